From an optimization exercise on the open Yosys and OpenROAD flow, aimed at small area, a short achievable clock period and few clock cycles per item; shortcuts taken in it are not production practice. Where RTL was checked, it was by simulation tests only, not by an equivalence proof against the original. Order is by start time. A run may have started before the one above it ended, and the first run may already hold edits. Some runs may be left out. An edit can pass the tests and still lose a function that they never use. For runs 2 to 4, only the layout was checked, not whether the RTL still works.

File: design/flow/run.sh
#!/bin/bash
# synth_recipe.tcl (not shown) runs the flow's synth.tcl, then flattens the netlist and writes it again
# the make line also repeats each setting of config.mk as NAME=value (left out here)
make -C /OpenROAD-flow-scripts/flow DESIGN_CONFIG=/design/flow/config.mk WORK_HOME=/design/flow/orfs CLKGATE_MAP_FILE= SYNTH_SCRIPT=/design/flow/synth_recipe.tcl finish
File: design/flow/config.mk
export PLATFORM = sky130hd
export DESIGN_NAME = keyed_sponge_hash_64
export DESIGN_NICKNAME = keyed_sponge_hash_64
export VERILOG_FILES = /design/flow/design.v
export SDC_FILE = /design/flow/constraint.sdc
export NUM_CORES = 4
export LEC_CHECK = 0
export CAP_MARGIN = 20
export CORE_MARGIN = 2
export CORE_UTILIZATION = 40
export SLEW_MARGIN = 20
File: design/flow/constraint.sdc
create_clock -name core_clock -period 8.0 [get_ports {clock}]
set_input_delay 1.6000 -clock core_clock [delete_from_list [all_inputs] [get_ports {clock}]]
set_output_delay 1.6000 -clock core_clock [all_outputs]
set_load 0.01 [all_outputs]
File: design/flow/design.v
module ksh64_ctrl (
   input  logic       clock,
   input  logic       reset,
   input  logic       req_valid,
   input  logic [2:0] req_byte_count,
   input  logic       req_last_block,
   output logic       req_ready,
   input  logic       rsp_ready,
   output logic       rsp_valid,
   output logic [4:0] cmd
);
   localparam logic [2:0] AbsorbRounds = 3'd2;
   localparam logic [2:0] FinalRounds  = 3'd4;
   localparam logic [2:0] AllRounds    = 3'd6;
   localparam logic [1:0] S_IDLE = 2'd0;
   localparam logic [1:0] S_RUN  = 2'd1;
   localparam logic [1:0] S_DONE = 2'd2;
   logic [1:0] state_ff, state_in;
   logic [2:0] cnt_ff, cnt_in;
   logic       last_ff, last_in;
   logic       pad_pend_ff, pad_pend_in;
   logic       mid_ff, mid_in;
   logic       rsp_valid_ff, rsp_valid_in;
   logic [3:0] n_eff;
   logic       accept;
   logic       cmd_load, cmd_fresh, cmd_pad, cmd_round, cmd_out_load;
   assign req_ready = (state_ff == S_IDLE);
   assign accept    = req_valid && req_ready;
   assign rsp_valid = rsp_valid_ff;
   assign cmd       = {cmd_load, cmd_fresh, cmd_pad, cmd_round, cmd_out_load};
   always_comb begin
      n_eff        = (req_byte_count > 3'd4) ? 4'd4 : {1'b0, req_byte_count};
      state_in     = state_ff;
      cnt_in       = cnt_ff;
      last_in      = last_ff;
      pad_pend_in  = pad_pend_ff;
      mid_in       = mid_ff;
      rsp_valid_in = rsp_valid_ff && !rsp_ready;
      cmd_load     = 1'b0;
      cmd_fresh    = 1'b0;
      cmd_pad      = 1'b0;
      cmd_round    = 1'b0;
      cmd_out_load = 1'b0;
      case (state_ff)
         S_IDLE: begin
            if (accept && (n_eff != 4'd0 || req_last_block)) begin
               cmd_load    = 1'b1;
               cmd_fresh   = !mid_ff;
               cmd_pad     = (n_eff == 4'd0);
               mid_in      = !req_last_block;
               last_in     = req_last_block;
               pad_pend_in = req_last_block && (n_eff != 4'd0);
               if (n_eff == 4'd0) begin
                  cnt_in = FinalRounds;
               end else if (req_last_block) begin
                  cnt_in = AllRounds;
               end else begin
                  cnt_in = AbsorbRounds;
               end
               state_in = S_RUN;
            end
         end
         S_RUN: begin
            cmd_round = 1'b1;
            cmd_pad   = pad_pend_ff && (cnt_ff == FinalRounds);
            cnt_in    = cnt_ff - 3'd1;
            if (cnt_ff == 3'd1) begin
               state_in = last_ff ? S_DONE : S_IDLE;
            end
         end
         S_DONE: begin
            if (!rsp_valid_ff || rsp_ready) begin
               cmd_out_load = 1'b1;
               rsp_valid_in = 1'b1;
               state_in     = S_IDLE;
            end
         end
         default: begin
            state_in = S_IDLE;
         end
      endcase
   end
   always_ff @(posedge clock) begin
      if (reset) begin
         state_ff     <= S_IDLE;
         cnt_ff       <= 3'd0;
         last_ff      <= 1'b0;
         pad_pend_ff  <= 1'b0;
         mid_ff       <= 1'b0;
         rsp_valid_ff <= 1'b0;
      end else begin
         state_ff     <= state_in;
         cnt_ff       <= cnt_in;
         last_ff      <= last_in;
         pad_pend_ff  <= pad_pend_in;
         mid_ff       <= mid_in;
         rsp_valid_ff <= rsp_valid_in;
      end
   end
endmodule
module ksh64_datapath (
   input  logic        clock,
   input  logic        reset,
   input  logic [4:0]  cmd,
   input  logic [31:0] req_data_bytes,
   input  logic [2:0]  req_byte_count,
   input  logic        csr_write_enable,
   input  logic [63:0] csr_write_data,
   output logic [63:0] rsp_digest
);
   localparam logic [7:0] PadFirst = 8'h1F;
   localparam logic [7:0] PadLast  = 8'h80;
   function automatic logic [31:0] rotl32(input logic [31:0] x, input integer r);
      rotl32 = (x << r) | (x >> (32 - r));
   endfunction
   function automatic logic [127:0] arx_round(input logic [127:0] w);
      logic [31:0] a, b, c, d;
      a = w[31:0];
      b = w[63:32];
      c = w[95:64];
      d = w[127:96];
      a = a + b; b = rotl32(b, 5);  b = b ^ a; a = rotl32(a, 16);
      c = c + d; d = rotl32(d, 8);  d = d ^ c;
      a = a + d; d = rotl32(d, 13); d = d ^ a;
      c = c + b; b = rotl32(b, 7);  b = b ^ c; c = rotl32(c, 16);
      arx_round = {d, c, b, a};
   endfunction
   function automatic logic [127:0] absorb_mask(input logic [31:0] data, input logic [3:0] n);
      logic [127:0] m;
      m = 128'd0;
      for (integer i = 0; i < 4; i = i + 1) begin
         if (i < n) begin
            m[8*i+:8] = data[8*i+:8];
         end
      end
      absorb_mask = m;
   endfunction
   function automatic logic [127:0] pad_mask(input logic [3:0] n);
      logic [127:0] m;
      m = 128'd0;
      m[31:24] = PadLast;
      m = m ^ ({120'd0, PadFirst} << (8 * n));
      pad_mask = m;
   endfunction
   logic         cmd_load, cmd_fresh, cmd_pad, cmd_round, cmd_out_load;
   logic [63:0]  seed_ff, seed_in;
   logic [127:0] words_ff, words_in;
   logic [3:0]   n_ff, n_in;
   logic [63:0]  digest_ff, digest_in;
   logic [3:0]   n_eff;
   logic [127:0] base;
   logic [127:0] pad_now;
   assign {cmd_load, cmd_fresh, cmd_pad, cmd_round, cmd_out_load} = cmd;
   always_comb begin
      n_eff    = (req_byte_count > 3'd4) ? 4'd4 : {1'b0, req_byte_count};
      seed_in  = csr_write_enable ? csr_write_data : seed_ff;
      base     = cmd_fresh ? {seed_ff[63:32], 32'h0, seed_ff[31:0], 32'h0} : words_ff;
      pad_now  = 128'd0;
      n_in     = n_ff;
      words_in = words_ff;
      if (cmd_load) begin
         n_in = n_eff;
         if (cmd_pad) begin
            pad_now = pad_mask(n_eff);
         end
         words_in = base ^ absorb_mask(req_data_bytes, n_eff) ^ pad_now;
      end else if (cmd_round) begin
         if (cmd_pad) begin
            pad_now = pad_mask(n_ff);
         end
         words_in = arx_round(words_ff ^ pad_now);
      end
      digest_in = cmd_out_load ? words_ff[63:0] : digest_ff;
   end
   always_ff @(posedge clock) begin
      if (reset) begin
         seed_ff  <= 64'd0;
         words_ff <= 128'd0;
         n_ff     <= 4'd0;
      end else begin
         seed_ff  <= seed_in;
         words_ff <= words_in;
         n_ff     <= n_in;
      end
      digest_ff <= digest_in;
   end
   assign rsp_digest = digest_ff;
endmodule
module keyed_sponge_hash_64
(
   input  logic        clock,
   input  logic        reset,
   input  logic        req_valid,
   output logic        req_ready,
   input  logic [31:0] req_data_bytes,
   input  logic [2:0]  req_byte_count,
   input  logic        req_last_block,
   output logic        rsp_valid,
   input  logic        rsp_ready,
   output logic [63:0] rsp_digest,
   input  logic        csr_write_enable,
   input  logic [63:0] csr_write_data
);
   logic [4:0] cmd;
   ksh64_ctrl u_ctrl (
      .clock          (clock),
      .reset          (reset),
      .req_valid      (req_valid),
      .req_byte_count (req_byte_count),
      .req_last_block (req_last_block),
      .req_ready      (req_ready),
      .rsp_ready      (rsp_ready),
      .rsp_valid      (rsp_valid),
      .cmd            (cmd)
   );
   ksh64_datapath u_datapath (
      .clock            (clock),
      .reset            (reset),
      .cmd              (cmd),
      .req_data_bytes   (req_data_bytes),
      .req_byte_count   (req_byte_count),
      .csr_write_enable (csr_write_enable),
      .csr_write_data   (csr_write_data),
      .rsp_digest       (rsp_digest)
   );
endmodule
==> impl_metrics.prom, run 1 <==
# TYPE chip_impl_metric gauge
chip_impl_metric{name="period_needed",unit="ns"} 7.72
chip_impl_metric{name="crit_required",unit="ns"} 8.52
chip_impl_info{name="worstSetupEndpointType",value="flop"} 1
chip_impl_metric{name="async_flop_share",unit="%"} 0
chip_impl_metric{name="clock_path_buffers",unit=""} 3
chip_impl_metric{name="drt-vias-per-instance",unit=""} 5.72
chip_impl_metric{name="place.gp.congestion",unit=""} 0.969
chip_impl_metric{name="cts.clk_slew.worst_paths",unit="ns"} 0.07
chip_impl_metric{name="timing.critical_path.arrival",unit="ns"} 8.25
chip_impl_info{name="hold_class",value="reg2reg"} 1
chip_impl_metric{name="slew_violations",unit=""} 0
chip_impl_info{name="grt_setup_unrepaired",value="true"} 1
chip_impl_metric{name="timing.critical_path.fanout_max",unit=""} 6
chip_impl_info{name="clock_root_cell",value="sky130_fd_sc_hd__clkbuf_16"} 1
chip_impl_metric{name="rows",unit=""} 79
chip_impl_info{name="status",value="no timing/DRC/antenna violations"} 1
chip_impl_info{name="layout_common_cells",value="270 x sky130_fd_sc_hd__buf_4, 217 x sky130_fd_sc_hd__nand2_1, 206 x sky130_fd_sc_hd__nor2_1, 204 x sky130_fd_sc_hd__dfxtp_1, 170 x sky130_fd_sc_hd__a21oi_1"} 1
chip_impl_info{name="path_class",value="in2reg"} 1
chip_impl_metric{name="final_worst_setup_slack",unit="ns"} 0.275
chip_impl_metric{name="finish.cell_count_without_fillers",unit=""} 3149
chip_impl_info{name="timing.rr.end",value="u_datapath.words_ff[79]$_SDFFE_PP0P_"} 1
chip_impl_metric{name="syn-mean-instance-area",unit="sq um"} 8.67
chip_impl_info{name="setup.worst_path.start_class",value="input pin"} 1
chip_impl_metric{name="synth_seq_area_share",unit="%"} 32.2
chip_impl_info{name="grt_most_used_layer",value="met2"} 1
chip_impl_metric{name="core-area",unit="sq mm"} 0.0463
chip_impl_info{name="min_to",value="u_ctrl.pad_pend_ff$_SDFFE_PP0P_"} 1
chip_impl_metric{name="finalCoreUtilization",unit="%"} 52.0
chip_impl_metric{name="holdWs",unit="ns"} 0.452
chip_impl_metric{name="first_global_vias",unit=""} 17000
chip_impl_metric{name="groute.layer.met2.usage",unit="%"} 49.8
chip_impl_metric{name="global_route.usage.met1",unit="%"} 41.2
chip_impl_metric{name="dp_worst_setup_slack",unit="ns"} -0.636
chip_impl_metric{name="drive_above_1_share",unit="%"} 15.7
chip_impl_metric{name="tightestPinTransition",unit="ns"} 1.05
chip_impl_metric{name="slew-limit-headroom",unit="%"} 29.9
chip_impl_metric{name="wl_per_cell",unit="microns"} 24.1
chip_impl_metric{name="ioPinCount",unit=""} 171
chip_impl_metric{name="grt_max_degree",unit=""} 110
chip_impl_metric{name="synthDistinctLibCells",unit=""} 89
chip_impl_metric{name="detail_placement_hpwl",unit="microns"} 60300
chip_impl_metric{name="start_util",unit="%"} 40.3
chip_impl_metric{name="whs_path_depth",unit=""} 2
chip_impl_metric{name="die_width",unit="microns"} 220
chip_impl_metric{name="antenna_violations_before_repair",unit=""} 0
chip_impl_info{name="cts_tree",value="done"} 1
chip_impl_metric{name="num_vias",unit=""} 18000
chip_impl_metric{name="max_cap_violations",unit=""} 0
chip_impl_metric{name="cts_htree_levels",unit=""} 1
chip_impl_metric{name="route.detailed.drc",unit=""} 0
chip_impl_metric{name="ys_ff_latch",unit=""} 268
chip_impl_info{name="layout.cells.most_common",value="sky130_fd_sc_hd__buf_4"} 1
chip_impl_info{name="crit-reg2reg-launch",value="u_ctrl.cnt_ff[0]$_SDFFE_PP0P_"} 1
chip_impl_metric{name="grt_usage",unit="%"} 30.7
chip_impl_metric{name="synth_fp_nets",unit=""} 2386
chip_impl_metric{name="final_nets",unit=""} 2754
chip_impl_metric{name="clock_skew",unit="ns"} 0.0259
chip_impl_metric{name="clock_latency",unit="ns"} 0.59
chip_impl_metric{name="final_setup_violations",unit=""} 0
chip_impl_metric{name="post-route-period-util",unit="%"} 96.6
chip_impl_metric{name="port_buffers",unit=""} 170
chip_impl_metric{name="max_clock_freq",unit="MHz"} 129
chip_impl_info{name="min-delay-start",value="u_ctrl.pad_pend_ff$_SDFFE_PP0P_"} 1
chip_impl_metric{name="finalHoldViolCount",unit=""} 0
chip_impl_metric{name="wl",unit="microns"} 76000
chip_impl_info{name="synth_flop_cell",value="sky130_fd_sc_hd__dfxtp_1"} 1
chip_impl_metric{name="gr-usage-met3",unit="%"} 3.93
chip_impl_metric{name="ys_warn_count",unit=""} 2
chip_impl_metric{name="die-area",unit="sq mm"} 0.0484
chip_impl_metric{name="cts.sink_count",unit=""} 268
chip_impl_metric{name="first_pass_grt_wire_length",unit="microns"} 109000
chip_impl_metric{name="netlist_instances",unit=""} 2150
chip_impl_metric{name="overflow",unit=""} 0
chip_impl_metric{name="cts_made_buffers",unit=""} 30
chip_impl_metric{name="insertedDiodeCount",unit=""} 0
chip_impl_metric{name="first_pass_iteration_count_of_the_detailed_router",unit=""} 5
chip_impl_metric{name="worstRegToRegCells",unit=""} 29
chip_impl_metric{name="worst-r2r-setup-slack",unit="ns"} 1.21
chip_impl_metric{name="detail_route.iter0.violations",unit=""} 1677
chip_impl_metric{name="number_of_flops_mapped_to_enable_cells_by_yosys",unit=""} 64
chip_impl_metric{name="synth_to_final_area_change",unit="%"} 29.0
chip_impl_metric{name="detail-route-antenna-nets",unit=""} 0
chip_impl_metric{name="dp_cells",unit=""} 3091
chip_impl_metric{name="hold_buffers_post_cts",unit=""} 0
chip_impl_metric{name="synthesis.area",unit="sq mm"} 0.0186
chip_impl_metric{name="fp.dieH",unit="microns"} 220
==> worst max-delay path: stages <==
cell,delay (ns)
sky130_fd_sc_hd__clkdlybuf4s50_1,0.42
sky130_fd_sc_hd__or3_4,0.41
sky130_fd_sc_hd__o22ai_4,0.20
sky130_fd_sc_hd__buf_6,0.17
sky130_fd_sc_hd__nand4b_1,0.24
sky130_fd_sc_hd__buf_4,0.27
sky130_fd_sc_hd__xnor2_2,0.15
sky130_fd_sc_hd__ha_1,0.36
sky130_fd_sc_hd__and3_1,0.20
sky130_fd_sc_hd__or4bb_4,0.48
sky130_fd_sc_hd__nand4_1,0.19
sky130_fd_sc_hd__a41o_2,0.30
sky130_fd_sc_hd__a31o_1,0.22
sky130_fd_sc_hd__a21oi_2,0.09
sky130_fd_sc_hd__xnor2_2,0.36
sky130_fd_sc_hd__xor2_2,0.18
sky130_fd_sc_hd__ha_1,0.33
sky130_fd_sc_hd__and3_4,0.20
sky130_fd_sc_hd__and2_1,0.17
sky130_fd_sc_hd__o2111a_1,0.19
sky130_fd_sc_hd__a21boi_0,0.11
sky130_fd_sc_hd__or3_4,0.39
sky130_fd_sc_hd__a31oi_4,0.18
sky130_fd_sc_hd__o22ai_1,0.11
sky130_fd_sc_hd__xor2_1,0.19
sky130_fd_sc_hd__xnor2_2,0.27
sky130_fd_sc_hd__nand2_1,0.10
sky130_fd_sc_hd__a21oi_2,0.15
==> stage by stage <==
step / TNS (ns) / cell area [sq um]
2_1_floorplan: 0 / 18600
3_3_place_gp: -16.17 / 22800
3_5_place_dp: -20.24 / 22800
4_1_cts: 0 / 23800
5_1_grt: -0.0193 / 24100
6_report: 0 / 24100
==> area by class of cell <==
cell class / count / area [sq um]
fillers: 4413 / 22200
multi-input cells: 1729 / 12400
flip-flops and latches: 268 / 6010
repair buffers: 440 / 3730
clock buffers: 39 / 857
well taps: 607 / 759
inverters: 49 / 184
clock inverters: 17 / 151
==> logic make-up after synthesis <==
group                    after synthesis  share of synthesized area, %
multiplexers                          74                          3.97
AO/OA/AOI/OAI                        571                          20.5
XOR/XNOR                             308                          15.3
adder cells (fa/ha/maj)              131                          8.95
flip-flops                           268                          32.2
buffers and inverters                153                          3.13
AND/OR/NAND/NOR                      645                          15.9
==> Yosys cell counts (all sizes together) (15+ instances only) <==
| cell type | n | area share, % |
|---|---|---|
| nor3 | 34 | 1.0 |
| inv | 49 | 0.99 |
| xor2 | 142 | 6.7 |
| a211oi | 46 | 1.9 |
| nand4 | 15 | 0.58 |
| o21ai | 83 | 2.2 |
| clkbuf | 86 | 1.7 |
| nand2b | 16 | 0.54 |
| o21bai | 18 | 0.72 |
| and3 | 19 | 0.64 |
| a311oi | 21 | 0.99 |
| nand3 | 60 | 1.6 |
| dfxtp | 204 | 22 |
| edfxtp | 64 | 10 |
| o211ai | 15 | 0.60 |
| nand2 | 217 | 4.4 |
| a31oi | 20 | 0.74 |
| o22ai | 23 | 0.85 |
| buf | 18 | 0.42 |
| xnor2 | 156 | 7.4 |
| a21oi | 178 | 4.9 |
| o21a | 20 | 0.81 |
| a21o | 59 | 2.4 |
| mux2i | 74 | 4.0 |
| ha | 127 | 8.5 |
| nor2 | 208 | 4.2 |
==> layer usage <==
metal  vias to the layer above  routed length (microns)
li1                       8492                        -
met4                         0                     3350
met3                       137                     4680
met2                       657                    34700
met1                      8727                    33200
met5                         -                        0
==> repair_timing <==
action,4_1_cts,5_1_grt
endpoints found under the setup margin,3,55
setup buffers,0,2
pin swaps,0,13
resized for setup,3,49
==> state kept, by name, indices dropped and copies added (netlist names) <==
signal	count
u_ctrl.cnt_ff	3
u_ctrl.last_ff	1
u_ctrl.mid_ff	1
u_ctrl.pad_pend_ff	1
u_ctrl.rsp_valid_ff	1
u_ctrl.state_ff	2
u_datapath.digest_ff	64
u_datapath.n_ff	3
u_datapath.seed_ff	64
u_datapath.words_ff	128
==> how the worst max path moves through the flow <==
stage	startpoint	to	slack, ns	depth (start not counted)
6_report	req_byte_count[0]	u_datapath.words_ff[79]$_SDFFE_PP0P_	0.28	28
5_1_grt	req_byte_count[0]	u_datapath.words_ff[31]$_SDFFE_PP0P_	-0.01	30
4_1_cts	req_byte_count[0]	u_datapath.words_ff[127]$_SDFFE_PP0P_	0.04	30
3_5_place_dp	req_byte_count[0]	u_datapath.words_ff[79]$_SDFFE_PP0P_	-0.64	29
3_3_place_gp	req_byte_count[0]	u_datapath.words_ff[79]$_SDFFE_PP0P_	-0.53	29
2_1_floorplan	req_byte_count[0]	u_datapath.words_ff[127]$_SDFFE_PP0P_	0.13	28
Testbench counts, summed over its fixed seeds: cycles 32,725, items 9,227.
Power of run 1 is not shown: the default activity estimate is doubtful for this run.
==> run 2: changes to the inputs <==
==> design/flow/design.v (replaced) <==
module keyed_sponge_hash_64
(
   input  logic        clock,
   input  logic        reset,
   input  logic        req_valid,
   output logic        req_ready,
   input  logic [31:0] req_data_bytes,
   input  logic [2:0]  req_byte_count,
   input  logic        req_last_block,
   output logic        rsp_valid,
   input  logic        rsp_ready,
   output logic [63:0] rsp_digest,
   input  logic        csr_write_enable,
   input  logic [63:0] csr_write_data
);
   localparam int RPC = 1;           
   localparam logic [2:0] BodySteps  = 3'(2 / RPC);
   localparam logic [2:0] EmptySteps = 3'(4 / RPC);
   localparam logic [2:0] FinalSteps = 3'(6 / RPC);
   localparam logic [2:0] PadStep    = 3'(FinalSteps - BodySteps + 1);
   function automatic logic [31:0] rotl32(input logic [31:0] x, input integer r);
      rotl32 = (x << r) | (x >> (32 - r));
   endfunction
   function automatic logic [127:0] arx_round(input logic [127:0] w);
      logic [31:0] a, b, c, d;
      a = w[31:0];
      b = w[63:32];
      c = w[95:64];
      d = w[127:96];
      a = a + b; b = rotl32(b, 5);  b = b ^ a; a = rotl32(a, 16);
      c = c + d; d = rotl32(d, 8);  d = d ^ c;
      a = a + d; d = rotl32(d, 13); d = d ^ a;
      c = c + b; b = rotl32(b, 7);  b = b ^ c; c = rotl32(c, 16);
      arx_round = {d, c, b, a};
   endfunction
   logic        open_ff;         
   logic [2:0]  rem_ff;          
   logic        fin_ff;          
   logic        padp_ff;         
   logic [2:0]  padn_ff;         
   logic        rsp_valid_ff;
   logic [63:0]  seed_ff;
   logic [127:0] words_ff;
   logic [63:0]  digest_ff;
   logic [2:0]  n;
   logic        n_nz;
   logic        take;
   logic        take_data;       
   logic        take_pad0;       
   logic        take_open;       
   logic        step;            
   logic        close;           
   logic        stall;           
   logic        use_init;        
   assign n         = req_byte_count[2] ? 3'd4 : req_byte_count;
   assign n_nz      = (req_byte_count != 3'd0);
   assign close     = fin_ff && (rem_ff == 3'd1);
   assign stall     = close && rsp_valid_ff;
   assign step      = (rem_ff != 3'd0) && !stall;
   assign req_ready = (rem_ff == 3'd0) || ((rem_ff == 3'd1) && !stall);
   assign take      = req_valid && req_ready && !reset;
   assign take_data = take && n_nz;
   assign take_pad0 = take && !n_nz && req_last_block;
   assign take_open = take && (n_nz || req_last_block);
   assign use_init  = close ? 1'b1 : (!open_ff && (rem_ff == 3'd0));
   logic [127:0] xin;
   always_comb begin
      xin = 128'd0;
      for (int i = 0; i < 4; i++) begin
         if (take_data && (n > 3'(i))) xin[8*i+:8] = req_data_bytes[8*i+:8];
      end
      if (take_pad0) begin
         xin[7:0]   = xin[7:0]   ^ 8'h1F;
         xin[31:24] = xin[31:24] ^ 8'h80;
      end
      if (padp_ff && (rem_ff == PadStep)) begin
         xin[31:24] = xin[31:24] ^ 8'h80;
         case (padn_ff)
            3'd1:    xin[15:8]  = xin[15:8]  ^ 8'h1F;
            3'd2:    xin[23:16] = xin[23:16] ^ 8'h1F;
            3'd3:    xin[31:24] = xin[31:24] ^ 8'h1F;
            default: xin[39:32] = xin[39:32] ^ 8'h1F;
         endcase
      end
   end
   logic [127:0] rnd;
   logic [127:0] init;
   logic [127:0] base;
   always_comb begin
      rnd = words_ff;
      for (int r = 0; r < RPC; r++) rnd = arx_round(rnd);
      init = {seed_ff[63:32], 32'd0, seed_ff[31:0], 32'd0};
      if (step && !close) base = rnd;
      else if (use_init && !stall) base = init;
      else base = words_ff;
   end
   always_ff @(posedge clock) begin
      words_ff <= base ^ xin;
      if (close && !stall) digest_ff <= rnd[63:0];
   end
   always_ff @(posedge clock) begin
      if (reset) begin
         seed_ff      <= 64'd0;
         open_ff      <= 1'b0;
         rem_ff       <= 3'd0;
         fin_ff       <= 1'b0;
         padp_ff      <= 1'b0;
         padn_ff      <= 3'd0;
         rsp_valid_ff <= 1'b0;
      end else begin
         if (csr_write_enable) seed_ff <= csr_write_data;
         rsp_valid_ff <= (rsp_valid_ff && !rsp_ready) || (close && !stall);
         if (step) rem_ff <= rem_ff - 3'd1;
         if (close && !stall) fin_ff <= 1'b0;
         if (take_open) begin
            if (req_last_block) begin
               open_ff <= 1'b0;
               fin_ff  <= 1'b1;
               padp_ff <= n_nz;
               padn_ff <= n;
               rem_ff  <= n_nz ? FinalSteps : EmptySteps;
            end else begin
               open_ff <= 1'b1;
               rem_ff  <= BodySteps;
            end
         end
      end
   end
   assign rsp_valid  = rsp_valid_ff;
   assign rsp_digest = digest_ff;
endmodule
==> run 2 against run 1 <==
Still clean. Largest cell class unchanged. Design area decreased by 12%. Via count decreased by 17%. Routed wire length decreased by 8.7%. Worst setup slack improved by 1.2 ns. Clock skew decreased by 0.011 ns. Non-clock buffer count decreased by 260. Global-route usage decreased by 1.3 points. Synthesized cell count decreased by 16%.
==> impl_metrics.prom, run 2 <==
# TYPE chip_impl_metric gauge
chip_impl_info{name="layout_common_cells",value="168 x sky130_fd_sc_hd__clkdlybuf4s50_1, 155 x sky130_fd_sc_hd__edfxtp_1, 153 x sky130_fd_sc_hd__a21oi_1, 142 x sky130_fd_sc_hd__nor2_1, 138 x sky130_fd_sc_hd__nand2_1"} 1
chip_impl_metric{name="wl_per_cell",unit="microns"} 27.0
chip_impl_metric{name="crit_required",unit="ns"} 8.31
chip_impl_metric{name="first_global_vias",unit=""} 14600
chip_impl_metric{name="post-route-period-util",unit="%"} 81.1
chip_impl_info{name="most_common_library_cells_after_synthesis",value="155 x sky130_fd_sc_hd__edfxtp_1, 153 x sky130_fd_sc_hd__a21oi_1, 143 x sky130_fd_sc_hd__nor2_1"} 1
chip_impl_metric{name="postPlaceCellArea",unit="sq mm"} 0.0201
chip_impl_metric{name="die_width",unit="microns"} 215
chip_impl_metric{name="max_cap_violations",unit=""} 0
chip_impl_metric{name="drive_above_1_share",unit="%"} 5.35
chip_impl_metric{name="rows",unit=""} 77
chip_impl_metric{name="period_needed",unit="ns"} 6.49
chip_impl_metric{name="ioPinCount",unit=""} 171
chip_impl_metric{name="num_vias",unit=""} 14900
chip_impl_info{name="worstSetupEndpointType",value="flop"} 1
chip_impl_info{name="largest_regs",value="words_ff: 128 flops, digest_ff: 64 flops, seed_ff: 64 flops"} 1
chip_impl_metric{name="syn-mean-instance-area",unit="sq um"} 9.86
chip_impl_metric{name="grt_max_degree",unit=""} 83
chip_impl_metric{name="max_clock_freq",unit="MHz"} 154
chip_impl_info{name="cts_tree",value="done"} 1
chip_impl_info{name="timing.critical_path.slowest_stage_cell",value="sky130_fd_sc_hd__a221oi_1"} 1
chip_impl_metric{name="port_buffers",unit=""} 170
chip_impl_metric{name="cts_made_buffers",unit=""} 30
chip_impl_info{name="clock_root_cell",value="sky130_fd_sc_hd__clkbuf_16"} 1
chip_impl_metric{name="finish.cell_count_without_fillers",unit=""} 2572
chip_impl_metric{name="cts_htree_levels",unit=""} 1
chip_impl_metric{name="core-area",unit="sq mm"} 0.0441
chip_impl_metric{name="stdcell_area",unit="sq mm"} 0.0211
chip_impl_metric{name="tightestPinTransition",unit="ns"} 1.20
chip_impl_info{name="grt_setup_unrepaired",value="false"} 1
chip_impl_metric{name="first_pass_grt_wire_length",unit="microns"} 99600
chip_impl_metric{name="clock_latency",unit="ns"} 0.60
chip_impl_metric{name="post_cts_buffers",unit=""} 0
chip_impl_metric{name="xor_and_xnor_fraction_of_the_mapped_netlist_area",unit="%"} 14.6
chip_impl_metric{name="slew-limit-headroom",unit="%"} 19.5
chip_impl_metric{name="ys_warn_count",unit=""} 1
chip_impl_info{name="top_register_by_number_of_flip_flops",value="words_ff"} 1
chip_impl_metric{name="synthDistinctLibCells",unit=""} 94
chip_impl_metric{name="synth_to_final_area_change",unit="%"} 18.2
chip_impl_metric{name="route.detailed.drc",unit=""} 0
chip_impl_metric{name="start_util",unit="%"} 40.5
chip_impl_metric{name="wl",unit="microns"} 69400
chip_impl_metric{name="synthDominantCellAreaShare",unit="%"} 26.1
chip_impl_info{name="path_class",value="reg2reg"} 1
chip_impl_metric{name="netlist_instances",unit=""} 1812
chip_impl_metric{name="insertedDiodeCount",unit=""} 0
chip_impl_metric{name="detail_route.iter0.violations",unit=""} 1418
chip_impl_metric{name="drt-vias-per-instance",unit=""} 5.78
chip_impl_metric{name="largest_reg_flops",unit=""} 128
chip_impl_metric{name="synth_fa_ha_area_share",unit="%"} 9.34
chip_impl_info{name="synth_flop_cell",value="sky130_fd_sc_hd__edfxtp_1"} 1
chip_impl_metric{name="synth_seq_area_share",unit="%"} 38.5
chip_impl_metric{name="synthesis.area",unit="sq mm"} 0.0179
chip_impl_metric{name="detail-route-antenna-nets",unit=""} 0
chip_impl_info{name="setup.worst_path.start_class",value="flop"} 1
chip_impl_metric{name="cts_resized",unit=""} 0
chip_impl_metric{name="antenna_violations_before_repair",unit=""} 3
chip_impl_metric{name="final_nets",unit=""} 2192
chip_impl_metric{name="place.gp.congestion",unit=""} 0.971
chip_impl_metric{name="hold_buffers_post_cts",unit=""} 0
chip_impl_metric{name="dp_cells",unit=""} 2516
chip_impl_metric{name="detail_placement_hpwl",unit="microns"} 55800
chip_impl_metric{name="final_setup_violations",unit=""} 0
chip_impl_metric{name="crit_path_max_incr_delay",unit="ns"} 0.83
chip_impl_metric{name="async_flop_share",unit="%"} 0
chip_impl_metric{name="clock_skew",unit="ns"} 0.0144
chip_impl_info{name="synth.most_common_cell",value="sky130_fd_sc_hd__edfxtp_1"} 1
chip_impl_metric{name="die-area",unit="sq mm"} 0.0464
chip_impl_metric{name="clock_path_buffers",unit=""} 3
chip_impl_metric{name="synth_fp_nets",unit=""} 2048
chip_impl_metric{name="first_pass_iteration_count_of_the_detailed_router",unit=""} 5
chip_impl_metric{name="ys_ff_latch",unit=""} 266
chip_impl_metric{name="timing.critical_path.arrival",unit="ns"} 6.80
chip_impl_info{name="synth_area_leader_cell",value="sky130_fd_sc_hd__edfxtp_1"} 1
chip_impl_info{name="synth_comb_area_leader",value="compound AO/OA/AOI/OAI gates"} 1
chip_impl_metric{name="synth_compound_area_share",unit="%"} 19.0
chip_impl_metric{name="cts.clk_slew.worst_paths",unit="ns"} 0.06
chip_impl_metric{name="grt_usage",unit="%"} 29.3
chip_impl_metric{name="fp.dieH",unit="microns"} 215
chip_impl_info{name="hold_class",value="reg2reg"} 1
chip_impl_metric{name="cts.sink_count",unit=""} 266
chip_impl_metric{name="final_worst_setup_slack",unit="ns"} 1.51
chip_impl_info{name="layout.cells.most_common",value="sky130_fd_sc_hd__clkdlybuf4s50_1"} 1
chip_impl_metric{name="slew_violations",unit=""} 0
chip_impl_metric{name="timing.critical_path.fanout_max",unit=""} 7
chip_impl_metric{name="overflow",unit=""} 0
chip_impl_info{name="critical_path.cell_chain",value="ha_1, a2111o_1, o21bai_4, a41oi_4, o21a_4, o21ai_0, xor2_1, xor2_1, ha_1, nand2_1, nor4_1, a31o_2, a31oi_1, o31ai_1, a21oi_1, a221oi_1, xnor2_1, o21ai_0"} 1
chip_impl_metric{name="fin_tns_setup",unit="ns"} 0
chip_impl_metric{name="fraction_of_synthesized_area_in_multiplexers",unit="%"} 4.11
chip_impl_info{name="status",value="no timing/DRC/antenna violations"} 1
chip_impl_metric{name="dp_worst_setup_slack",unit="ns"} 1.72
chip_impl_info{name="post_synth_main_area_contributors",value="sky130_fd_sc_hd__edfxtp_1 26%, sky130_fd_sc_hd__dfxtp_1 12%, sky130_fd_sc_hd__ha_1 8.9%, sky130_fd_sc_hd__xor2_1 6.7%, sky130_fd_sc_hd__xnor2_1 6.1%"} 1
chip_impl_metric{name="finalHoldViolCount",unit=""} 0
chip_impl_metric{name="post_synth_and_or_nand_nor_area_fraction",unit="%"} 12.1
chip_impl_metric{name="number_of_flops_mapped_to_enable_cells_by_yosys",unit=""} 155
run 2: cells by family after synthesis:
kind of cell	Yosys count
multiplexers	73
adder cells (fa/ha/maj)	131
AO/OA/AOI/OAI	503
XOR/XNOR	276
flip-flops	266
AND/OR/NAND/NOR	458
buffers and inverters	105
run 2: final timing paths:
path	from	depth (start not counted)	end	slack [ns]
worst max-delay path	words_ff[100]$_DFFE_PP_	18	words_ff[125]$_DFFE_PP_	1.51
worst min-delay path	seed_ff[3]$_SDFFE_PP0P_	2	words_ff[35]$_DFF_P_	0.48
worst min register to register	seed_ff[3]$_SDFFE_PP0P_	2	words_ff[35]$_DFF_P_	0.48
worst max register to register	words_ff[100]$_DFFE_PP_	18	words_ff[125]$_DFFE_PP_	1.51
run 2: cell type report:
| cell class | instances | area (sq um) |
|---|---|---|
| clock inverters | 15 | 158 |
| clock buffers | 41 | 822 |
| flip-flops and latches | 266 | 6880 |
| inverters | 37 | 140 |
| repair buffers | 180 | 1770 |
| fillers | 4287 | 23000 |
| well taps | 592 | 741 |
| multi-input cells | 1441 | 10600 |
run 2: worst max-delay path, delay by kind of cell (launching register included):
kind / cells / cell delay [ns]
AO/OA/AOI/OAI: 11 / 3.03
XOR/XNOR: 3 / 1.34
adder cells (fa/ha/maj): 2 / 0.79
AND/OR/NAND/NOR: 2 / 0.60
flip-flops: 1 / 0.44
run 2: per-stage QoR:
step / hold WS, ns / util, %
finish: 0.479 / 47.9
global placement: 0.468 / 45.6
floorplan: 0.451 / -
detailed placement: 0.469 / 45.6
global route: 0.511 / 47.9
CTS: 0.480 / 47.8
run 2: routing by layer:
layer	global-route usage, %	routed length (microns)	share of wire (%)	vias up
li1	-	-	-	6895
met1	41.4	31800	46	7272
met2	46.0	30700	44	581
met3	4.39	4290	6.2	115
met4	9.63	2570	3.7	2
met5	0	13	0.019	-
Power of run 2 is left out: the tool's default activity adds up to more than one toggle a clock period on the data nets, which glitch-free logic cannot reach.
==> run 3: changes to the inputs <==
--- a/design/flow/design.v
+++ b/design/flow/design.v
@@ -13,7 +13,7 @@
    input  logic        csr_write_enable,
    input  logic [63:0] csr_write_data
 );
-   localparam int RPC = 1;           
+   localparam int RPC = 2;           
    localparam logic [2:0] BodySteps  = 3'(2 / RPC);
    localparam logic [2:0] EmptySteps = 3'(4 / RPC);
    localparam logic [2:0] FinalSteps = 3'(6 / RPC);
==> run 3 against run 2 <==
Now fails the layout checks on setup timing. Global-route usage grew 12 points. Routed wire length grew 92%. Final cell count grew 96%. Core utilization grew 23 points. Fmax shrank 32%. Worst setup slack lost 3.0 ns. Highest routed layer unchanged.
==> impl_metrics.prom, run 3 <==
# TYPE chip_impl_metric gauge
chip_impl_info{name="status",value="failed layout checks"} 1
chip_impl_info{name="violations",value="setup timing"} 1
chip_impl_metric{name="fp.dieH",unit="microns"} 250
chip_impl_metric{name="num_vias",unit=""} 27900
chip_impl_metric{name="period_needed",unit="ns"} 9.48
chip_impl_metric{name="synth_fp_nets",unit=""} 2990
chip_impl_info{name="synth_flop_cell",value="sky130_fd_sc_hd__edfxtp_1"} 1
chip_impl_metric{name="async_flop_share",unit="%"} 0
chip_impl_metric{name="detail_route.iter0.violations",unit=""} 2694
chip_impl_metric{name="finalHoldViolCount",unit=""} 0
chip_impl_metric{name="rows",unit=""} 90
chip_impl_info{name="critical_path.most_common_cell",value="sky130_fd_sc_hd__a21o_1"} 1
chip_impl_metric{name="max_clock_freq",unit="MHz"} 105
chip_impl_metric{name="place.gp.congestion",unit=""} 1.10
chip_impl_metric{name="grt_max_degree",unit=""} 76
chip_impl_metric{name="detail_placement_hpwl",unit="microns"} 110000
chip_impl_metric{name="route.detailed.drc",unit=""} 0
chip_impl_metric{name="ys_warn_count",unit=""} 1
chip_impl_metric{name="start_util",unit="%"} 40.2
chip_impl_info{name="largest_regs",value="words_ff: 128 flops, digest_ff: 64 flops, seed_ff: 64 flops"} 1
chip_impl_info{name="hold_class",value="reg2reg"} 1
chip_impl_info{name="layout_common_cells",value="1326 x sky130_fd_sc_hd__buf_4, 214 x sky130_fd_sc_hd__xor2_1, 212 x sky130_fd_sc_hd__ha_1, 178 x sky130_fd_sc_hd__nor2_1, 172 x sky130_fd_sc_hd__xnor2_1"} 1
chip_impl_metric{name="drt-vias-per-instance",unit=""} 5.52
chip_impl_info{name="clock_root_cell",value="sky130_fd_sc_hd__clkbuf_16"} 1
chip_impl_info{name="post_synth_main_area_contributors",value="sky130_fd_sc_hd__edfxtp_1 19%, sky130_fd_sc_hd__ha_1 13%, sky130_fd_sc_hd__xnor2_1 9.9%, sky130_fd_sc_hd__dfxtp_1 9.2%, sky130_fd_sc_hd__xor2_1 9.2%"} 1
chip_impl_info{name="path_class",value="reg2reg"} 1
chip_impl_info{name="crit_family",value="compound AO/OA/AOI/OAI gates"} 1
chip_impl_metric{name="synth_to_final_area_change",unit="%"} 76.6
chip_impl_metric{name="drive_above_1_share",unit="%"} 46.4
chip_impl_metric{name="cts.clk_slew.worst_paths",unit="ns"} 0.06
chip_impl_metric{name="critical_path_depth",unit=""} 53
chip_impl_metric{name="timing.critical_path.arrival",unit="ns"} 9.81
chip_impl_info{name="cts_tree",value="done"} 1
chip_impl_metric{name="detail-route-antenna-nets",unit=""} 0
chip_impl_info{name="timing.rr.end",value="words_ff[62]$_DFFE_PP_"} 1
chip_impl_info{name="synth.most_common_cell",value="sky130_fd_sc_hd__xnor2_1"} 1
chip_impl_metric{name="slew-limit-headroom",unit="%"} 37.3
chip_impl_metric{name="die-area",unit="sq mm"} 0.0623
chip_impl_metric{name="synthDominantCellAreaShare",unit="%"} 19.3
chip_impl_metric{name="die_width",unit="microns"} 250
chip_impl_metric{name="cts.sink_count",unit=""} 266
chip_impl_metric{name="final_worst_setup_slack",unit="ns"} -1.48
chip_impl_metric{name="worst-r2r-setup-slack",unit="ns"} -1.48
chip_impl_metric{name="first_pass_grt_wire_length",unit="microns"} 186000
chip_impl_info{name="grt_setup_unrepaired",value="true"} 1
chip_impl_info{name="min-delay-start",value="padn_ff[2]$_SDFFE_PP0P_"} 1
chip_impl_metric{name="max_cap_violations",unit=""} 0
chip_impl_metric{name="port_buffers",unit=""} 170
chip_impl_metric{name="clock_skew",unit="ns"} 0.0173
chip_impl_info{name="top_register_by_number_of_flip_flops",value="words_ff"} 1
chip_impl_metric{name="worstRegToRegCells",unit=""} 53
chip_impl_info{name="layout.cells.most_common",value="sky130_fd_sc_hd__buf_4"} 1
chip_impl_metric{name="post-route-period-util",unit="%"} 119
chip_impl_info{name="timing.critical_path.slowest_stage_cell",value="sky130_fd_sc_hd__fa_2"} 1
chip_impl_info{name="setup.worst_path.end",value="words_ff[62]$_DFFE_PP_"} 1
chip_impl_metric{name="wl",unit="microns"} 133000
chip_impl_info{name="synth_area_leader_cell",value="sky130_fd_sc_hd__edfxtp_1"} 1
chip_impl_metric{name="cts_htree_levels",unit=""} 1
chip_impl_metric{name="holdWs",unit="ns"} 0.489
chip_impl_metric{name="overflow",unit=""} 0
chip_impl_metric{name="first_global_vias",unit=""} 28000
chip_impl_info{name="setup.worst_path.start_class",value="flop"} 1
chip_impl_metric{name="ioPinCount",unit=""} 171
chip_impl_metric{name="slew_violations",unit=""} 0
chip_impl_metric{name="synthesis.area",unit="sq mm"} 0.0241
chip_impl_metric{name="final_nets",unit=""} 4605
chip_impl_metric{name="timing.critical_path.fanout_max",unit=""} 3
chip_impl_metric{name="netlist_instances",unit=""} 2625
chip_impl_metric{name="syn-mean-instance-area",unit="sq um"} 9.19
chip_impl_metric{name="crit_required",unit="ns"} 8.33
chip_impl_info{name="worstSetupEndpointType",value="flop"} 1
chip_impl_metric{name="clock_latency",unit="ns"} 0.59
chip_impl_metric{name="largest_reg_flops",unit=""} 128
chip_impl_metric{name="clock_path_buffers",unit=""} 3
chip_impl_metric{name="ys_ff_latch",unit=""} 266
chip_impl_metric{name="dp_worst_setup_slack",unit="ns"} -1.91
chip_impl_info{name="most_common_library_cells_after_synthesis",value="273 x sky130_fd_sc_hd__xnor2_1, 253 x sky130_fd_sc_hd__xor2_1, 252 x sky130_fd_sc_hd__ha_1"} 1
chip_impl_metric{name="number_of_flops_mapped_to_enable_cells_by_yosys",unit=""} 155
chip_impl_metric{name="grt_usage",unit="%"} 41.3
chip_impl_info{name="worst_setup_path_startpoint",value="words_ff[0]$_DFF_P_"} 1
chip_impl_metric{name="antenna_violations_before_repair",unit=""} 7
chip_impl_metric{name="worst-path-buf-inv",unit=""} 9
chip_impl_info{name="crit-reg2reg-launch",value="words_ff[0]$_DFF_P_"} 1
chip_impl_metric{name="synthDistinctLibCells",unit=""} 79
chip_impl_metric{name="first_pass_iteration_count_of_the_detailed_router",unit=""} 7
chip_impl_metric{name="final_setup_violations",unit=""} 154
chip_impl_metric{name="synth_seq_area_share",unit="%"} 28.5
chip_impl_metric{name="crit_path_max_incr_delay",unit="ns"} 0.40
chip_impl_metric{name="core-area",unit="sq mm"} 0.0600
chip_impl_metric{name="cts_made_buffers",unit=""} 28
chip_impl_metric{name="tightestPinTransition",unit="ns"} 0.940
chip_impl_metric{name="wl_per_cell",unit="microns"} 26.4
run 3: timing repair:
action,4_1_cts,5_1_grt
hold buffers,0,0
pin swaps,291,141
setup buffers,156,57
gates resized for setup,480,189
setup endpoints to repair,168,177
run 3: kinds of logic after synthesis:
family / count (synthesis) / share of synthesized area [%]
compound gates: 738 / 19.8
fa+ha+maj: 260 / 13.7
flops: 266 / 28.5
xor+xnor: 549 / 21.1
mux: 71 / 2.95
simple gates: 595 / 11.6
buf+inv: 146 / 2.27
run 3: how the worst min path moves through the flow:
stage / to / cells after the start
floorplan: padn_ff[2]$_SDFFE_PP0P_ / 2
global placement: padn_ff[2]$_SDFFE_PP0P_ / 2
detailed placement: padn_ff[2]$_SDFFE_PP0P_ / 2
CTS: padn_ff[2]$_SDFFE_PP0P_ / 2
global route: padp_ff$_SDFFE_PP0P_ / 2
finish: padn_ff[2]$_SDFFE_PP0P_ / 2
run 3: final cells by class:
| type | count | area, sq um |
|---|---|---|
| Inverter | 97 | 365 |
| Clock inverter | 16 | 165 |
| Tap cell | 782 | 978 |
| Timing Repair Buffer | 1634 | 13300 |
| Clock buffer | 36 | 782 |
| Fill cell | 4501 | 17400 |
| Sequential cell | 266 | 6880 |
| Multi-Input combinational cell | 2213 | 20100 |
| Antenna cell | 1 | 2.50 |
run 3: routing by layer:
layer | track usage, % | share of wire [%] | up-vias
met4 | 26.8 | 7.7 | 8
met2 | 64.8 | 44 | 1293
met3 | 7.61 | 8.5 | 355
met1 | 52.3 | 40 | 13600
li1 | - | - | 12600
met5 | 0 | 0.042 | -
run 3: tightest hold or removal path, stage by stage (launching register included):
cell                      delay (ns)
sky130_fd_sc_hd__dfxtp_1        0.33
sky130_fd_sc_hd__nand2_1        0.06
sky130_fd_sc_hd__a21oi_1        0.06
run 3: through the flow:
stage | std cells | area (sq um) | setup TNS (ns) | util, %
floorplan | 2625 | 24400 | -4.07 | -
global placement | 4826 | 36700 | -165.28 | 61.2
detailed placement | 4826 | 36700 | -186.47 | 61.2
CTS | 5006 | 41300 | -105.84 | 68.9
global route | 5044 | 42600 | -188.93 | 70.9
finish | 5045 | 42600 | -128.33 | 70.9
Power of run 3 is left out for the same reason.
==> run 4: changes to the inputs <==
--- a/design/flow/design.v
+++ b/design/flow/design.v
@@ -13,7 +13,7 @@
    input  logic        csr_write_enable,
    input  logic [63:0] csr_write_data
 );
-   localparam int RPC = 2;           
+   localparam int RPC = 1;           
    localparam logic [2:0] BodySteps  = 3'(2 / RPC);
    localparam logic [2:0] EmptySteps = 3'(4 / RPC);
    localparam logic [2:0] FinalSteps = 3'(6 / RPC);
--- a/design/flow/config.mk
+++ b/design/flow/config.mk
@@ -8,4 +8,5 @@
 export CAP_MARGIN = 20
 export CORE_MARGIN = 2
 export CORE_UTILIZATION = 40
+export SETUP_SLACK_MARGIN = 5
 export SLEW_MARGIN = 20
==> run 4 against run 3 <==
The run now finishes clean. Clock skew is 0.0081 ns higher. Worst setup slack better by 4.2 ns. Flip-flop and latch count stayed put. Synthesized cell count is 31% lower. Die area is 26% lower. Global-route usage is 8.8 points lower. Core utilization is 4.0 points lower. Sequential share of layout area is 7.2 points higher. Largest cell class unchanged. Highest routed layer is now met4.
==> impl_metrics.prom, run 4 <==
# TYPE chip_impl_metric gauge
chip_impl_info{name="status",value="no timing/DRC/antenna violations"} 1
chip_impl_metric{name="max_clock_freq",unit="MHz"} 188
chip_impl_metric{name="cts.clk_slew.worst_paths",unit="ns"} 0.06
chip_impl_metric{name="syn-mean-instance-area",unit="sq um"} 9.86
chip_impl_metric{name="post-route-period-util",unit="%"} 66.5
chip_impl_metric{name="cts_made_buffers",unit=""} 31
chip_impl_metric{name="synth_seq_area_share",unit="%"} 38.5
chip_impl_metric{name="port_buffers",unit=""} 170
chip_impl_metric{name="cts_htree_levels",unit=""} 1
chip_impl_metric{name="first_pass_grt_wire_length",unit="microns"} 111000
chip_impl_metric{name="grt_max_degree",unit=""} 84
chip_impl_info{name="cts_tree",value="done"} 1
chip_impl_metric{name="grt_usage",unit="%"} 32.5
chip_impl_metric{name="timing.critical_path.fanout_max",unit=""} 3
chip_impl_metric{name="synthDistinctLibCells",unit=""} 94
chip_impl_metric{name="crit_path_max_incr_delay",unit="ns"} 0.40
chip_impl_metric{name="final_nets",unit=""} 2552
chip_impl_metric{name="final_setup_violations",unit=""} 0
chip_impl_metric{name="synth_fp_nets",unit=""} 2048
chip_impl_metric{name="slew-limit-headroom",unit="%"} 23.3
chip_impl_info{name="worst_setup_path_startpoint",value="words_ff[96]$_DFFE_PP_"} 1
chip_impl_metric{name="synth_to_final_area_change",unit="%"} 65.3
chip_impl_metric{name="first_global_vias",unit=""} 16500
chip_impl_metric{name="core-area",unit="sq mm"} 0.0441
chip_impl_metric{name="antenna_violations_before_repair",unit=""} 0
chip_impl_metric{name="number_of_flops_mapped_to_enable_cells_by_yosys",unit=""} 155
chip_impl_metric{name="dp_worst_setup_slack",unit="ns"} 1.90
chip_impl_metric{name="wl_per_cell",unit="microns"} 26.7
chip_impl_metric{name="detail-route-antenna-nets",unit=""} 0
chip_impl_metric{name="ys_ff_latch",unit=""} 266
chip_impl_metric{name="synthesis.area",unit="sq mm"} 0.0179
chip_impl_info{name="clock_root_cell",value="sky130_fd_sc_hd__clkbuf_16"} 1
chip_impl_info{name="layout_common_cells",value="231 x sky130_fd_sc_hd__buf_4, 155 x sky130_fd_sc_hd__edfxtp_1, 119 x sky130_fd_sc_hd__nand2_1, 117 x sky130_fd_sc_hd__nor2_1, 116 x sky130_fd_sc_hd__buf_6"} 1
chip_impl_metric{name="n_fill_cell",unit=""} 3469
chip_impl_metric{name="tightestPinTransition",unit="ns"} 1.14
chip_impl_info{name="most_common_library_cells_after_synthesis",value="155 x sky130_fd_sc_hd__edfxtp_1, 153 x sky130_fd_sc_hd__a21oi_1, 143 x sky130_fd_sc_hd__nor2_1"} 1
chip_impl_metric{name="clock_latency",unit="ns"} 0.61
chip_impl_metric{name="clock_path_buffers",unit=""} 3
chip_impl_metric{name="route.detailed.drc",unit=""} 0
chip_impl_metric{name="overflow",unit=""} 0
chip_impl_info{name="top_register_by_number_of_flip_flops",value="words_ff"} 1
chip_impl_info{name="synth_area_leader_cell",value="sky130_fd_sc_hd__edfxtp_1"} 1
chip_impl_metric{name="synthDominantCellAreaShare",unit="%"} 26.1
chip_impl_metric{name="ys_warn_count",unit=""} 1
chip_impl_info{name="layout.cells.most_common",value="sky130_fd_sc_hd__buf_4"} 1
chip_impl_info{name="synth.most_common_cell",value="sky130_fd_sc_hd__edfxtp_1"} 1
chip_impl_metric{name="ioPinCount",unit=""} 171
chip_impl_metric{name="detail_route.iter0.violations",unit=""} 1466
chip_impl_info{name="synth_flop_cell",value="sky130_fd_sc_hd__edfxtp_1"} 1
chip_impl_info{name="path_class",value="reg2reg"} 1
chip_impl_metric{name="final_worst_setup_slack",unit="ns"} 2.68
chip_impl_info{name="setup.worst_path.start_class",value="flop"} 1
chip_impl_metric{name="place.gp.congestion",unit=""} 0.963
chip_impl_metric{name="detail_placement_hpwl",unit="microns"} 57400
chip_impl_metric{name="crit_required",unit="ns"} 8.45
chip_impl_metric{name="finalHoldViolCount",unit=""} 0
chip_impl_metric{name="wl",unit="microns"} 78400
chip_impl_metric{name="period_needed",unit="ns"} 5.32
chip_impl_info{name="timing.critical_path.slowest_stage_cell",value="sky130_fd_sc_hd__edfxtp_1"} 1
chip_impl_metric{name="async_flop_share",unit="%"} 0
chip_impl_metric{name="netlist_instances",unit=""} 1812
chip_impl_metric{name="timing.critical_path.arrival",unit="ns"} 5.77
chip_impl_metric{name="rows",unit=""} 77
chip_impl_info{name="post_synth_main_area_contributors",value="sky130_fd_sc_hd__edfxtp_1 26%, sky130_fd_sc_hd__dfxtp_1 12%, sky130_fd_sc_hd__ha_1 8.9%, sky130_fd_sc_hd__xor2_1 6.7%, sky130_fd_sc_hd__xnor2_1 6.1%"} 1
chip_impl_metric{name="num_vias",unit=""} 16800
chip_impl_metric{name="cts.sink_count",unit=""} 266
chip_impl_metric{name="drive_above_1_share",unit="%"} 43.0
chip_impl_metric{name="clock_skew",unit="ns"} 0.0254
chip_impl_metric{name="start_util",unit="%"} 40.5
chip_impl_info{name="hold_class",value="reg2reg"} 1
chip_impl_metric{name="hold_buffers_post_cts",unit=""} 0
chip_impl_metric{name="insertedDiodeCount",unit=""} 0
chip_impl_metric{name="largest_reg_flops",unit=""} 128
chip_impl_metric{name="drt-vias-per-instance",unit=""} 5.73
chip_impl_info{name="min-delay-start",value="seed_ff[3]$_SDFFE_PP0P_"} 1
chip_impl_metric{name="slew_violations",unit=""} 0
chip_impl_info{name="critical_path.cell_chain",value="ha_2, fa_2, a21o_1, a311oi_2, o31a_1, o221a_4, o21ai_4, a21o_1, a21oi_4, xnor2_4, buf_12, xor2_4, ha_4, nand4_1, nor4_4, a31o_2, a31oi_4, o31ai_4, o21ai_2, xnor2_2, xnor2_2, xnor3_1, o21ai_1"} 1
chip_impl_info{name="worstSetupEndpointType",value="flop"} 1
chip_impl_metric{name="first_pass_iteration_count_of_the_detailed_router",unit=""} 6
chip_impl_metric{name="max_cap_violations",unit=""} 0
chip_impl_metric{name="die_width",unit="microns"} 215
chip_impl_metric{name="fin_tns_setup",unit="ns"} 0
chip_impl_info{name="grt_setup_unrepaired",value="true"} 1
chip_impl_metric{name="fp.dieH",unit="microns"} 215
chip_impl_info{name="largest_regs",value="words_ff: 128 flops, digest_ff: 64 flops, seed_ff: 64 flops"} 1
chip_impl_info{name="crit-reg2reg-launch",value="words_ff[96]$_DFFE_PP_"} 1
chip_impl_metric{name="die-area",unit="sq mm"} 0.0464
## run 4: changes by cell type in the layout (fill, tap and decap cells not counted), moves of 35 or more
cell                              delta
sky130_fd_sc_hd__nor2_1             -61
sky130_fd_sc_hd__xnor2_1           -148
sky130_fd_sc_hd__a21oi_1            -41
sky130_fd_sc_hd__buf_4            -1095
sky130_fd_sc_hd__inv_1              -60
sky130_fd_sc_hd__dlygate4sd2_1      +65
sky130_fd_sc_hd__o21ai_0            -63
sky130_fd_sc_hd__a21o_1             -63
sky130_fd_sc_hd__nand2_1            -35
sky130_fd_sc_hd__ha_1              -165
sky130_fd_sc_hd__xor2_1            -159
sky130_fd_sc_hd__clkdlybuf4s50_1    -66
## run 4: kinds of logic (layout without fill, tap and decap cells)
kind of cell	count (synthesis)	count (layout)	share of synthesized area [%]
AO/OA/AOI/OAI	503	503	19.0
AND/OR/NAND/NOR	458	459	12.1
adder cells (fa/ha/maj)	131	131	9.34
XOR/XNOR	276	276	14.6
flip-flops	266	266	38.5
buffers and inverters	105	633	2.30
multiplexers	73	73	4.11
## run 4: final timing paths
path	end	slack, ns	cells past startpoint
max	words_ff[127]$_DFFE_PP_	2.68	23
min	words_ff[35]$_DFF_P_	0.48	2
max reg2reg	words_ff[127]$_DFFE_PP_	2.68	23
min reg2reg	words_ff[35]$_DFF_P_	0.48	2
## run 4: area by class of cell
class,instances,area [sq um],area share (%)
clock buffers,43,903,3.06
clock inverters,15,181,0.615
inverters,37,150,0.509
multi-input cells,1442,15600,52.8
flip-flops and latches,266,6900,23.4
well taps,592,741,2.51
repair buffers,537,5060,17.1
repair inverters,1,7.51,0.0254
## run 4: stage by stage
stage               instance area (sq um)  instances  utilization (%)  hold slack (ns)
floorplan                           18600       1812                -            0.451
global placement                    20700       2513             47.0            0.474
detailed placement                  20700       2513             47.0            0.482
CTS                                 27200       2828             61.7            0.489
global route                        29500       2933             66.9            0.523
finish                              29500       2933             66.9            0.482
## run 4: repair_timing
action / in CTS / in global routing
gates resized for setup: 628 / 254
setup buffers: 255 / 105
setup endpoints to repair: 350 / 252
pin swaps: 177 / 183
cloned: 2 / 0
## run 4: worst max-delay path, delay by kind of cell (launching register included)
| family | cells | cell delay (ns) |
|---|---|---|
| buffers and inverters | 1 | 0.16 |
| and+or+nand+nor | 2 | 0.38 |
| DFF | 1 | 0.40 |
| xor gates and xnor gates | 5 | 1.09 |
| adders and majority gates | 3 | 0.86 |
| AOI/OAI and AO/OA | 12 | 2.25 |
## run 4: layer usage
layer  wire [microns]  GRT usage (%)  share of wire, %  vias to the layer above
met2            35500           51.8                45                      698
met1            33200           43.8                42                     8335
li1                 -              -                 -                     7582
met4             4500           14.3               5.7                        0
met5                0              0                 0                        -
met3             5220           4.83               6.7                      202
Power of run 4 is left out for the same reason.
==> run 5: changes to the inputs <==
--- a/design/flow/design.v
+++ b/design/flow/design.v
@@ -21,16 +21,32 @@
    function automatic logic [31:0] rotl32(input logic [31:0] x, input integer r);
       rotl32 = (x << r) | (x >> (32 - r));
    endfunction
+   function automatic logic [31:0] add32(input logic [31:0] x, input logic [31:0] y);
+      logic [31:0] g, p, gg, pp;
+      g  = x & y;
+      p  = x ^ y;
+      gg = g;
+      pp = p;
+      for (int l = 0; l < 5; l++) begin
+         for (int i = 0; i < 32; i++) begin
+            if (((i >> l) & 1) == 1) begin
+               gg[i] = gg[i] | (pp[i] & gg[((i >> l) << l) - 1]);
+               pp[i] = pp[i] & pp[((i >> l) << l) - 1];
+            end
+         end
+      end
+      add32 = p ^ {gg[30:0], 1'b0};
+   endfunction
    function automatic logic [127:0] arx_round(input logic [127:0] w);
       logic [31:0] a, b, c, d;
       a = w[31:0];
       b = w[63:32];
       c = w[95:64];
       d = w[127:96];
-      a = a + b; b = rotl32(b, 5);  b = b ^ a; a = rotl32(a, 16);
-      c = c + d; d = rotl32(d, 8);  d = d ^ c;
-      a = a + d; d = rotl32(d, 13); d = d ^ a;
-      c = c + b; b = rotl32(b, 7);  b = b ^ c; c = rotl32(c, 16);
+      a = add32(a, b); b = rotl32(b, 5);  b = b ^ a; a = rotl32(a, 16);
+      c = add32(c, d); d = rotl32(d, 8);  d = d ^ c;
+      a = add32(a, d); d = rotl32(d, 13); d = d ^ a;
+      c = add32(c, b); b = rotl32(b, 7);  b = b ^ c; c = rotl32(c, 16);
       arx_round = {d, c, b, a};
    endfunction
    logic        open_ff;         
@@ -90,12 +106,12 @@
       rnd = words_ff;
       for (int r = 0; r < RPC; r++) rnd = arx_round(rnd);
       init = {seed_ff[63:32], 32'd0, seed_ff[31:0], 32'd0};
-      if (step && !close) base = rnd;
-      else if (use_init && !stall) base = init;
-      else base = words_ff;
+      if (step && !close) base = rnd ^ words_ff;
+      else if (use_init && !stall) base = init ^ words_ff;
+      else base = 128'd0;
    end
    always_ff @(posedge clock) begin
-      words_ff <= base ^ xin;
+      words_ff <= words_ff ^ base ^ xin;
       if (close && !stall) digest_ff <= rnd[63:0];
    end
    always_ff @(posedge clock) begin
==> design/flow/flow/run.sh (new file) <==
#!/bin/bash
# The standard layout, with every port buffered by the smallest buffer
# (sky130_fd_sc_hd__buf_1) instead of the cell buffer_ports picks by default.
set -euo pipefail
bash standard.sh "BUFFER_PORTS_ARGS=-buffer_cell sky130_fd_sc_hd__buf_1" finish > standard.log 2>&1
==> design/flow/standard.sh (new file) <==
#!/bin/bash
# synth_recipe.tcl (not shown) runs the flow's synth.tcl, then flattens the netlist and writes it again
# the make line also repeats each setting of config.mk as NAME=value (left out here)
make -C /OpenROAD-flow-scripts/flow DESIGN_CONFIG=/design/flow/config.mk WORK_HOME=/design/flow/orfs CLKGATE_MAP_FILE= SYNTH_SCRIPT=/design/flow/synth_recipe.tcl "${@:-finish}"
--- a/design/flow/config.mk
+++ b/design/flow/config.mk
@@ -8,5 +8,5 @@
 export CAP_MARGIN = 20
 export CORE_MARGIN = 2
 export CORE_UTILIZATION = 40
-export SETUP_SLACK_MARGIN = 5
+export SETUP_SLACK_MARGIN = 3
 export SLEW_MARGIN = 20
removed: design/flow/run.sh
==> run 5 against run 4 <==
Still clean on timing, DRC and antenna. Count of clock-buffer cells in the layout down 5. Worst setup slack better by 0.20 ns. Area after synthesis down 7.8%. Critical path depth down 2. Synthesized cell count down 1.2%. Flip-flop and latch count unchanged. Fmax up 4.0%. Final cell count down 12%. Clock skew up 0.0020 ns. Hold slack worse by 0.018 ns. Global-route usage down 3.7 points. Register-to-register slack better by 0.20 ns. Critical path type unchanged. Highest routed layer is now met5.
==> impl_metrics.prom, run 5 <==
# TYPE chip_impl_metric gauge
chip_impl_info{name="clock_root_cell",value="sky130_fd_sc_hd__clkbuf_16"} 1
chip_impl_metric{name="synth_to_final_area_change",unit="%"} 26.9
chip_impl_metric{name="final_worst_setup_slack",unit="ns"} 2.88
chip_impl_metric{name="finalHoldViolCount",unit=""} 0
chip_impl_metric{name="grt_max_degree",unit=""} 99
chip_impl_info{name="layout_common_cells",value="209 x sky130_fd_sc_hd__nand2_1, 173 x sky130_fd_sc_hd__dfxtp_1, 168 x sky130_fd_sc_hd__buf_1, 139 x sky130_fd_sc_hd__nor2_1, 124 x sky130_fd_sc_hd__a21oi_1"} 1
chip_impl_metric{name="slew_violations",unit=""} 0
chip_impl_metric{name="period_needed",unit="ns"} 5.12
chip_impl_metric{name="holdWs",unit="ns"} 0.464
chip_impl_metric{name="detail_placement_hpwl",unit="microns"} 48600
chip_impl_metric{name="antenna_violations_before_repair",unit=""} 3
chip_impl_metric{name="grt_usage",unit="%"} 28.7
chip_impl_metric{name="async_flop_share",unit="%"} 0
chip_impl_metric{name="wl",unit="microns"} 62900
chip_impl_metric{name="dp_worst_setup_slack",unit="ns"} 2.07
chip_impl_metric{name="num_vias",unit=""} 14400
chip_impl_info{name="top_register_by_number_of_flip_flops",value="words_ff"} 1
chip_impl_metric{name="cts_made_buffers",unit=""} 31
chip_impl_metric{name="drive_above_1_share",unit="%"} 18.9
chip_impl_metric{name="drt-vias-per-instance",unit=""} 5.62
chip_impl_metric{name="overflow",unit=""} 0
chip_impl_info{name="layout.cells.most_common",value="sky130_fd_sc_hd__nand2_1"} 1
chip_impl_metric{name="crit_path_max_incr_delay",unit="ns"} 0.40
chip_impl_info{name="synth_flop_cell",value="sky130_fd_sc_hd__dfxtp_1"} 1
chip_impl_metric{name="crit_required",unit="ns"} 8.54
chip_impl_metric{name="timing.critical_path.arrival",unit="ns"} 5.66
chip_impl_metric{name="netlist_instances",unit=""} 1790
chip_impl_metric{name="fp.dieH",unit="microns"} 207
chip_impl_metric{name="clock_skew",unit="ns"} 0.0274
chip_impl_info{name="timing.critical_path.slowest_stage_cell",value="sky130_fd_sc_hd__or3_1"} 1
chip_impl_info{name="worstSetupEndpointType",value="flop"} 1
chip_impl_metric{name="post-route-period-util",unit="%"} 63.9
chip_impl_info{name="status",value="no timing/DRC/antenna violations"} 1
chip_impl_info{name="critical_path.cell_chain",value="ha_4, inv_2, fa_2, nand2b_4, a21o_1, a211o_4, a21oi_2, or2_4, a21o_4, xor2_4, xor2_4, ha_4, a21o_1, a21o_1, a221oi_2, o211a_1, a211oi_2, or3_1, a211o_1, a31oi_1, xor2_1"} 1
chip_impl_metric{name="die-area",unit="sq mm"} 0.0428
chip_impl_metric{name="final_nets",unit=""} 2259
chip_impl_metric{name="clock_latency",unit="ns"} 0.61
chip_impl_metric{name="rows",unit=""} 74
chip_impl_metric{name="tightestPinTransition",unit="ns"} 1.14
chip_impl_metric{name="max_cap_violations",unit=""} 0
chip_impl_metric{name="number_of_flops_mapped_to_enable_cells_by_yosys",unit=""} 64
chip_impl_metric{name="syn-mean-instance-area",unit="sq um"} 9.21
chip_impl_metric{name="final_setup_violations",unit=""} 0
chip_impl_metric{name="route.detailed.drc",unit=""} 0
chip_impl_info{name="setup.worst_path.start_class",value="flop"} 1
chip_impl_info{name="path_class",value="reg2reg"} 1
chip_impl_metric{name="detail_route.iter0.violations",unit=""} 1144
chip_impl_metric{name="core-area",unit="sq mm"} 0.0407
chip_impl_metric{name="clock_path_buffers",unit=""} 3
chip_impl_metric{name="ys_ff_latch",unit=""} 266
chip_impl_metric{name="first_pass_iteration_count_of_the_detailed_router",unit=""} 6
chip_impl_metric{name="start_util",unit="%"} 40.4
chip_impl_metric{name="first_pass_grt_wire_length",unit="microns"} 88900
chip_impl_info{name="grt_setup_unrepaired",value="true"} 1
chip_impl_metric{name="cts.sink_count",unit=""} 266
chip_impl_metric{name="multi_input_comb_area",unit="sq mm"} 0.0115
chip_impl_metric{name="timing.critical_path.fanout_max",unit=""} 4
chip_impl_metric{name="synth_fp_nets",unit=""} 2038
chip_impl_info{name="synth_area_leader_cell",value="sky130_fd_sc_hd__dfxtp_1"} 1
chip_impl_metric{name="die_width",unit="microns"} 207
chip_impl_metric{name="synthDominantCellAreaShare",unit="%"} 24.5
chip_impl_metric{name="place.gp.congestion",unit=""} 1.02
chip_impl_metric{name="hold_buffers_post_cts",unit=""} 0
chip_impl_metric{name="n_fill_cell",unit=""} 3794
chip_impl_metric{name="wl_per_cell",unit="microns"} 24.5
chip_impl_metric{name="synthDistinctLibCells",unit=""} 66
chip_impl_info{name="most_common_library_cells_after_synthesis",value="212 x sky130_fd_sc_hd__nand2_1, 202 x sky130_fd_sc_hd__dfxtp_1, 152 x sky130_fd_sc_hd__a21oi_1, 152 x sky130_fd_sc_hd__nor2_1, 125 x sky130_fd_sc_hd__xor2_1"} 1
chip_impl_metric{name="ioPinCount",unit=""} 171
chip_impl_metric{name="slew-limit-headroom",unit="%"} 23.4
chip_impl_info{name="synth.most_common_cell",value="sky130_fd_sc_hd__nand2_1"} 1
chip_impl_metric{name="ys_warn_count",unit=""} 1
chip_impl_info{name="post_synth_main_area_contributors",value="sky130_fd_sc_hd__dfxtp_1 25%, sky130_fd_sc_hd__edfxtp_1 12%, sky130_fd_sc_hd__ha_1 9.3%, sky130_fd_sc_hd__xor2_1 6.6%, sky130_fd_sc_hd__xnor2_1 5.6%"} 1
chip_impl_info{name="critical_path.most_common_cell",value="sky130_fd_sc_hd__a21o_1"} 1
chip_impl_info{name="hold_class",value="reg2reg"} 1
chip_impl_metric{name="first_global_vias",unit=""} 13300
chip_impl_metric{name="synthesis.area",unit="sq mm"} 0.0165
chip_impl_metric{name="dp_cells",unit=""} 2435
chip_impl_metric{name="detail-route-antenna-nets",unit=""} 0
chip_impl_info{name="largest_regs",value="words_ff: 128 flops, digest_ff: 64 flops, seed_ff: 64 flops"} 1
chip_impl_metric{name="port_buffers",unit=""} 170
chip_impl_metric{name="largest_reg_flops",unit=""} 128
chip_impl_metric{name="max_clock_freq",unit="MHz"} 195
chip_impl_metric{name="fin_tns_setup",unit="ns"} 0
chip_impl_info{name="cts_tree",value="done"} 1
chip_impl_metric{name="finish.cell_count_without_fillers",unit=""} 2569
chip_impl_metric{name="synth_seq_area_share",unit="%"} 36.2
chip_impl_metric{name="cts.clk_slew.worst_paths",unit="ns"} 0.07
chip_impl_metric{name="flip_flop_and_latch_area",unit="sq mm"} 0.00601
chip_impl_metric{name="cts_htree_levels",unit=""} 1
## run 5: cell types whose count changed after synthesis, moves of 18 or more
| cell | delta |
|---|---|
| sky130_fd_sc_hd__a22oi_1 | -23 |
| sky130_fd_sc_hd__and2_1 | -28 |
| sky130_fd_sc_hd__edfxtp_1 | -91 |
| sky130_fd_sc_hd__nand2_1 | +74 |
| sky130_fd_sc_hd__dfxtp_1 | +91 |
| sky130_fd_sc_hd__inv_1 | +34 |
| sky130_fd_sc_hd__a31oi_1 | +20 |
| sky130_fd_sc_hd__xnor2_1 | -18 |
| sky130_fd_sc_hd__o21ai_0 | -46 |
| sky130_fd_sc_hd__and3_1 | +31 |
| sky130_fd_sc_hd__a22o_1 | -27 |
## run 5: timing repair
action	CTS	global route
endpoints found under the setup margin	117	121
pin swaps	37	71
resized for setup	156	136
setup buffers	29	45
## run 5: area by class of cell
class / count / area share (%)
timing repair buffer: 254 / 6.32
multi-input combinational: 1387 / 55.1
inverter: 71 / 1.27
tap: 532 / 3.18
clock buffer: 38 / 4.09
sequential: 266 / 28.7
antenna: 1 / 0.0120
clock inverter: 20 / 1.26
## run 5: final timing paths
| path | from | endpoint | slack (ns) | cells after the start |
|---|---|---|---|---|
| max | words_ff[96]$_DFF_P_ | words_ff[31]$_DFF_P_ | 2.88 | 21 |
| min | words_ff[69]$_DFF_P_ | words_ff[69]$_DFF_P_ | 0.46 | 2 |
| min reg2reg | words_ff[69]$_DFF_P_ | words_ff[69]$_DFF_P_ | 0.46 | 2 |
| max reg2reg | words_ff[96]$_DFF_P_ | words_ff[31]$_DFF_P_ | 2.88 | 21 |
## run 5: cells by family after synthesis
family | count (synthesis) | synth area share, %
AND/OR/NAND/NOR | 537 | 14.8
AO/OA/AOI/OAI | 389 | 14.9
flip-flops | 266 | 36.2
XOR/XNOR | 253 | 15.3
adder cells (fa/ha/maj) | 143 | 11.8
buffers and inverters | 137 | 3.12
multiplexers | 65 | 3.95
## run 5: critical path, delay by kind of cell (launching register included)
family | cells | cell delay, ns
AOI/OAI and AO/OA | 11 | 2.60
adders and majority gates | 3 | 0.73
DFF | 1 | 0.36
and+or+nand+nor | 3 | 0.70
buffers and inverters | 1 | 0.03
xor gates and xnor gates | 3 | 0.62
## run 5: metrics by stage
step           util, %  cell area [sq um]
5_1_grt           51.3              20900
6_report          51.3              20900
3_5_place_dp      43.3              17600
4_1_cts           48.8              19900
2_1_floorplan        -              16500
3_3_place_gp      43.3              17600
## run 5: metal layers
layer	up-vias	GRT usage [%]	wire (microns)
li1	6677	-	-
met1	7008	40.9	27400
met2	594	43.8	27400
met3	149	4.69	5150
met4	4	10.7	2940
met5	-	0	19
Testbench counts for the RTL of run 5, summed over its fixed seeds: cycles 22,649, items 9,227.
Power of run 5 is left out for the same reason.
==> run 6: changes to the inputs <==
==> design/flow/run.sh (new file) <==
#!/bin/bash
# synth_recipe.tcl (not shown) runs the flow's synth.tcl, then flattens the netlist and writes it again
# the make line also repeats each setting of config.mk as NAME=value (left out here)
make -C /OpenROAD-flow-scripts/flow DESIGN_CONFIG=/design/flow/config.mk WORK_HOME=/design/flow/orfs CLKGATE_MAP_FILE= SYNTH_SCRIPT=/design/flow/synth_recipe.tcl finish
removed: design/flow/flow/run.sh
removed: design/flow/standard.sh
==> run 6 against run 5 <==
Still clean on timing, DRC and antenna. Critical path depth stayed put. Routed wire length is 2.1% higher. Non-clock buffer count is 3 higher. Clock skew is 0.0072 ns lower. Hold slack worse by 0.0020 ns. Global-route usage is 0.78 points higher. First-iteration DRC count is 7.3% higher. Worst setup slack better by 0.015 ns. Area after synthesis stayed put. Synthesized cell count stayed put. Register-to-register slack hardly changed.
==> impl_metrics.prom, run 6 <==
# TYPE chip_impl_metric gauge
chip_impl_info{name="status",value="no timing/DRC/antenna violations"} 1
chip_impl_metric{name="detail_placement_hpwl",unit="microns"} 49400
chip_impl_metric{name="dp_cells",unit=""} 2434
chip_impl_metric{name="antenna_violations_before_repair",unit=""} 1
chip_impl_metric{name="max_clock_freq",unit="MHz"} 196
chip_impl_info{name="top_register_by_number_of_flip_flops",value="words_ff"} 1
chip_impl_metric{name="tightestPinTransition",unit="ns"} 1.13
chip_impl_metric{name="synth_to_final_area_change",unit="%"} 34.1
chip_impl_info{name="synth_flop_cell",value="sky130_fd_sc_hd__dfxtp_1"} 1
chip_impl_metric{name="rows",unit=""} 74
chip_impl_metric{name="overflow",unit=""} 0
chip_impl_metric{name="synth_fp_nets",unit=""} 2038
chip_impl_metric{name="netlist_instances",unit=""} 1790
chip_impl_metric{name="cts.clk_slew.worst_paths",unit="ns"} 0.06
chip_impl_metric{name="final_nets",unit=""} 2265
chip_impl_metric{name="die-area",unit="sq mm"} 0.0428
chip_impl_metric{name="finalHoldViolCount",unit=""} 0
chip_impl_info{name="synth.most_common_cell",value="sky130_fd_sc_hd__nand2_1"} 1
chip_impl_metric{name="clock_skew",unit="ns"} 0.0202
chip_impl_metric{name="route.detailed.drc",unit=""} 0
chip_impl_metric{name="worst-r2r-setup-slack",unit="ns"} 2.90
chip_impl_metric{name="number_of_flops_mapped_to_enable_cells_by_yosys",unit=""} 64
chip_impl_metric{name="grt_usage",unit="%"} 29.5
chip_impl_metric{name="synthDistinctLibCells",unit=""} 66
chip_impl_metric{name="slew-limit-headroom",unit="%"} 24.6
chip_impl_metric{name="async_flop_share",unit="%"} 0
chip_impl_metric{name="num_vias",unit=""} 14500
chip_impl_metric{name="hold_buffers_post_cts",unit=""} 0
chip_impl_metric{name="crit_path_max_incr_delay",unit="ns"} 0.39
chip_impl_metric{name="period_needed",unit="ns"} 5.10
chip_impl_metric{name="synthDominantCellAreaShare",unit="%"} 24.5
chip_impl_metric{name="cts.sink_count",unit=""} 266
chip_impl_metric{name="die_width",unit="microns"} 207
chip_impl_metric{name="finish.cell_count_without_fillers",unit=""} 2574
chip_impl_metric{name="port_buffers",unit=""} 170
chip_impl_info{name="clock_root_cell",value="sky130_fd_sc_hd__clkbuf_16"} 1
chip_impl_info{name="layout_common_cells",value="208 x sky130_fd_sc_hd__nand2_1, 183 x sky130_fd_sc_hd__dfxtp_1, 168 x sky130_fd_sc_hd__clkdlybuf4s50_1, 136 x sky130_fd_sc_hd__nor2_1, 126 x sky130_fd_sc_hd__a21oi_1"} 1
chip_impl_info{name="hold_class",value="reg2reg"} 1
chip_impl_metric{name="fin_tns_setup",unit="ns"} 0
chip_impl_metric{name="cts_htree_levels",unit=""} 2
chip_impl_metric{name="first_pass_iteration_count_of_the_detailed_router",unit=""} 7
chip_impl_metric{name="timing.critical_path.arrival",unit="ns"} 5.57
chip_impl_metric{name="largest_reg_flops",unit=""} 128
chip_impl_metric{name="drt-vias-per-instance",unit=""} 5.65
chip_impl_metric{name="grt_max_degree",unit=""} 102
chip_impl_metric{name="slew_violations",unit=""} 0
chip_impl_metric{name="ys_ff_latch",unit=""} 266
chip_impl_metric{name="syn-mean-instance-area",unit="sq um"} 9.21
chip_impl_info{name="timing.critical_path.slowest_stage_cell",value="sky130_fd_sc_hd__a211o_4"} 1
chip_impl_metric{name="cts_made_buffers",unit=""} 34
chip_impl_info{name="critical_path.most_common_cell",value="sky130_fd_sc_hd__a21o_1"} 1
chip_impl_metric{name="timing.critical_path.fanout_max",unit=""} 4
chip_impl_info{name="cts_tree",value="done"} 1
chip_impl_metric{name="clock_latency",unit="ns"} 0.55
chip_impl_metric{name="clock_path_buffers",unit=""} 3
chip_impl_metric{name="wl",unit="microns"} 64200
chip_impl_metric{name="insertedDiodeCount",unit=""} 0
chip_impl_info{name="post_synth_main_area_contributors",value="sky130_fd_sc_hd__dfxtp_1 25%, sky130_fd_sc_hd__edfxtp_1 12%, sky130_fd_sc_hd__ha_1 9.3%, sky130_fd_sc_hd__xor2_1 6.6%, sky130_fd_sc_hd__xnor2_1 5.6%"} 1
chip_impl_metric{name="ys_warn_count",unit=""} 1
chip_impl_info{name="layout.cells.most_common",value="sky130_fd_sc_hd__nand2_1"} 1
chip_impl_info{name="largest_regs",value="words_ff: 128 flops, digest_ff: 64 flops, seed_ff: 64 flops"} 1
chip_impl_metric{name="synthesis.area",unit="sq mm"} 0.0165
chip_impl_metric{name="fp.dieH",unit="microns"} 207
chip_impl_metric{name="detail-route-antenna-nets",unit=""} 0
chip_impl_info{name="critical_path.cell_chain",value="ha_4, inv_2, fa_2, nand2b_4, a21o_1, a211o_4, a21oi_2, or2_4, a21o_4, xor2_4, xor2_4, ha_4, a21o_1, a21o_1, a221oi_2, o211a_4, a211oi_2, or3_1, a211o_1, a31oi_1, xor2_1"} 1
chip_impl_info{name="most_common_library_cells_after_synthesis",value="212 x sky130_fd_sc_hd__nand2_1, 202 x sky130_fd_sc_hd__dfxtp_1, 152 x sky130_fd_sc_hd__a21oi_1, 152 x sky130_fd_sc_hd__nor2_1, 125 x sky130_fd_sc_hd__xor2_1"} 1
chip_impl_metric{name="wl_per_cell",unit="microns"} 25.0
chip_impl_metric{name="drive_above_1_share",unit="%"} 19.6
chip_impl_metric{name="post-route-period-util",unit="%"} 63.8
chip_impl_metric{name="synth_seq_area_share",unit="%"} 36.2
chip_impl_metric{name="place.gp.congestion",unit=""} 0.993
chip_impl_info{name="worstSetupEndpointType",value="flop"} 1
chip_impl_metric{name="crit_required",unit="ns"} 8.47
chip_impl_info{name="synth_area_leader_cell",value="sky130_fd_sc_hd__dfxtp_1"} 1
chip_impl_metric{name="final_setup_violations",unit=""} 0
chip_impl_metric{name="first_global_vias",unit=""} 13500
chip_impl_info{name="setup.worst_path.start_class",value="flop"} 1
chip_impl_metric{name="start_util",unit="%"} 40.4
chip_impl_info{name="path_class",value="reg2reg"} 1
chip_impl_metric{name="ioPinCount",unit=""} 171
chip_impl_info{name="grt_setup_unrepaired",value="true"} 1
chip_impl_metric{name="detail_route.iter0.violations",unit=""} 1228
chip_impl_metric{name="core-area",unit="sq mm"} 0.0407
chip_impl_metric{name="first_pass_grt_wire_length",unit="microns"} 90100
chip_impl_metric{name="max_cap_violations",unit=""} 0
[run 6: cell counts after synthesis]
No cell type changed its count.
[run 6: worst max-delay path, delay by kind of cell, from the launching register on]
| kind | cells | cell delay (ns) |
|---|---|---|
| compound gates | 11 | 2.53 |
| xor+xnor | 3 | 0.64 |
| fa+ha+maj | 3 | 0.76 |
| buf+inv | 1 | 0.03 |
| flops | 1 | 0.36 |
| simple gates | 3 | 0.67 |
[run 6: timing repair]
| action | CTS | global route |
|---|---|---|
| pin swaps | 50 | 68 |
| gates resized for setup | 138 | 174 |
| setup endpoints to repair | 111 | 117 |
| setup buffers | 44 | 35 |
[run 6: cell families (layout without fill, tap and decap cells)]
| family | Yosys count | count (layout) | share of synthesized area, % |
|---|---|---|---|
| multiplexers | 65 | 65 | 3.95 |
| XOR/XNOR | 253 | 253 | 15.3 |
| AO/OA/AOI/OAI | 389 | 389 | 14.9 |
| AND/OR/NAND/NOR | 537 | 537 | 14.8 |
| flip-flops | 266 | 266 | 36.2 |
| adder cells (fa/ha/maj) | 143 | 143 | 11.8 |
| buffers and inverters | 137 | 389 | 3.12 |
[run 6: stage by stage]
step / utilization (%) / hold slack [ns] / worst slack [ns] / area, sq um
6_report: 54.3 / 0.462 / 2.90 / 22100
5_1_grt: 54.3 / 0.478 / 2.81 / 22100
4_1_cts: 51.4 / 0.463 / 2.78 / 20900
3_5_place_dp: 45.9 / 0.452 / 2.03 / 18700
3_3_place_gp: 45.9 / 0.453 / 1.97 / 18700
2_1_floorplan: - / 0.438 / 3.17 / 16500
[run 6: worst paths after layout]
kind                          endpoint  cells after the start                  from
hold reg to reg   words_ff[69]$_DFF_P_                      2  words_ff[69]$_DFF_P_
hold / removal    words_ff[69]$_DFF_P_                      2  words_ff[69]$_DFF_P_
setup / recovery  words_ff[31]$_DFF_P_                     21  words_ff[64]$_DFF_P_
setup reg to reg  words_ff[31]$_DFF_P_                     21  words_ff[64]$_DFF_P_
[run 6: layout make-up]
| type | count | area [sq um] |
|---|---|---|
| multi-input combinational | 1387 | 11700 |
| fill | 3709 | 18600 |
| clock inverter | 14 | 104 |
| tap | 532 | 666 |
| timing repair buffer | 257 | 2390 |
| inverter | 71 | 267 |
| sequential | 266 | 5990 |
| clock buffer | 47 | 1000 |
[run 6: metal layers]
layer  part of all wire [%]  global-route usage, %  routed length (microns)
met5                      0                      0                        0
met4                    4.3                   11.4                     2740
met3                    7.9                   6.33                     5060
met2                     44                   45.5                    28500
met1                     43                   40.5                    27900
Power of run 6 is left out for the same reason.
==> run 7: changes to the inputs <==
--- a/design/flow/design.v
+++ b/design/flow/design.v
@@ -60,7 +60,8 @@
    logic [63:0]  digest_ff;
    logic [2:0]  n;
    logic        n_nz;
-   logic        take;
+   logic        slot;            
+   logic        take;            
    logic        take_data;       
    logic        take_pad0;       
    logic        take_open;       
@@ -73,8 +74,9 @@
    assign close     = fin_ff && (rem_ff == 3'd1);
    assign stall     = close && rsp_valid_ff;
    assign step      = (rem_ff != 3'd0) && !stall;
-   assign req_ready = (rem_ff == 3'd0) || ((rem_ff == 3'd1) && !stall);
-   assign take      = req_valid && req_ready && !reset;
+   assign slot      = (rem_ff == 3'd0) || ((rem_ff == 3'd1) && !stall);
+   assign req_ready = slot || (!n_nz && !req_last_block);
+   assign take      = req_valid && slot && !reset;
    assign take_data = take && n_nz;
    assign take_pad0 = take && !n_nz && req_last_block;
    assign take_open = take && (n_nz || req_last_block);
==> design/flow/flow/run.sh (new file) <==
#!/bin/bash
# The standard layout, with every port buffered by the smallest buffer
# (sky130_fd_sc_hd__buf_1) instead of the cell buffer_ports picks by default.
set -euo pipefail
bash standard.sh "BUFFER_PORTS_ARGS=-buffer_cell sky130_fd_sc_hd__buf_1" finish > standard.log 2>&1
==> design/flow/standard.sh (new file) <==
#!/bin/bash
# synth_recipe.tcl (not shown) runs the flow's synth.tcl, then flattens the netlist and writes it again
# the make line also repeats each setting of config.mk as NAME=value (left out here)
make -C /OpenROAD-flow-scripts/flow DESIGN_CONFIG=/design/flow/config.mk WORK_HOME=/design/flow/orfs CLKGATE_MAP_FILE= SYNTH_SCRIPT=/design/flow/synth_recipe.tcl "${@:-finish}"
removed: design/flow/run.sh
==> run 7 against run 6 <==
Highest routed layer is now met5. Global-route usage decreased by 1.6 points. Fmax increased by 0.38%. Synthesized cell count increased by 0.17%. Flip-flop and latch count unchanged. Still clean. Via count decreased by 0.21%.
==> impl_metrics.prom, run 7 <==
# TYPE chip_impl_metric gauge
chip_impl_metric{name="place.gp.congestion",unit=""} 1.03
chip_impl_metric{name="ys_warn_count",unit=""} 1
chip_impl_metric{name="cts.sink_count",unit=""} 266
chip_impl_metric{name="route.detailed.drc",unit=""} 0
chip_impl_metric{name="clock_skew",unit="ns"} 0.0342
chip_impl_metric{name="die-area",unit="sq mm"} 0.0429
chip_impl_metric{name="number_of_flops_mapped_to_enable_cells_by_yosys",unit=""} 64
chip_impl_metric{name="port_buffers",unit=""} 170
chip_impl_metric{name="cts_made_buffers",unit=""} 31
chip_impl_metric{name="max_clock_freq",unit="MHz"} 197
chip_impl_metric{name="finish.cell_count_without_fillers",unit=""} 2558
chip_impl_metric{name="wl_per_cell",unit="microns"} 24.4
chip_impl_metric{name="core-area",unit="sq mm"} 0.0407
chip_impl_info{name="top_register_by_number_of_flip_flops",value="words_ff"} 1
chip_impl_info{name="synth_flop_cell",value="sky130_fd_sc_hd__dfxtp_1"} 1
chip_impl_metric{name="postPlaceCellArea",unit="sq mm"} 0.0177
chip_impl_metric{name="finalHoldViolCount",unit=""} 0
chip_impl_metric{name="drive_above_1_share",unit="%"} 18.9
chip_impl_info{name="grt_setup_unrepaired",value="true"} 1
chip_impl_metric{name="grt_usage",unit="%"} 27.9
chip_impl_metric{name="period_needed",unit="ns"} 5.08
chip_impl_metric{name="rows",unit=""} 74
chip_impl_metric{name="synth_seq_area_share",unit="%"} 36.1
chip_impl_info{name="status",value="no timing/DRC/antenna violations"} 1
chip_impl_metric{name="tightestPinTransition",unit="ns"} 1.09
chip_impl_metric{name="detail-route-antenna-nets",unit=""} 0
chip_impl_metric{name="synthesis.area",unit="sq mm"} 0.0165
chip_impl_metric{name="synth_fp_nets",unit=""} 2041
chip_impl_metric{name="crit_path_max_incr_delay",unit="ns"} 0.45
chip_impl_metric{name="first_global_vias",unit=""} 13800
chip_impl_metric{name="fin_tns_setup",unit="ns"} 0
chip_impl_metric{name="clock_path_buffers",unit=""} 3
chip_impl_metric{name="slew_violations",unit=""} 0
chip_impl_info{name="timing.critical_path.slowest_stage_cell",value="sky130_fd_sc_hd__dfxtp_2"} 1
chip_impl_info{name="setup.worst_path.start_class",value="flop"} 1
chip_impl_metric{name="crit_required",unit="ns"} 8.53
chip_impl_metric{name="largest_reg_flops",unit=""} 128
chip_impl_metric{name="syn-mean-instance-area",unit="sq um"} 9.21
chip_impl_metric{name="synthDominantCellAreaShare",unit="%"} 24.5
chip_impl_metric{name="detail_placement_hpwl",unit="microns"} 48000
chip_impl_info{name="largest_regs",value="words_ff: 128 flops, digest_ff: 64 flops, seed_ff: 64 flops"} 1
chip_impl_metric{name="antenna_violations_before_repair",unit=""} 1
chip_impl_metric{name="start_util",unit="%"} 40.5
chip_impl_info{name="cts_tree",value="done"} 1
chip_impl_metric{name="first_pass_iteration_count_of_the_detailed_router",unit=""} 5
chip_impl_metric{name="multi_input_comb_area",unit="sq mm"} 0.0117
chip_impl_metric{name="stdcell_area",unit="sq mm"} 0.0209
chip_impl_metric{name="detail_route.iter0.violations",unit=""} 1314
chip_impl_info{name="clock_root_cell",value="sky130_fd_sc_hd__clkbuf_16"} 1
chip_impl_metric{name="flip_flop_and_latch_area",unit="sq mm"} 0.00600
chip_impl_info{name="path_class",value="reg2reg"} 1
chip_impl_metric{name="max_cap_violations",unit=""} 0
chip_impl_metric{name="final_nets",unit=""} 2248
chip_impl_info{name="critical_path.cell_chain",value="ha_1, a21oi_1, o21ai_2, a32o_1, a21oi_4, o21ai_4, o211a_4, o311ai_4, ha_4, and3_1, and4_1, a32o_2, o21ai_2, o211a_4, a211oi_2, or3_4, a211o_4, a31oi_2, xor2_1"} 1
chip_impl_metric{name="synth_to_final_area_change",unit="%"} 26.4
chip_impl_metric{name="timing.critical_path.fanout_max",unit=""} 5
chip_impl_metric{name="slew-limit-headroom",unit="%"} 26.8
chip_impl_metric{name="netlist_instances",unit=""} 1793
chip_impl_info{name="layout_common_cells",value="212 x sky130_fd_sc_hd__nand2_1, 179 x sky130_fd_sc_hd__dfxtp_1, 168 x sky130_fd_sc_hd__buf_1, 130 x sky130_fd_sc_hd__nor2_1, 127 x sky130_fd_sc_hd__a21oi_1"} 1
chip_impl_info{name="worstSetupEndpointType",value="flop"} 1
chip_impl_metric{name="overflow",unit=""} 0
chip_impl_metric{name="wl",unit="microns"} 62500
chip_impl_metric{name="n_fill_cell",unit=""} 3760
chip_impl_metric{name="cts_htree_levels",unit=""} 1
chip_impl_info{name="hold_class",value="reg2reg"} 1
chip_impl_metric{name="drt-vias-per-instance",unit=""} 5.67
chip_impl_metric{name="fp.dieH",unit="microns"} 207
chip_impl_metric{name="die_width",unit="microns"} 207
chip_impl_metric{name="dp_cells",unit=""} 2436
chip_impl_metric{name="grt_max_degree",unit=""} 97
chip_impl_metric{name="synthDistinctLibCells",unit=""} 67
chip_impl_info{name="most_common_library_cells_after_synthesis",value="216 x sky130_fd_sc_hd__nand2_1, 202 x sky130_fd_sc_hd__dfxtp_1, 152 x sky130_fd_sc_hd__a21oi_1"} 1
chip_impl_info{name="post_synth_main_area_contributors",value="sky130_fd_sc_hd__dfxtp_1 24%, sky130_fd_sc_hd__edfxtp_1 12%, sky130_fd_sc_hd__ha_1 9.3%, sky130_fd_sc_hd__xor2_1 6.6%, sky130_fd_sc_hd__xnor2_1 5.6%"} 1
chip_impl_metric{name="post-route-period-util",unit="%"} 63.5
chip_impl_metric{name="final_setup_violations",unit=""} 0
chip_impl_metric{name="async_flop_share",unit="%"} 0
chip_impl_metric{name="first_pass_grt_wire_length",unit="microns"} 89400
chip_impl_info{name="synth.most_common_cell",value="sky130_fd_sc_hd__nand2_1"} 1
chip_impl_info{name="synth_area_leader_cell",value="sky130_fd_sc_hd__dfxtp_1"} 1
chip_impl_metric{name="clock_latency",unit="ns"} 0.61
chip_impl_metric{name="ys_ff_latch",unit=""} 266
chip_impl_metric{name="timing.critical_path.arrival",unit="ns"} 5.61
chip_impl_metric{name="num_vias",unit=""} 14500
chip_impl_info{name="layout.cells.most_common",value="sky130_fd_sc_hd__nand2_1"} 1
chip_impl_metric{name="cts.clk_slew.worst_paths",unit="ns"} 0.06
chip_impl_metric{name="ioPinCount",unit=""} 171
run 7: cell count changes in the layout (fill, tap and decap cells not counted), sizes merged, moves of 2 or more:
cell,previous run,this run
and2,4,6
o21ai,55,52
buf,89,241
clkinv,11,7
nand2,212,216
clkdlybuf4s50,168,0
nor2,152,145
run 7: layout make-up:
type	instances	area share [%]
Antenna cell	1	0.0120
Clock buffer	46	4.38
Clock inverter	12	0.564
Inverter	70	1.26
Multi-Input combinational cell	1388	56.0
Sequential cell	266	28.8
Tap cell	532	3.19
Timing Repair Buffer	243	5.84
run 7: metal layers:
metal  vias up  wire (microns)  track usage [%]  share of wire (%)
met1      7041           26700             38.6                 43
met2       625           27000             42.2                 43
met4         2            3260             12.6                5.2
met3       160            5530             5.32                8.8
li1       6674               -                -                  -
met5         -              11                0              0.018
run 7: cell families after synthesis:
logic type               share of synthesized area (%)
adder cells (fa/ha/maj)                           11.7
XOR/XNOR                                          15.3
multiplexers                                      3.94
flip-flops                                        36.1
AO/OA/AOI/OAI                                     14.8
buffers and inverters                             3.17
AND/OR/NAND/NOR                                   14.9
run 7: path summary, 6_finish.rpt:
check                           slack, ns                startpoint                   end  cells past startpoint
worst max register to register       2.92      words_ff[43]$_DFF_P_  words_ff[31]$_DFF_P_                     19
worst max-delay path                 2.92      words_ff[43]$_DFF_P_  words_ff[31]$_DFF_P_                     19
worst min register to register       0.46  seed_ff[16]$_SDFFE_PP0P_  words_ff[48]$_DFF_P_                      2
worst min-delay path                 0.46  seed_ff[16]$_SDFFE_PP0P_  words_ff[48]$_DFF_P_                      2
run 7: what timing repair did:
item,4_1_cts,5_1_grt
setup endpoints to repair,110,106
pin swaps,56,62
resized for setup,153,153
setup buffers,31,32
hold buffers,0,0
run 7: worst max-delay path: cells and delay by family, from the launching register on:
family / cells / cell delay, ns
DFF: 1 / 0.45
xor gates and xnor gates: 1 / 0.17
adders and majority gates: 2 / 0.61
and+or+nand+nor: 3 / 0.78
AOI/OAI and AO/OA: 13 / 2.99
run 7: per-stage QoR:
stage          hold slack (ns)  utilization (%)  worst slack (ns)
5_1_grt                  0.481             51.2              2.82
2_1_floorplan            0.438                -              3.17
6_report                 0.464             51.2              2.92
3_3_place_gp             0.448             43.4              2.20
3_5_place_dp             0.455             43.4              2.21
4_1_cts                  0.465             48.5              2.85
Testbench counts for the RTL of run 7, summed over its fixed seeds: cycles 22,239, items 9,227.
Power of run 7 is left out for the same reason.
==> run 8: changes to the inputs <==
--- a/design/flow/config.mk
+++ b/design/flow/config.mk
@@ -7,6 +7,6 @@
 export LEC_CHECK = 0
 export CAP_MARGIN = 20
 export CORE_MARGIN = 2
-export CORE_UTILIZATION = 40
+export CORE_UTILIZATION = 60
 export SETUP_SLACK_MARGIN = 3
 export SLEW_MARGIN = 20
==> run 8 against run 7 <==
Synthesized cell count unchanged. Still clean on timing, DRC and antenna. Die area down 33%. Non-clock buffer count down 1. Highest routed layer unchanged. Routed wire length down 0.59%. Fmax up 0.64%. Clock skew down 0.0082 ns. Flip-flop and latch count unchanged. First-iteration DRC count up 32%. Count of clock-buffer cells in the layout down 11. Design area down 2.6%.
==> impl_metrics.prom, run 8 <==
# TYPE chip_impl_metric gauge
chip_impl_metric{name="met2RoutedLength",unit="microns"} 26700
chip_impl_info{name="timing.rr.end",value="words_ff[31]$_DFF_P_"} 1
chip_impl_metric{name="first_global_vias",unit=""} 13700
chip_impl_metric{name="synthDistinctLibCells",unit=""} 67
chip_impl_info{name="clock_root_cell",value="sky130_fd_sc_hd__clkbuf_16"} 1
chip_impl_info{name="most_common_library_cells_after_synthesis",value="216 x sky130_fd_sc_hd__nand2_1, 202 x sky130_fd_sc_hd__dfxtp_1, 152 x sky130_fd_sc_hd__a21oi_1"} 1
chip_impl_metric{name="detail_placement_hpwl",unit="microns"} 47000
chip_impl_info{name="layout.cells.most_common",value="sky130_fd_sc_hd__nand2_1"} 1
chip_impl_metric{name="hold_buffers_post_cts",unit=""} 0
chip_impl_metric{name="max_clock_freq",unit="MHz"} 198
chip_impl_metric{name="die_width",unit="microns"} 170
chip_impl_metric{name="finalHoldViolCount",unit=""} 0
chip_impl_metric{name="ioPinCount",unit=""} 171
chip_impl_metric{name="drive_above_1_share",unit="%"} 17.4
chip_impl_metric{name="crit_required",unit="ns"} 8.49
chip_impl_metric{name="detail-route-antenna-nets",unit=""} 0
chip_impl_metric{name="die-area",unit="sq mm"} 0.0289
chip_impl_info{name="min-delay-start",value="words_ff[87]$_DFF_P_"} 1
chip_impl_metric{name="place.gp.congestion",unit=""} 1.08
chip_impl_metric{name="worstRegToRegCells",unit=""} 21
chip_impl_metric{name="grt_max_degree",unit=""} 97
chip_impl_metric{name="clock_skew",unit="ns"} 0.0261
chip_impl_metric{name="timing.critical_path.fanout_max",unit=""} 5
chip_impl_metric{name="route.detailed.drc",unit=""} 0
chip_impl_metric{name="rows",unit=""} 60
chip_impl_info{name="synth_flop_cell",value="sky130_fd_sc_hd__dfxtp_1"} 1
chip_impl_info{name="hold_class",value="reg2reg"} 1
chip_impl_metric{name="detail_route.iter0.violations",unit=""} 1733
chip_impl_metric{name="drt-vias-per-instance",unit=""} 6.31
chip_impl_metric{name="wl",unit="microns"} 62100
chip_impl_metric{name="fin_tns_setup",unit="ns"} 0
chip_impl_metric{name="grt_usage",unit="%"} 42.1
chip_impl_metric{name="num_vias",unit=""} 14900
chip_impl_metric{name="overflow",unit=""} 0
chip_impl_metric{name="met3_length",unit="microns"} 7360
chip_impl_metric{name="ys_warn_count",unit=""} 1
chip_impl_metric{name="ys_ff_latch",unit=""} 266
chip_impl_metric{name="synthesis.area",unit="sq mm"} 0.0165
chip_impl_metric{name="final_nets",unit=""} 2244
chip_impl_metric{name="slew_violations",unit=""} 0
chip_impl_metric{name="number_of_flops_mapped_to_enable_cells_by_yosys",unit=""} 64
chip_impl_metric{name="worst-r2r-setup-slack",unit="ns"} 2.95
chip_impl_metric{name="cts.sink_count",unit=""} 266
chip_impl_info{name="worstSetupEndpointType",value="flop"} 1
chip_impl_metric{name="netlist_instances",unit=""} 1793
chip_impl_metric{name="postPlaceCellArea",unit="sq mm"} 0.0174
chip_impl_metric{name="tightestPinTransition",unit="ns"} 1.09
chip_impl_info{name="synth_area_leader_cell",value="sky130_fd_sc_hd__dfxtp_1"} 1
chip_impl_metric{name="detail_route.wirelength.met1",unit="microns"} 24700
chip_impl_metric{name="period_needed",unit="ns"} 5.05
chip_impl_metric{name="largest_reg_flops",unit=""} 128
chip_impl_metric{name="insertedDiodeCount",unit=""} 0
chip_impl_info{name="setup.worst_path.start_class",value="flop"} 1
chip_impl_metric{name="clock_latency",unit="ns"} 0.58
chip_impl_metric{name="final_setup_violations",unit=""} 0
chip_impl_info{name="largest_regs",value="words_ff: 128 flops, digest_ff: 64 flops, seed_ff: 64 flops"} 1
chip_impl_metric{name="antenna_violations_before_repair",unit=""} 2
chip_impl_metric{name="core-area",unit="sq mm"} 0.0270
chip_impl_metric{name="synth_to_final_area_change",unit="%"} 23.2
chip_impl_metric{name="port_buffers",unit=""} 170
chip_impl_info{name="top_layer",value="met5"} 1
chip_impl_info{name="synth.most_common_cell",value="sky130_fd_sc_hd__nand2_1"} 1
chip_impl_info{name="crit-reg2reg-launch",value="words_ff[96]$_DFF_P_"} 1
chip_impl_metric{name="first_pass_grt_wire_length",unit="microns"} 87800
chip_impl_metric{name="slew-limit-headroom",unit="%"} 27.6
chip_impl_info{name="status",value="no timing/DRC/antenna violations"} 1
chip_impl_metric{name="synthDominantCellAreaShare",unit="%"} 24.5
chip_impl_info{name="grt_setup_unrepaired",value="true"} 1
chip_impl_metric{name="async_flop_share",unit="%"} 0
chip_impl_info{name="post_synth_main_area_contributors",value="sky130_fd_sc_hd__dfxtp_1 24%, sky130_fd_sc_hd__edfxtp_1 12%, sky130_fd_sc_hd__ha_1 9.3%, sky130_fd_sc_hd__xor2_1 6.6%, sky130_fd_sc_hd__xnor2_1 5.6%"} 1
chip_impl_info{name="top_register_by_number_of_flip_flops",value="words_ff"} 1
chip_impl_metric{name="whs_path_depth",unit=""} 2
chip_impl_metric{name="start_util",unit="%"} 61.2
chip_impl_metric{name="cts_made_buffers",unit=""} 28
chip_impl_metric{name="stdcell_area",unit="sq mm"} 0.0203
chip_impl_metric{name="clock_path_buffers",unit=""} 3
chip_impl_info{name="layout_common_cells",value="211 x sky130_fd_sc_hd__nand2_1, 169 x sky130_fd_sc_hd__dfxtp_1, 168 x sky130_fd_sc_hd__buf_1, 133 x sky130_fd_sc_hd__nor2_1, 132 x sky130_fd_sc_hd__a21oi_1"} 1
chip_impl_metric{name="synth_seq_area_share",unit="%"} 36.1
chip_impl_metric{name="timing.critical_path.arrival",unit="ns"} 5.54
chip_impl_metric{name="synth_fp_nets",unit=""} 2041
chip_impl_metric{name="cts_htree_levels",unit=""} 1
chip_impl_metric{name="first_pass_iteration_count_of_the_detailed_router",unit=""} 5
chip_impl_info{name="path_class",value="reg2reg"} 1
chip_impl_metric{name="syn-mean-instance-area",unit="sq um"} 9.21
chip_impl_info{name="min_to",value="words_ff[87]$_DFF_P_"} 1
chip_impl_metric{name="post-route-period-util",unit="%"} 63.1
chip_impl_metric{name="wl_per_cell",unit="microns"} 26.3
chip_impl_metric{name="fp.dieH",unit="microns"} 170
chip_impl_metric{name="max_cap_violations",unit=""} 0
chip_impl_metric{name="cts.clk_slew.worst_paths",unit="ns"} 0.07
chip_impl_info{name="cts_tree",value="done"} 1
## run 8: cell counts after synthesis
No cell type changed its count.
## run 8: worst max-delay path by stage
stage / start / end / slack, ns
global placement: words_ff[96]$_DFF_P_ / words_ff[31]$_DFF_P_ / 2.20
CTS: words_ff[49]$_DFF_P_ / words_ff[31]$_DFF_P_ / 2.97
floorplan: words_ff[107]$_DFF_P_ / words_ff[31]$_DFF_P_ / 3.17
detailed placement: words_ff[96]$_DFF_P_ / words_ff[31]$_DFF_P_ / 2.29
finish: words_ff[96]$_DFF_P_ / words_ff[31]$_DFF_P_ / 2.95
global route: words_ff[96]$_DFF_P_ / words_ff[127]$_DFF_P_ / 2.84
## run 8: logic make-up (layout without fill, tap and decap cells)
kind of cell	after synthesis	count (layout)	synth area share [%]
simple gates	539	539	14.9
fa+ha+maj	143	143	11.7
xor+xnor	253	253	15.3
compound gates	388	388	14.8
flops	266	266	36.1
mux	65	65	3.94
buf+inv	139	364	3.17
## run 8: through the flow
stage          setup slack [ns]  utilization (%)  instances  hold slack (ns)
2_1_floorplan              3.17                -       1793            0.438
5_1_grt                    2.84             75.4       2359            0.493
3_5_place_dp               2.29             64.6       2244            0.455
6_report                   2.95             75.4       2359            0.467
4_1_cts                    2.97             72.0       2326            0.464
3_3_place_gp               2.20             64.6       2244            0.449
## run 8: timing repair
action	4_1_cts	5_1_grt
endpoints found under the setup margin	113	111
setup buffers	30	32
pin swaps	37	63
resized for setup	128	139
## run 8: metal layers
metal	global-route usage [%]	vias up
met1	57.8	7128
li1	-	6656
met3	10.6	169
met5	0.348	-
met4	20.0	2
met2	62.5	940
## run 8: worst max-delay path, stage by stage, from the launching register on
cell	delay, ns
sky130_fd_sc_hd__dfxtp_4	0.36
sky130_fd_sc_hd__ha_4	0.13
sky130_fd_sc_hd__inv_2	0.03
sky130_fd_sc_hd__fa_2	0.38
sky130_fd_sc_hd__nand2b_4	0.16
sky130_fd_sc_hd__a21o_1	0.21
sky130_fd_sc_hd__a211o_4	0.38
sky130_fd_sc_hd__nand2_2	0.09
sky130_fd_sc_hd__fa_2	0.24
sky130_fd_sc_hd__xor2_4	0.19
sky130_fd_sc_hd__xor2_2	0.17
sky130_fd_sc_hd__buf_6	0.14
sky130_fd_sc_hd__ha_4	0.22
sky130_fd_sc_hd__a21o_1	0.19
sky130_fd_sc_hd__a221o_1	0.34
sky130_fd_sc_hd__a221oi_2	0.27
sky130_fd_sc_hd__o211a_1	0.27
sky130_fd_sc_hd__a211oi_2	0.10
sky130_fd_sc_hd__or3_1	0.40
sky130_fd_sc_hd__a211o_1	0.36
sky130_fd_sc_hd__a31oi_2	0.19
sky130_fd_sc_hd__xor2_1	0.15
## run 8: cell type report
| class | instances | area, sq um |
|---|---|---|
| repair buffers | 242 | 1230 |
| flip-flops and latches | 266 | 6020 |
| multi-input cells | 1388 | 11400 |
| well taps | 341 | 427 |
| inverters | 70 | 263 |
| clock buffers | 35 | 737 |
| clock inverters | 17 | 273 |
| fillers | 1935 | 6620 |
Power of run 8 is left out for the same reason.
==> run 9: changes to the inputs <==
--- a/design/flow/design.v
+++ b/design/flow/design.v
@@ -103,17 +103,19 @@
    end
    logic [127:0] rnd;
    logic [127:0] init;
+   logic         sel_rnd, sel_init, sel_hold;
    logic [127:0] base;
+   assign sel_rnd  = step && !close;
+   assign sel_init = !sel_rnd && use_init && !stall;
+   assign sel_hold = !sel_rnd && !sel_init;
    always_comb begin
       rnd = words_ff;
       for (int r = 0; r < RPC; r++) rnd = arx_round(rnd);
       init = {seed_ff[63:32], 32'd0, seed_ff[31:0], 32'd0};
-      if (step && !close) base = rnd ^ words_ff;
-      else if (use_init && !stall) base = init ^ words_ff;
-      else base = 128'd0;
+      base = (rnd & {128{sel_rnd}}) | (init & {128{sel_init}}) | (words_ff & {128{sel_hold}});
    end
    always_ff @(posedge clock) begin
-      words_ff <= words_ff ^ base ^ xin;
+      words_ff <= base ^ xin;
       if (close && !stall) digest_ff <= rnd[63:0];
    end
    always_ff @(posedge clock) begin
==> run 9 against run 8 <==
Clock skew is 0.017 ns lower. Area after synthesis is 3.1% lower. Critical path depth is 3 higher. Still clean. Via count is 2.9% lower. Die area is 3.0% lower. Worst setup slack worse by 0.45 ns. Synthesized cell count is 7.0% lower. Hold slack better by 0.017 ns. Routed wire length is 5.3% lower. Core utilization is 3.9 points higher.
==> impl_metrics.prom, run 9 <==
# TYPE chip_impl_metric gauge
chip_impl_metric{name="wl_per_cell",unit="microns"} 25.8
chip_impl_metric{name="die_width",unit="microns"} 167
chip_impl_metric{name="die-area",unit="sq mm"} 0.0280
chip_impl_metric{name="rows",unit=""} 59
chip_impl_metric{name="first_pass_iteration_count_of_the_detailed_router",unit=""} 22
chip_impl_metric{name="grt_usage",unit="%"} 39.3
chip_impl_metric{name="route.detailed.drc",unit=""} 0
chip_impl_metric{name="fp.dieH",unit="microns"} 167
chip_impl_info{name="path_class",value="reg2reg"} 1
chip_impl_metric{name="crit_required",unit="ns"} 8.51
chip_impl_info{name="most_common_library_cells_after_synthesis",value="202 x sky130_fd_sc_hd__dfxtp_1, 125 x sky130_fd_sc_hd__xor2_1, 124 x sky130_fd_sc_hd__a21oi_1, 124 x sky130_fd_sc_hd__nor2_1"} 1
chip_impl_metric{name="max_cap_violations",unit=""} 0
chip_impl_metric{name="first_pass_grt_wire_length",unit="microns"} 82300
chip_impl_metric{name="clock_path_buffers",unit=""} 3
chip_impl_info{name="setup.worst_path.start_class",value="flop"} 1
chip_impl_metric{name="largest_reg_flops",unit=""} 128
chip_impl_metric{name="drt-vias-per-instance",unit=""} 6.35
chip_impl_metric{name="netlist_instances",unit=""} 1667
chip_impl_metric{name="core-area",unit="sq mm"} 0.0261
chip_impl_metric{name="overflow",unit=""} 0
chip_impl_info{name="cts_tree",value="done"} 1
chip_impl_metric{name="slew-limit-headroom",unit="%"} 24.5
chip_impl_metric{name="cts.sink_count",unit=""} 266
chip_impl_metric{name="final_nets",unit=""} 2169
chip_impl_metric{name="detail-route-antenna-nets",unit=""} 0
chip_impl_metric{name="synth_fp_nets",unit=""} 1915
chip_impl_metric{name="port_buffers",unit=""} 170
chip_impl_metric{name="async_flop_share",unit="%"} 0
chip_impl_metric{name="grt_max_degree",unit=""} 76
chip_impl_metric{name="place.gp.congestion",unit=""} 1.04
chip_impl_metric{name="max_clock_freq",unit="MHz"} 182
chip_impl_info{name="synth_flop_cell",value="sky130_fd_sc_hd__dfxtp_1"} 1
chip_impl_metric{name="insertedDiodeCount",unit=""} 0
chip_impl_metric{name="num_vias",unit=""} 14500
chip_impl_metric{name="ys_warn_count",unit=""} 1
chip_impl_info{name="largest_regs",value="words_ff: 128 flops, digest_ff: 64 flops, seed_ff: 64 flops"} 1
chip_impl_metric{name="ys_ff_latch",unit=""} 266
chip_impl_metric{name="synthDominantCellAreaShare",unit="%"} 25.3
chip_impl_metric{name="drive_above_1_share",unit="%"} 22.2
chip_impl_metric{name="syn-mean-instance-area",unit="sq um"} 9.59
chip_impl_metric{name="cts.clk_slew.worst_paths",unit="ns"} 0.07
chip_impl_metric{name="ioPinCount",unit=""} 171
chip_impl_metric{name="post-route-period-util",unit="%"} 68.7
chip_impl_info{name="synth.most_common_cell",value="sky130_fd_sc_hd__dfxtp_1"} 1
chip_impl_metric{name="synth_seq_area_share",unit="%"} 37.3
chip_impl_metric{name="synthesis.area",unit="sq mm"} 0.0160
chip_impl_metric{name="start_util",unit="%"} 61.2
chip_impl_metric{name="number_of_flops_mapped_to_enable_cells_by_yosys",unit=""} 64
chip_impl_metric{name="finalHoldViolCount",unit=""} 0
chip_impl_metric{name="dp_cells",unit=""} 2118
chip_impl_info{name="layout.cells.most_common",value="sky130_fd_sc_hd__dfxtp_1"} 1
chip_impl_info{name="grt_setup_unrepaired",value="true"} 1
chip_impl_metric{name="cts_made_buffers",unit=""} 28
chip_impl_metric{name="detail_route.iter0.violations",unit=""} 1617
chip_impl_info{name="worstSetupEndpointType",value="flop"} 1
chip_impl_info{name="synth_area_leader_cell",value="sky130_fd_sc_hd__dfxtp_1"} 1
chip_impl_metric{name="hold_buffers_post_cts",unit=""} 0
chip_impl_metric{name="holdWs",unit="ns"} 0.484
chip_impl_info{name="post_synth_main_area_contributors",value="sky130_fd_sc_hd__dfxtp_1 25%, sky130_fd_sc_hd__edfxtp_1 12%, sky130_fd_sc_hd__ha_1 9.6%, sky130_fd_sc_hd__xor2_1 6.8%, sky130_fd_sc_hd__xnor2_1 6.7%"} 1
chip_impl_metric{name="timing.critical_path.fanout_max",unit=""} 5
chip_impl_metric{name="first_global_vias",unit=""} 13600
chip_impl_metric{name="synth_to_final_area_change",unit="%"} 29.6
chip_impl_metric{name="wl",unit="microns"} 58800
chip_impl_metric{name="clock_skew",unit="ns"} 0.00901
chip_impl_metric{name="fin_tns_setup",unit="ns"} 0
chip_impl_metric{name="period_needed",unit="ns"} 5.50
chip_impl_info{name="clock_root_cell",value="sky130_fd_sc_hd__clkbuf_16"} 1
chip_impl_metric{name="slew_violations",unit=""} 0
chip_impl_metric{name="antenna_violations_before_repair",unit=""} 0
chip_impl_metric{name="timing.critical_path.arrival",unit="ns"} 6.00
chip_impl_metric{name="synthDistinctLibCells",unit=""} 66
chip_impl_metric{name="finish.cell_count_without_fillers",unit=""} 2277
chip_impl_metric{name="cts_htree_levels",unit=""} 1
chip_impl_info{name="top_register_by_number_of_flip_flops",value="words_ff"} 1
chip_impl_info{name="status",value="no timing/DRC/antenna violations"} 1
chip_impl_info{name="layout_common_cells",value="184 x sky130_fd_sc_hd__dfxtp_1, 168 x sky130_fd_sc_hd__buf_1, 114 x sky130_fd_sc_hd__nor2_1, 113 x sky130_fd_sc_hd__nand2_1, 97 x sky130_fd_sc_hd__buf_4"} 1
chip_impl_metric{name="tightestPinTransition",unit="ns"} 1.12
chip_impl_metric{name="finalCoreUtilization",unit="%"} 79.3
chip_impl_info{name="hold_class",value="reg2reg"} 1
chip_impl_metric{name="final_setup_violations",unit=""} 0
chip_impl_metric{name="clock_latency",unit="ns"} 0.57
chip_impl_metric{name="detail_placement_hpwl",unit="microns"} 42300
-- run 9: changes by cell type after synthesis, sizes merged, moves of 15 or more --
cell   change
nand2     -95
a22oi     +57
a21oi     -28
a31oi     -28
o21ai     +27
nor2      -21
and3      -19
xnor2     +18
a22o      +15
-- run 9: what timing repair did --
item	CTS	global route
pin swaps	62	120
setup buffers	57	51
endpoints found under the setup margin	122	102
gates resized for setup	163	181
gates cloned	0	0
-- run 9: worst max-delay path, cell delays in order, from the launching register on --
cell,delay (ns)
sky130_fd_sc_hd__dfxtp_4,0.36
sky130_fd_sc_hd__ha_4,0.15
sky130_fd_sc_hd__inv_2,0.06
sky130_fd_sc_hd__fa_2,0.21
sky130_fd_sc_hd__nand2b_4,0.15
sky130_fd_sc_hd__a21oi_4,0.07
sky130_fd_sc_hd__o41ai_4,0.40
sky130_fd_sc_hd__buf_4,0.19
sky130_fd_sc_hd__a211oi_4,0.06
sky130_fd_sc_hd__or2_2,0.32
sky130_fd_sc_hd__a21o_4,0.25
sky130_fd_sc_hd__xor2_2,0.25
sky130_fd_sc_hd__xor2_1,0.46
sky130_fd_sc_hd__ha_1,0.41
sky130_fd_sc_hd__a21o_1,0.21
sky130_fd_sc_hd__a21o_1,0.22
sky130_fd_sc_hd__a21o_1,0.24
sky130_fd_sc_hd__and2_1,0.20
sky130_fd_sc_hd__a31oi_4,0.27
sky130_fd_sc_hd__buf_6,0.15
sky130_fd_sc_hd__nand2b_4,0.08
sky130_fd_sc_hd__a21oi_4,0.14
sky130_fd_sc_hd__xnor2_2,0.15
sky130_fd_sc_hd__xor2_2,0.24
sky130_fd_sc_hd__a21o_1,0.17
-- run 9: metal layers --
metal	wire (microns)	global-route usage, %	vias up	share of wire, %
li1	-	-	6389	-
met1	22800	52.8	6992	39
met2	26300	61.9	867	45
met3	5670	5.44	218	9.6
met4	4100	21.6	0	7.0
met5	0	0	-	0
-- run 9: worst paths after layout --
path | startpoint | endpoint | slack (ns) | cells after the start
worst max-delay path | words_ff[32]$_DFF_P_ | words_ff[60]$_DFF_P_ | 2.50 | 24
worst min-delay path | words_ff[85]$_DFF_P_ | words_ff[85]$_DFF_P_ | 0.48 | 2
worst max register to register | words_ff[32]$_DFF_P_ | words_ff[60]$_DFF_P_ | 2.50 | 24
worst min register to register | words_ff[85]$_DFF_P_ | words_ff[85]$_DFF_P_ | 0.48 | 2
-- run 9: cells by family (layout without fill, tap and decap cells) --
| kind of cell | after synthesis | count (layout) | synth area share (%) |
|---|---|---|---|
| XOR/XNOR | 260 | 260 | 15.3 |
| adder cells (fa/ha/maj) | 143 | 143 | 12.1 |
| AO/OA/AOI/OAI | 402 | 402 | 16.2 |
| buffers and inverters | 130 | 405 | 3.05 |
| AND/OR/NAND/NOR | 397 | 397 | 11.6 |
| flip-flops | 266 | 266 | 37.3 |
| multiplexers | 69 | 69 | 4.51 |
-- run 9: cell type report --
type | instances | area [sq um]
inverters | 67 | 254
multi-input cells | 1271 | 11400
fillers | 1675 | 5400
well taps | 335 | 419
clock inverters | 19 | 269
repair buffers | 287 | 1600
flip-flops and latches | 266 | 6010
clock buffers | 32 | 790
-- run 9: per-stage QoR --
stage               area [sq um]  setup slack (ns)
global placement           17000              1.83
finish                     20700              2.50
CTS                        19400              2.72
detailed placement         17000              1.99
global route               20700              2.42
floorplan                  16000              2.97
Testbench counts for the RTL of run 9, summed over its fixed seeds: cycles 22,239, items 9,227.
Power of run 9 is left out for the same reason.
==> run 10: changes to the inputs <==
--- a/design/flow/design.v
+++ b/design/flow/design.v
@@ -112,10 +112,10 @@
       rnd = words_ff;
       for (int r = 0; r < RPC; r++) rnd = arx_round(rnd);
       init = {seed_ff[63:32], 32'd0, seed_ff[31:0], 32'd0};
-      base = (rnd & {128{sel_rnd}}) | (init & {128{sel_init}}) | (words_ff & {128{sel_hold}});
+      base = (init & {128{sel_init}}) | (words_ff & {128{sel_hold}});
    end
    always_ff @(posedge clock) begin
-      words_ff <= base ^ xin;
+      words_ff <= sel_rnd ? (rnd ^ xin) : (base ^ xin);
       if (close && !stall) digest_ff <= rnd[63:0];
    end
    always_ff @(posedge clock) begin
==> run 10 against run 9 <==
Still clean. Via count grew 3.7%. Count of clock-buffer cells in the layout grew 5. Core utilization shrank 1.9 points. Worst setup slack gained 0.40 ns. Hold slack lost 0.022 ns. Routed wire length grew 2.8%. Flip-flop and latch count is the same. Synthesized cell count grew 7.1%. Area after synthesis grew 2.6%. Non-clock buffer count shrank 15. Final cell count grew 4.6%. Critical path type unchanged. Critical endpoint is now words_ff[127]$_DFF_P_.
==> impl_metrics.prom, run 10 <==
# TYPE chip_impl_metric gauge
chip_impl_metric{name="start_util",unit="%"} 61.0
chip_impl_metric{name="timing.critical_path.fanout_max",unit=""} 4
chip_impl_metric{name="detail-route-antenna-nets",unit=""} 0
chip_impl_info{name="clock_root_cell",value="sky130_fd_sc_hd__clkbuf_16"} 1
chip_impl_metric{name="slew_violations",unit=""} 0
chip_impl_metric{name="insertedDiodeCount",unit=""} 0
chip_impl_metric{name="final_setup_violations",unit=""} 0
chip_impl_metric{name="final_nets",unit=""} 2266
chip_impl_metric{name="route.detailed.drc",unit=""} 0
chip_impl_metric{name="port_buffers",unit=""} 170
chip_impl_info{name="synth_flop_cell",value="sky130_fd_sc_hd__dfxtp_1"} 1
chip_impl_info{name="worstSetupEndpointType",value="flop"} 1
chip_impl_metric{name="post-route-period-util",unit="%"} 63.7
chip_impl_metric{name="clock_path_buffers",unit=""} 3
chip_impl_metric{name="ys_warn_count",unit=""} 1
chip_impl_metric{name="detail_placement_hpwl",unit="microns"} 44500
chip_impl_info{name="setup.worst_path.end",value="words_ff[127]$_DFF_P_"} 1
chip_impl_metric{name="netlist_instances",unit=""} 1785
chip_impl_metric{name="ys_ff_latch",unit=""} 266
chip_impl_metric{name="wl",unit="microns"} 60500
chip_impl_metric{name="max_cap_violations",unit=""} 0
chip_impl_info{name="timing.critical_path.slowest_stage_cell",value="sky130_fd_sc_hd__a211o_4"} 1
chip_impl_info{name="synth.most_common_cell",value="sky130_fd_sc_hd__nand2_1"} 1
chip_impl_metric{name="drt-vias-per-instance",unit=""} 6.30
chip_impl_metric{name="synth_fp_nets",unit=""} 2033
chip_impl_metric{name="finalHoldViolCount",unit=""} 0
chip_impl_metric{name="first_pass_grt_wire_length",unit="microns"} 85500
chip_impl_metric{name="cts.clk_slew.worst_paths",unit="ns"} 0.07
chip_impl_info{name="top_register_by_number_of_flip_flops",value="words_ff"} 1
chip_impl_metric{name="number_of_flops_mapped_to_enable_cells_by_yosys",unit=""} 64
chip_impl_metric{name="first_pass_iteration_count_of_the_detailed_router",unit=""} 5
chip_impl_metric{name="largest_reg_flops",unit=""} 128
chip_impl_info{name="synth_area_leader_cell",value="sky130_fd_sc_hd__dfxtp_1"} 1
chip_impl_metric{name="synthDistinctLibCells",unit=""} 75
chip_impl_metric{name="synthesis.area",unit="sq mm"} 0.0164
chip_impl_metric{name="drive_above_1_share",unit="%"} 20.4
chip_impl_metric{name="tightestPinTransition",unit="ns"} 1.03
chip_impl_metric{name="max_clock_freq",unit="MHz"} 196
chip_impl_metric{name="overflow",unit=""} 0
chip_impl_metric{name="synthDominantCellAreaShare",unit="%"} 24.7
chip_impl_metric{name="n_fill_cell",unit=""} 1868
chip_impl_info{name="grt_setup_unrepaired",value="true"} 1
chip_impl_metric{name="cts_made_buffers",unit=""} 29
chip_impl_metric{name="cts.sink_count",unit=""} 266
chip_impl_info{name="layout_common_cells",value="205 x sky130_fd_sc_hd__nand2_1, 174 x sky130_fd_sc_hd__dfxtp_1, 168 x sky130_fd_sc_hd__buf_1, 143 x sky130_fd_sc_hd__nor2_1, 114 x sky130_fd_sc_hd__a21oi_1"} 1
chip_impl_info{name="crit-reg2reg-launch",value="words_ff[32]$_DFF_P_"} 1
chip_impl_metric{name="clock_skew",unit="ns"} 0.0118
chip_impl_metric{name="hold_buffers_post_cts",unit=""} 0
chip_impl_metric{name="dp_cells",unit=""} 2234
chip_impl_metric{name="die_width",unit="microns"} 169
chip_impl_metric{name="wl_per_cell",unit="microns"} 25.4
chip_impl_metric{name="grt_usage",unit="%"} 40.5
chip_impl_info{name="path_class",value="reg2reg"} 1
chip_impl_metric{name="clock_latency",unit="ns"} 0.56
chip_impl_info{name="worst_setup_path_startpoint",value="words_ff[32]$_DFF_P_"} 1
chip_impl_metric{name="period_needed",unit="ns"} 5.09
chip_impl_metric{name="crit_required",unit="ns"} 8.40
chip_impl_metric{name="cts_htree_levels",unit=""} 1
chip_impl_info{name="layout.cells.most_common",value="sky130_fd_sc_hd__nand2_1"} 1
chip_impl_metric{name="core-area",unit="sq mm"} 0.0269
chip_impl_metric{name="fp.dieH",unit="microns"} 169
chip_impl_info{name="status",value="no timing/DRC/antenna violations"} 1
chip_impl_metric{name="worst-r2r-setup-slack",unit="ns"} 2.91
chip_impl_info{name="post_synth_main_area_contributors",value="sky130_fd_sc_hd__dfxtp_1 25%, sky130_fd_sc_hd__edfxtp_1 12%, sky130_fd_sc_hd__ha_1 9.4%, sky130_fd_sc_hd__xor2_1 7.0%, sky130_fd_sc_hd__xnor2_1 5.7%"} 1
chip_impl_info{name="hold_class",value="reg2reg"} 1
chip_impl_metric{name="synth_to_final_area_change",unit="%"} 26.9
chip_impl_metric{name="crit_path_max_incr_delay",unit="ns"} 0.40
chip_impl_metric{name="die-area",unit="sq mm"} 0.0287
chip_impl_metric{name="worstRegToRegCells",unit=""} 21
chip_impl_metric{name="async_flop_share",unit="%"} 0
chip_impl_metric{name="rows",unit=""} 60
chip_impl_metric{name="syn-mean-instance-area",unit="sq um"} 9.19
chip_impl_metric{name="slew-limit-headroom",unit="%"} 31.6
chip_impl_info{name="timing.rr.end",value="words_ff[127]$_DFF_P_"} 1
chip_impl_metric{name="first_global_vias",unit=""} 14100
chip_impl_metric{name="ioPinCount",unit=""} 171
chip_impl_metric{name="num_vias",unit=""} 15000
chip_impl_metric{name="place.gp.congestion",unit=""} 1.03
chip_impl_metric{name="finish.cell_count_without_fillers",unit=""} 2381
chip_impl_metric{name="antenna_violations_before_repair",unit=""} 1
chip_impl_metric{name="timing.critical_path.arrival",unit="ns"} 5.50
chip_impl_info{name="cts_tree",value="done"} 1
chip_impl_info{name="critical_path.cell_chain",value="ha_4, inv_2, fa_2, nand2b_4, a21o_1, a211o_4, and3b_2, o211ai_4, a21oi_4, xnor2_4, ha_4, a21o_1, and3_4, o21a_4, o31ai_4, a21oi_2, a2111oi_4, xor2_2, xnor2_2, xnor2_1, a21oi_1"} 1
chip_impl_info{name="largest_regs",value="words_ff: 128 flops, digest_ff: 64 flops, seed_ff: 64 flops"} 1
chip_impl_metric{name="detail_route.iter0.violations",unit=""} 1864
chip_impl_metric{name="grt_max_degree",unit=""} 94
chip_impl_metric{name="synth_seq_area_share",unit="%"} 36.4
chip_impl_metric{name="fin_tns_setup",unit="ns"} 0
chip_impl_info{name="setup.worst_path.start_class",value="flop"} 1
chip_impl_info{name="most_common_library_cells_after_synthesis",value="207 x sky130_fd_sc_hd__nand2_1, 202 x sky130_fd_sc_hd__dfxtp_1, 155 x sky130_fd_sc_hd__nor2_1"} 1
-- run 10: changes by cell type in the layout (fill, tap and decap cells not counted), moves of 11 or more --
cell	previous run	this run
sky130_fd_sc_hd__nand3_1	29	49
sky130_fd_sc_hd__buf_6	20	4
sky130_fd_sc_hd__a22oi_1	58	1
sky130_fd_sc_hd__a21oi_1	95	114
sky130_fd_sc_hd__a31oi_1	5	42
sky130_fd_sc_hd__xor2_1	81	96
sky130_fd_sc_hd__xnor2_1	81	65
sky130_fd_sc_hd__nand2_1	113	205
sky130_fd_sc_hd__o211ai_1	4	15
sky130_fd_sc_hd__and3_1	28	46
sky130_fd_sc_hd__nor2_1	114	143
sky130_fd_sc_hd__dfxtp_2	11	24
sky130_fd_sc_hd__o21ai_0	56	37
sky130_fd_sc_hd__a22o_1	15	0
-- run 10: worst max-delay path: cells and delay by family, from the launching register on --
kind | cells | cell delay, ns
simple gates | 3 | 0.61
flops | 1 | 0.37
buf+inv | 1 | 0.03
fa+ha+maj | 3 | 0.77
xor+xnor | 4 | 0.82
compound gates | 10 | 2.35
-- run 10: how the worst min path moves through the flow --
stage | cells past startpoint | end | start
final | 2 | words_ff[48]$_DFF_P_ | seed_ff[16]$_SDFFE_PP0P_
after global routing | 2 | words_ff[105]$_DFF_P_ | seed_ff[41]$_SDFFE_PP0P_
after CTS | 2 | words_ff[70]$_DFF_P_ | words_ff[70]$_DFF_P_
after detailed placement | 2 | words_ff[70]$_DFF_P_ | words_ff[70]$_DFF_P_
after global placement | 2 | words_ff[70]$_DFF_P_ | words_ff[70]$_DFF_P_
after floorplan | 2 | words_ff[67]$_DFF_P_ | words_ff[67]$_DFF_P_
-- run 10: routing by layer --
metal / up-vias / part of all wire [%] / track usage, % / wire (microns)
met2: 938 / 43 / 61.9 / 26000
met5: - / 0.017 / 0 / 10
met1: 7139 / 39 / 53.6 / 23400
li1: 6683 / - / - / -
met3: 239 / 11 / 9.12 / 6660
met4: 2 / 7.4 / 22.4 / 4450
-- run 10: kinds of logic (layout without fill, tap and decap cells) --
logic type | Yosys count | count (layout) | share of synthesized area [%]
adder cells (fa/ha/maj) | 143 | 143 | 11.8
AO/OA/AOI/OAI | 377 | 377 | 14.9
XOR/XNOR | 256 | 256 | 15.0
AND/OR/NAND/NOR | 539 | 539 | 14.7
multiplexers | 66 | 66 | 4.03
buffers and inverters | 138 | 393 | 3.16
flip-flops | 266 | 266 | 36.4
-- run 10: through the flow --
step	instance area (sq um)	setup WS, ns	utilization [%]	hold slack, ns
finish	20800	2.91	77.5	0.462
global route	20800	2.79	77.5	0.494
CTS	19600	3.00	72.8	0.465
detailed placement	17300	1.96	64.4	0.455
global placement	17300	1.97	64.4	0.449
floorplan	16400	3.20	-	0.438
-- run 10: area by class of cell --
class	instances	area, sq um	share of cell area (%)
Clock buffer	37	807	3.88
Clock inverter	16	200	0.961
Inverter	68	255	1.23
Multi-Input combinational cell	1381	11700	56.1
Sequential cell	266	6010	28.9
Tap cell	341	427	2.05
Timing Repair Buffer	272	1440	6.90
-- run 10: timing repair --
item,in CTS,in global routing
pin swaps,59,117
gates resized for setup,165,153
setup endpoints to repair,122,100
hold endpoints to repair,0,0
setup buffers,36,58
Testbench counts for the RTL of run 10, summed over its fixed seeds: cycles 22,239, items 9,227.
Power of run 10 is left out for the same reason.
==> run 11: changes to the inputs <==
--- a/design/flow/config.mk
+++ b/design/flow/config.mk
@@ -8,5 +8,5 @@
 export CAP_MARGIN = 20
 export CORE_MARGIN = 2
 export CORE_UTILIZATION = 60
-export SETUP_SLACK_MARGIN = 3
+export SETUP_SLACK_MARGIN = 3.2
 export SLEW_MARGIN = 20
==> run 11 against run 10 <==
Synthesized cell count unchanged. Hold slack improved by 0.0037 ns. Via count increased by 1.2%. Worst setup slack improved by 0.060 ns. Critical path depth unchanged. Core utilization increased by 2.4 points. Fmax increased by 1.2%. Count of clock-buffer cells in the layout decreased by 4. Design area increased by 3.1%. Sequential share of layout area decreased by 0.81 points. Non-clock buffer count increased by 23. Largest cell class unchanged.
==> impl_metrics.prom, run 11 <==
# TYPE chip_impl_metric gauge
chip_impl_info{name="status",value="no timing/DRC/antenna violations"} 1
chip_impl_metric{name="cts_htree_levels",unit=""} 1
chip_impl_metric{name="final_nets",unit=""} 2289
chip_impl_metric{name="flip_flop_and_latch_area",unit="sq mm"} 0.00602
chip_impl_metric{name="slew_violations",unit=""} 0
chip_impl_metric{name="final_setup_violations",unit=""} 0
chip_impl_metric{name="synth_fa_ha_area_share",unit="%"} 11.8
chip_impl_metric{name="route.detailed.drc",unit=""} 0
chip_impl_metric{name="largest_reg_flops",unit=""} 128
chip_impl_info{name="timing.critical_path.slowest_stage_cell",value="sky130_fd_sc_hd__fa_2"} 1
chip_impl_info{name="synth_area_leader_cell",value="sky130_fd_sc_hd__dfxtp_1"} 1
chip_impl_metric{name="first_global_vias",unit=""} 14300
chip_impl_metric{name="num_vias",unit=""} 15200
chip_impl_metric{name="dp_cells",unit=""} 2234
chip_impl_info{name="synth_flop_cell",value="sky130_fd_sc_hd__dfxtp_1"} 1
chip_impl_metric{name="place.gp.congestion",unit=""} 1.07
chip_impl_metric{name="detail_placement_hpwl",unit="microns"} 44300
chip_impl_metric{name="number_of_flops_mapped_to_enable_cells_by_yosys",unit=""} 64
chip_impl_metric{name="drive_above_1_share",unit="%"} 25.0
chip_impl_metric{name="synth_compound_area_share",unit="%"} 14.9
chip_impl_metric{name="tightestPinTransition",unit="ns"} 1.05
chip_impl_metric{name="final_worst_setup_slack",unit="ns"} 2.97
chip_impl_metric{name="max_clock_freq",unit="MHz"} 199
chip_impl_metric{name="wl_per_cell",unit="microns"} 25.3
chip_impl_metric{name="synth_to_final_area_change",unit="%"} 30.9
chip_impl_metric{name="clock_latency",unit="ns"} 0.58
chip_impl_metric{name="post_synth_and_or_nand_nor_area_fraction",unit="%"} 14.7
chip_impl_metric{name="fp.dieH",unit="microns"} 169
chip_impl_metric{name="fin_tns_setup",unit="ns"} 0
chip_impl_info{name="setup.worst_path.start_class",value="flop"} 1
chip_impl_metric{name="cts.sink_count",unit=""} 266
chip_impl_info{name="min_to",value="words_ff[105]$_DFF_P_"} 1
chip_impl_metric{name="netlist_instances",unit=""} 1785
chip_impl_metric{name="async_flop_share",unit="%"} 0
chip_impl_metric{name="overflow",unit=""} 0
chip_impl_metric{name="first_pass_iteration_count_of_the_detailed_router",unit=""} 6
chip_impl_metric{name="synth_fp_nets",unit=""} 2033
chip_impl_metric{name="worst-r2r-setup-slack",unit="ns"} 2.97
chip_impl_info{name="timing.rr.end",value="words_ff[62]$_DFF_P_"} 1
chip_impl_metric{name="finalHoldViolCount",unit=""} 0
chip_impl_metric{name="ioPinCount",unit=""} 171
chip_impl_metric{name="worstRegToRegCells",unit=""} 21
chip_impl_metric{name="synthDistinctLibCells",unit=""} 75
chip_impl_metric{name="ys_warn_count",unit=""} 1
chip_impl_metric{name="wl",unit="microns"} 60800
chip_impl_metric{name="crit_path_max_incr_delay",unit="ns"} 0.41
chip_impl_metric{name="drt-vias-per-instance",unit=""} 6.31
chip_impl_metric{name="post-route-period-util",unit="%"} 62.9
chip_impl_metric{name="timing.critical_path.fanout_max",unit=""} 5
chip_impl_info{name="crit-reg2reg-launch",value="words_ff[41]$_DFF_P_"} 1
chip_impl_metric{name="finalCoreUtilization",unit="%"} 79.9
chip_impl_metric{name="worst-path-buf-inv",unit=""} 2
chip_impl_info{name="layout_common_cells",value="200 x sky130_fd_sc_hd__nand2_1, 172 x sky130_fd_sc_hd__dfxtp_1, 168 x sky130_fd_sc_hd__buf_1, 138 x sky130_fd_sc_hd__nor2_1, 119 x sky130_fd_sc_hd__buf_4"} 1
chip_impl_info{name="min-delay-start",value="seed_ff[41]$_SDFFE_PP0P_"} 1
chip_impl_info{name="path_class",value="reg2reg"} 1
chip_impl_metric{name="die-area",unit="sq mm"} 0.0287
chip_impl_metric{name="ys_ff_latch",unit=""} 266
chip_impl_metric{name="clock_path_buffers",unit=""} 3
chip_impl_metric{name="synthesis.area",unit="sq mm"} 0.0164
chip_impl_metric{name="syn-mean-instance-area",unit="sq um"} 9.19
chip_impl_metric{name="start_util",unit="%"} 61.0
chip_impl_metric{name="fraction_of_synthesized_area_in_multiplexers",unit="%"} 4.03
chip_impl_metric{name="grt_max_degree",unit=""} 111
chip_impl_info{name="hold_class",value="reg2reg"} 1
chip_impl_metric{name="max_cap_violations",unit=""} 0
chip_impl_metric{name="cts_made_buffers",unit=""} 29
chip_impl_metric{name="n_fill_cell",unit=""} 1672
chip_impl_info{name="worstSetupEndpointType",value="flop"} 1
chip_impl_info{name="clock_root_cell",value="sky130_fd_sc_hd__clkbuf_16"} 1
chip_impl_metric{name="multi_input_comb_area",unit="sq mm"} 0.0121
chip_impl_metric{name="period_needed",unit="ns"} 5.03
chip_impl_metric{name="synth_seq_area_share",unit="%"} 36.4
chip_impl_metric{name="port_buffers",unit=""} 170
chip_impl_info{name="crit_family",value="compound AO/OA/AOI/OAI gates"} 1
chip_impl_info{name="most_common_library_cells_after_synthesis",value="207 x sky130_fd_sc_hd__nand2_1, 202 x sky130_fd_sc_hd__dfxtp_1, 155 x sky130_fd_sc_hd__nor2_1"} 1
chip_impl_metric{name="timing.critical_path.arrival",unit="ns"} 5.53
chip_impl_metric{name="die_width",unit="microns"} 169
chip_impl_info{name="largest_regs",value="words_ff: 128 flops, digest_ff: 64 flops, seed_ff: 64 flops"} 1
chip_impl_metric{name="detail-route-antenna-nets",unit=""} 0
chip_impl_metric{name="xor_and_xnor_fraction_of_the_mapped_netlist_area",unit="%"} 15.0
chip_impl_metric{name="first_pass_grt_wire_length",unit="microns"} 86900
chip_impl_metric{name="whs_path_depth",unit=""} 2
chip_impl_info{name="top_register_by_number_of_flip_flops",value="words_ff"} 1
chip_impl_metric{name="slew-limit-headroom",unit="%"} 30.1
chip_impl_metric{name="dp_worst_setup_slack",unit="ns"} 2.02
chip_impl_metric{name="rows",unit=""} 60
chip_impl_info{name="layout.cells.most_common",value="sky130_fd_sc_hd__nand2_1"} 1
chip_impl_info{name="cts_tree",value="done"} 1
chip_impl_metric{name="grt_usage",unit="%"} 41.0
chip_impl_metric{name="core-area",unit="sq mm"} 0.0269
chip_impl_metric{name="clock_skew",unit="ns"} 0.0174
chip_impl_metric{name="cts.clk_slew.worst_paths",unit="ns"} 0.07
chip_impl_metric{name="hold_buffers_post_cts",unit=""} 0
chip_impl_metric{name="detail_route.iter0.violations",unit=""} 1735
chip_impl_info{name="grt_setup_unrepaired",value="true"} 1
chip_impl_metric{name="antenna_violations_before_repair",unit=""} 4
chip_impl_info{name="synth_comb_area_leader",value="XOR/XNOR gates"} 1
chip_impl_info{name="synth.most_common_cell",value="sky130_fd_sc_hd__nand2_1"} 1
chip_impl_metric{name="crit_required",unit="ns"} 8.49
chip_impl_info{name="critical_path.cell_chain",value="ha_2, a21oi_4, o21ai_2, a221oi_4, buf_4, nand2_4, fa_2, xnor2_4, xnor2_2, ha_2, a21o_1, a21o_1, a21oi_2, o31ai_2, a22o_4, buf_4, a311oi_2, xor2_1, xnor2_1, nor2_1, a31oi_1"} 1
chip_impl_metric{name="finish.cell_count_without_fillers",unit=""} 2406
chip_impl_info{name="post_synth_main_area_contributors",value="sky130_fd_sc_hd__dfxtp_1 25%, sky130_fd_sc_hd__edfxtp_1 12%, sky130_fd_sc_hd__ha_1 9.4%, sky130_fd_sc_hd__xor2_1 7.0%, sky130_fd_sc_hd__xnor2_1 5.7%"} 1
chip_impl_metric{name="synthDominantCellAreaShare",unit="%"} 24.7
run 11: cell counts after synthesis:
Identical to the previous run, type by type.
run 11: cells by family (layout without fill, tap and decap cells):
family,count (synthesis),after routing
buffers and inverters,138,417
AND/OR/NAND/NOR,539,539
other,0,1
multiplexers,66,66
flip-flops,266,266
adder cells (fa/ha/maj),143,143
XOR/XNOR,256,256
AO/OA/AOI/OAI,377,377
run 11: through the flow:
stage | cell area [sq um] | hold WS [ns]
5_1_grt | 21500 | 0.487
6_report | 21500 | 0.466
3_3_place_gp | 17300 | 0.449
2_1_floorplan | 16400 | 0.438
4_1_cts | 20300 | 0.469
3_5_place_dp | 17300 | 0.459
run 11: layout make-up:
type                       instances  share of cell area, %
clock buffer                      33                   3.59
timing repair buffer             295                   7.47
tap                              341                   1.99
multi-input combinational       1381                   56.3
clock inverter                    21                   1.39
antenna                            1                 0.0117
sequential                       266                   28.1
inverter                          68                   1.19
run 11: how the worst max path moves through the flow:
| stage | from | end | slack, ns | depth (start not counted) |
|---|---|---|---|---|
| finish | words_ff[41]$_DFF_P_ | words_ff[62]$_DFF_P_ | 2.97 | 21 |
| global route | words_ff[32]$_DFF_P_ | words_ff[62]$_DFF_P_ | 2.84 | 20 |
| CTS | words_ff[0]$_DFF_P_ | words_ff[122]$_DFF_P_ | 3.11 | 21 |
| detailed placement | words_ff[96]$_DFF_P_ | words_ff[30]$_DFF_P_ | 2.02 | 22 |
| global placement | words_ff[96]$_DFF_P_ | words_ff[30]$_DFF_P_ | 2.10 | 22 |
| floorplan | words_ff[96]$_DFF_P_ | words_ff[31]$_DFF_P_ | 3.24 | 22 |
run 11: worst min-delay path, stage by stage (launching register included):
cell and delay, ns:
sky130_fd_sc_hd__dfxtp_1 0.31, sky130_fd_sc_hd__nand2_1 0.05, sky130_fd_sc_hd__a31oi_1 0.07
run 11: metal layers:
| metal | track usage [%] | vias up | part of all wire [%] |
|---|---|---|---|
| li1 | - | 6711 | - |
| met1 | 54.9 | 7244 | 39 |
| met2 | 63.9 | 950 | 43 |
| met3 | 6.69 | 281 | 10 |
| met4 | 22.2 | 2 | 7.9 |
| met5 | 0 | - | 0.020 |
run 11: what timing repair did:
action | in CTS | in global routing
gates cloned | 0 | 0
pin swaps | 88 | 101
setup buffers | 74 | 43
resized for setup | 248 | 160
setup endpoints to repair | 137 | 110
Power of run 11 is left out for the same reason.
==> run 12: changes to the inputs <==
--- a/design/flow/config.mk
+++ b/design/flow/config.mk
@@ -8,5 +8,6 @@
 export CAP_MARGIN = 20
 export CORE_MARGIN = 2
 export CORE_UTILIZATION = 60
-export SETUP_SLACK_MARGIN = 3.2
+export CTS_BUF_LIST = sky130_fd_sc_hd__clkbuf_8
+export SETUP_SLACK_MARGIN = 3
 export SLEW_MARGIN = 20
==> run 12 against run 11 <==
Non-clock buffer count fell by 32. Die area is the same. Core utilization is 2.9 points lower. Count of clock-buffer cells in the layout increased by 25. Critical endpoint is now words_ff[31]$_DFF_P_. Global-route usage is 0.86 points lower. Via count fell by 2.0%. Final cell count hardly changed.
==> impl_metrics.prom, run 12 <==
# TYPE chip_impl_metric gauge
chip_impl_metric{name="post-route-period-util",unit="%"} 64.1
chip_impl_info{name="grt_most_used_layer",value="met2"} 1
chip_impl_metric{name="route.detailed.drc",unit=""} 0
chip_impl_metric{name="whs_path_depth",unit=""} 2
chip_impl_metric{name="first_pass_grt_wire_length",unit="microns"} 84400
chip_impl_info{name="largest_regs",value="words_ff: 128 flops, digest_ff: 64 flops, seed_ff: 64 flops"} 1
chip_impl_metric{name="detail_placement_hpwl",unit="microns"} 44500
chip_impl_metric{name="stdcell_area",unit="sq mm"} 0.0207
chip_impl_info{name="grt_setup_unrepaired",value="true"} 1
chip_impl_metric{name="rows",unit=""} 60
chip_impl_metric{name="place.gp.congestion",unit=""} 1.03
chip_impl_metric{name="cts_htree_levels",unit=""} 2
chip_impl_metric{name="n_fill_cell",unit=""} 1890
chip_impl_metric{name="timing.critical_path.arrival",unit="ns"} 5.59
chip_impl_metric{name="synthesis.area",unit="sq mm"} 0.0164
chip_impl_info{name="setup.worst_path.start_class",value="flop"} 1
chip_impl_metric{name="netlist_instances",unit=""} 1785
chip_impl_metric{name="cts_made_buffers",unit=""} 46
chip_impl_metric{name="number_of_flops_mapped_to_enable_cells_by_yosys",unit=""} 64
chip_impl_metric{name="synth_seq_area_share",unit="%"} 36.4
chip_impl_metric{name="gr-usage-met3",unit="%"} 8.02
chip_impl_metric{name="port_buffers",unit=""} 170
chip_impl_metric{name="core-area",unit="sq mm"} 0.0269
chip_impl_info{name="min_to",value="words_ff[70]$_DFF_P_"} 1
chip_impl_info{name="timing.rr.end",value="words_ff[31]$_DFF_P_"} 1
chip_impl_metric{name="synthDistinctLibCells",unit=""} 75
chip_impl_metric{name="fin_tns_setup",unit="ns"} 0
chip_impl_metric{name="cts.sink_count",unit=""} 266
chip_impl_metric{name="final_nets",unit=""} 2274
chip_impl_metric{name="postPlaceCellArea",unit="sq mm"} 0.0173
chip_impl_info{name="min-delay-start",value="words_ff[70]$_DFF_P_"} 1
chip_impl_metric{name="ys_ff_latch",unit=""} 266
chip_impl_metric{name="cts.clk_slew.worst_paths",unit="ns"} 0.06
chip_impl_metric{name="fp.dieH",unit="microns"} 169
chip_impl_info{name="status",value="no timing/DRC/antenna violations"} 1
chip_impl_metric{name="overflow",unit=""} 0
chip_impl_metric{name="largest_reg_flops",unit=""} 128
chip_impl_metric{name="timing.critical_path.fanout_max",unit=""} 4
chip_impl_metric{name="die-area",unit="sq mm"} 0.0287
chip_impl_metric{name="synth_to_final_area_change",unit="%"} 26.1
chip_impl_metric{name="finalHoldViolCount",unit=""} 0
chip_impl_info{name="path_class",value="reg2reg"} 1
chip_impl_metric{name="synth_compound_area_share",unit="%"} 14.9
chip_impl_metric{name="start_util",unit="%"} 61.0
chip_impl_info{name="synth_flop_cell",value="sky130_fd_sc_hd__dfxtp_1"} 1
chip_impl_metric{name="finalCoreUtilization",unit="%"} 76.9
chip_impl_metric{name="groute.layer.met2.usage",unit="%"} 61.6
chip_impl_metric{name="max_cap_violations",unit=""} 0
chip_impl_metric{name="async_flop_share",unit="%"} 0
chip_impl_info{name="synth_area_leader_cell",value="sky130_fd_sc_hd__dfxtp_1"} 1
chip_impl_metric{name="detail-route-antenna-nets",unit=""} 0
chip_impl_metric{name="xor_and_xnor_fraction_of_the_mapped_netlist_area",unit="%"} 15.0
chip_impl_metric{name="max_clock_freq",unit="MHz"} 195
chip_impl_metric{name="clock_path_buffers",unit=""} 3
chip_impl_metric{name="wl_per_cell",unit="microns"} 24.8
chip_impl_metric{name="syn-mean-instance-area",unit="sq um"} 9.19
chip_impl_metric{name="clock_latency",unit="ns"} 0.61
chip_impl_metric{name="grt_usage",unit="%"} 40.1
chip_impl_metric{name="period_needed",unit="ns"} 5.13
chip_impl_metric{name="synth_fa_ha_area_share",unit="%"} 11.8
chip_impl_metric{name="detail_route.iter0.violations",unit=""} 1774
chip_impl_metric{name="crit_required",unit="ns"} 8.46
chip_impl_info{name="hold_class",value="reg2reg"} 1
chip_impl_info{name="post_synth_main_area_contributors",value="sky130_fd_sc_hd__dfxtp_1 25%, sky130_fd_sc_hd__edfxtp_1 12%, sky130_fd_sc_hd__ha_1 9.4%, sky130_fd_sc_hd__xor2_1 7.0%, sky130_fd_sc_hd__xnor2_1 5.7%"} 1
chip_impl_info{name="layout.cells.most_common",value="sky130_fd_sc_hd__nand2_1"} 1
chip_impl_metric{name="num_vias",unit=""} 14900
chip_impl_metric{name="clock_skew",unit="ns"} 0.0217
chip_impl_info{name="synth.most_common_cell",value="sky130_fd_sc_hd__nand2_1"} 1
chip_impl_metric{name="worst-r2r-setup-slack",unit="ns"} 2.87
chip_impl_metric{name="global_route.usage.met1",unit="%"} 53.8
chip_impl_info{name="top_register_by_number_of_flip_flops",value="words_ff"} 1
chip_impl_metric{name="post_synth_and_or_nand_nor_area_fraction",unit="%"} 14.7
chip_impl_metric{name="synth_fp_nets",unit=""} 2033
chip_impl_metric{name="worstRegToRegCells",unit=""} 22
chip_impl_metric{name="drt-vias-per-instance",unit=""} 6.19
chip_impl_info{name="synth_comb_area_leader",value="XOR/XNOR gates"} 1
chip_impl_metric{name="hold_buffers_post_cts",unit=""} 0
chip_impl_metric{name="grt_max_degree",unit=""} 94
chip_impl_metric{name="insertedDiodeCount",unit=""} 0
chip_impl_metric{name="synthDominantCellAreaShare",unit="%"} 24.7
chip_impl_metric{name="first_global_vias",unit=""} 13900
chip_impl_metric{name="fraction_of_synthesized_area_in_multiplexers",unit="%"} 4.03
chip_impl_metric{name="final_setup_violations",unit=""} 0
chip_impl_metric{name="antenna_violations_before_repair",unit=""} 1
chip_impl_metric{name="flip_flop_and_latch_area",unit="sq mm"} 0.00601
chip_impl_metric{name="ioPinCount",unit=""} 171
chip_impl_metric{name="tightestPinTransition",unit="ns"} 1.02
chip_impl_info{name="crit-reg2reg-launch",value="words_ff[103]$_DFF_P_"} 1
chip_impl_metric{name="ys_warn_count",unit=""} 1
chip_impl_metric{name="multi_input_comb_area",unit="sq mm"} 0.0117
chip_impl_info{name="clock_root_cell",value="sky130_fd_sc_hd__clkbuf_8"} 1
chip_impl_metric{name="first_pass_iteration_count_of_the_detailed_router",unit=""} 6
chip_impl_metric{name="die_width",unit="microns"} 169
chip_impl_info{name="worstSetupEndpointType",value="flop"} 1
chip_impl_metric{name="wl",unit="microns"} 59600
chip_impl_metric{name="slew_violations",unit=""} 0
chip_impl_metric{name="drive_above_1_share",unit="%"} 20.5
chip_impl_info{name="most_common_library_cells_after_synthesis",value="207 x sky130_fd_sc_hd__nand2_1, 202 x sky130_fd_sc_hd__dfxtp_1, 155 x sky130_fd_sc_hd__nor2_1"} 1
chip_impl_metric{name="slew-limit-headroom",unit="%"} 31.3
chip_impl_info{name="cts_tree",value="done"} 1
chip_impl_info{name="layout_common_cells",value="205 x sky130_fd_sc_hd__nand2_1, 175 x sky130_fd_sc_hd__dfxtp_1, 168 x sky130_fd_sc_hd__buf_1, 143 x sky130_fd_sc_hd__nor2_1, 114 x sky130_fd_sc_hd__a21oi_1"} 1
## run 12: worst max-delay path by stage
stage,start,end,slack (ns),cells past startpoint
final,words_ff[103]$_DFF_P_,words_ff[31]$_DFF_P_,2.87,22
after global placement,words_ff[96]$_DFF_P_,words_ff[31]$_DFF_P_,1.97,22
after CTS,words_ff[96]$_DFF_P_,words_ff[30]$_DFF_P_,2.94,23
after floorplan,words_ff[96]$_DFF_P_,words_ff[54]$_DFF_P_,3.20,22
after detailed placement,words_ff[96]$_DFF_P_,words_ff[31]$_DFF_P_,1.96,22
after global routing,words_ff[103]$_DFF_P_,words_ff[31]$_DFF_P_,2.70,22
## run 12: layout make-up
class,count,area share (%)
multi-input cells,1381,56.5
flip-flops and latches,266,29.1
repair buffers,263,6.58
clock buffers,58,3.86
well taps,341,2.06
inverters,68,1.23
clock inverters,28,0.708
## run 12: timing repair
action / CTS / global route
pin swaps: 43 / 119
cloned: 0 / 0
setup endpoints to repair: 122 / 95
setup buffers: 28 / 57
gates resized for setup: 147 / 171
## run 12: per-stage QoR
step / setup WS (ns) / instances / hold slack (ns)
3_5_place_dp: 1.96 / 2234 / 0.455
6_report: 2.87 / 2405 / 0.465
4_1_cts: 2.94 / 2348 / 0.465
5_1_grt: 2.70 / 2405 / 0.491
3_3_place_gp: 1.97 / 2234 / 0.449
2_1_floorplan: 3.20 / 1785 / 0.438
## run 12: worst max-delay path, cell delays in order, from the launching register on
cell	delay, ns
sky130_fd_sc_hd__dfxtp_1	0.45
sky130_fd_sc_hd__ha_1	0.41
sky130_fd_sc_hd__o21ai_0	0.17
sky130_fd_sc_hd__a21oi_2	0.24
sky130_fd_sc_hd__o211ai_1	0.17
sky130_fd_sc_hd__a21oi_2	0.26
sky130_fd_sc_hd__buf_6	0.15
sky130_fd_sc_hd__o21a_1	0.15
sky130_fd_sc_hd__nor2_1	0.08
sky130_fd_sc_hd__xnor2_2	0.16
sky130_fd_sc_hd__buf_6	0.14
sky130_fd_sc_hd__xor2_4	0.30
sky130_fd_sc_hd__ha_4	0.27
sky130_fd_sc_hd__a211oi_1	0.28
sky130_fd_sc_hd__or3_1	0.16
sky130_fd_sc_hd__o211ai_1	0.13
sky130_fd_sc_hd__a21oi_2	0.23
sky130_fd_sc_hd__a21oi_2	0.11
sky130_fd_sc_hd__a2111oi_4	0.41
sky130_fd_sc_hd__xor2_2	0.14
sky130_fd_sc_hd__xnor2_2	0.30
sky130_fd_sc_hd__a21oi_2	0.10
sky130_fd_sc_hd__xnor2_1	0.17
## run 12: kinds of logic after synthesis
| logic type | Yosys count |
|---|---|
| fa+ha+maj | 143 |
| compound gates | 377 |
| flops | 266 |
| simple gates | 539 |
| mux | 66 |
| buf+inv | 138 |
| xor+xnor | 256 |
## run 12: metal layers
metal / share of wire (%) / vias up
met3: 9.9 / 215
met4: 6.7 / 2
met5: 0.022 / -
met2: 43 / 806
met1: 40 / 7166
li1: - / 6696
Power of run 12 is left out for the same reason.

-- re-timing with driven ports --
The results above use ideal ports. As a check the final layouts listed here were re-extracted and re-timed, cells and wires unchanged.
Step 1, drivers: a clkbuf_16 drives clock and a buf_2 each remaining input, both assumed.
Step 2 times the ports against the registers' clock, not the clock port: input delays grow and output delays shrink by t, the midpoint of the rising clock arrivals with the driver on.
a / b / c = ideal / step 1 / step 2; a / b = the first two.
run | shift t [ns] | slack for setup (ns) | hold slack, ns | slew at the worst register clock pin (ns) | pins driven straight from the clock port
run 1 | 0.637 | 0.275 / 0.307 / -0.331 | 0.452 / 0.452 / 0.452 | 0.07 / 0.07 | 1
run 2 | 0.656 | 1.512 / 1.512 / 1.512 | 0.479 / 0.479 / 0.479 | 0.06 / 0.06 | 1
run 3 | 0.639 | -1.482 / -1.482 / -1.482 | 0.489 / 0.489 / 0.489 | 0.07 / 0.07 | 1
run 4 | 0.659 | 2.681 / 2.681 / 2.681 | 0.482 / 0.482 / 0.482 | 0.07 / 0.07 | 1
run 5 | 0.653 | 2.884 / 2.884 / 2.884 | 0.464 / 0.464 / 0.464 | 0.07 / 0.07 | 1
run 6 | 0.588 | 2.899 / 2.899 / 2.899 | 0.462 / 0.462 / 0.462 | 0.07 / 0.07 | 1
run 7 | 0.648 | 2.919 / 2.919 / 2.919 | 0.464 / 0.464 / 0.464 | 0.07 / 0.07 | 1
run 8 | 0.618 | 2.951 / 2.951 / 2.951 | 0.467 / 0.467 / 0.467 | 0.08 / 0.08 | 1
run 9 | 0.623 | 2.504 / 2.504 / 2.504 | 0.484 / 0.484 / 0.484 | 0.07 / 0.07 | 1
run 10 | 0.609 | 2.906 / 2.906 / 2.906 | 0.462 / 0.462 / 0.462 | 0.07 / 0.07 | 1
run 11 | 0.621 | 2.966 / 2.966 / 2.966 | 0.466 / 0.466 / 0.466 | 0.07 / 0.07 | 1
run 12 | 0.646 | 2.873 / 2.873 / 2.873 | 0.465 / 0.465 / 0.465 | 0.07 / 0.07 | 1
With both steps, setup timing fails in run 1, where it was met with ideal ports. The setup slack of run 1, which loses most, moves by +0.032 ns with the drivers and by -0.606 ns with both steps.
